Background: an optimization exercise with open tools, aiming at small area, a short achievable clock period and few clock cycles per item. Do not read the settings as production practice.
Where RTL was checked, it was by simulation tests only, not by an equivalence proof against the original.
The runs stand in the order in which they began. Some may have run side by side, so a run need not build on the results above it, and the first need not be the original design.
The series may have gaps, and a smaller design here may also do less where the tests do not look.
For runs 3, 9 and 14, only the layout was checked, not whether the RTL still works.

<file path="flow/design.v">
`timescale 1ns / 1ps
package lfpd_pkg;
    localparam int DRIVE_MAX   = 1999;
    localparam int LAP_COUNTS  = 43000;
    localparam int ALERT_TICKS = 200;
    localparam int LOST_SHORT  = 30;
    localparam int LOST_MED    = 100;
    localparam int LOST_LONG   = 120;
    localparam int SCALE_SPLIT = (LOST_SHORT + LOST_MED) / 2;
    localparam int SCALE_NEAR  = 70;
    localparam int SCALE_FAR   = 50;
    localparam int INTEG_LIM   = 500;
    localparam int DRIVE_FLOOR = 100;
    localparam int GAIN_LIM    = 999;
    localparam int SENSOR_W = 8;
    localparam int DELTA_W  = 16;
    localparam int DRIVE_W  = 13;
    localparam int ERR_W    = 7;
    localparam int BASE_W   = 12;
    localparam int GAIN_W   = 10;
    localparam int CFG_IDX_W  = 3;
    localparam int CFG_DATA_W = 12;
    localparam int DIST_CAP   = 4 * LAP_COUNTS;
    localparam int DIST_W     = 18;   
    localparam int DIST_SUM_W = 18;   
    localparam int MUL_W  = 20;
    localparam int PROD_W = 2 * MUL_W;
    localparam int SHIFT_CNT  = 16;
    localparam int SHIFT10    = 19;
    localparam int SHIFT10K   = 32;
    localparam int SHIFT100   = 26;
    localparam longint RECIP10   = ((64'd1 << SHIFT10) + 9) / 10;
    localparam longint RECIP10K  = ((64'd1 << SHIFT10K) + 9999) / 10000;
    localparam longint RECIP100  = ((64'd1 << SHIFT100) + 99) / 100;
    typedef enum logic [CFG_IDX_W-1:0] {
        CFG_BASE_DRIVE   = 3'd0,
        CFG_GAIN_P       = 3'd1,
        CFG_GAIN_I       = 3'd2,
        CFG_GAIN_D       = 3'd3,
        CFG_TWO_LAP_MODE = 3'd4
    } cfg_index_t;
    typedef enum logic [1:0] {
        ST_ON_LINE = 2'd0,
        ST_SHORT   = 2'd1,
        ST_MEDIUM  = 2'd2,
        ST_LONG    = 2'd3
    } line_status_t;
    function automatic logic signed [ERR_W-1:0] sensor_weight(input int i);
        logic signed [ERR_W-1:0] w;
        case (i)
            0:       w = -7'sd40;
            1:       w = -7'sd28;
            2:       w = -7'sd20;
            3:       w = -7'sd15;
            4:       w = 7'sd15;
            5:       w = 7'sd20;
            6:       w = 7'sd28;
            default: w = 7'sd40;
        endcase
        sensor_weight = w;
    endfunction
    function automatic logic [SHIFT_CNT:0] cnt_recip(input logic [3:0] cnt);
        logic [SHIFT_CNT:0] r;
        unique case (cnt)
            4'd1:    r = 17'd65536;
            4'd2:    r = 17'd32768;
            4'd3:    r = 17'd21846;
            4'd4:    r = 17'd16384;
            4'd5:    r = 17'd13108;
            4'd6:    r = 17'd10923;
            4'd7:    r = 17'd9363;
            4'd8:    r = 17'd8192;
            default: r = 17'd0;
        endcase
        cnt_recip = r;
    endfunction
endpackage
`timescale 1ns / 1ps
module lfpd_mul (
    input  logic                         clk,
    input  logic [lfpd_pkg::MUL_W-1:0]   op_a,
    input  logic [lfpd_pkg::MUL_W-1:0]   op_b,
    output logic [lfpd_pkg::PROD_W-1:0]  prod
);
    logic [lfpd_pkg::PROD_W-1:0] prod_reg;
    always_ff @(posedge clk)
    begin
        prod_reg <= lfpd_pkg::PROD_W'(op_a) * lfpd_pkg::PROD_W'(op_b);
    end
    assign prod = prod_reg;
endmodule
`timescale 1ns / 1ps
module line_follow_pid_drive_core (
    input  logic                                 clk,
    input  logic                                 rst_n,
    input  logic                                 cfg_we,
    input  logic [lfpd_pkg::CFG_IDX_W-1:0]       cfg_index,
    input  logic [lfpd_pkg::CFG_DATA_W-1:0]      cfg_data,
    input  logic                                 in_valid,
    output logic                                 in_ready,
    input  logic [lfpd_pkg::SENSOR_W-1:0]        in_sensor_bits,
    input  logic                                 in_read_failed,
    input  logic signed [lfpd_pkg::DELTA_W-1:0]  in_left_delta,
    input  logic signed [lfpd_pkg::DELTA_W-1:0]  in_right_delta,
    output logic                                 out_valid,
    input  logic                                 out_ready,
    output logic signed [lfpd_pkg::DRIVE_W-1:0]  out_left_drive,
    output logic signed [lfpd_pkg::DRIVE_W-1:0]  out_right_drive,
    output logic                                 out_motor_stop,
    output logic [1:0]                           out_line_status,
    output logic                                 out_run_finished,
    output logic                                 out_alert_on,
    output logic                                 out_notify_stop,
    output logic signed [lfpd_pkg::ERR_W-1:0]    out_line_error
);
    localparam int MW = lfpd_pkg::MUL_W;
    localparam int PW = lfpd_pkg::PROD_W;
    localparam int DW = lfpd_pkg::DIST_W;
    localparam int SW = lfpd_pkg::DIST_SUM_W;
    localparam logic signed [15:0] DRV_HI    = 16'(lfpd_pkg::DRIVE_MAX);
    localparam logic signed [15:0] DRV_LO    = -(16'(lfpd_pkg::DRIVE_MAX));
    localparam logic signed [15:0] DRV_FLOOR = 16'(lfpd_pkg::DRIVE_FLOOR);
    localparam logic signed [11:0] INT_HI    = 12'(lfpd_pkg::INTEG_LIM);
    localparam logic signed [11:0] INT_LO    = -(12'(lfpd_pkg::INTEG_LIM));
    typedef enum logic [3:0] {
        S_IDLE,
        S_CALC,
        S_DECIDE,
        S_P_MUL,
        S_P_DIV,
        S_I_MUL,
        S_I_DIV,
        S_D_MUL,
        S_D_DIV,
        S_SUM,
        S_L_MUL,
        S_L_DIV,
        S_R_MUL,
        S_R_DIV,
        S_R_END,
        S_FINISH
    } state_t;
    function automatic logic signed [lfpd_pkg::DRIVE_W-1:0] finish_drive(
        input logic signed [15:0] v
    );
        logic signed [15:0] c;
        if (v > DRV_HI)
            c = DRV_HI;
        else if (v < DRV_LO)
            c = DRV_LO;
        else if (v > 16'sd0 && v < DRV_FLOOR)
            c = DRV_FLOOR;
        else
            c = v;
        finish_drive = c[lfpd_pkg::DRIVE_W-1:0];
    endfunction
    logic [lfpd_pkg::BASE_W-1:0]  base_reg;
    logic [lfpd_pkg::GAIN_W-1:0]  gp_reg;
    logic [lfpd_pkg::GAIN_W-1:0]  gi_reg;
    logic [lfpd_pkg::GAIN_W-1:0]  gd_reg;
    logic                         two_lap_reg;
    logic signed [6:0]   prev_reg;
    logic signed [10:0]  integ_reg;
    logic [6:0]          lost_reg;
    logic [DW-1:0]       dist_reg;
    logic                given_reg;
    logic                ended_reg;
    logic [7:0]          alert_ticks_reg;
    logic                halted_reg;
    logic [7:0]          bits_reg;
    logic                fail_reg;
    logic signed [15:0]  dl_reg;
    logic signed [15:0]  dr_reg;
    state_t                   state_reg;
    logic signed [6:0]        err_reg;
    lfpd_pkg::line_status_t   status_reg;
    logic signed [7:0]        diff_reg;
    logic [12:0]              p_reg;
    logic [5:0]               i_reg;
    logic signed [15:0]       l_reg;
    logic signed [15:0]       r_reg;
    logic                     stop_reg;
    logic                     fin_reg;
    logic                     notify_reg;
    logic                                out_valid_reg;
    logic signed [lfpd_pkg::DRIVE_W-1:0] out_left_reg;
    logic signed [lfpd_pkg::DRIVE_W-1:0] out_right_reg;
    logic                                out_stop_reg;
    logic [1:0]                          out_status_reg;
    logic                                out_fin_reg;
    logic                                out_alert_reg;
    logic                                out_notify_reg;
    logic signed [lfpd_pkg::ERR_W-1:0]   out_err_reg;
    logic [MW-1:0] mul_a;
    logic [MW-1:0] mul_b;
    logic [PW-1:0] prod;
    lfpd_mul u_mul (
        .clk  (clk),
        .op_a (mul_a),
        .op_b (mul_b),
        .prod (prod)
    );
    always_ff @(posedge clk or negedge rst_n)
    begin
        if (!rst_n)
        begin
            base_reg    <= 12'd700;
            gp_reg      <= 10'd60;
            gi_reg      <= 10'd3;
            gd_reg      <= 10'd40;
            two_lap_reg <= 1'b0;
        end
        else if (cfg_we)
        begin
            unique case (cfg_index)
                lfpd_pkg::CFG_BASE_DRIVE:   base_reg    <= cfg_data[lfpd_pkg::BASE_W-1:0];
                lfpd_pkg::CFG_GAIN_P:       gp_reg      <= cfg_data[lfpd_pkg::GAIN_W-1:0];
                lfpd_pkg::CFG_GAIN_I:       gi_reg      <= cfg_data[lfpd_pkg::GAIN_W-1:0];
                lfpd_pkg::CFG_GAIN_D:       gd_reg      <= cfg_data[lfpd_pkg::GAIN_W-1:0];
                lfpd_pkg::CFG_TWO_LAP_MODE: two_lap_reg <= cfg_data[0];
                default: ;
            endcase
        end
    end
    logic [lfpd_pkg::GAIN_W-1:0] gp_eff;
    logic [lfpd_pkg::GAIN_W-1:0] gi_eff;
    logic [lfpd_pkg::GAIN_W-1:0] gd_eff;
    logic [lfpd_pkg::BASE_W-1:0] base_eff;
    assign gp_eff = (gp_reg > 10'(lfpd_pkg::GAIN_LIM)) ? 10'(lfpd_pkg::GAIN_LIM) : gp_reg;
    assign gi_eff = (gi_reg > 10'(lfpd_pkg::GAIN_LIM)) ? 10'(lfpd_pkg::GAIN_LIM) : gi_reg;
    assign gd_eff = (gd_reg > 10'(lfpd_pkg::GAIN_LIM)) ? 10'(lfpd_pkg::GAIN_LIM) : gd_reg;
    assign base_eff = (base_reg > 12'(lfpd_pkg::DRIVE_MAX))
                    ? 12'(lfpd_pkg::DRIVE_MAX) : base_reg;
    logic signed [8:0] wsum;
    logic [3:0]        wcnt;
    logic [7:0]        wsum_mag;
    always_comb
    begin
        wsum = '0;
        wcnt = '0;
        for (int i = 0; i < lfpd_pkg::SENSOR_W; i++)
        begin
            if (!bits_reg[i])
            begin
                wsum = wsum + 9'(lfpd_pkg::sensor_weight(i));
                wcnt = wcnt + 4'd1;
            end
        end
        wsum_mag = wsum[8] ? 8'(-wsum) : wsum[7:0];
    end
    logic [5:0]             calc_mag;
    logic signed [6:0]      calc_val;
    logic                   all_white;
    logic [6:0]             lost_inc;
    logic [6:0]             lost_next;
    logic                   long_loss;
    lfpd_pkg::line_status_t status_c;
    logic signed [6:0]      err_c;
    logic [16:0]            dl_mag;
    logic [16:0]            dr_mag;
    logic [SW-1:0]          dist_sum;
    logic [DW-1:0]          dist_next;
    logic [7:0]             ticks_inc;
    logic                   given_next;
    logic                   ended_next;
    logic [7:0]             ticks_next;
    logic                   target_hit;
    logic signed [11:0]     integ_sum;
    logic signed [10:0]     integ_next;
    logic signed [7:0]      diff_c;
    always_comb
    begin
        calc_mag = prod[lfpd_pkg::SHIFT_CNT +: 6];
        calc_val = wsum[8] ? -(7'(calc_mag)) : 7'(calc_mag);
        all_white = (bits_reg == 8'hFF);
        lost_inc  = lost_reg + 7'd1;
        lost_next = all_white ? lost_inc : 7'd0;
        long_loss = 1'b0;
        status_c  = lfpd_pkg::ST_ON_LINE;
        err_c     = calc_val;
        if (all_white)
        begin
            if (lost_inc < 7'(lfpd_pkg::LOST_SHORT))
            begin
                status_c = lfpd_pkg::ST_SHORT;
                err_c    = prev_reg;
            end
            else if (lost_inc < 7'(lfpd_pkg::LOST_LONG))
            begin
                status_c = lfpd_pkg::ST_MEDIUM;
            end
            else
            begin
                status_c  = lfpd_pkg::ST_LONG;
                long_loss = 1'b1;
            end
        end
        dl_mag    = dl_reg[15] ? ({1'b0, ~dl_reg} + 17'd1) : {1'b0, dl_reg};
        dr_mag    = dr_reg[15] ? ({1'b0, ~dr_reg} + 17'd1) : {1'b0, dr_reg};
        dist_sum  = SW'(dist_reg) + SW'(dl_mag) + SW'(dr_mag);
        dist_next = (dist_sum > SW'(lfpd_pkg::DIST_CAP))
                  ? DW'(lfpd_pkg::DIST_CAP) : dist_sum[DW-1:0];
        ticks_inc  = (alert_ticks_reg == 8'hFF) ? alert_ticks_reg : alert_ticks_reg + 8'd1;
        given_next = given_reg;
        ended_next = ended_reg;
        ticks_next = alert_ticks_reg;
        if (two_lap_reg)
        begin
            if (given_reg && !ended_reg)
            begin
                ticks_next = ticks_inc;
                if (ticks_inc >= 8'(lfpd_pkg::ALERT_TICKS))
                    ended_next = 1'b1;
            end
            if (!given_reg && dist_next >= DW'(lfpd_pkg::LAP_COUNTS))
            begin
                given_next = 1'b1;
                ticks_next = 8'd0;
            end
        end
        target_hit = two_lap_reg ? (dist_next >= DW'(2 * lfpd_pkg::LAP_COUNTS))
                                 : (dist_next >= DW'(lfpd_pkg::LAP_COUNTS));
        if (target_hit && given_next)
            ended_next = 1'b1;
        integ_sum = 12'(integ_reg) + 12'(err_c);
        if (integ_sum > INT_HI)
            integ_next = 11'(INT_HI);
        else if (integ_sum < INT_LO)
            integ_next = 11'(INT_LO);
        else
            integ_next = integ_sum[10:0];
        diff_c = 8'(err_c) - 8'(prev_reg);
    end
    logic [5:0]          err_mag;
    logic [8:0]          integ_mag;
    logic [6:0]          diff_mag;
    logic [15:0]         l_mag;
    logic [15:0]         r_mag;
    logic [6:0]          scale_f;
    assign err_mag   = err_reg[6] ? 6'(-err_reg) : err_reg[5:0];
    assign integ_mag = integ_reg[10] ? 9'(-integ_reg) : integ_reg[8:0];
    assign diff_mag  = diff_reg[7] ? 7'(-diff_reg) : diff_reg[6:0];
    assign l_mag     = l_reg[15] ? 16'(-l_reg) : l_reg;
    assign r_mag     = r_reg[15] ? 16'(-r_reg) : r_reg;
    assign scale_f   = (lost_reg < 7'(lfpd_pkg::SCALE_SPLIT))
                     ? 7'(lfpd_pkg::SCALE_NEAR) : 7'(lfpd_pkg::SCALE_FAR);
    always_comb
    begin
        unique case (state_reg)
            S_CALC:
            begin
                mul_a = MW'(wsum_mag);
                mul_b = MW'(lfpd_pkg::cnt_recip(wcnt));
            end
            S_P_MUL:
            begin
                mul_a = MW'(err_mag);
                mul_b = MW'(gp_eff);
            end
            S_P_DIV, S_D_DIV:
            begin
                mul_a = prod[MW-1:0];
                mul_b = MW'(lfpd_pkg::RECIP10);
            end
            S_I_MUL:
            begin
                mul_a = MW'(integ_mag);
                mul_b = MW'(gi_eff);
            end
            S_I_DIV:
            begin
                mul_a = prod[MW-1:0];
                mul_b = MW'(lfpd_pkg::RECIP10K);
            end
            S_D_MUL:
            begin
                mul_a = MW'(diff_mag);
                mul_b = MW'(gd_eff);
            end
            S_L_MUL:
            begin
                mul_a = MW'(l_mag);
                mul_b = MW'(scale_f);
            end
            S_R_MUL:
            begin
                mul_a = MW'(r_mag);
                mul_b = MW'(scale_f);
            end
            S_L_DIV, S_R_DIV:
            begin
                mul_a = prod[MW-1:0];
                mul_b = MW'(lfpd_pkg::RECIP100);
            end
            default:
            begin
                mul_a = '0;
                mul_b = '0;
            end
        endcase
    end
    logic signed [15:0] p_term;
    logic signed [15:0] i_term;
    logic signed [15:0] d_term;
    logic signed [15:0] pid_sum;
    logic [12:0]        d_quot;
    logic [13:0]        scaled_mag;
    assign d_quot     = prod[lfpd_pkg::SHIFT10 +: 13];
    assign p_term     = err_reg[6] ? -(16'(p_reg)) : 16'(p_reg);
    assign i_term     = integ_reg[10] ? -(16'(i_reg)) : 16'(i_reg);
    assign d_term     = diff_reg[7] ? -(16'(d_quot)) : 16'(d_quot);
    assign pid_sum    = p_term + i_term + d_term;
    assign scaled_mag = prod[lfpd_pkg::SHIFT100 +: 14];
    always_ff @(posedge clk or negedge rst_n)
    begin
        if (!rst_n)
        begin
            state_reg       <= S_IDLE;
            prev_reg        <= '0;
            integ_reg       <= '0;
            lost_reg        <= '0;
            dist_reg        <= '0;
            given_reg       <= 1'b0;
            ended_reg       <= 1'b0;
            alert_ticks_reg <= '0;
            halted_reg      <= 1'b0;
            out_valid_reg   <= 1'b0;
        end
        else
        begin
            if (out_valid_reg && out_ready && state_reg != S_FINISH)
                out_valid_reg <= 1'b0;
            unique case (state_reg)
                S_IDLE:
                begin
                    if (in_valid)
                    begin
                        bits_reg  <= in_sensor_bits;
                        fail_reg  <= in_read_failed;
                        dl_reg    <= in_left_delta;
                        dr_reg    <= in_right_delta;
                        state_reg <= S_CALC;
                    end
                end
                S_CALC:
                begin
                    state_reg <= S_DECIDE;
                end
                S_DECIDE:
                begin
                    l_reg      <= '0;
                    r_reg      <= '0;
                    fin_reg    <= 1'b0;
                    notify_reg <= 1'b0;
                    stop_reg   <= 1'b1;
                    err_reg    <= '0;
                    priority if (halted_reg)
                    begin
                        status_reg <= lfpd_pkg::ST_ON_LINE;
                        state_reg  <= S_FINISH;
                    end
                    else if (fail_reg)
                    begin
                        status_reg <= lfpd_pkg::ST_LONG;
                        state_reg  <= S_FINISH;
                    end
                    else if (long_loss)
                    begin
                        lost_reg   <= lost_next;
                        halted_reg <= 1'b1;
                        status_reg <= lfpd_pkg::ST_LONG;
                        state_reg  <= S_FINISH;
                    end
                    else
                    begin
                        lost_reg        <= lost_next;
                        dist_reg        <= dist_next;
                        given_reg       <= given_next;
                        ended_reg       <= ended_next;
                        alert_ticks_reg <= ticks_next;
                        status_reg      <= status_c;
                        err_reg         <= err_c;
                        if (target_hit)
                        begin
                            halted_reg <= 1'b1;
                            fin_reg    <= 1'b1;
                            notify_reg <= !two_lap_reg;
                            state_reg  <= S_FINISH;
                        end
                        else
                        begin
                            stop_reg <= 1'b0;
                            diff_reg <= diff_c;
                            if (status_c == lfpd_pkg::ST_ON_LINE)
                            begin
                                integ_reg <= integ_next;
                                prev_reg  <= calc_val;
                            end
                            state_reg <= S_P_MUL;
                        end
                    end
                end
                S_P_MUL:
                begin
                    state_reg <= S_P_DIV;
                end
                S_P_DIV:
                begin
                    state_reg <= S_I_MUL;
                end
                S_I_MUL:
                begin
                    p_reg     <= prod[lfpd_pkg::SHIFT10 +: 13];
                    state_reg <= S_I_DIV;
                end
                S_I_DIV:
                begin
                    state_reg <= S_D_MUL;
                end
                S_D_MUL:
                begin
                    i_reg     <= prod[lfpd_pkg::SHIFT10K +: 6];
                    state_reg <= S_D_DIV;
                end
                S_D_DIV:
                begin
                    state_reg <= S_SUM;
                end
                S_SUM:
                begin
                    l_reg     <= 16'(base_eff) + pid_sum;
                    r_reg     <= 16'(base_eff) - pid_sum;
                    state_reg <= (status_reg == lfpd_pkg::ST_MEDIUM) ? S_L_MUL : S_FINISH;
                end
                S_L_MUL:
                begin
                    state_reg <= S_L_DIV;
                end
                S_L_DIV:
                begin
                    state_reg <= S_R_MUL;
                end
                S_R_MUL:
                begin
                    l_reg     <= l_reg[15] ? -(16'(scaled_mag)) : 16'(scaled_mag);
                    state_reg <= S_R_DIV;
                end
                S_R_DIV:
                begin
                    state_reg <= S_R_END;
                end
                S_R_END:
                begin
                    r_reg     <= r_reg[15] ? -(16'(scaled_mag)) : 16'(scaled_mag);
                    state_reg <= S_FINISH;
                end
                S_FINISH:
                begin
                    if (!out_valid_reg || out_ready)
                    begin
                        out_valid_reg  <= 1'b1;
                        out_left_reg   <= finish_drive(l_reg);
                        out_right_reg  <= finish_drive(r_reg);
                        out_stop_reg   <= stop_reg;
                        out_status_reg <= status_reg;
                        out_fin_reg    <= fin_reg;
                        out_alert_reg  <= given_reg && !ended_reg;
                        out_notify_reg <= notify_reg;
                        out_err_reg    <= err_reg;
                        state_reg      <= S_IDLE;
                    end
                end
                default:
                begin
                    state_reg <= S_IDLE;
                end
            endcase
        end
    end
    assign in_ready         = (state_reg == S_IDLE);
    assign out_valid        = out_valid_reg;
    assign out_left_drive   = out_left_reg;
    assign out_right_drive  = out_right_reg;
    assign out_motor_stop   = out_stop_reg;
    assign out_line_status  = out_status_reg;
    assign out_run_finished = out_fin_reg;
    assign out_alert_on     = out_alert_reg;
    assign out_notify_stop  = out_notify_reg;
    assign out_line_error   = out_err_reg;
endmodule
</file>
<file path="flow/run.sh">
#!/bin/bash
# synth_recipe.tcl (not shown) runs the flow's synth.tcl, then flattens the netlist and writes it again
# the make line also repeats each setting of config.mk as NAME=value (left out here)
make -C /OpenROAD-flow-scripts/flow DESIGN_CONFIG=/design/flow/config.mk WORK_HOME=/design/flow/orfs CLKGATE_MAP_FILE= SYNTH_SCRIPT=/design/flow/synth_recipe.tcl finish
</file>
<file path="flow/config.mk">
export PLATFORM = sky130hd
export DESIGN_NAME = line_follow_pid_drive_core
export DESIGN_NICKNAME = line_follow_pid_drive_core
export VERILOG_FILES = /design/flow/design.v
export SDC_FILE = /design/flow/constraint.sdc
export NUM_CORES = 4
export LEC_CHECK = 0
export CAP_MARGIN = 20
export CORE_MARGIN = 2
export CORE_UTILIZATION = 40
export SLEW_MARGIN = 20
</file>
<file path="flow/constraint.sdc">
create_clock -name core_clock -period 12.0 [get_ports {clk}]
set_input_delay 2.4000 -clock core_clock [delete_from_list [all_inputs] [get_ports {clk}]]
set_output_delay 2.4000 -clock core_clock [all_outputs]
set_load 0.01 [all_outputs]
</file>
==> results of run 1 <==
-- repair_timing --
| action | CTS | global route |
|---|---|---|
| gates resized for setup | 6 | 42 |
| pin swaps | 0 | 9 |
| endpoints found under the setup margin | 2 | 17 |
| setup buffers | 0 | 7 |
-- worst paths after layout --
| check | startpoint | end | slack [ps] |
|---|---|---|---|
| max in group asynchronous | rst_n | base_reg[6]$_DFFE_PN0P_ | 8710 |
| setup reg to reg | bits_reg[1]$_DFFE_PP_ | u_mul.prod_reg[38]$_DFF_P_ | 540 |
| hold / removal | fin_reg$_SDFFCE_PP0P_ | out_fin_reg$_DFFE_PP_ | 440 |
| setup / recovery | bits_reg[1]$_DFFE_PP_ | u_mul.prod_reg[38]$_DFF_P_ | 540 |
| min in group asynchronous | rst_n | alert_ticks_reg[1]$_DFFE_PN0P_ | 1790 |
| hold reg to reg | fin_reg$_SDFFCE_PP0P_ | out_fin_reg$_DFFE_PP_ | 440 |
-- logic make-up after synthesis --
kind of cell,share of synthesized area [%]
multiplexers,2.78
AO/OA/AOI/OAI,14.3
adder cells (fa/ha/maj),30.6
AND/OR/NAND/NOR,14.2
XOR/XNOR,6.65
other,0.0221
buffers and inverters,8.17
flip-flops,23.3
-- layer usage --
metal  global-route usage [%]  up-vias  routed length, um
met5                        0        -                 12
met4                     8.08        2               3780
met1                     34.0    13300              46400
li1                         -    12800                  -
met3                     3.92      176               7770
met2                     37.8      955              46800
-- metrics by stage --
| stage | TNS [ps] | setup slack, ps | hold WS [ps] |
|---|---|---|---|
| finish | 0 | 541 | 441 |
| CTS | 0 | 51.5 | 449 |
| global placement | 0 | 51.3 | 429 |
| global route | -54.0 | -52.3 | 453 |
| floorplan | 0 | 265 | 400 |
| detailed placement | -332 | -259 | 421 |
-- final cells by class --
cell class,count,share of cell area [%]
clock buffers,49,2.56
clock inverters,13,0.484
inverters,590,5.79
multi-input cells,2707,61.9
flip-flops and latches,293,20.7
well taps,1134,3.71
repair buffers,211,4.86
-- cells in the mapped netlist (all sizes together) (65+ instances only) --
cell	n	area (um^2)
o31ai	91	683
inv	586	2200
dfrtp	88	2200
a21oi	119	599
nand2	369	1390
fa	358	7170
o21ai	135	679
xnor2	123	1080
o22ai	65	407
clkbuf	110	413
edfxtp	151	4530
nor2	201	754
xor2	134	1170
ha	259	3240
-- critical path, delay by kind of cell, from the launching register on --
family	cells	cell delay, ps
buffers and inverters	8	760
adders and majority gates	15	5560
and+or+nand+nor	12	2360
DFF	1	400
muxes	2	360
AOI/OAI and AO/OA	11	1900
==> impl_metrics.tcl, run 1 <==
set metrics [dict create \
    outcome "finished clean" \
    synth_cell_types 99 \
    ys_ff_latch 293 \
    wl_per_cell_um 21.0 \
    worst_pin_slew_ps 1060 \
    clockBufferDepth 3 \
    skew_ps 16.0 \
    cp-start-kind "register" \
    maxSlewViolCount 0 \
    port-buffer-count 101 \
    endpoint_kind "register" \
    yosysSeqAreaShare_pct 23.3 \
    instances_no_fill 4997 \
    die_area_um2 87200 \
    grt_pass1_wl_um 161000 \
    dieHeight_um 295 \
    r2r_cells 48 \
    start_util_pct 40.5 \
    hold_path_depth 0 \
    mostFrequentLayoutCells "585 x inv_1, 368 x nand2_1, 358 x fa_1" \
    antenna_found_initial 2 \
    cp_common_cell "ha_1" \
    root_buffer "clkbuf_16" \
    ant_nets 0 \
    htree_levels 2 \
    layout-drive-gt1-share_pct 8.59 \
    io_pins 102 \
    max_cap_violations 0 \
    min_path_type "register to register" \
    finalSetupViolCount 0 \
    largest_reg_flops 40 \
    rows 106 \
    drt-initial-drc-count 2406 \
    final.min_clock_period_ps 11460 \
    gp_congestion 1.01 \
    syn_inst 3698 \
    final_common_cell "inv_1" \
    fillers 8233 \
    timing.fmax_mhz 87.3 \
    syn_area_um2 34000 \
    async_reset_ff_share_pct 34.8 \
    final_util_pct 45.6 \
    firstDrtPassIters 7 \
    overflow 0 \
    post-route-period-util_pct 95.5 \
    stdcell_area_um2 38200 \
    hold_viol 0 \
    place_inst 4928 \
    syn_avg_cell_area_um2 9.18 \
    antenna_cells 0 \
    cts.reportedPaths.clkPinSlew_ps 60 \
    ys.flop_type "edfxtp_1" \
    synthToLayoutAreaGrowth_pct 12.6 \
    vias 27200 \
    hold_buffers 0 \
    yosysWarnings 2 \
    seqCellArea_um2 7910 \
    clk_latency_ps 550 \
    hpwl_um 86000 \
    grt_usage_pct 24.2 \
    max_stage_delay_ps 540 \
    multi_input_area_um2 23700 \
    grt_max_degree 51 \
    nets 4515 \
    slew_headroom_pct 28.8 \
    core_um2 83800 \
    die_x_um 295 \
    numCtsBuffers 34 \
    drt-total-wl_um 105000 \
    rsz0062_at_grt "yes" \
    drc_errors 0 \
    clock-sinks 293 \
    arrival_ps 11900 \
    grt_pass1_vias 26600 \
    cts_tree "built" \
    placed_cell_area_um2 36800 \
    vias_per_cell 5.45 \
    worstPathMaxFanout 8 \
    slowest_stage "fa_1" \
    cp.required_ps 12440 \
    synth_edf_count 151 \
    worst-setup-path-type "register to register" \
]
Testbench counts, summed over its fixed seeds: cycles 38,991, items 3,482.
Power of run 1 is not shown: default switching activity piles up to over one toggle a cycle in this logic, so the estimate is an artifact.
==> run 2: changes to the inputs <==
==> flow/design.v (replaced) <==
`timescale 1ns / 1ps
package lfpd_pkg;
    localparam int DRIVE_MAX   = 1999;
    localparam int LAP_COUNTS  = 43000;
    localparam int ALERT_TICKS = 200;
    localparam int LOST_SHORT  = 30;
    localparam int LOST_MED    = 100;
    localparam int LOST_LONG   = 120;
    localparam int SCALE_SPLIT = (LOST_SHORT + LOST_MED) / 2;
    localparam int SCALE_NEAR  = 70;
    localparam int SCALE_FAR   = 50;
    localparam int INTEG_LIM   = 500;
    localparam int DRIVE_FLOOR = 100;
    localparam int GAIN_LIM    = 999;
    localparam int SENSOR_W = 8;
    localparam int DELTA_W  = 16;
    localparam int DRIVE_W  = 13;
    localparam int ERR_W    = 7;
    localparam int BASE_W   = 12;
    localparam int GAIN_W   = 10;
    localparam int CFG_IDX_W  = 3;
    localparam int CFG_DATA_W = 12;
    localparam int DIST_CAP   = 4 * LAP_COUNTS;
    localparam int DIST_W     = 18;   
    localparam int DIST_SUM_W = 18;   
    localparam int MUL_W  = 20;
    localparam int PROD_W = 2 * MUL_W;
    localparam int SHIFT_CNT  = 16;
    localparam int SHIFT10    = 19;
    localparam int SHIFT10K   = 32;
    localparam int SHIFT100   = 26;
    localparam longint RECIP10   = ((64'd1 << SHIFT10) + 9) / 10;
    localparam longint RECIP10K  = ((64'd1 << SHIFT10K) + 9999) / 10000;
    localparam longint RECIP100  = ((64'd1 << SHIFT100) + 99) / 100;
    typedef enum logic [CFG_IDX_W-1:0] {
        CFG_BASE_DRIVE   = 3'd0,
        CFG_GAIN_P       = 3'd1,
        CFG_GAIN_I       = 3'd2,
        CFG_GAIN_D       = 3'd3,
        CFG_TWO_LAP_MODE = 3'd4
    } cfg_index_t;
    typedef enum logic [1:0] {
        ST_ON_LINE = 2'd0,
        ST_SHORT   = 2'd1,
        ST_MEDIUM  = 2'd2,
        ST_LONG    = 2'd3
    } line_status_t;
    function automatic logic signed [ERR_W-1:0] sensor_weight(input int i);
        logic signed [ERR_W-1:0] w;
        case (i)
            0:       w = -7'sd40;
            1:       w = -7'sd28;
            2:       w = -7'sd20;
            3:       w = -7'sd15;
            4:       w = 7'sd15;
            5:       w = 7'sd20;
            6:       w = 7'sd28;
            default: w = 7'sd40;
        endcase
        sensor_weight = w;
    endfunction
    function automatic logic [SHIFT_CNT:0] cnt_recip(input logic [3:0] cnt);
        logic [SHIFT_CNT:0] r;
        unique case (cnt)
            4'd1:    r = 17'd65536;
            4'd2:    r = 17'd32768;
            4'd3:    r = 17'd21846;
            4'd4:    r = 17'd16384;
            4'd5:    r = 17'd13108;
            4'd6:    r = 17'd10923;
            4'd7:    r = 17'd9363;
            4'd8:    r = 17'd8192;
            default: r = 17'd0;
        endcase
        cnt_recip = r;
    endfunction
endpackage
`timescale 1ns / 1ps
module lfpd_mul (
    input  logic                         clk,
    input  logic [lfpd_pkg::MUL_W-1:0]   op_a,
    input  logic [lfpd_pkg::MUL_W-1:0]   op_b,
    output logic [lfpd_pkg::PROD_W-1:0]  prod
);
    logic [lfpd_pkg::PROD_W-1:0] prod_reg;
    always_ff @(posedge clk)
    begin
        prod_reg <= lfpd_pkg::PROD_W'(op_a) * lfpd_pkg::PROD_W'(op_b);
    end
    assign prod = prod_reg;
endmodule
`timescale 1ns / 1ps
module line_follow_pid_drive_core (
    input  logic                                 clk,
    input  logic                                 rst_n,
    input  logic                                 cfg_we,
    input  logic [lfpd_pkg::CFG_IDX_W-1:0]       cfg_index,
    input  logic [lfpd_pkg::CFG_DATA_W-1:0]      cfg_data,
    input  logic                                 in_valid,
    output logic                                 in_ready,
    input  logic [lfpd_pkg::SENSOR_W-1:0]        in_sensor_bits,
    input  logic                                 in_read_failed,
    input  logic signed [lfpd_pkg::DELTA_W-1:0]  in_left_delta,
    input  logic signed [lfpd_pkg::DELTA_W-1:0]  in_right_delta,
    output logic                                 out_valid,
    input  logic                                 out_ready,
    output logic signed [lfpd_pkg::DRIVE_W-1:0]  out_left_drive,
    output logic signed [lfpd_pkg::DRIVE_W-1:0]  out_right_drive,
    output logic                                 out_motor_stop,
    output logic [1:0]                           out_line_status,
    output logic                                 out_run_finished,
    output logic                                 out_alert_on,
    output logic                                 out_notify_stop,
    output logic signed [lfpd_pkg::ERR_W-1:0]    out_line_error
);
    function automatic logic signed [6:0] sensor_avg(input logic [7:0] b);
        logic signed [6:0] v;
        case (b)
            8'd0: v = 7'sd0;
            8'd1: v = 7'sd5;
            8'd2: v = 7'sd4;
            8'd3: v = 7'sd11;
            8'd4: v = 7'sd2;
            8'd5: v = 7'sd10;
            8'd6: v = 7'sd8;
            8'd7: v = 7'sd17;
            8'd8: v = 7'sd2;
            8'd9: v = 7'sd9;
            8'd10: v = 7'sd7;
            8'd11: v = 7'sd16;
            8'd12: v = 7'sd5;
            8'd13: v = 7'sd15;
            8'd14: v = 7'sd12;
            8'd15: v = 7'sd25;
            8'd16: v = -7'sd2;
            8'd17: v = 7'sd4;
            8'd18: v = 7'sd2;
            8'd19: v = 7'sd10;
            8'd20: v = 7'sd0;
            8'd21: v = 7'sd9;
            8'd22: v = 7'sd6;
            8'd23: v = 7'sd18;
            8'd24: v = 7'sd0;
            8'd25: v = 7'sd8;
            8'd26: v = 7'sd5;
            8'd27: v = 7'sd17;
            8'd28: v = 7'sd4;
            8'd29: v = 7'sd15;
            8'd30: v = 7'sd12;
            8'd31: v = 7'sd29;
            8'd32: v = -7'sd2;
            8'd33: v = 7'sd3;
            8'd34: v = 7'sd1;
            8'd35: v = 7'sd9;
            8'd36: v = 7'sd0;
            8'd37: v = 7'sd8;
            8'd38: v = 7'sd5;
            8'd39: v = 7'sd17;
            8'd40: v = 7'sd0;
            8'd41: v = 7'sd7;
            8'd42: v = 7'sd4;
            8'd43: v = 7'sd15;
            8'd44: v = 7'sd3;
            8'd45: v = 7'sd13;
            8'd46: v = 7'sd10;
            8'd47: v = 7'sd27;
            8'd48: v = -7'sd5;
            8'd49: v = 7'sd1;
            8'd50: v = -7'sd1;
            8'd51: v = 7'sd8;
            8'd52: v = -7'sd3;
            8'd53: v = 7'sd6;
            8'd54: v = 7'sd3;
            8'd55: v = 7'sd17;
            8'd56: v = -7'sd4;
            8'd57: v = 7'sd5;
            8'd58: v = 7'sd2;
            8'd59: v = 7'sd16;
            8'd60: v = 7'sd0;
            8'd61: v = 7'sd13;
            8'd62: v = 7'sd9;
            8'd63: v = 7'sd34;
            8'd64: v = -7'sd4;
            8'd65: v = 7'sd2;
            8'd66: v = 7'sd0;
            8'd67: v = 7'sd8;
            8'd68: v = -7'sd1;
            8'd69: v = 7'sd6;
            8'd70: v = 7'sd4;
            8'd71: v = 7'sd15;
            8'd72: v = -7'sd2;
            8'd73: v = 7'sd5;
            8'd74: v = 7'sd3;
            8'd75: v = 7'sd13;
            8'd76: v = 7'sd1;
            8'd77: v = 7'sd11;
            8'd78: v = 7'sd8;
            8'd79: v = 7'sd25;
            8'd80: v = -7'sd7;
            8'd81: v = 7'sd0;
            8'd82: v = -7'sd3;
            8'd83: v = 7'sd6;
            8'd84: v = -7'sd4;
            8'd85: v = 7'sd4;
            8'd86: v = 7'sd1;
            8'd87: v = 7'sd15;
            8'd88: v = -7'sd5;
            8'd89: v = 7'sd3;
            8'd90: v = 7'sd0;
            8'd91: v = 7'sd13;
            8'd92: v = -7'sd2;
            8'd93: v = 7'sd10;
            8'd94: v = 7'sd6;
            8'd95: v = 7'sd30;
            8'd96: v = -7'sd8;
            8'd97: v = -7'sd1;
            8'd98: v = -7'sd4;
            8'd99: v = 7'sd5;
            8'd100: v = -7'sd5;
            8'd101: v = 7'sd3;
            8'd102: v = 7'sd0;
            8'd103: v = 7'sd13;
            8'd104: v = -7'sd6;
            8'd105: v = 7'sd1;
            8'd106: v = -7'sd1;
            8'd107: v = 7'sd11;
            8'd108: v = -7'sd3;
            8'd109: v = 7'sd9;
            8'd110: v = 7'sd5;
            8'd111: v = 7'sd27;
            8'd112: v = -7'sd12;
            8'd113: v = -7'sd5;
            8'd114: v = -7'sd8;
            8'd115: v = 7'sd1;
            8'd116: v = -7'sd10;
            8'd117: v = -7'sd1;
            8'd118: v = -7'sd5;
            8'd119: v = 7'sd12;
            8'd120: v = -7'sd12;
            8'd121: v = -7'sd2;
            8'd122: v = -7'sd6;
            8'd123: v = 7'sd10;
            8'd124: v = -7'sd9;
            8'd125: v = 7'sd6;
            8'd126: v = 7'sd0;
            8'd127: v = 7'sd40;
            8'd128: v = -7'sd5;
            8'd129: v = 7'sd0;
            8'd130: v = -7'sd2;
            8'd131: v = 7'sd5;
            8'd132: v = -7'sd3;
            8'd133: v = 7'sd4;
            8'd134: v = 7'sd1;
            8'd135: v = 7'sd12;
            8'd136: v = -7'sd4;
            8'd137: v = 7'sd3;
            8'd138: v = 7'sd0;
            8'd139: v = 7'sd10;
            8'd140: v = -7'sd1;
            8'd141: v = 7'sd8;
            8'd142: v = 7'sd5;
            8'd143: v = 7'sd21;
            8'd144: v = -7'sd9;
            8'd145: v = -7'sd3;
            8'd146: v = -7'sd5;
            8'd147: v = 7'sd3;
            8'd148: v = -7'sd7;
            8'd149: v = 7'sd1;
            8'd150: v = -7'sd1;
            8'd151: v = 7'sd11;
            8'd152: v = -7'sd8;
            8'd153: v = 7'sd0;
            8'd154: v = -7'sd3;
            8'd155: v = 7'sd9;
            8'd156: v = -7'sd5;
            8'd157: v = 7'sd6;
            8'd158: v = 7'sd2;
            8'd159: v = 7'sd24;
            8'd160: v = -7'sd10;
            8'd161: v = -7'sd4;
            8'd162: v = -7'sd6;
            8'd163: v = 7'sd2;
            8'd164: v = -7'sd8;
            8'd165: v = 7'sd0;
            8'd166: v = -7'sd3;
            8'd167: v = 7'sd9;
            8'd168: v = -7'sd9;
            8'd169: v = -7'sd1;
            8'd170: v = -7'sd4;
            8'd171: v = 7'sd7;
            8'd172: v = -7'sd6;
            8'd173: v = 7'sd5;
            8'd174: v = 7'sd1;
            8'd175: v = 7'sd21;
            8'd176: v = -7'sd15;
            8'd177: v = -7'sd8;
            8'd178: v = -7'sd11;
            8'd179: v = -7'sd2;
            8'd180: v = -7'sd13;
            8'd181: v = -7'sd5;
            8'd182: v = -7'sd9;
            8'd183: v = 7'sd6;
            8'd184: v = -7'sd15;
            8'd185: v = -7'sd6;
            8'd186: v = -7'sd10;
            8'd187: v = 7'sd4;
            8'd188: v = -7'sd13;
            8'd189: v = 7'sd0;
            8'd190: v = -7'sd6;
            8'd191: v = 7'sd28;
            8'd192: v = -7'sd11;
            8'd193: v = -7'sd5;
            8'd194: v = -7'sd8;
            8'd195: v = 7'sd0;
            8'd196: v = -7'sd9;
            8'd197: v = -7'sd2;
            8'd198: v = -7'sd5;
            8'd199: v = 7'sd6;
            8'd200: v = -7'sd10;
            8'd201: v = -7'sd3;
            8'd202: v = -7'sd6;
            8'd203: v = 7'sd5;
            8'd204: v = -7'sd8;
            8'd205: v = 7'sd2;
            8'd206: v = -7'sd1;
            8'd207: v = 7'sd17;
            8'd208: v = -7'sd16;
            8'd209: v = -7'sd10;
            8'd210: v = -7'sd13;
            8'd211: v = -7'sd5;
            8'd212: v = -7'sd15;
            8'd213: v = -7'sd7;
            8'd214: v = -7'sd11;
            8'd215: v = 7'sd2;
            8'd216: v = -7'sd17;
            8'd217: v = -7'sd9;
            8'd218: v = -7'sd13;
            8'd219: v = 7'sd0;
            8'd220: v = -7'sd16;
            8'd221: v = -7'sd4;
            8'd222: v = -7'sd10;
            8'd223: v = 7'sd20;
            8'd224: v = -7'sd17;
            8'd225: v = -7'sd12;
            8'd226: v = -7'sd15;
            8'd227: v = -7'sd6;
            8'd228: v = -7'sd17;
            8'd229: v = -7'sd9;
            8'd230: v = -7'sd13;
            8'd231: v = 7'sd0;
            8'd232: v = -7'sd18;
            8'd233: v = -7'sd11;
            8'd234: v = -7'sd15;
            8'd235: v = -7'sd2;
            8'd236: v = -7'sd17;
            8'd237: v = -7'sd6;
            8'd238: v = -7'sd12;
            8'd239: v = 7'sd15;
            8'd240: v = -7'sd25;
            8'd241: v = -7'sd21;
            8'd242: v = -7'sd25;
            8'd243: v = -7'sd17;
            8'd244: v = -7'sd27;
            8'd245: v = -7'sd21;
            8'd246: v = -7'sd27;
            8'd247: v = -7'sd15;
            8'd248: v = -7'sd29;
            8'd249: v = -7'sd24;
            8'd250: v = -7'sd30;
            8'd251: v = -7'sd20;
            8'd252: v = -7'sd34;
            8'd253: v = -7'sd28;
            8'd254: v = -7'sd40;
            8'd255: v = 7'sd0;
            default: v = 7'sd0;
        endcase
        sensor_avg = v;
    endfunction
    logic [10:0] base_reg;
    logic [9:0]  gp_reg;
    logic [9:0]  gi_reg;
    logic [9:0]  gd_reg;
    logic        two_lap_reg;
    logic [9:0]  cfg_gain;
    logic [10:0] cfg_base;
    assign cfg_gain = (cfg_data[9:0] > 10'd999) ? 10'd999 : cfg_data[9:0];
    assign cfg_base = (cfg_data > 12'd1999) ? 11'd1999 : cfg_data[10:0];
    always_ff @(posedge clk or negedge rst_n)
    begin
        if (!rst_n)
        begin
            base_reg    <= 11'd700;
            gp_reg      <= 10'd60;
            gi_reg      <= 10'd3;
            gd_reg      <= 10'd40;
            two_lap_reg <= 1'b0;
        end
        else if (cfg_we)
        begin
            case (cfg_index)
                3'd0: base_reg    <= cfg_base;
                3'd1: gp_reg      <= cfg_gain;
                3'd2: gi_reg      <= cfg_gain;
                3'd3: gd_reg      <= cfg_gain;
                3'd4: two_lap_reg <= cfg_data[0];
                default: ;
            endcase
        end
    end
    logic out_valid_reg;
    logic adv;
    assign adv      = !out_valid_reg || out_ready;
    assign in_ready = adv;
    logic               fail_a;
    logic               white_a;
    logic signed [6:0]  calc_a;
    logic [16:0]        dsum_a;
    logic               va;
    logic [15:0] dl_mag;
    logic [15:0] dr_mag;
    assign dl_mag  = in_left_delta[15]  ? 16'(-in_left_delta)  : in_left_delta;
    assign dr_mag  = in_right_delta[15] ? 16'(-in_right_delta) : in_right_delta;
    assign va      = in_valid;
    assign fail_a  = in_read_failed;
    assign white_a = (in_sensor_bits == 8'hFF);
    assign calc_a  = sensor_avg(in_sensor_bits);
    assign dsum_a  = 17'(dl_mag) + 17'(dr_mag);
    logic signed [6:0]  h_reg;
    logic signed [9:0]  integ_reg;
    logic [6:0]         lost_reg;
    logic [17:0]        dist_reg;
    logic               started_reg;
    logic               done_reg;
    logic [7:0]         acnt_reg;
    logic               halted_reg;
    logic [6:0]         lost_inc;
    logic               status_short;
    logic [1:0]         status_c;
    logic signed [6:0]  err_c;
    logic [18:0]        dist_sum;
    logic [17:0]        dist_next;
    logic               lap1;
    logic               target_hit;
    logic               started_next;
    logic               done_next;
    logic [7:0]         acnt_next;
    logic [7:0]         acnt_inc;
    logic signed [10:0] integ_sum;
    logic signed [9:0]  integ_next;
    always_comb
    begin
        lost_inc     = lost_reg + 7'd1;
        status_short = (lost_inc < 7'd30);
        status_c     = !white_a ? 2'd0 : (status_short ? 2'd1 : 2'd2);
        err_c        = (white_a && status_short) ? h_reg : calc_a;
        dist_sum  = 19'(dist_reg) + 19'(dsum_a);
        dist_next = (dist_sum > 19'd172000) ? 18'd172000 : dist_sum[17:0];
        lap1      = (dist_next >= 18'd43000);
        target_hit = two_lap_reg ? (dist_next >= 18'd86000) : lap1;
        acnt_inc     = acnt_reg + 8'd1;
        started_next = started_reg;
        done_next    = done_reg;
        acnt_next    = acnt_reg;
        if (two_lap_reg)
        begin
            if (started_reg && !done_reg)
            begin
                acnt_next = acnt_inc;
                if (acnt_inc >= 8'd200)
                    done_next = 1'b1;
            end
            if (!started_reg && lap1)
            begin
                started_next = 1'b1;
                acnt_next    = 8'd0;
            end
        end
        if (target_hit && started_next)
            done_next = 1'b1;
        integ_sum = 11'(integ_reg) + 11'(calc_a);
        if (integ_sum > 11'sd500)
            integ_next = 10'sd500;
        else if (integ_sum < -11'sd500)
            integ_next = -10'sd500;
        else
            integ_next = integ_sum[9:0];
    end
    logic               vb;
    logic               norm_b;      
    logic [1:0]         status_b;
    logic signed [6:0]  err_b;
    logic               fin_b;
    logic               notify_b;
    logic               alert_b;
    logic signed [7:0]  diff_b;
    always_ff @(posedge clk or negedge rst_n)
    begin
        if (!rst_n)
        begin
            vb          <= 1'b0;
            h_reg       <= '0;
            integ_reg   <= '0;
            lost_reg    <= '0;
            dist_reg    <= '0;
            started_reg <= 1'b0;
            done_reg    <= 1'b0;
            acnt_reg    <= '0;
            halted_reg  <= 1'b0;
        end
        else if (adv)
        begin
            vb <= va;
            if (va && !halted_reg && !fail_a)
            begin
                if (white_a && lost_inc >= 7'd120)
                begin
                    lost_reg   <= lost_inc;
                    halted_reg <= 1'b1;
                end
                else
                begin
                    lost_reg    <= white_a ? lost_inc : 7'd0;
                    dist_reg    <= dist_next;
                    started_reg <= started_next;
                    done_reg    <= done_next;
                    acnt_reg    <= acnt_next;
                    if (target_hit)
                        halted_reg <= 1'b1;
                    else if (!white_a)
                    begin
                        integ_reg <= integ_next;
                        h_reg     <= calc_a;
                    end
                end
            end
        end
    end
    always_ff @(posedge clk)
    begin
        if (adv)
        begin
            norm_b   <= 1'b0;
            status_b <= 2'd0;
            err_b    <= '0;
            fin_b    <= 1'b0;
            notify_b <= 1'b0;
            alert_b  <= started_reg && !done_reg;
            diff_b   <= 8'(err_c) - 8'(h_reg);
            if (halted_reg)
                ;
            else if (fail_a || (white_a && lost_inc >= 7'd120))
                status_b <= 2'd3;
            else
            begin
                status_b <= status_c;
                err_b    <= err_c;
                alert_b  <= started_next && !done_next;
                if (target_hit)
                begin
                    fin_b    <= 1'b1;
                    notify_b <= !two_lap_reg;
                end
                else
                    norm_b <= 1'b1;
            end
        end
    end
    logic [5:0]  e_mag;
    logic [8:0]  i_mag;
    logic [6:0]  d_mag;
    logic [15:0] p_prod;
    logic [18:0] i_prod;
    logic [16:0] d_prod;
    logic [11:0] p_q;
    logic [5:0]  i_q;
    logic [12:0] d_q;
    logic signed [14:0] pid_c;
    assign e_mag  = err_b[6] ? 6'(-err_b) : err_b[5:0];
    assign i_mag  = integ_reg[9] ? 9'(-integ_reg) : integ_reg[8:0];
    assign d_mag  = diff_b[7] ? 7'(-diff_b) : diff_b[6:0];
    assign p_prod = 16'(gp_reg) * 16'(e_mag);
    assign i_prod = 19'(gi_reg) * 19'(i_mag);
    assign d_prod = 17'(gd_reg) * 17'(d_mag);
    assign p_q = 12'(p_prod / 16'd10);
    assign i_q = 6'(i_prod[18:4] / 15'd625);
    assign d_q = 13'(d_prod / 17'd10);
    assign pid_c = (err_b[6] ? -(15'(p_q)) : 15'(p_q))
                 + (integ_reg[9] ? -(15'(i_q)) : 15'(i_q))
                 + (diff_b[7] ? -(15'(d_q)) : 15'(d_q));
    logic               vc;
    logic               norm_c;
    logic [1:0]         status_c2;
    logic signed [6:0]  err_c2;
    logic               fin_c;
    logic               notify_c;
    logic               alert_c;
    logic               far_c;
    logic signed [14:0] pid_r;
    always_ff @(posedge clk or negedge rst_n)
    begin
        if (!rst_n)
            vc <= 1'b0;
        else if (adv)
            vc <= vb;
    end
    always_ff @(posedge clk)
    begin
        if (adv)
        begin
            norm_c    <= norm_b;
            status_c2 <= status_b;
            err_c2    <= err_b;
            fin_c     <= fin_b;
            notify_c  <= notify_b;
            alert_c   <= alert_b;
            far_c     <= (lost_reg >= 7'd65);
            pid_r     <= pid_c;
        end
    end
    function automatic logic signed [12:0] drive(input logic signed [15:0] v, input logic med,
                                                 input logic far);
        logic [15:0] m;
        logic [11:0] mc;
        logic [14:0] m7;
        logic [15:0] s;
        logic signed [15:0] sv;
        logic signed [12:0] c;
        m  = v[15] ? 16'(-v) : v;
        mc = (m > 16'd2857) ? 12'd2857 : m[11:0];
        m7 = 15'(mc) * 15'd7;
        s  = !med ? m : (far ? (m >> 1) : 16'(m7 / 15'd10));
        sv = v[15] ? -(s) : s;
        if (sv > 16'sd1999)
            c = 13'sd1999;
        else if (sv < -16'sd1999)
            c = -13'sd1999;
        else if (sv > 16'sd0 && sv < 16'sd100)
            c = 13'sd100;
        else
            c = sv[12:0];
        drive = c;
    endfunction
    logic signed [15:0] l_raw;
    logic signed [15:0] r_raw;
    logic               med_d;
    assign l_raw = 16'(base_reg) + 16'(pid_r);
    assign r_raw = 16'(base_reg) - 16'(pid_r);
    assign med_d = (status_c2 == 2'd2);
    logic signed [12:0] out_left_reg;
    logic signed [12:0] out_right_reg;
    logic               out_stop_reg;
    logic [1:0]         out_status_reg;
    logic               out_fin_reg;
    logic               out_alert_reg;
    logic               out_notify_reg;
    logic signed [6:0]  out_err_reg;
    always_ff @(posedge clk or negedge rst_n)
    begin
        if (!rst_n)
            out_valid_reg <= 1'b0;
        else if (adv)
            out_valid_reg <= vc;
    end
    always_ff @(posedge clk)
    begin
        if (adv)
        begin
            out_left_reg   <= norm_c ? drive(l_raw, med_d, far_c) : 13'sd0;
            out_right_reg  <= norm_c ? drive(r_raw, med_d, far_c) : 13'sd0;
            out_stop_reg   <= !norm_c;
            out_status_reg <= status_c2;
            out_fin_reg    <= fin_c;
            out_alert_reg  <= alert_c;
            out_notify_reg <= notify_c;
            out_err_reg    <= err_c2;
        end
    end
    assign out_valid        = out_valid_reg;
    assign out_left_drive   = out_left_reg;
    assign out_right_drive  = out_right_reg;
    assign out_motor_stop   = out_stop_reg;
    assign out_line_status  = out_status_reg;
    assign out_run_finished = out_fin_reg;
    assign out_alert_on     = out_alert_reg;
    assign out_notify_stop  = out_notify_reg;
    assign out_line_error   = out_err_reg;
endmodule
==> run 2 against run 1 <==
- worst setup slack got worse by 1500 ps
- via count rose by 41%
- clock skew increased by 9.9 ps
- first-iteration DRC count rose by 16%
- die area is 4.4% higher
- critical path type unchanged
- worst hold slack got worse by 21 ps
- the layout now fails its checks (negative setup slack)
==> impl_metrics.tcl, run 2 <==
set metrics [dict create \
    max_cap_violations 0 \
    nets 6116 \
    min_path_type "register to register" \
    mostFrequentLayoutCells "1089 x buf_4, 525 x nand2_1, 362 x inv_1" \
    cp-start-kind "register" \
    port-buffer-count 101 \
    finalSetupViolCount 7 \
    largest_reg_flops 18 \
    drc_errors 0 \
    maxSlewViolCount 0 \
    vias 38300 \
    endpoint_kind "register" \
    firstDrtPassIters 6 \
    worst-setup-path-type "register to register" \
    vias_per_cell 5.61 \
    grt_pass1_wl_um 185000 \
    yosys-top-cells-area "fa_1 11%, ha_1 7.8%, edfxtp_1 7.5%, dfrtp_1 5.9%, nand2_1 5.8%" \
    synth_cell_types 137 \
    yosysWarnings 1 \
    layout-drive-gt1-share_pct 31.5 \
    start_util_pct 40.3 \
    ys.flop_type "edfxtp_1" \
    core_um2 88100 \
    final_common_cell "buf_4" \
    ant_nets 0 \
    async_reset_ff_share_pct 52.4 \
    numCtsBuffers 17 \
    clock-sinks 187 \
    hpwl_um 88500 \
    cts.reportedPaths.clkPinSlew_ps 80 \
    wl_per_cell_um 16.6 \
    skew_ps 26.0 \
    hold_viol 0 \
    cp.required_ps 12220 \
    timing.fmax_mhz 77.1 \
    synthToLayoutAreaGrowth_pct 38.5 \
    clockBufferDepth 2 \
    syn_avg_cell_area_um2 7.71 \
    worst_pin_slew_ps 1070 \
    fin_tns_setup_ps -2810 \
    drt-total-wl_um 113000 \
    synth_most_common_cell "nand2_1" \
    htree_levels 4 \
    hold_buffers 0 \
    drt-initial-drc-count 2784 \
    overflow 0 \
    ys_ff_latch 187 \
    slowest_stage "fa_1" \
    yosysSeqAreaShare_pct 14.5 \
    synth_edf_count 89 \
    dieHeight_um 302 \
    synth_top_area_cell "fa_1" \
    slew_headroom_pct 27.8 \
    root_buffer "clkbuf_16" \
    synth_commonest_cells "544 x nand2_1, 373 x inv_1, 333 x nor2_1" \
    r2r_cells 54 \
    netlist.area_leader.share_pct 10.6 \
    clk_latency_ps 500 \
    syn_inst 4603 \
    cts_tree "built" \
    outcome "complete, but fails checks" \
    worstPathMaxFanout 8 \
    gp_congestion 0.925 \
    io_pins 102 \
    die_area_um2 91100 \
    final.min_clock_period_ps 12980 \
    rsz0062_at_grt "yes" \
    antenna_found_initial 5 \
    final.setup.worst_slack_ps -978 \
    die_x_um 302 \
    syn_area_um2 35500 \
    hold_path_depth 0 \
    so_faults "negative setup slack" \
    grt_pass1_vias 37100 \
    arrival_ps 13200 \
    fillers 8192 \
    rows 109 \
    max_stage_delay_ps 530 \
    post-route-period-util_pct 108 \
    grt_usage_pct 24.1 \
    grt_max_degree 86 \
]
## run 2: path summary, 6_finish.rpt
kind | endpoint | start | slack, ps
max in group asynchronous | base_reg[1]$_DFFE_PN0P_ | rst_n | 8900
min | out_err_reg[3]$_DFFE_PN_ | err_c2[3]$_DFFE_PN_ | 420
max | pid_r[14]$_DFFE_PN_ | integ_reg[1]$_DFFE_PN0P_ | -980
max reg2reg | pid_r[14]$_DFFE_PN_ | integ_reg[1]$_DFFE_PN0P_ | -980
min in group asynchronous | gp_reg[8]$_DFFE_PN0P_ | rst_n | 1870
min reg2reg | out_err_reg[3]$_DFFE_PN_ | err_c2[3]$_DFFE_PN_ | 420
## run 2: cell type report
| type | count | area, um^2 | area share, % |
|---|---|---|---|
| Clock buffer | 18 | 439 | 0.894 |
| Multi-Input combinational cell | 3834 | 30900 | 62.8 |
| Tap cell | 1165 | 1460 | 2.97 |
| Timing Repair Buffer | 1225 | 9600 | 19.5 |
| Inverter | 381 | 1430 | 2.91 |
| Sequential cell | 187 | 5140 | 10.5 |
| Antenna cell | 1 | 2.50 | 0.00509 |
| Clock inverter | 14 | 189 | 0.385 |
## run 2: stage by stage
stage	setup slack, ps	instances	utilization (%)	hold slack [ps]	area, um^2
after CTS	-767	6767	53.5	420	47100
after detailed placement	-1100	6694	51.4	405	45300
final	-978	6825	55.8	420	49100
after global placement	-915	6694	51.4	401	45300
after global routing	-1550	6824	55.8	419	49100
after floorplan	-858	4603	-	400	35900
## run 2: worst max-delay path: cells and delay by family, from the launching register on
family / cells / cell delay [ps]
and+or+nand+nor: 10 / 2320
adders and majority gates: 9 / 3270
buffers and inverters: 1 / 50
AOI/OAI and AO/OA: 23 / 4520
muxes: 2 / 680
xor gates and xnor gates: 9 / 1460
DFF: 1 / 410
## run 2: per-layer routing
metal | wire length, um | global-route usage (%) | vias to the layer above
met2 | 55700 | 42.4 | 952
met5 | 25 | 0 | -
li1 | - | - | 18700
met4 | 2680 | 6.20 | 4
met1 | 50400 | 31.7 | 18400
met3 | 4390 | 2.36 | 176
## run 2: timing repair
item | CTS | global route
setup buffers | 41 | 74
gates resized for setup | 193 | 343
pin swaps | 90 | 178
hold endpoints to repair | 0 | 0
setup endpoints to repair | 33 | 35
cloned | 1 | 1
## run 2: kinds of logic (layout without fill, tap and decap cells)
group	after synthesis	in the layout	share of synthesized area [%]
other	0	1	0
flip-flops	187	187	14.5
XOR/XNOR	290	290	7.26
AO/OA/AOI/OAI	1396	1398	27.4
multiplexers	86	86	2.77
buffers and inverters	584	1638	6.44
adder cells (fa/ha/maj)	421	421	18.8
AND/OR/NAND/NOR	1639	1639	22.9
Testbench counts for the RTL of run 2, summed over its fixed seeds: cycles 3,506, items 3,482.
Power of run 2 is left out for the same reason.
==> run 3: changes to the inputs <==
--- a/flow/design.v
+++ b/flow/design.v
@@ -378,11 +378,108 @@
     endfunction
+    function automatic logic [13:0] iq_scale(input logic [5:0] x);
+        logic [13:0] v;
+        case (x)
+            6'd0: v = {7'h00, 7'h00};
+            6'd1: v = {7'h7f, 7'h00};
+            6'd2: v = {7'h7e, 7'h01};
+            6'd3: v = {7'h7d, 7'h02};
+            6'd4: v = {7'h7d, 7'h02};
+            6'd5: v = {7'h7c, 7'h03};
+            6'd6: v = {7'h7b, 7'h04};
+            6'd7: v = {7'h7b, 7'h04};
+            6'd8: v = {7'h7a, 7'h05};
+            6'd9: v = {7'h79, 7'h06};
+            6'd10: v = {7'h79, 7'h06};
+            6'd11: v = {7'h78, 7'h07};
+            6'd12: v = {7'h77, 7'h08};
+            6'd13: v = {7'h76, 7'h09};
+            6'd14: v = {7'h76, 7'h09};
+            6'd15: v = {7'h75, 7'h0a};
+            6'd16: v = {7'h74, 7'h0b};
+            6'd17: v = {7'h74, 7'h0b};
+            6'd18: v = {7'h73, 7'h0c};
+            6'd19: v = {7'h72, 7'h0d};
+            6'd20: v = {7'h72, 7'h0d};
+            6'd21: v = {7'h71, 7'h0e};
+            6'd22: v = {7'h70, 7'h0f};
+            6'd23: v = {7'h6f, 7'h10};
+            6'd24: v = {7'h6f, 7'h10};
+            6'd25: v = {7'h6e, 7'h11};
+            6'd26: v = {7'h6d, 7'h12};
+            6'd27: v = {7'h6d, 7'h12};
+            6'd28: v = {7'h6c, 7'h13};
+            6'd29: v = {7'h6b, 7'h14};
+            6'd30: v = {7'h6b, 7'h14};
+            6'd31: v = {7'h6a, 7'h15};
+            6'd32: v = {7'h69, 7'h16};
+            6'd33: v = {7'h68, 7'h17};
+            6'd34: v = {7'h68, 7'h17};
+            6'd35: v = {7'h67, 7'h18};
+            6'd36: v = {7'h66, 7'h19};
+            6'd37: v = {7'h66, 7'h19};
+            6'd38: v = {7'h65, 7'h1a};
+            6'd39: v = {7'h64, 7'h1b};
+            6'd40: v = {7'h64, 7'h1b};
+            6'd41: v = {7'h63, 7'h1c};
+            6'd42: v = {7'h62, 7'h1d};
+            6'd43: v = {7'h61, 7'h1e};
+            6'd44: v = {7'h61, 7'h1e};
+            6'd45: v = {7'h60, 7'h1f};
+            6'd46: v = {7'h5f, 7'h20};
+            6'd47: v = {7'h5f, 7'h20};
+            6'd48: v = {7'h5e, 7'h21};
+            6'd49: v = {7'h5d, 7'h22};
+            6'd50: v = {7'h5d, 7'h22};
+            6'd51: v = {7'h5c, 7'h23};
+            6'd52: v = {7'h5b, 7'h24};
+            6'd53: v = {7'h5a, 7'h25};
+            6'd54: v = {7'h5a, 7'h25};
+            6'd55: v = {7'h59, 7'h26};
+            6'd56: v = {7'h58, 7'h27};
+            6'd57: v = {7'h58, 7'h27};
+            6'd58: v = {7'h57, 7'h28};
+            6'd59: v = {7'h56, 7'h29};
+            6'd60: v = {7'h56, 7'h29};
+            6'd61: v = {7'h55, 7'h2a};
+            6'd62: v = {7'h54, 7'h2b};
+            6'd63: v = {7'h53, 7'h2c};
+            default: v = 14'd0;
+        endcase
+        iq_scale = v;
+    endfunction
+    logic        cfg_we_r;
+    logic [2:0]  cfg_index_r;
+    logic [10:0] cfg_val_r;     
+    logic [7:0]  cfg_q5_r;      
+    logic        cfg_big;
+    logic [9:0]  cfg_gain;
+    logic [17:0] cfg_g205;
+    assign cfg_big  = (cfg_data[9:0] > 10'd999);
+    assign cfg_gain = cfg_big ? 10'd999 : cfg_data[9:0];
+    assign cfg_g205 = 18'(cfg_data[9:0]) * 18'd205;     
+    always_ff @(posedge clk or negedge rst_n)
+    begin
+        if (!rst_n)
+            cfg_we_r <= 1'b0;
+        else
+            cfg_we_r <= cfg_we;
+    end
+    always_ff @(posedge clk)
+    begin
+        cfg_index_r <= cfg_index;
+        cfg_q5_r    <= cfg_big ? 8'd199 : cfg_g205[10 +: 8];
+        if (cfg_index == 3'd0)
+            cfg_val_r <= (cfg_data > 12'd1999) ? 11'd1999 : cfg_data[10:0];
+        else
+            cfg_val_r <= {1'b0, cfg_gain};
+    end
     logic [10:0] base_reg;
-    logic [9:0]  gp_reg;
+    logic [15:0] fp_reg;    
     logic [9:0]  gi_reg;
-    logic [9:0]  gd_reg;
+    logic [16:0] fd_reg;    
     logic        two_lap_reg;
-    logic [9:0]  cfg_gain;
-    logic [10:0] cfg_base;
-    assign cfg_gain = (cfg_data[9:0] > 10'd999) ? 10'd999 : cfg_data[9:0];
-    assign cfg_base = (cfg_data > 12'd1999) ? 11'd1999 : cfg_data[10:0];
+    logic [2:0]  g_r5;      
+    logic [15:0] g_s;       
+    assign g_r5 = 3'(cfg_val_r[2:0] - 3'(cfg_q5_r[2:0] * 3'd5));
+    assign g_s  = 16'(cfg_val_r[9:0]) * 16'd51 + 16'(cfg_q5_r);
     always_ff @(posedge clk or negedge rst_n)
@@ -392,15 +489,15 @@
             base_reg    <= 11'd700;
-            gp_reg      <= 10'd60;
+            fp_reg      <= 16'd3073;
             gi_reg      <= 10'd3;
-            gd_reg      <= 10'd40;
+            fd_reg      <= 17'd4097;
             two_lap_reg <= 1'b0;
         end
-        else if (cfg_we)
+        else if (cfg_we_r)
         begin
-            case (cfg_index)
-                3'd0: base_reg    <= cfg_base;
-                3'd1: gp_reg      <= cfg_gain;
-                3'd2: gi_reg      <= cfg_gain;
-                3'd3: gd_reg      <= cfg_gain;
-                3'd4: two_lap_reg <= cfg_data[0];
+            case (cfg_index_r)
+                3'd0: base_reg    <= cfg_val_r;
+                3'd1: fp_reg      <= g_s + 16'd1;
+                3'd2: gi_reg      <= cfg_val_r[9:0];
+                3'd3: fd_reg      <= {g_s, 1'b1} + 17'(g_r5 >= 3'd3);
+                3'd4: two_lap_reg <= cfg_val_r[0];
                 default: ;
@@ -413,16 +510,27 @@
     assign in_ready = adv;
+    logic               va;
+    logic [7:0]         bits_a;
     logic               fail_a;
-    logic               white_a;
-    logic signed [6:0]  calc_a;
     logic [16:0]        dsum_a;
-    logic               va;
-    logic [15:0] dl_mag;
-    logic [15:0] dr_mag;
-    assign dl_mag  = in_left_delta[15]  ? 16'(-in_left_delta)  : in_left_delta;
-    assign dr_mag  = in_right_delta[15] ? 16'(-in_right_delta) : in_right_delta;
-    assign va      = in_valid;
-    assign fail_a  = in_read_failed;
-    assign white_a = (in_sensor_bits == 8'hFF);
-    assign calc_a  = sensor_avg(in_sensor_bits);
-    assign dsum_a  = 17'(dl_mag) + 17'(dr_mag);
+    logic dl_neg;
+    logic dr_neg;
+    assign dl_neg = in_left_delta[15];
+    assign dr_neg = in_right_delta[15];
+    always_ff @(posedge clk or negedge rst_n)
+    begin
+        if (!rst_n)
+            va <= 1'b0;
+        else if (adv)
+            va <= in_valid;
+    end
+    always_ff @(posedge clk)
+    begin
+        if (adv)
+        begin
+            bits_a <= in_sensor_bits;
+            fail_a <= in_read_failed;
+            dsum_a <= 17'(16'(in_left_delta) ^ {16{dl_neg}}) + 17'(16'(in_right_delta) ^ {16{dr_neg}})
+                    + 17'(dl_neg) + 17'(dr_neg);
+        end
+    end
     logic signed [6:0]  h_reg;
@@ -435,6 +543,9 @@
     logic               halted_reg;
+    logic               white_a;
+    logic signed [6:0]  calc_a;
     logic [6:0]         lost_inc;
+    logic               long_loss;
     logic               status_short;
-    logic [1:0]         status_c;
-    logic signed [6:0]  err_c;
+    logic [1:0]         status_n;
+    logic signed [6:0]  err_n;
     logic [18:0]        dist_sum;
@@ -451,9 +562,12 @@
     begin
+        white_a      = (bits_a == 8'hFF);
+        calc_a       = sensor_avg(bits_a);
         lost_inc     = lost_reg + 7'd1;
+        long_loss    = white_a && (lost_inc >= 7'd120);
         status_short = (lost_inc < 7'd30);
-        status_c     = !white_a ? 2'd0 : (status_short ? 2'd1 : 2'd2);
-        err_c        = (white_a && status_short) ? h_reg : calc_a;
-        dist_sum  = 19'(dist_reg) + 19'(dsum_a);
-        dist_next = (dist_sum > 19'd172000) ? 18'd172000 : dist_sum[17:0];
-        lap1      = (dist_next >= 18'd43000);
+        status_n     = !white_a ? 2'd0 : (status_short ? 2'd1 : 2'd2);
+        err_n        = (white_a && status_short) ? h_reg : calc_a;
+        dist_sum   = 19'(dist_reg) + 19'(dsum_a);
+        dist_next  = (dist_sum > 19'd172000) ? 18'd172000 : dist_sum[17:0];
+        lap1       = (dist_next >= 18'd43000);
         target_hit = two_lap_reg ? (dist_next >= 18'd86000) : lap1;
@@ -490,3 +604,7 @@
     logic [1:0]         status_b;
-    logic signed [6:0]  err_b;
+    logic [5:0]         emag_b;      
+    logic               eneg_b;
+    logic [8:0]         imag_b;      
+    logic               ineg_b;
+    logic signed [9:0]  integ_new;
     logic               fin_b;
@@ -494,3 +612,8 @@
     logic               alert_b;
-    logic signed [7:0]  diff_b;
+    logic [6:0]         dmag_b;      
+    logic               dneg_b;
+    logic signed [7:0]  diff_n;
+    assign diff_n = 8'(err_n) - 8'(h_reg);
+    assign integ_new = (va && !halted_reg && !fail_a && !white_a && !target_hit)
+                     ? integ_next : integ_reg;
     always_ff @(posedge clk or negedge rst_n)
@@ -514,3 +637,3 @@
             begin
-                if (white_a && lost_inc >= 7'd120)
+                if (long_loss)
                 begin
@@ -543,3 +666,6 @@
             status_b <= 2'd0;
-            err_b    <= '0;
+            emag_b   <= '0;
+            eneg_b   <= 1'b0;
+            ineg_b   <= integ_new[9];
+            imag_b   <= integ_new[9] ? 9'(-integ_new) : integ_new[8:0];
             fin_b    <= 1'b0;
@@ -547,6 +673,7 @@
             alert_b  <= started_reg && !done_reg;
-            diff_b   <= 8'(err_c) - 8'(h_reg);
+            dneg_b   <= diff_n[7];
+            dmag_b   <= diff_n[7] ? 7'(-diff_n) : diff_n[6:0];
             if (halted_reg)
                 ;
-            else if (fail_a || (white_a && lost_inc >= 7'd120))
+            else if (fail_a || long_loss)
                 status_b <= 2'd3;
@@ -554,4 +681,5 @@
             begin
-                status_b <= status_c;
-                err_b    <= err_c;
+                status_b <= status_n;
+                eneg_b   <= err_n[6];
+                emag_b   <= err_n[6] ? 6'(-err_n) : err_n[5:0];
                 alert_b  <= started_next && !done_next;
@@ -570,25 +698,15 @@
     logic [6:0]  d_mag;
-    logic [15:0] p_prod;
+    logic [21:0] p_prod;
     logic [18:0] i_prod;
-    logic [16:0] d_prod;
-    logic [11:0] p_q;
-    logic [5:0]  i_q;
-    logic [12:0] d_q;
-    logic signed [14:0] pid_c;
-    assign e_mag  = err_b[6] ? 6'(-err_b) : err_b[5:0];
-    assign i_mag  = integ_reg[9] ? 9'(-integ_reg) : integ_reg[8:0];
-    assign d_mag  = diff_b[7] ? 7'(-diff_b) : diff_b[6:0];
-    assign p_prod = 16'(gp_reg) * 16'(e_mag);
+    logic [23:0] d_prod;
+    assign e_mag  = emag_b;
+    assign i_mag  = imag_b;
+    assign d_mag  = dmag_b;
+    assign p_prod = 22'(fp_reg) * 22'(e_mag);
     assign i_prod = 19'(gi_reg) * 19'(i_mag);
-    assign d_prod = 17'(gd_reg) * 17'(d_mag);
-    assign p_q = 12'(p_prod / 16'd10);
-    assign i_q = 6'(i_prod[18:4] / 15'd625);
-    assign d_q = 13'(d_prod / 17'd10);
-    assign pid_c = (err_b[6] ? -(15'(p_q)) : 15'(p_q))
-                 + (integ_reg[9] ? -(15'(i_q)) : 15'(i_q))
-                 + (diff_b[7] ? -(15'(d_q)) : 15'(d_q));
+    assign d_prod = 24'(fd_reg) * 24'(d_mag);
     logic               vc;
     logic               norm_c;
-    logic [1:0]         status_c2;
-    logic signed [6:0]  err_c2;
+    logic [1:0]         status_c;
+    logic signed [6:0]  err_c;
     logic               fin_c;
@@ -597,3 +715,8 @@
     logic               far_c;
-    logic signed [14:0] pid_r;
+    logic               pneg_c;
+    logic               dneg_c;
+    logic               ineg_c;
+    logic [11:0]        pq_c;        
+    logic [12:0]        dq_c;        
+    logic [14:0]        iprod_c;     
     always_ff @(posedge clk or negedge rst_n)
@@ -609,25 +732,149 @@
         begin
-            norm_c    <= norm_b;
-            status_c2 <= status_b;
-            err_c2    <= err_b;
-            fin_c     <= fin_b;
-            notify_c  <= notify_b;
-            alert_c   <= alert_b;
-            far_c     <= (lost_reg >= 7'd65);
-            pid_r     <= pid_c;
-        end
-    end
-    function automatic logic signed [12:0] drive(input logic signed [15:0] v, input logic med,
-                                                 input logic far);
-        logic [15:0] m;
-        logic [11:0] mc;
-        logic [14:0] m7;
-        logic [15:0] s;
-        logic signed [15:0] sv;
+            norm_c   <= norm_b;
+            status_c <= status_b;
+            err_c    <= eneg_b ? -(7'(emag_b)) : 7'(emag_b);
+            fin_c    <= fin_b;
+            notify_c <= notify_b;
+            alert_c  <= alert_b;
+            far_c    <= (lost_reg >= 7'd65);
+            pneg_c   <= eneg_b;
+            dneg_c   <= dneg_b;
+            ineg_c   <= ineg_b;
+            pq_c     <= p_prod[9 +: 12];
+            dq_c     <= d_prod[10 +: 13];
+            iprod_c  <= i_prod[18:4];
+        end
+    end
+    logic [17:0] i_t;
+    logic [5:0]  i_q;
+    assign i_t = 18'({iprod_c, 3'b000}) - 18'({iprod_c, 1'b0}) + 18'(iprod_c[14:1])
+               + 18'(iprod_c[14:4]) - 18'(iprod_c[14:7]) - 18'(iprod_c[14:10]);
+    assign i_q = i_t[12 +: 6];
+    logic [15:0] lp;
+    logic [15:0] rp;
+    logic [6:0]  iqs;       
+    assign lp  = 16'(base_reg) + (16'(pq_c) ^ {16{pneg_c}}) + (16'(dq_c) ^ {16{dneg_c}})
+               + 16'(pneg_c) + 16'(dneg_c);
+    assign rp  = 16'(base_reg) + (16'(pq_c) ^ {16{!pneg_c}}) + (16'(dq_c) ^ {16{!dneg_c}})
+               + 16'(!pneg_c) + 16'(!dneg_c);
+    assign iqs = ineg_c ? -(7'(i_q)) : 7'(i_q);
+    logic signed [6:0] qiu;
+    logic signed [6:0] qin;
+    assign {qin, qiu} = iq_scale(i_q);
+    logic               ve;
+    logic               norm_e;
+    logic [1:0]         status_e;
+    logic signed [6:0]  err_e;
+    logic               fin_e;
+    logic               notify_e;
+    logic               alert_e;
+    logic               far_e;
+    logic [15:0]        lp_e;        
+    logic [15:0]        rp_e;        
+    logic signed [6:0]  iqs_e;       
+    logic signed [6:0]  qil_e;       
+    logic signed [6:0]  qir_e;       
+    always_ff @(posedge clk or negedge rst_n)
+    begin
+        if (!rst_n)
+            ve <= 1'b0;
+        else if (adv)
+            ve <= vc;
+    end
+    always_ff @(posedge clk)
+    begin
+        if (adv)
+        begin
+            norm_e   <= norm_c;
+            status_e <= status_c;
+            err_e    <= err_c;
+            fin_e    <= fin_c;
+            notify_e <= notify_c;
+            alert_e  <= alert_c;
+            far_e    <= far_c;
+            lp_e     <= lp;
+            rp_e     <= rp;
+            iqs_e    <= iqs;
+            qil_e    <= ineg_c ? qin : qiu;
+            qir_e    <= ineg_c ? qiu : qin;
+        end
+    end
+    typedef struct packed {
+        logic signed [15:0] sel;     
+        logic               add1;    
+        logic               s70;     
+        logic               vneg;
+        logic [5:0]         r7;      
+    } scaled_t;
+    function automatic scaled_t scale_step(input logic signed [15:0] p, input logic signed [6:0] iq,
+                                           input logic signed [6:0] qi,
+                                           input logic med, input logic far);
+        logic signed [27:0] t;
+        logic signed [15:0] v;
+        scaled_t s;
+        v      = p + 16'(iq);
+        t      = (28'(p) <<< 11) + (28'(p) <<< 9) + (28'(p) <<< 8) + (28'(p) <<< 5)
+               + (28'(p) <<< 4) + (28'(p) <<< 1) + 28'(p) + (28'(qi) <<< 12);
+        s.vneg = v[15];
+        s.r7   = 6'(v[5:0] * 6'd7);
+        s.s70  = med && !far;
+        s.add1 = med && far && v[15] && v[0];
+        if (!med)
+            s.sel = v;
+        else if (far)
+            s.sel = v >>> 1;
+        else
+            s.sel = 16'($signed(t[12 +: 14]));
+        scale_step = s;
+    endfunction
+    logic               vf;
+    logic               norm_f;
+    logic [1:0]         status_f;
+    logic signed [6:0]  err_f;
+    logic               fin_f;
+    logic               notify_f;
+    logic               alert_f;
+    scaled_t            ls_f;
+    scaled_t            rs_f;
+    logic med_e;
+    assign med_e = (status_e == 2'd2);
+    always_ff @(posedge clk or negedge rst_n)
+    begin
+        if (!rst_n)
+            vf <= 1'b0;
+        else if (adv)
+            vf <= ve;
+    end
+    always_ff @(posedge clk)
+    begin
+        if (adv)
+        begin
+            norm_f   <= norm_e;
+            status_f <= status_e;
+            err_f    <= err_e;
+            fin_f    <= fin_e;
+            notify_f <= notify_e;
+            alert_f  <= alert_e;
+            ls_f     <= scale_step(lp_e, iqs_e, qil_e, med_e, far_e);
+            rs_f     <= scale_step(rp_e, -iqs_e, qir_e, med_e, far_e);
+        end
+    end
+    function automatic logic signed [15:0] finish(input scaled_t s);
+        logic signed [5:0]  r;
+        logic signed [2:0]  adj;
+        r = 6'(s.r7 - 6'(6'(s.sel) * 6'd10));
+        if (!s.s70)
+            adj = {2'b00, s.add1};
+        else if (r < 6'sd0)
+            adj = (s.vneg && r != -6'sd10) ? 3'sd0 : -3'sd1;
+        else if (r >= 6'sd20)
+            adj = (s.vneg && r != 6'sd20) ? 3'sd3 : 3'sd2;
+        else if (r >= 6'sd10)
+            adj = (s.vneg && r != 6'sd10) ? 3'sd2 : 3'sd1;
+        else
+            adj = (s.vneg && r != 6'sd0) ? 3'sd1 : 3'sd0;
+        finish = s.sel + 16'(adj);
+    endfunction
+    function automatic logic signed [12:0] limit(input logic signed [15:0] sv);
         logic signed [12:0] c;
-        m  = v[15] ? 16'(-v) : v;
-        mc = (m > 16'd2857) ? 12'd2857 : m[11:0];
-        m7 = 15'(mc) * 15'd7;
-        s  = !med ? m : (far ? (m >> 1) : 16'(m7 / 15'd10));
-        sv = v[15] ? -(s) : s;
         if (sv > 16'sd1999)
@@ -640,12 +887,6 @@
             c = sv[12:0];
-        drive = c;
+        limit = c;
     endfunction
-    logic signed [15:0] l_raw;
-    logic signed [15:0] r_raw;
-    logic               med_d;
-    assign l_raw = 16'(base_reg) + 16'(pid_r);
-    assign r_raw = 16'(base_reg) - 16'(pid_r);
-    assign med_d = (status_c2 == 2'd2);
-    logic signed [12:0] out_left_reg;
-    logic signed [12:0] out_right_reg;
+    logic signed [15:0] out_left_reg;
+    logic signed [15:0] out_right_reg;
     logic               out_stop_reg;
@@ -661,3 +902,3 @@
         else if (adv)
-            out_valid_reg <= vc;
+            out_valid_reg <= vf;
     end
@@ -667,10 +908,10 @@
         begin
-            out_left_reg   <= norm_c ? drive(l_raw, med_d, far_c) : 13'sd0;
-            out_right_reg  <= norm_c ? drive(r_raw, med_d, far_c) : 13'sd0;
-            out_stop_reg   <= !norm_c;
-            out_status_reg <= status_c2;
-            out_fin_reg    <= fin_c;
-            out_alert_reg  <= alert_c;
-            out_notify_reg <= notify_c;
-            out_err_reg    <= err_c2;
+            out_left_reg   <= norm_f ? finish(ls_f) : 16'sd0;
+            out_right_reg  <= norm_f ? finish(rs_f) : 16'sd0;
+            out_stop_reg   <= !norm_f;
+            out_status_reg <= status_f;
+            out_fin_reg    <= fin_f;
+            out_alert_reg  <= alert_f;
+            out_notify_reg <= notify_f;
+            out_err_reg    <= err_f;
         end
@@ -678,4 +919,4 @@
     assign out_valid        = out_valid_reg;
-    assign out_left_drive   = out_left_reg;
-    assign out_right_drive  = out_right_reg;
+    assign out_left_drive   = limit(out_left_reg);
+    assign out_right_drive  = limit(out_right_reg);
     assign out_motor_stop   = out_stop_reg;
==> run 3 against run 2 <==
- highest routed layer is now met4
- the run now finishes clean
- register-to-register slack better by 6700 ps
- critical path type is now input pin to output port
- critical path depth down 51
- global-route usage down 6.5 points
- fmax up 93%
- worst setup slack better by 6300 ps
==> impl_metrics.tcl, run 3 <==
set metrics [dict create \
    outcome "finished clean" \
    mostFrequentLayoutCells "559 x inv_1, 543 x ha_1, 529 x nand2_1" \
    rows 125 \
    fin_tns_setup_ps 0 \
    cts_tree "built" \
    ys.flop_type "edfxtp_1" \
    drt-initial-drc-count 1927 \
    htree_levels 2 \
    core_um2 116000 \
    dieHeight_um 345 \
    synth_most_common_cell "inv_1" \
    firstDrtPassIters 6 \
    largest_reg_flops 25 \
    drc_errors 0 \
    vias 33600 \
    grt_pass1_wl_um 175000 \
    grt_pass1_vias 34400 \
    async_reset_ff_share_pct 26.6 \
    antenna_cells 0 \
    die_area_um2 119000 \
    synthToLayoutAreaGrowth_pct 8.79 \
    drt-total-wl_um 104000 \
    layout-drive-gt1-share_pct 4.33 \
    netlist.area_leader.share_pct 18.6 \
    arrival_ps 4320 \
    clk_latency_ps 660 \
    worst-setup-path-type "input pin to output port" \
    antenna_found_initial 1 \
    start_util_pct 40.2 \
    hold_viol 0 \
    rsz0062_at_grt "no" \
    syn_inst 4841 \
    maxSlewViolCount 0 \
    endpoint_kind "output port" \
    die_x_um 345 \
    cp.required_ps 9600 \
    port-buffer-count 101 \
    yosysSeqAreaShare_pct 26.0 \
    io_pins 102 \
    hpwl_um 81600 \
    cts-resized-gates 0 \
    final.min_clock_period_ps 6720 \
    post-cts-setup-buffers 0 \
    worstPathMaxFanout 42 \
    gp_congestion 0.889 \
    synth_top_area_cell "fa_1" \
    grt_max_degree 162 \
    synth_cell_types 97 \
    synth_edf_count 288 \
    yosys-top-cells-area "fa_1 19%, edfxtp_1 19%, ha_1 15%, dfrtp_1 5.5%, inv_1 4.5%" \
    finalSetupViolCount 0 \
    clockBufferDepth 3 \
    ant_nets 0 \
    clock-sinks 432 \
    numCtsBuffers 51 \
    skew_ps 39.8 \
    root_buffer "clkbuf_16" \
    wl_per_cell_um 16.3 \
    yosysWarnings 1 \
    grt_usage_pct 17.7 \
    slew_headroom_pct 25.5 \
    syn_area_um2 46600 \
    worst-r2r-setup-slack_ps 5680 \
    post-route-period-util_pct 56.0 \
    max_cap_violations 0 \
    final_util_pct 43.8 \
    syn_avg_cell_area_um2 9.63 \
    timing.fmax_mhz 149 \
    min_path_type "register to register" \
    worst_pin_slew_ps 1110 \
    synth_commonest_cells "559 x inv_1, 543 x ha_1, 529 x nand2_1" \
    cp-start-kind "input pin" \
    overflow 0 \
    cts.reportedPaths.clkPinSlew_ps 60 \
    ys_ff_latch 432 \
    final_common_cell "inv_1" \
    hold_buffers 0 \
    nets 5874 \
    vias_per_cell 5.25 \
]
-- run 3: cell types whose count changed in the layout (fill, tap and decap cells not counted), moves of 63 or more --
cell / previous run / this run
fa_1: 179 / 434
buf_4: 1089 / 19
nand3_1: 115 / 51
inv_1: 362 / 559
edfxtp_1: 89 / 288
ha_1: 192 / 543
xnor2_1: 174 / 237
-- run 3: worst paths after layout --
path                                      startpoint  depth (start not counted)                 endpoint
worst max-delay path                       out_ready                          3                 in_ready
worst min-delay path               alert_c$_DFFE_PN_                          0        alert_e$_DFFE_PN_
worst max register to register  iprod_c[5]$_DFFE_PN_                         17       qir_e[1]$_DFFE_PN_
worst min register to register     alert_c$_DFFE_PN_                          0        alert_e$_DFFE_PN_
max in group asynchronous                      rst_n                          3    fp_reg[1]$_DFFE_PN0P_
min in group asynchronous                      rst_n                          1  dist_reg[2]$_DFFE_PN0P_
-- run 3: area by class of cell --
type                    instances  area, um^2
repair buffers                120        1160
fillers                     11200       65200
clock buffers                  67        1440
flip-flops and latches        432       12100
inverters                     560        2100
well taps                    1524        1910
multi-input cells            3671       31700
clock inverters                27         244
-- run 3: critical path, stage by stage --
cell,delay (ps)
clkdlybuf4s50_1,450
nand2b_4,550
clkdlybuf4s50_1,910
-- run 3: metal layers --
layer  track usage, %  part of all wire (%)  vias up
met5                0                     0        -
met4             4.48                   2.2        0
met3             1.96                   3.6      144
met2             31.0                    48      637
met1             23.1                    46    16200
li1                 -                     -    16600
-- run 3: cell families (layout without fill, tap and decap cells) --
family | after synthesis | count (layout) | synth area share [%]
XOR/XNOR | 357 | 357 | 6.71
buffers and inverters | 738 | 774 | 6.00
adder cells (fa/ha/maj) | 981 | 981 | 33.3
flip-flops | 432 | 432 | 26.0
AO/OA/AOI/OAI | 977 | 977 | 13.5
multiplexers | 89 | 89 | 2.07
AND/OR/NAND/NOR | 1267 | 1267 | 12.5
-- run 3: through the flow --
step	worst slack (ps)	cell area (um^2)	instances	hold slack, ps
finish	5280	50700	6401	412
global route	5190	50700	6401	418
CTS	5230	50700	6400	410
detailed placement	5000	49000	6306	405
global placement	4980	49000	6306	402
floorplan	2710	46600	4841	400
Power of run 3 is left out for the same reason.
==> run 4: changes to the inputs <==
--- a/flow/design.v
+++ b/flow/design.v
@@ -826,3 +826,3 @@
         else
-            s.sel = 16'($signed(t[12 +: 14]));
+            s.sel = 16'(signed'(t[12 +: 14]));
         scale_step = s;
==> run 4 against run 3 <==
- still clean
- via count unchanged
- global-route usage unchanged
- first-iteration DRC count unchanged
- worst hold slack did not move
- die area unchanged
- non-clock buffer count did not move
- flip-flop and latch count did not move
- critical path type unchanged
==> impl_metrics.tcl, run 4 <==
set metrics [dict create \
    yosysWarnings 1 \
    endpoint_kind "output port" \
    largest_reg_flops 25 \
    maxSlewViolCount 0 \
    clk_latency_ps 660 \
    rsz0062_at_grt "no" \
    die_x_um 345 \
    vias 33600 \
    vias_per_cell 5.25 \
    ant_nets 0 \
    hold_viol 0 \
    post-route-period-util_pct 56.0 \
    core_um2 116000 \
    cp-start-kind "input pin" \
    arrival_ps 4320 \
    finalSetupViolCount 0 \
    worstPathMaxFanout 42 \
    slew_headroom_pct 25.5 \
    worst_pin_slew_ps 1110 \
    antenna_cells 0 \
    final_common_cell "inv_1" \
    synth_commonest_cells "559 x inv_1, 543 x ha_1, 529 x nand2_1" \
    ys_ff_latch 432 \
    netlist.area_leader.share_pct 18.6 \
    io_pins 102 \
    nets 5874 \
    root_buffer "clkbuf_16" \
    rows 125 \
    clock-sinks 432 \
    timing.fmax_mhz 149 \
    ys.flop_type "edfxtp_1" \
    start_util_pct 40.2 \
    fin_tns_setup_ps 0 \
    yosysSeqAreaShare_pct 26.0 \
    numCtsBuffers 51 \
    hold_buffers 0 \
    startpoint "out_ready" \
    worst-r2r-setup-slack_ps 5680 \
    yosys-top-cells-area "fa_1 19%, edfxtp_1 19%, ha_1 15%, dfrtp_1 5.5%, inv_1 4.5%" \
    syn_area_um2 46600 \
    port-buffer-count 101 \
    hpwl_um 81600 \
    synthToLayoutAreaGrowth_pct 8.79 \
    r2r_cells 17 \
    post-cts-setup-buffers 0 \
    outcome "finished clean" \
    synth_top_area_cell "fa_1" \
    async_reset_ff_share_pct 26.6 \
    cts_tree "built" \
    syn_inst 4841 \
    synth_cell_types 97 \
    max_cap_violations 0 \
    drc_errors 0 \
    cp.required_ps 9600 \
    overflow 0 \
    grt_usage_pct 17.7 \
    syn_avg_cell_area_um2 9.63 \
    post-place-ws_ps 5000 \
    skew_ps 39.8 \
    cts-resized-gates 0 \
    reg2reg_from "iprod_c[5]$_DFFE_PN_" \
    final.min_clock_period_ps 6720 \
    grt_max_degree 162 \
    r2r-end "qir_e[1]$_DFFE_PN_" \
    worst-setup-path-type "input pin to output port" \
    drt-initial-drc-count 1927 \
    place_inst 6306 \
    dieHeight_um 345 \
    grt_pass1_vias 34400 \
    synth_edf_count 288 \
    antenna_found_initial 1 \
    cts.reportedPaths.clkPinSlew_ps 60 \
    final.setup.worst_slack_ps 5280 \
    wl_per_cell_um 16.3 \
    die_area_um2 119000 \
    crit_path_end "in_ready" \
    clockBufferDepth 3 \
    layout-drive-gt1-share_pct 4.33 \
    grt_pass1_wl_um 175000 \
    htree_levels 2 \
    gp_congestion 0.889 \
    synth_most_common_cell "inv_1" \
    min_path_type "register to register" \
    instances_no_fill 6401 \
    mostFrequentLayoutCells "559 x inv_1, 543 x ha_1, 529 x nand2_1" \
    drt-total-wl_um 104000 \
    firstDrtPassIters 6 \
]
-- run 4: cell type report --
cell class,instances,area [um^2]
Sequential cell,432,12100
Inverter,560,2100
Fill cell,11200,65200
Clock buffer,67,1440
Tap cell,1524,1910
Multi-Input combinational cell,3671,31700
Clock inverter,27,244
Timing Repair Buffer,120,1160
-- run 4: logic make-up after synthesis --
logic type	Yosys count	synth area share [%]
DFF	432	26.0
muxes	89	2.07
AOI/OAI and AO/OA	977	13.5
and+or+nand+nor	1267	12.5
xor gates and xnor gates	357	6.71
adders and majority gates	981	33.3
buffers and inverters	738	6.00
-- run 4: worst min path at each step --
stage | start | endpoint | slack (ps) | cells after the start
6_report | alert_c$_DFFE_PN_ | alert_e$_DFFE_PN_ | 410 | 0
5_1_grt | fin_c$_DFFE_PN_ | fin_e$_DFFE_PN_ | 420 | 0
4_1_cts | alert_c$_DFFE_PN_ | alert_e$_DFFE_PN_ | 410 | 0
3_5_place_dp | err_c[2]$_DFFE_PN_ | err_e[2]$_DFFE_PN_ | 400 | 0
3_3_place_gp | err_c[3]$_DFFE_PN_ | err_e[3]$_DFFE_PN_ | 400 | 0
2_1_floorplan | alert_b$_DFFE_PN_ | alert_c$_DFFE_PN_ | 400 | 0
-- run 4: critical path, cell delays in order --
cell and delay, ps:
clkdlybuf4s50_1 450, nand2b_4 550, clkdlybuf4s50_1 910
-- run 4: per-layer routing --
layer,vias up,share of wire [%],GRT usage [%]
met5,-,0,0
met4,0,2.2,4.48
met3,144,3.6,1.96
met2,637,48,31.0
met1,16200,46,23.1
li1,16600,-,-
-- run 4: metrics by stage --
step,hold WS [ps],instance area (um^2),utilization [%]
finish,412,50700,43.8
global route,418,50700,43.8
CTS,410,50700,43.7
detailed placement,405,49000,42.3
global placement,402,49000,42.3
floorplan,400,46600,-
Testbench counts for the RTL of run 4, summed over its fixed seeds: cycles 3,530, items 3,482.
Power of run 4 is left out for the same reason.
==> run 5: changes to the inputs <==
--- a/flow/config.mk
+++ b/flow/config.mk
@@ -7,2 +7,3 @@
 export LEC_CHECK = 0
+export ABC_AREA = 1
 export CAP_MARGIN = 20
@@ -10,2 +11,3 @@
 export CORE_UTILIZATION = 40
+export CTS_BUF_LIST = sky130_fd_sc_hd__clkbuf_4 sky130_fd_sc_hd__clkbuf_8
 export SLEW_MARGIN = 20
==> run 5 against run 4 <==
- worst hold slack gained 4.2 ps
- final cell count grew 9.8%
- via count increased by 3.6%
- first-iteration DRC count shrank 7.3%
- synthesized cell count increased by 11%
- count of clock-buffer cells in the layout grew 43
- non-clock buffer count up 9
- clock skew is 1.2 ps higher
- core utilization increased by 0.57 points
- die area fell by 0.51%
- flip-flop and latch count is the same
- critical path type unchanged
- largest cell class unchanged
==> impl_metrics.tcl, run 5 <==
set metrics [dict create \
    rsz0062_at_grt "no" \
    largest_reg_flops 25 \
    grt_pass1_wl_um 179000 \
    synth_commonest_cells "1043 x nand2_1, 988 x inv_1, 543 x ha_1" \
    cp_top_family "buffers and inverters" \
    synth_top_area_cell "fa_1" \
    critPathBufInv 3 \
    grt_pass1_vias 35300 \
    drt-total-wl_um 107000 \
    slowest_stage "nor2_1" \
    die_area_um2 119000 \
    fillers 11200 \
    io_pins 102 \
    antenna_found_initial 5 \
    timing.fmax_mhz 147 \
    min_path_type "register to register" \
    clock-sinks 432 \
    ys.flop_type "edfxtp_1" \
    syn_inst 5375 \
    ant_nets 0 \
    path_cells "clkdlybuf4s50_1, nor2_1, inv_8, clkdlybuf4s50_1" \
    skew_ps 41.1 \
    syn_avg_cell_area_um2 8.63 \
    maxSlewViolCount 0 \
    netlist.area_leader.share_pct 18.7 \
    grt_max_degree 77 \
    vias_per_cell 4.95 \
    endpoint_kind "output port" \
    hold_viol 0 \
    nets 6486 \
    htree_levels 3 \
    outcome "finished clean" \
    cp-start-kind "input pin" \
    finalSetupViolCount 0 \
    dieHeight_um 345 \
    final_common_cell "nand2_1" \
    layout-drive-gt1-share_pct 4.28 \
    port-buffer-count 101 \
    ys_ff_latch 432 \
    whs_ps 416 \
    worstPathMaxFanout 76 \
    numCtsBuffers 83 \
    wl_per_cell_um 15.3 \
    gp_congestion 0.910 \
    synth_most_common_cell "nand2_1" \
    overflow 0 \
    syn_area_um2 46400 \
    arrival_ps 4390 \
    worst-setup-path-type "input pin to output port" \
    placed_cell_area_um2 48900 \
    cp.required_ps 9600 \
    vias 34800 \
    start_util_pct 40.4 \
    final.min_clock_period_ps 6790 \
    cts.reportedPaths.clkPinSlew_ps 50 \
    rows 124 \
    die_x_um 345 \
    drc_errors 0 \
    hpwl_um 85600 \
    cts_tree "built" \
    yosysWarnings 1 \
    core_um2 115000 \
    synth_cell_types 65 \
    final_util_pct 44.3 \
    clk_latency_ps 720 \
    yosys-top-cells-area "fa_1 19%, edfxtp_1 19%, ha_1 15%, nand2_1 8.4%, inv_1 8.0%" \
    fin_tns_setup_ps 0 \
    drt-initial-drc-count 1787 \
    yosysSeqAreaShare_pct 26.1 \
    post-route-period-util_pct 56.6 \
    root_buffer "clkbuf_8" \
    mostFrequentLayoutCells "1043 x nand2_1, 987 x inv_1, 543 x ha_1" \
    cp_common_cell "clkdlybuf4s50_1" \
    hold_buffers 0 \
    synth_edf_count 288 \
    cts-resized-gates 0 \
    async_reset_ff_share_pct 26.6 \
    post-cts-setup-buffers 0 \
    clockBufferDepth 3 \
    worst_pin_slew_ps 1010 \
    synthToLayoutAreaGrowth_pct 9.58 \
    grt_usage_pct 18.6 \
    stdcell_area_um2 50800 \
    max_stage_delay_ps 620 \
    max_cap_violations 0 \
    slew_headroom_pct 32.5 \
    firstDrtPassIters 6 \
]
[run 5: cells by family after synthesis]
family / count (synthesis) / share of synthesized area (%)
AOI/OAI and AO/OA: 839 / 10.3
xor gates and xnor gates: 323 / 6.10
adders and majority gates: 977 / 33.4
buffers and inverters: 1137 / 9.27
DFF: 432 / 26.1
muxes: 2 / 0.0486
and+or+nand+nor: 1665 / 14.7
[run 5: per-stage QoR]
stage | setup slack (ps) | std cells
global placement | 4690 | 6874
finish | 5210 | 7030
global route | 5020 | 7030
floorplan | 2730 | 5375
CTS | 5190 | 7027
detailed placement | 4770 | 6874
[run 5: layer usage]
metal	global-route usage, %	share of wire, %	routed length (um)	vias up
met1	24.9	46	49800	16500
li1	-	-	-	17500
met5	0	0.019	20	-
met3	2.55	4.3	4560	197
met4	6.69	3.4	3610	4
met2	30.8	46	49200	618
[run 5: cell type report]
type	instances	area (um^2)	share of cell area (%)
antenna	2	5.00	0.00985
clock buffer	110	1410	2.77
clock inverter	43	445	0.876
inverter	996	3750	7.37
multi-input combinational	3806	30000	59.0
sequential	432	12100	23.9
tap	1512	1890	3.72
timing repair buffer	129	1230	2.42
[run 5: final timing paths]
check	startpoint	to	slack, ps	cells after the start
setup / recovery	out_ready	in_ready	5210	4
hold / removal	err_f[2]$_DFFE_PN_	out_err_reg[2]$_DFFE_PN_	420	0
setup reg to reg	iprod_c[6]$_DFFE_PN_	qir_e[2]$_DFFE_PN_	5770	26
hold reg to reg	err_f[2]$_DFFE_PN_	out_err_reg[2]$_DFFE_PN_	420	0
max in group asynchronous	rst_n	fp_reg[11]$_DFFE_PN1P_	8990	3
min in group asynchronous	rst_n	vb$_DFFE_PN0N_	1700	1
Power of run 5 is left out for the same reason.
==> run 6: changes to the inputs <==
==> flow/flow/run.sh (new file) <==
#!/bin/bash
set -e
export SETUP_SLACK_MARGIN=6.5
bash standard.sh > standard.log 2>&1
==> flow/standard.sh (new file) <==
#!/bin/bash
# synth_recipe.tcl (not shown) runs the flow's synth.tcl, then flattens the netlist and writes it again
# the make line also repeats each setting of config.mk as NAME=value (left out here)
make -C /OpenROAD-flow-scripts/flow DESIGN_CONFIG=/design/flow/config.mk WORK_HOME=/design/flow/orfs CLKGATE_MAP_FILE= SYNTH_SCRIPT=/design/flow/synth_recipe.tcl "${@:-finish}"
--- a/flow/config.mk
+++ b/flow/config.mk
@@ -11,3 +11,2 @@
 export CORE_UTILIZATION = 40
-export CTS_BUF_LIST = sky130_fd_sc_hd__clkbuf_4 sky130_fd_sc_hd__clkbuf_8
 export SLEW_MARGIN = 20
removed: flow/run.sh
==> run 6 against run 5 <==
- clock skew decreased by 11 ps
- core utilization is 1.7 points higher
- count of clock-buffer cells in the layout down 52
- critical path depth increased by 20
- non-clock buffer count increased by 172
- flip-flop and latch count did not move
- first-iteration DRC count is 3.2% higher
- highest routed layer unchanged
==> impl_metrics.tcl, run 6 <==
set metrics [dict create \
    dieHeight_um 345 \
    clockBufferDepth 3 \
    finalSetupViolCount 0 \
    rows 124 \
    hpwl_um 85900 \
    die_x_um 345 \
    yosys-mux-area-fraction_pct 0.0486 \
    endpoint_kind "register" \
    skew_ps 30.2 \
    outcome "finished clean" \
    grt_pass1_wl_um 179000 \
    htree_levels 2 \
    drc_errors 0 \
    drt-initial-drc-count 1844 \
    start_util_pct 40.4 \
    vias 35500 \
    synthToLayoutAreaGrowth_pct 13.8 \
    slew_headroom_pct 34.0 \
    yosysSeqAreaShare_pct 26.1 \
    cp-start-kind "input pin" \
    rsz0062_at_grt "yes" \
    io_pins 102 \
    worst-setup-path-type "input pin to register" \
    worstPathMaxFanout 4 \
    hold_viol 0 \
    overflow 0 \
    grt_max_degree 75 \
    post-route-period-util_pct 46.6 \
    die_area_um2 119000 \
    grt_pass1_vias 35300 \
    mostFrequentLayoutCells "1034 x nand2_1, 972 x inv_1, 528 x ha_1" \
    syn_inst 5375 \
    yosys-top-cells-area "fa_1 19%, edfxtp_1 19%, ha_1 15%, nand2_1 8.4%, inv_1 8.0%" \
    synthSimpleGateAreaFrac_pct 14.7 \
    root_buffer "clkbuf_16" \
    max_cap_violations 0 \
    ys.flop_type "edfxtp_1" \
    firstDrtPassIters 5 \
    synth_edf_count 288 \
    nets 6635 \
    layout-drive-gt1-share_pct 8.46 \
    netlist.area_leader.share_pct 18.7 \
    worst_pin_slew_ps 987 \
    synth_top_area_cell "fa_1" \
    final.min_clock_period_ps 5590 \
    antenna_found_initial 4 \
    clk_latency_ps 650 \
    syn_avg_cell_area_um2 8.63 \
    yosysWarnings 1 \
    final_common_cell "nand2_1" \
    port-buffer-count 101 \
    maxSlewViolCount 0 \
    min_path_type "register to register" \
    yosys.area_share.xor_xnor_pct 6.10 \
    cp.required_ps 12540 \
    ant_nets 0 \
    final_util_pct 46.0 \
    drt-total-wl_um 110000 \
    numCtsBuffers 53 \
    arrival_ps 6120 \
    wl_per_cell_um 15.3 \
    clock-sinks 432 \
    syn_area_um2 46400 \
    core_um2 115000 \
    ys_ff_latch 432 \
    cts.reportedPaths.clkPinSlew_ps 70 \
    fin_tns_setup_ps 0 \
    async_reset_ff_share_pct 26.6 \
    synth_compound_area_share_pct 10.3 \
    synth_most_common_cell "nand2_1" \
    grt_usage_pct 18.6 \
    synth_commonest_cells "1043 x nand2_1, 988 x inv_1, 543 x ha_1" \
    largest_reg_flops 25 \
    synth_cell_types 65 \
    synth_comb_area_leader "adder cells" \
    gp_congestion 0.911 \
    synth_fa_ha_area_share_pct 33.4 \
    cts_tree "built" \
    vias_per_cell 4.97 \
    timing.fmax_mhz 179 \
]
## run 6: logic make-up after synthesis
group / after synthesis
adder cells (fa/ha/maj): 977
flip-flops: 432
buffers and inverters: 1137
multiplexers: 2
AO/OA/AOI/OAI: 839
XOR/XNOR: 323
AND/OR/NAND/NOR: 1665
## run 6: layout make-up
cell class                      instances  area [um^2]
Clock inverter                         40          489
Sequential cell                       432        12100
Timing Repair Buffer                  301         2580
Tap cell                             1512         1890
Inverter                              996         3780
Antenna cell                            1         2.50
Clock buffer                           58         1380
Multi-Input combinational cell       3806        30500
Timing Repair inverter                  7         53.8
Fill cell                           11000        61900
## run 6: per-stage QoR
stage,hold slack [ps],std cells,worst slack (ps),cell area [um^2]
floorplan,400,5375,5920,46500
global placement,401,6872,4840,49000
detailed placement,405,6872,4890,49000
CTS,415,7023,6410,51400
global route,422,7152,6190,52800
finish,413,7153,6410,52800
## run 6: per-layer routing
| layer | global-route usage (%) | vias to the layer above | wire length (um) |
|---|---|---|---|
| met3 | 2.03 | 162 | 4000 |
| met4 | 5.46 | 4 | 2880 |
| met5 | 0 | - | 21 |
| met1 | 24.5 | 16900 | 49500 |
| met2 | 32.2 | 660 | 53300 |
| li1 | - | 17800 | - |
## run 6: worst paths after layout
path                                       startpoint                         to  slack (ps)  cells past startpoint
worst max-delay path                      cfg_data[2]     cfg_q5_r[7]$_SDFF_PP1_        6410                     24
worst min-delay path            status_c[0]$_DFFE_PN_      status_e[0]$_DFFE_PN_         410                      0
worst max register to register     rp_e[11]$_DFFE_PN_         rs_f[22]$_DFFE_PN_        6730                     18
worst min register to register  status_c[0]$_DFFE_PN_      status_e[0]$_DFFE_PN_         410                      0
max in group asynchronous                       rst_n      fp_reg[9]$_DFFE_PN0P_        9240                      2
min in group asynchronous                       rst_n  out_valid_reg$_DFFE_PN0N_        1710                      1
## run 6: critical path: stages
cell	delay, ps
buf_12	110
ha_4	270
inv_4	30
fa_1	460
fa_1	510
inv_2	40
fa_1	450
ha_1	300
a21oi_2	140
o21bai_2	100
a21oi_2	170
o21bai_1	110
a21oi_1	140
inv_1	70
nand2_2	70
nand2_2	60
nand2_2	70
nand2_2	60
a21oi_2	170
inv_2	60
a21oi_2	100
inv_1	50
a21oi_1	100
o21ai_1	70
## run 6: timing repair
action | CTS | global route
resized for setup | 84 | 106
hold buffers | 0 | 0
endpoints found under the setup margin | 42 | 63
setup buffers | 49 | 126
gates cloned | 4 | 3
pin swaps | 29 | 45
Power of run 6 is left out for the same reason.
==> run 7: changes to the inputs <==
==> flow/flow/run.sh (replaced) <==
#!/bin/bash
set -e
export SETUP_SLACK_MARGIN=7.2
bash standard.sh > standard.log 2>&1
==> run 7 against run 6 <==
- worst hold slack got worse by 4.7 ps
- routed wire length rose by 7.3%
- core utilization rose by 3.5 points
- first-iteration DRC count rose by 7.0%
- register-to-register slack got worse by 170 ps
- non-clock buffer count rose by 235
- cell area rose by 7.6%
- global-route usage rose by 1.1 points
- critical endpoint is now cfg_q5_r[4]$_SDFF_PP0_
- critical path depth fell by 1
- still clean on timing, DRC and antenna
- count of clock-buffer cells in the layout rose by 1
- via count rose by 4.7%
- die area did not move
==> impl_metrics.tcl, run 7 <==
set metrics [dict create \
    grt_pass1_vias 37200 \
    final_common_cell "nand2_1" \
    hold_path_end "err_e[1]$_DFFE_PN_" \
    root_buffer "clkbuf_16" \
    cts.reportedPaths.clkPinSlew_ps 60 \
    overflow 0 \
    hpwl_um 85700 \
    ant_nets 0 \
    htree_levels 2 \
    cp.depth 23 \
    ys.flop_type "edfxtp_1" \
    cp-start-kind "input pin" \
    syn_area_um2 46400 \
    nets 6871 \
    clockBufferDepth 3 \
    worst_pin_slew_ps 892 \
    fin_tns_setup_ps 0 \
    whs_ps 409 \
    syn_avg_cell_area_um2 8.63 \
    netlist.area_leader.share_pct 18.7 \
    antenna_found_initial 4 \
    io_pins 102 \
    ys_ff_latch 432 \
    port-buffer-count 101 \
    arrival_ps 6320 \
    firstDrtPassIters 5 \
    yosysSeqAreaShare_pct 26.1 \
    yosysWarnings 1 \
    max_stage_delay_ps 540 \
    skew_ps 42.3 \
    maxSlewViolCount 0 \
    synthToLayoutAreaGrowth_pct 22.5 \
    outcome "finished clean" \
    layout-drive-gt1-share_pct 18.3 \
    synth_edf_count 288 \
    max_cap_violations 0 \
    post-route-period-util_pct 48.1 \
    worstPathMaxFanout 5 \
    path_cells "clkdlybuf4s15_2, ha_1, inv_1, fa_1, inv_1, fa_1, fa_1, ha_4, a21oi_2, o21bai_1, a21oi_1, inv_1, nand2_2, nand2_2, nand2_2, buf_4, buf_6, buf_6, buf_6, buf_6, buf_6, nand2_2, nor2_2" \
    finalSetupViolCount 0 \
    r2r-end "out_left_reg[14]$_SDFFCE_PN0N_" \
    syn_inst 5375 \
    synth_most_common_cell "nand2_1" \
    core_um2 115000 \
    numCtsBuffers 54 \
    die_x_um 345 \
    grt_usage_pct 19.7 \
    drc_errors 0 \
    clock-sinks 432 \
    min_path_type "register to register" \
    drt-total-wl_um 118000 \
    yosys-top-cells-area "fa_1 19%, edfxtp_1 19%, ha_1 15%, nand2_1 8.4%, inv_1 8.0%" \
    rows 124 \
    slew_headroom_pct 40.5 \
    wl_per_cell_um 15.9 \
    critPathBufInv 10 \
    endpoint_kind "register" \
    gp_congestion 0.919 \
    synth_top_area_cell "fa_1" \
    mostFrequentLayoutCells "966 x nand2_1, 936 x inv_1, 480 x ha_1" \
    worst-r2r-setup-slack_ps 6560 \
    cp_common_cell "buf_6" \
    hold_viol 0 \
    drt-initial-drc-count 1973 \
    timing.fmax_mhz 173 \
    rsz0062_at_grt "yes" \
    hold_path_depth 0 \
    start_util_pct 40.4 \
    cp_top_family "adder cells" \
    dieHeight_um 345 \
    worst-setup-path-type "input pin to register" \
    reg2reg_from "ls_f[12]$_DFFE_PN_" \
    async_reset_ff_share_pct 26.6 \
    vias_per_cell 5.03 \
    final_util_pct 49.5 \
    clk_latency_ps 680 \
    min_from "err_c[1]$_DFFE_PN_" \
    synth_commonest_cells "1043 x nand2_1, 988 x inv_1, 543 x ha_1" \
    vias 37200 \
    r2r_cells 36 \
    grt_max_degree 131 \
    cts_tree "built" \
    cp.required_ps 12540 \
    final.setup.worst_slack_ps 6230 \
    die_area_um2 119000 \
    post-place-ws_ps 4890 \
    grt_pass1_wl_um 189000 \
    slowest_stage "fa_1" \
    hold_buffers 0 \
    largest_reg_flops 25 \
    final.min_clock_period_ps 5770 \
    synth_cell_types 65 \
    antenna_cells 0 \
]
==> run 7: cell types whose count changed in the layout (fill, tap and decap cells not counted), moves of 36 or more <==
cell     previous run  this run
buf_4             197       329
buf_6               3       101
nand2_1          1034       966
nand2_2            24        78
o21ai_0           280       226
ha_1              528       480
a21oi_1           283       238
a21oi_2            23        61
ha_4               13        51
inv_1             972       936
==> run 7: layer usage <==
| metal | share of wire (%) | up-vias | track usage (%) |
|---|---|---|---|
| li1 | - | 18300 | - |
| met1 | 44 | 17800 | 25.8 |
| met2 | 49 | 863 | 34.4 |
| met3 | 4.1 | 205 | 2.12 |
| met4 | 2.8 | 2 | 5.83 |
| met5 | 0.011 | - | 0 |
==> run 7: worst max-delay path by stage <==
stage	startpoint	to	slack, ps
2_1_floorplan	cfg_data[2]	cfg_q5_r[7]$_SDFF_PP1_	5930
3_3_place_gp	cfg_data[5]	cfg_q5_r[7]$_SDFF_PP1_	4850
3_5_place_dp	cfg_data[5]	cfg_q5_r[7]$_SDFF_PP1_	4890
4_1_cts	cfg_data[6]	cfg_q5_r[7]$_SDFF_PP1_	6430
5_1_grt	ls_f[12]$_DFFE_PN_	out_left_reg[14]$_SDFFCE_PN0N_	6090
6_report	cfg_data[8]	cfg_q5_r[4]$_SDFF_PP0_	6230
==> run 7: cells by family after synthesis <==
logic type / share of synthesized area, %
buffers and inverters: 9.27
XOR/XNOR: 6.10
adder cells (fa/ha/maj): 33.4
multiplexers: 0.0486
AO/OA/AOI/OAI: 10.3
flip-flops: 26.1
AND/OR/NAND/NOR: 14.7
==> run 7: worst register-to-register path, delay by kind of cell, from the launching register on <==
kind	cells	cell delay [ps]
and+or+nand+nor	10	900
xor gates and xnor gates	2	450
DFF	1	440
buffers and inverters	5	290
AOI/OAI and AO/OA	14	1910
adders and majority gates	5	1280
==> run 7: layout make-up <==
class	instances	area (um^2)
fill	10600	57900
inverter	996	3800
clock inverter	41	531
timing repair buffer	536	4800
tap	1512	1890
timing repair inverter	6	45.0
multi-input combinational	3807	32200
clock buffer	59	1380
sequential	432	12100
==> run 7: repair_timing <==
| item | CTS | global route |
|---|---|---|
| endpoints found under the setup margin | 128 | 148 |
| pin swaps | 173 | 265 |
| setup buffers | 282 | 127 |
| cloned | 8 | 2 |
| resized for setup | 416 | 376 |
==> run 7: metrics by stage <==
stage	area, um^2	instances
after floorplan	46900	5375
after global placement	49200	6870
after detailed placement	49200	6870
after CTS	54500	7260
after global routing	56800	7389
final	56800	7389
Power of run 7 is left out for the same reason.
==> run 8: changes to the inputs <==
--- a/flow/design.v
+++ b/flow/design.v
@@ -449,2 +449,5 @@
     endfunction
+    logic        cfg_we_0;
+    logic [2:0]  cfg_index_0;
+    logic [11:0] cfg_data_0;
     logic        cfg_we_r;
@@ -456,5 +459,5 @@
     logic [17:0] cfg_g205;
-    assign cfg_big  = (cfg_data[9:0] > 10'd999);
-    assign cfg_gain = cfg_big ? 10'd999 : cfg_data[9:0];
-    assign cfg_g205 = 18'(cfg_data[9:0]) * 18'd205;     
+    assign cfg_big  = (cfg_data_0[9:0] > 10'd999);
+    assign cfg_gain = cfg_big ? 10'd999 : cfg_data_0[9:0];
+    assign cfg_g205 = 18'(cfg_data_0[9:0]) * 18'd205;     
     always_ff @(posedge clk or negedge rst_n)
@@ -462,5 +465,11 @@
         if (!rst_n)
+        begin
+            cfg_we_0 <= 1'b0;
             cfg_we_r <= 1'b0;
+        end
         else
-            cfg_we_r <= cfg_we;
+        begin
+            cfg_we_0 <= cfg_we;
+            cfg_we_r <= cfg_we_0;
+        end
     end
@@ -468,6 +477,8 @@
     begin
-        cfg_index_r <= cfg_index;
+        cfg_index_0 <= cfg_index;
+        cfg_data_0  <= cfg_data;
+        cfg_index_r <= cfg_index_0;
         cfg_q5_r    <= cfg_big ? 8'd199 : cfg_g205[10 +: 8];
-        if (cfg_index == 3'd0)
-            cfg_val_r <= (cfg_data > 12'd1999) ? 11'd1999 : cfg_data[10:0];
+        if (cfg_index_0 == 3'd0)
+            cfg_val_r <= (cfg_data_0 > 12'd1999) ? 11'd1999 : cfg_data_0[10:0];
         else
@@ -487,2 +498,9 @@
         if (!rst_n)
+            two_lap_reg <= 1'b0;
+        else if (cfg_we_0 && cfg_index_0 == 3'd4)
+            two_lap_reg <= cfg_data_0[0];
+    end
+    always_ff @(posedge clk or negedge rst_n)
+    begin
+        if (!rst_n)
         begin
@@ -492,3 +510,2 @@
             fd_reg      <= 17'd4097;
-            two_lap_reg <= 1'b0;
         end
@@ -501,3 +518,2 @@
                 3'd3: fd_reg      <= {g_s, 1'b1} + 17'(g_r5 >= 3'd3);
-                3'd4: two_lap_reg <= cfg_val_r[0];
                 default: ;
@@ -511,3 +527,4 @@
     logic               va;
-    logic [7:0]         bits_a;
+    logic               white_a;
+    logic signed [6:0]  calc_a;
     logic               fail_a;
@@ -529,3 +546,4 @@
         begin
-            bits_a <= in_sensor_bits;
+            white_a <= (in_sensor_bits == 8'hFF);
+            calc_a  <= sensor_avg(in_sensor_bits);
             fail_a <= in_read_failed;
@@ -543,4 +561,2 @@
     logic               halted_reg;
-    logic               white_a;
-    logic signed [6:0]  calc_a;
     logic [6:0]         lost_inc;
@@ -562,4 +578,2 @@
     begin
-        white_a      = (bits_a == 8'hFF);
-        calc_a       = sensor_avg(bits_a);
         lost_inc     = lost_reg + 7'd1;
==> run 8 against run 7 <==
- die area increased by 0.26%
- synthesized cell count shrank 0.26%
- clock skew is 17 ps lower
- critical path depth is 19 lower
- first-iteration DRC count grew 15%
- flip-flop and latch count grew 9
==> impl_metrics.tcl, run 8 <==
set metrics [dict create \
    hpwl_um 86900 \
    nets 6803 \
    wl_per_cell_um 16.2 \
    synth_edf_count 288 \
    antenna_found_initial 3 \
    place_inst 6874 \
    cp.required_ps 9600 \
    ant_nets 0 \
    finalSetupViolCount 0 \
    instances_no_fill 7331 \
    drc_errors 0 \
    antenna_cells 0 \
    worstPathMaxFanout 2 \
    yosysWarnings 1 \
    multi_input_area_um2 31900 \
    r2r-end "dq_c[11]$_DFFE_PN_" \
    synth_most_common_cell "nand2_1" \
    vias 37100 \
    whs_ps 386 \
    synth_commonest_cells "1042 x nand2_1, 969 x inv_1, 544 x ha_1" \
    yosys-top-cells-area "fa_1 19%, edfxtp_1 19%, ha_1 15%, nand2_1 8.4%, inv_1 7.8%" \
    final_common_cell "nand2_1" \
    dieHeight_um 345 \
    worst_pin_slew_ps 1070 \
    final.min_clock_period_ps 5340 \
    drt-total-wl_um 119000 \
    rows 125 \
    firstDrtPassIters 6 \
    rsz0062_at_grt "yes" \
    post-route-period-util_pct 44.5 \
    endpoint_kind "output port" \
    reg2reg_from "dmag_b[3]$_DFFE_PN_" \
    slew_headroom_pct 28.7 \
    r2r_cells 26 \
    grt_usage_pct 19.8 \
    layout-drive-gt1-share_pct 16.8 \
    overflow 0 \
    timing.fmax_mhz 187 \
    grt_pass1_vias 36600 \
    syn_avg_cell_area_um2 8.67 \
    syn_area_um2 46500 \
    seqCellArea_um2 12300 \
    synthToLayoutAreaGrowth_pct 20.0 \
    min_path_type "register to register" \
    fin_tns_setup_ps 0 \
    mostFrequentLayoutCells "985 x nand2_1, 929 x inv_1, 499 x ha_1" \
    io_pins 102 \
    clk_latency_ps 640 \
    syn_inst 5361 \
    cts.reportedPaths.clkPinSlew_ps 60 \
    vias_per_cell 5.06 \
    max_cap_violations 0 \
    die_x_um 345 \
    port-buffer-count 101 \
    ys_ff_latch 441 \
    maxSlewViolCount 0 \
    die_area_um2 119000 \
    start_util_pct 40.2 \
    htree_levels 2 \
    skew_ps 25.7 \
    largest_reg_flops 25 \
    fillers 10900 \
    netlist.area_leader.share_pct 18.7 \
    grt_pass1_wl_um 190000 \
    core_um2 116000 \
    gp_congestion 0.927 \
    cp-start-kind "input pin" \
    startpoint "out_ready" \
    async_reset_ff_share_pct 26.3 \
    worst-setup-path-type "input pin to output port" \
    grt_max_degree 66 \
    root_buffer "clkbuf_16" \
    ys.flop_type "edfxtp_1" \
    synth_cell_types 72 \
    synth_top_area_cell "fa_1" \
    cts_tree "built" \
    worst-r2r-setup-slack_ps 6750 \
    numCtsBuffers 53 \
    arrival_ps 2940 \
    clockBufferDepth 3 \
    outcome "finished clean" \
    yosysSeqAreaShare_pct 26.5 \
    hold_viol 0 \
    hold_buffers 0 \
    clock-sinks 441 \
    crit_path_end "in_ready" \
    drt-initial-drc-count 2278 \
]
## run 8: repair_timing
item	in CTS	in global routing
endpoints found under the setup margin	186	137
cloned	7	5
setup buffers	227	120
gates resized for setup	261	358
pin swaps	147	215
## run 8: per-layer routing
layer	GRT usage [%]	routed length [um]	up-vias
met5	0	0	-
met4	5.74	3370	0
met3	2.23	5580	229
met2	33.3	57100	889
met1	26.8	53000	17900
li1	-	-	18100
## run 8: cell families (layout without fill, tap and decap cells)
| logic type | after synthesis | in the layout | share of synthesized area [%] |
|---|---|---|---|
| and+or+nand+nor | 1682 | 1684 | 15.0 |
| muxes | 1 | 1 | 0.0242 |
| adders and majority gates | 978 | 978 | 33.3 |
| buffers and inverters | 1124 | 1568 | 9.15 |
| AOI/OAI and AO/OA | 830 | 830 | 10.3 |
| DFF | 441 | 441 | 26.5 |
| xor gates and xnor gates | 305 | 305 | 5.74 |
## run 8: area by class of cell
type | count | area share [%]
well taps | 1524 | 3.42
flip-flops and latches | 441 | 22.1
repair buffers | 476 | 7.21
inverters | 987 | 6.77
clock buffers | 71 | 2.74
repair inverters | 7 | 0.144
clock inverters | 27 | 0.442
multi-input cells | 3798 | 57.2
## run 8: worst max-delay path, stage by stage
cell       delay [ps]
buf_6              90
nor2_4            240
clkinv_16          80
buf_6             120
## run 8: worst min path at each step
stage | start | to | slack (ps) | cells after the start
4_1_cts | cfg_we_0$_DFF_PN0_ | cfg_we_r$_DFF_PN0_ | 380 | 0
3_3_place_gp | cfg_we_0$_DFF_PN0_ | cfg_we_r$_DFF_PN0_ | 360 | 0
6_report | cfg_we_0$_DFF_PN0_ | cfg_we_r$_DFF_PN0_ | 390 | 0
2_1_floorplan | cfg_index_0[1]$_DFF_P_ | cfg_index_r[1]$_DFF_P_ | 330 | 0
3_5_place_dp | cfg_we_0$_DFF_PN0_ | cfg_we_r$_DFF_PN0_ | 370 | 0
5_1_grt | cfg_index_0[0]$_DFF_P_ | cfg_index_r[0]$_DFF_P_ | 400 | 0
## run 8: through the flow
step	setup slack, ps	area (um^2)	utilization [%]
2_1_floorplan	6370	46800	-
3_3_place_gp	5590	49300	42.6
3_5_place_dp	5580	49300	42.6
4_1_cts	6640	53500	46.3
5_1_grt	6340	55800	48.2
6_report	6660	55800	48.2
Testbench counts for the RTL of run 8, summed over its fixed seeds: cycles 3,530, items 3,482.
Power of run 8 is left out for the same reason.
==> run 9: changes to the inputs <==
--- a/flow/design.v
+++ b/flow/design.v
@@ -391,3 +391,3 @@
             6'd9: v = {7'h79, 7'h06};
-            6'd10: v = {7'h79, 7'h06};
+            6'd10: v = {7'h79, 7'h07};
             6'd11: v = {7'h78, 7'h07};
@@ -401,3 +401,3 @@
             6'd19: v = {7'h72, 7'h0d};
-            6'd20: v = {7'h72, 7'h0d};
+            6'd20: v = {7'h72, 7'h0e};
             6'd21: v = {7'h71, 7'h0e};
@@ -411,3 +411,3 @@
             6'd29: v = {7'h6b, 7'h14};
-            6'd30: v = {7'h6b, 7'h14};
+            6'd30: v = {7'h6b, 7'h15};
             6'd31: v = {7'h6a, 7'h15};
@@ -421,3 +421,3 @@
             6'd39: v = {7'h64, 7'h1b};
-            6'd40: v = {7'h64, 7'h1b};
+            6'd40: v = {7'h64, 7'h1c};
             6'd41: v = {7'h63, 7'h1c};
@@ -431,3 +431,3 @@
             6'd49: v = {7'h5d, 7'h22};
-            6'd50: v = {7'h5d, 7'h22};
+            6'd50: v = {7'h5d, 7'h23};
             6'd51: v = {7'h5c, 7'h23};
@@ -441,3 +441,3 @@
             6'd59: v = {7'h56, 7'h29};
-            6'd60: v = {7'h56, 7'h29};
+            6'd60: v = {7'h56, 7'h2a};
             6'd61: v = {7'h55, 7'h2a};
@@ -449,2 +449,139 @@
     endfunction
+    function automatic logic [4:0] rem_split(input logic [7:0] r);
+        logic [4:0] v;
+        case (r)
+            8'd0: v = {4'h0, 1'b0};
+            8'd1: v = {4'h0, 1'b1};
+            8'd2: v = {4'h0, 1'b1};
+            8'd3: v = {4'h0, 1'b1};
+            8'd4: v = {4'h0, 1'b1};
+            8'd5: v = {4'h0, 1'b1};
+            8'd6: v = {4'h0, 1'b1};
+            8'd7: v = {4'h0, 1'b1};
+            8'd8: v = {4'h0, 1'b1};
+            8'd9: v = {4'h0, 1'b1};
+            8'd10: v = {4'h1, 1'b0};
+            8'd11: v = {4'h1, 1'b1};
+            8'd12: v = {4'h1, 1'b1};
+            8'd13: v = {4'h1, 1'b1};
+            8'd14: v = {4'h1, 1'b1};
+            8'd15: v = {4'h1, 1'b1};
+            8'd16: v = {4'h1, 1'b1};
+            8'd17: v = {4'h1, 1'b1};
+            8'd18: v = {4'h1, 1'b1};
+            8'd19: v = {4'h1, 1'b1};
+            8'd20: v = {4'h2, 1'b0};
+            8'd21: v = {4'h2, 1'b1};
+            8'd22: v = {4'h2, 1'b1};
+            8'd23: v = {4'h2, 1'b1};
+            8'd24: v = {4'h2, 1'b1};
+            8'd25: v = {4'h2, 1'b1};
+            8'd26: v = {4'h2, 1'b1};
+            8'd27: v = {4'h2, 1'b1};
+            8'd28: v = {4'h2, 1'b1};
+            8'd29: v = {4'h2, 1'b1};
+            8'd30: v = {4'h3, 1'b0};
+            8'd31: v = {4'h3, 1'b1};
+            8'd32: v = {4'h3, 1'b1};
+            8'd33: v = {4'h3, 1'b1};
+            8'd34: v = {4'h3, 1'b1};
+            8'd35: v = {4'h3, 1'b1};
+            8'd36: v = {4'h3, 1'b1};
+            8'd37: v = {4'h3, 1'b1};
+            8'd38: v = {4'h3, 1'b1};
+            8'd39: v = {4'h3, 1'b1};
+            8'd40: v = {4'h4, 1'b0};
+            8'd41: v = {4'h4, 1'b1};
+            8'd42: v = {4'h4, 1'b1};
+            8'd43: v = {4'h4, 1'b1};
+            8'd44: v = {4'h4, 1'b1};
+            8'd45: v = {4'h4, 1'b1};
+            8'd46: v = {4'h4, 1'b1};
+            8'd47: v = {4'h4, 1'b1};
+            8'd48: v = {4'h4, 1'b1};
+            8'd49: v = {4'h4, 1'b1};
+            8'd50: v = {4'h5, 1'b0};
+            8'd51: v = {4'h5, 1'b1};
+            8'd52: v = {4'h5, 1'b1};
+            8'd53: v = {4'h5, 1'b1};
+            8'd54: v = {4'h5, 1'b1};
+            8'd55: v = {4'h5, 1'b1};
+            8'd56: v = {4'h5, 1'b1};
+            8'd57: v = {4'h5, 1'b1};
+            8'd58: v = {4'h5, 1'b1};
+            8'd59: v = {4'h5, 1'b1};
+            8'd60: v = {4'h6, 1'b0};
+            8'd61: v = {4'h6, 1'b1};
+            8'd62: v = {4'h6, 1'b1};
+            8'd63: v = {4'h6, 1'b1};
+            8'd64: v = {4'h6, 1'b1};
+            8'd65: v = {4'h6, 1'b1};
+            8'd66: v = {4'h6, 1'b1};
+            8'd67: v = {4'h6, 1'b1};
+            8'd68: v = {4'h6, 1'b1};
+            8'd69: v = {4'h6, 1'b1};
+            8'd70: v = {4'h7, 1'b0};
+            8'd71: v = {4'h7, 1'b1};
+            8'd72: v = {4'h7, 1'b1};
+            8'd73: v = {4'h7, 1'b1};
+            8'd74: v = {4'h7, 1'b1};
+            8'd75: v = {4'h7, 1'b1};
+            8'd76: v = {4'h7, 1'b1};
+            8'd77: v = {4'h7, 1'b1};
+            8'd78: v = {4'h7, 1'b1};
+            8'd79: v = {4'h7, 1'b1};
+            8'd80: v = {4'h8, 1'b0};
+            8'd81: v = {4'h8, 1'b1};
+            8'd82: v = {4'h8, 1'b1};
+            8'd83: v = {4'h8, 1'b1};
+            8'd84: v = {4'h8, 1'b1};
+            8'd85: v = {4'h8, 1'b1};
+            8'd86: v = {4'h8, 1'b1};
+            8'd87: v = {4'h8, 1'b1};
+            8'd88: v = {4'h8, 1'b1};
+            8'd89: v = {4'h8, 1'b1};
+            8'd90: v = {4'h9, 1'b0};
+            8'd91: v = {4'h9, 1'b1};
+            8'd92: v = {4'h9, 1'b1};
+            8'd93: v = {4'h9, 1'b1};
+            8'd94: v = {4'h9, 1'b1};
+            8'd95: v = {4'h9, 1'b1};
+            8'd96: v = {4'h9, 1'b1};
+            8'd97: v = {4'h9, 1'b1};
+            8'd98: v = {4'h9, 1'b1};
+            8'd99: v = {4'h9, 1'b1};
+            8'd226: v = {4'hd, 1'b0};
+            8'd227: v = {4'hd, 1'b1};
+            8'd228: v = {4'hd, 1'b1};
+            8'd229: v = {4'hd, 1'b1};
+            8'd230: v = {4'hd, 1'b1};
+            8'd231: v = {4'hd, 1'b1};
+            8'd232: v = {4'hd, 1'b1};
+            8'd233: v = {4'hd, 1'b1};
+            8'd234: v = {4'hd, 1'b1};
+            8'd235: v = {4'hd, 1'b1};
+            8'd236: v = {4'he, 1'b0};
+            8'd237: v = {4'he, 1'b1};
+            8'd238: v = {4'he, 1'b1};
+            8'd239: v = {4'he, 1'b1};
+            8'd240: v = {4'he, 1'b1};
+            8'd241: v = {4'he, 1'b1};
+            8'd242: v = {4'he, 1'b1};
+            8'd243: v = {4'he, 1'b1};
+            8'd244: v = {4'he, 1'b1};
+            8'd245: v = {4'he, 1'b1};
+            8'd246: v = {4'hf, 1'b0};
+            8'd247: v = {4'hf, 1'b1};
+            8'd248: v = {4'hf, 1'b1};
+            8'd249: v = {4'hf, 1'b1};
+            8'd250: v = {4'hf, 1'b1};
+            8'd251: v = {4'hf, 1'b1};
+            8'd252: v = {4'hf, 1'b1};
+            8'd253: v = {4'hf, 1'b1};
+            8'd254: v = {4'hf, 1'b1};
+            8'd255: v = {4'hf, 1'b1};
+            default: v = 5'd0;
+        endcase
+        rem_split = v;
+    endfunction
     logic        cfg_we_0;
@@ -817,6 +954,3 @@
         logic signed [15:0] sel;     
-        logic               add1;    
-        logic               s70;     
-        logic               vneg;
-        logic [5:0]         r7;      
+        logic signed [4:0]  adj;     
     } scaled_t;
@@ -825,18 +959,35 @@
                                            input logic med, input logic far);
-        logic signed [27:0] t;
+        logic signed [13:0] p14;
+        logic signed [13:0] q0;
         logic signed [15:0] v;
+        logic [7:0]         v8;
+        logic [7:0]         q08;
+        logic [7:0]         r;
+        logic signed [3:0]  k;
+        logic               nz;
         scaled_t s;
         v      = p + 16'(iq);
-        t      = (28'(p) <<< 11) + (28'(p) <<< 9) + (28'(p) <<< 8) + (28'(p) <<< 5)
-               + (28'(p) <<< 4) + (28'(p) <<< 1) + 28'(p) + (28'(qi) <<< 12);
-        s.vneg = v[15];
-        s.r7   = 6'(v[5:0] * 6'd7);
-        s.s70  = med && !far;
-        s.add1 = med && far && v[15] && v[0];
+        p14    = p[13:0];
+        q0     = (p14 >>> 1) + (p14 >>> 3) + (p14 >>> 4) + (p14 >>> 7) + (p14 >>> 8)
+               + 14'(qi);
+        v8     = p[7:0] + 8'(iq);
+        q08    = 8'(p14 >>> 1) + 8'(p14 >>> 3) + 8'(p14 >>> 4) + 8'(p14 >>> 7)
+               + 8'(p14 >>> 8) + 8'(qi);
+        r      = 8'(v8 * 8'd7) - 8'(q08 * 8'd10);
+        {k, nz} = rem_split(r);
         if (!med)
+        begin
             s.sel = v;
+            s.adj = 5'sd0;
+        end
         else if (far)
+        begin
             s.sel = v >>> 1;
+            s.adj = {4'b0000, v[15] && v[0]};
+        end
         else
-            s.sel = 16'(signed'(t[12 +: 14]));
+        begin
+            s.sel = 16'(q0);
+            s.adj = 5'(k) + 5'(v[15] && nz);
+        end
         scale_step = s;
@@ -875,20 +1026,6 @@
     end
-    function automatic logic signed [15:0] finish(input scaled_t s);
-        logic signed [5:0]  r;
-        logic signed [2:0]  adj;
-        r = 6'(s.r7 - 6'(6'(s.sel) * 6'd10));
-        if (!s.s70)
-            adj = {2'b00, s.add1};
-        else if (r < 6'sd0)
-            adj = (s.vneg && r != -6'sd10) ? 3'sd0 : -3'sd1;
-        else if (r >= 6'sd20)
-            adj = (s.vneg && r != 6'sd20) ? 3'sd3 : 3'sd2;
-        else if (r >= 6'sd10)
-            adj = (s.vneg && r != 6'sd10) ? 3'sd2 : 3'sd1;
-        else
-            adj = (s.vneg && r != 6'sd0) ? 3'sd1 : 3'sd0;
-        finish = s.sel + 16'(adj);
-    endfunction
-    function automatic logic signed [12:0] limit(input logic signed [15:0] sv);
+    function automatic logic signed [12:0] drive(input scaled_t s);
+        logic signed [15:0] sv;
         logic signed [12:0] c;
+        sv = s.sel + 16'(s.adj);
         if (sv > 16'sd1999)
@@ -901,6 +1038,6 @@
             c = sv[12:0];
-        limit = c;
+        drive = c;
     endfunction
-    logic signed [15:0] out_left_reg;
-    logic signed [15:0] out_right_reg;
+    logic signed [12:0] out_left_reg;
+    logic signed [12:0] out_right_reg;
     logic               out_stop_reg;
@@ -922,4 +1059,4 @@
         begin
-            out_left_reg   <= norm_f ? finish(ls_f) : 16'sd0;
-            out_right_reg  <= norm_f ? finish(rs_f) : 16'sd0;
+            out_left_reg   <= norm_f ? drive(ls_f) : 13'sd0;
+            out_right_reg  <= norm_f ? drive(rs_f) : 13'sd0;
             out_stop_reg   <= !norm_f;
@@ -933,4 +1070,4 @@
     assign out_valid        = out_valid_reg;
-    assign out_left_drive   = limit(out_left_reg);
-    assign out_right_drive  = limit(out_right_reg);
+    assign out_left_drive   = out_left_reg;
+    assign out_right_drive  = out_right_reg;
     assign out_motor_stop   = out_stop_reg;
==> flow/flow/run.sh (replaced) <==
#!/bin/bash
set -e
export SETUP_SLACK_MARGIN=6.6
bash standard.sh > standard.log 2>&1
==> run 9 against run 8 <==
- still clean
- non-clock buffer count decreased by 236
- count of clock-buffer cells in the layout down 13
- worst hold slack worse by 35 ps
- die area is 4.3% lower
- fmax shrank 26%
- critical path depth is 28 higher
- global-route usage shrank 0.66 points
==> impl_metrics.tcl, run 9 <==
set metrics [dict create \
    vias_per_cell 4.99 \
    start_util_pct 40.2 \
    port-buffer-count 101 \
    synth_comb_area_leader "adder cells" \
    worstPathMaxFanout 7 \
    final_common_cell "nand2_1" \
    gp_congestion 0.948 \
    yosys-top-cells-area "edfxtp_1 19%, fa_1 17%, ha_1 14%, nand2_1 8.7%, inv_1 8.4%" \
    die_x_um 337 \
    cts_tree "built" \
    clock-sinks 428 \
    slowest_stage "fa_1" \
    max_cap_violations 0 \
    clockBufferDepth 3 \
    synth_top_area_cell "edfxtp_1" \
    synth_compound_area_share_pct 10.8 \
    htree_levels 2 \
    clk_latency_ps 650 \
    hold_path_depth 0 \
    cp-start-kind "register" \
    numCtsBuffers 52 \
    synth_most_common_cell "nand2_1" \
    nets 6353 \
    placed_cell_area_um2 47100 \
    min_path_type "register to register" \
    cp.required_ps 12360 \
    timing.fmax_mhz 139 \
    dieHeight_um 337 \
    firstDrtPassIters 6 \
    cp_common_cell "fa_1" \
    ys_ff_latch 428 \
    io_pins 102 \
    root_buffer "clkbuf_16" \
    layout-drive-gt1-share_pct 8.10 \
    yosys.area_share.xor_xnor_pct 6.62 \
    ys.flop_type "edfxtp_1" \
    final.min_clock_period_ps 7190 \
    rows 122 \
    yosys-mux-area-fraction_pct 0.0253 \
    hpwl_um 83700 \
    syn_avg_cell_area_um2 8.45 \
    worst_pin_slew_ps 1040 \
    grt_pass1_wl_um 177000 \
    r2r_cells 32 \
    drt-initial-drc-count 2266 \
    hold_buffers 0 \
    synthSimpleGateAreaFrac_pct 15.1 \
    synth_fa_ha_area_share_pct 30.8 \
    stdcell_area_um2 50300 \
    overflow 0 \
    grt_usage_pct 19.1 \
    max_stage_delay_ps 540 \
    synthToLayoutAreaGrowth_pct 13.2 \
    wl_per_cell_um 15.4 \
    yosysSeqAreaShare_pct 26.8 \
    endpoint_kind "register" \
    synth_cell_types 67 \
    grt_max_degree 75 \
    maxSlewViolCount 0 \
    synth_edf_count 275 \
    outcome "finished clean" \
    syn_inst 5266 \
    async_reset_ff_share_pct 27.1 \
    slew_headroom_pct 30.4 \
    arrival_ps 7540 \
    grt_pass1_vias 35000 \
    skew_ps 35.4 \
    hold_viol 0 \
    antenna_found_initial 1 \
    rsz0062_at_grt "yes" \
    finalSetupViolCount 0 \
    fin_tns_setup_ps 0 \
    netlist.area_leader.share_pct 18.6 \
    mostFrequentLayoutCells "1011 x nand2_1, 975 x inv_1, 469 x ha_1" \
    worst-setup-path-type "register to register" \
    fillers 10900 \
    yosysWarnings 1 \
    die_area_um2 114000 \
    ant_nets 0 \
    vias 34700 \
    drt-total-wl_um 107000 \
    post-route-period-util_pct 59.9 \
    synth_commonest_cells "1028 x nand2_1, 999 x inv_1, 492 x ha_1" \
    cts.reportedPaths.clkPinSlew_ps 60 \
    core_um2 111000 \
    syn_area_um2 44500 \
    drc_errors 0 \
]
==> run 9: changes by cell type in the layout (fill, tap and decap cells not counted), moves of 30 or more <==
| cell | delta |
|---|---|
| a21oi_1 | +76 |
| a21oi_2 | -53 |
| buf_4 | -198 |
| buf_6 | -32 |
| fa_1 | -51 |
| ha_1 | -30 |
| inv_1 | +46 |
| nand2_2 | -40 |
| o21ai_0 | +55 |
| xor2_1 | +44 |
==> run 9: final timing paths <==
path	start	endpoint	slack (ps)
worst max register to register	rp_e[5]$_DFFE_PN_	rs_f[3]$_SDFFCE_PP0N_	4810
min in group asynchronous	rst_n	fd_reg[8]$_DFFE_PN0P_	1840
worst max-delay path	rp_e[5]$_DFFE_PN_	rs_f[3]$_SDFFCE_PP0N_	4810
max in group asynchronous	rst_n	fd_reg[2]$_DFFE_PN0P_	8750
worst min-delay path	cfg_index_0[0]$_DFF_P_	cfg_index_r[0]$_DFF_P_	350
worst min register to register	cfg_index_0[0]$_DFF_P_	cfg_index_r[0]$_DFF_P_	350
==> run 9: cells by family (layout without fill, tap and decap cells) <==
kind of cell,Yosys count,in the layout
AO/OA/AOI/OAI,841,841
XOR/XNOR,336,336
adder cells (fa/ha/maj),868,868
buffers and inverters,1153,1355
flip-flops,428,428
multiplexers,1,1
other,0,1
AND/OR/NAND/NOR,1639,1639
==> run 9: layout make-up <==
type / instances / area (um^2) / share of cell area [%]
Antenna cell: 1 / 2.50 / 0.00497
Timing Repair inverter: 3 / 26.3 / 0.0522
Inverter: 1014 / 3830 / 7.61
Multi-Input combinational cell: 3685 / 28900 / 57.3
Clock buffer: 58 / 1380 / 2.73
Tap cell: 1488 / 1860 / 3.70
Sequential cell: 428 / 11900 / 23.7
Timing Repair Buffer: 240 / 2100 / 4.18
Clock inverter: 40 / 342 / 0.679
==> run 9: routing by layer <==
metal	global-route usage (%)	up-vias	share of wire (%)
li1	-	17300	-
met5	0	-	0
met4	6.07	0	3.1
met2	33.4	773	49
met3	2.56	190	4.6
met1	24.4	16500	43
==> run 9: per-stage QoR <==
| stage | instances | setup WS (ps) | util [%] | hold WS [ps] |
|---|---|---|---|---|
| after floorplan | 5266 | 4860 | - | 331 |
| after global placement | 6736 | 4480 | 42.6 | 341 |
| after detailed placement | 6736 | 4350 | 42.6 | 340 |
| after CTS | 6899 | 4820 | 44.7 | 352 |
| after global routing | 6956 | 4500 | 45.5 | 361 |
| final | 6957 | 4810 | 45.5 | 351 |
==> run 9: worst max-delay path: cells and delay by family, from the launching register on <==
family / cells / cell delay [ps]
xor+xnor: 2 / 310
flops: 1 / 470
fa+ha+maj: 12 / 4450
compound gates: 4 / 310
simple gates: 6 / 790
buf+inv: 8 / 550
==> run 9: repair_timing <==
action	in CTS	in global routing
pin swaps	33	44
setup buffers	62	56
gates cloned	3	0
resized for setup	61	116
setup endpoints to repair	36	44
Power of run 9 is left out for the same reason.
==> run 10: changes to the inputs <==
==> flow/design.v: back to that of run 8 <==
==> run 10 against run 9 <==
- still clean on timing, DRC and antenna
- core utilization is 0.22 points lower
- via count is 2.9% higher
- worst hold slack better by 8.6 ps
- synthesized cell count is 1.8% higher
- clock skew is 2.9 ps higher
- register-to-register slack better by 1900 ps
- critical path depth is 28 lower
- non-clock buffer count is 29 higher
- critical endpoint is now in_ready
==> impl_metrics.tcl, run 10 <==
set metrics [dict create \
    dieHeight_um 345 \
    layout-drive-gt1-share_pct 8.04 \
    worst_pin_slew_ps 1030 \
    synth_most_common_cell "nand2_1" \
    vias 35700 \
    max_stage_delay_ps 240 \
    hold_viol 0 \
    mostFrequentLayoutCells "1038 x nand2_1, 962 x inv_1, 533 x ha_1" \
    final_util_pct 45.3 \
    worst-setup-path-type "input pin to output port" \
    core_um2 116000 \
    die_x_um 345 \
    port-buffer-count 101 \
    synthToLayoutAreaGrowth_pct 12.8 \
    largest_reg_flops 25 \
    htree_levels 2 \
    post-place-ws_ps 5520 \
    synth_commonest_cells "1042 x nand2_1, 969 x inv_1, 544 x ha_1" \
    firstDrtPassIters 6 \
    slew_headroom_pct 30.8 \
    numCtsBuffers 54 \
    final_common_cell "nand2_1" \
    nets 6591 \
    critPathBufInv 3 \
    synth_edf_count 288 \
    ys.flop_type "edfxtp_1" \
    finalSetupViolCount 0 \
    r2r_cells 34 \
    grt_max_degree 76 \
    clk_latency_ps 670 \
    rsz0062_at_grt "yes" \
    grt_pass1_vias 35300 \
    synth_cell_types 72 \
    hpwl_um 86700 \
    arrival_ps 2930 \
    clock-sinks 441 \
    drt-initial-drc-count 2294 \
    clockBufferDepth 3 \
    ant_nets 0 \
    slowest_stage "nor2_4" \
    wl_per_cell_um 15.8 \
    cp-start-kind "input pin" \
    cts_tree "built" \
    yosysWarnings 1 \
    cp.required_ps 9600 \
    yosys-top-cells-area "fa_1 19%, edfxtp_1 19%, ha_1 15%, nand2_1 8.4%, inv_1 7.8%" \
    placed_cell_area_um2 49100 \
    io_pins 102 \
    overflow 0 \
    yosysSeqAreaShare_pct 26.5 \
    start_util_pct 40.2 \
    netlist.area_leader.share_pct 18.7 \
    antenna_cells 0 \
    final.min_clock_period_ps 5330 \
    fin_tns_setup_ps 0 \
    cts.reportedPaths.clkPinSlew_ps 60 \
    path_cells "clkbuf_2, nor2_4, clkinv_16, buf_6" \
    max_cap_violations 0 \
    maxSlewViolCount 0 \
    synth_top_area_cell "fa_1" \
    rows 125 \
    outcome "finished clean" \
    syn_avg_cell_area_um2 8.67 \
    hold_buffers 0 \
    drt-total-wl_um 113000 \
    endpoint_kind "output port" \
    syn_area_um2 46500 \
    post-route-period-util_pct 44.4 \
    cp_top_family "buffers and inverters" \
    min_path_type "register to register" \
    final.setup.worst_slack_ps 6670 \
    r2r-end "out_right_reg[14]$_SDFFCE_PN0N_" \
    fillers 11300 \
    async_reset_ff_share_pct 26.3 \
    crit_path_end "in_ready" \
    skew_ps 38.3 \
    worst-r2r-setup-slack_ps 6740 \
    drc_errors 0 \
    gp_congestion 0.899 \
    grt_usage_pct 19.1 \
    grt_pass1_wl_um 183000 \
    stdcell_area_um2 52500 \
    root_buffer "clkbuf_16" \
    startpoint "out_ready" \
    die_area_um2 119000 \
    reg2reg_from "rs_f[12]$_DFFE_PN_" \
    cp.depth 4 \
    vias_per_cell 5.02 \
    syn_inst 5361 \
    timing.fmax_mhz 188 \
    worstPathMaxFanout 2 \
    antenna_found_initial 0 \
    ys_ff_latch 441 \
    min_from "cfg_index_0[1]$_DFF_P_" \
]
## run 10: final cells by class
type	instances	area [um^2]	share of cell area (%)
Clock buffer	68	1410	2.69
Clock inverter	33	279	0.532
Inverter	987	3740	7.14
Multi-Input combinational cell	3796	30500	58.0
Sequential cell	441	12300	23.5
Tap cell	1524	1910	3.63
Timing Repair Buffer	269	2300	4.39
Timing Repair inverter	3	48.8	0.0930
## run 10: cells by family after synthesis
logic type	after synthesis	synth area share, %
compound gates	830	10.3
xor+xnor	305	5.74
fa+ha+maj	978	33.3
buf+inv	1124	9.15
flops	441	26.5
mux	1	0.0242
simple gates	1682	15.0
## run 10: repair_timing
item                                    4_1_cts  5_1_grt
resized for setup                            44      111
pin swaps                                    20       74
cloned                                        3        0
endpoints found under the setup margin       48       75
endpoints found under the hold margin         0        0
setup buffers                                54       93
## run 10: per-layer routing
layer	vias up	global-route usage [%]	part of all wire, %
li1	17700	-	-
met1	17200	25.5	45
met2	664	32.7	48
met3	160	1.96	3.6
met4	0	5.58	2.8
met5	-	0	0
## run 10: worst min path at each step
stage / endpoint / cells after the start / slack [ps]
floorplan: cfg_index_r[1]$_DFF_P_ / 0 / 330
global placement: cfg_index_r[0]$_DFF_P_ / 0 / 340
detailed placement: cfg_index_r[0]$_DFF_P_ / 0 / 360
CTS: cfg_index_r[0]$_DFF_P_ / 0 / 360
global route: cfg_index_r[0]$_DFF_P_ / 0 / 370
finish: cfg_index_r[1]$_DFF_P_ / 0 / 360
## run 10: stage by stage
stage / instances / hold WS [ps]
after floorplan: 5361 / 331
after global placement: 6870 / 340
after detailed placement: 6870 / 356
after CTS: 7028 / 359
after global routing: 7121 / 369
final: 7121 / 360
Testbench counts for the RTL of run 10, summed over its fixed seeds: cycles 3,530, items 3,482.
Power of run 10 is left out for the same reason.
==> run 11: changes to the inputs <==
==> flow/flow/run.sh (replaced) <==
#!/bin/bash
set -e
export SETUP_SLACK_MARGIN=6.3
bash standard.sh > standard.log 2>&1
==> run 11 against run 10 <==
- routed wire length is 1.7% lower
- first-iteration DRC count is 19% lower
- critical path depth is 20 higher
- largest cell class unchanged
- count of clock-buffer cells in the layout stayed put
- synthesized cell count stayed put
- flip-flop and latch count stayed put
- fmax is 1.9% lower
- non-clock buffer count is 69 lower
- final cell count is 1.0% lower
- register-to-register slack worse by 170 ps
- cell area is 1.3% lower
==> impl_metrics.tcl, run 11 <==
set metrics [dict create \
    final.setup.worst_slack_ps 6570 \
    ys.flop_type "edfxtp_1" \
    antenna_found_initial 1 \
    vias_per_cell 5.01 \
    antenna_cells 0 \
    clockBufferDepth 3 \
    slew_headroom_pct 35.4 \
    min_path_type "register to register" \
    netlist.area_leader.share_pct 18.7 \
    start_util_pct 40.2 \
    grtUsageMet3_pct 1.73 \
    grt_usage_pct 18.9 \
    arrival_ps 5830 \
    finalSetupViolCount 0 \
    grt_max_degree 72 \
    yosysWarnings 1 \
    vias 35300 \
    worst_pin_slew_ps 968 \
    hpwl_um 87200 \
    largest_reg_flops 25 \
    worst-setup-path-type "register to register" \
    synth_edf_count 288 \
    synth_cell_types 72 \
    maxSlewViolCount 0 \
    syn_avg_cell_area_um2 8.67 \
    final.min_clock_period_ps 5430 \
    skew_ps 40.8 \
    syn_inst 5361 \
    synthToLayoutAreaGrowth_pct 11.4 \
    synth_commonest_cells "1042 x nand2_1, 969 x inv_1, 544 x ha_1" \
    cts.reportedPaths.clkPinSlew_ps 60 \
    cts_tree "built" \
    drt-total-wl_um 111000 \
    max_cap_violations 0 \
    post-place-ws_ps 5480 \
    fin_tns_setup_ps 0 \
    io_pins 102 \
    hold_viol 0 \
    mostFrequentLayoutCells "1042 x nand2_1, 967 x inv_1, 537 x ha_1" \
    ys_ff_latch 441 \
    numCtsBuffers 53 \
    layout-drive-gt1-share_pct 6.12 \
    async_reset_ff_share_pct 26.3 \
    timing.fmax_mhz 184 \
    gr-usage-met2_pct 32.6 \
    nets 6521 \
    instances_no_fill 7050 \
    cp-start-kind "register" \
    rsz0062_at_grt "yes" \
    grt_pass1_wl_um 181000 \
    final_common_cell "nand2_1" \
    endpoint_kind "register" \
    die_x_um 345 \
    dieHeight_um 345 \
    clk_latency_ps 650 \
    clock-sinks 441 \
    rows 125 \
    seqCellArea_um2 12300 \
    post-route-period-util_pct 45.3 \
    port-buffer-count 101 \
    grt_pass1_vias 35100 \
    place_inst 6868 \
    cp.required_ps 12400 \
    grtUsageMet1_pct 25.0 \
    outcome "finished clean" \
    worstPathMaxFanout 7 \
    drc_errors 0 \
    firstDrtPassIters 6 \
    wl_per_cell_um 15.7 \
    yosys-top-cells-area "fa_1 19%, edfxtp_1 19%, ha_1 15%, nand2_1 8.4%, inv_1 7.8%" \
    gp_congestion 0.934 \
    yosysSeqAreaShare_pct 26.5 \
    synth_top_area_cell "fa_1" \
    die_area_um2 119000 \
    syn_area_um2 46500 \
    multi_input_area_um2 30200 \
    fillers 11400 \
    htree_levels 2 \
    synth_most_common_cell "nand2_1" \
    core_um2 116000 \
    drt-initial-drc-count 1855 \
    overflow 0 \
    root_buffer "clkbuf_16" \
    busiest_layer "met2" \
    ant_nets 0 \
]
[run 11: cell count changes in the layout (fill, tap and decap cells not counted), moves of 5 or more]
cell and change:
buf_4 -66, a21oi_1 +19, a21oi_2 -18, o21ai_0 +12, clkinv_1 -10, clkbuf_1 -8, o21ai_2 -6, clkbuf_8 +5
inv_1 +5, o21ai_1 -5
[run 11: worst max-delay path, stage by stage (launching register included)]
cell	delay, ps
dfstp_2	600
nand2_1	100
fa_1	570
fa_1	440
fa_1	540
inv_1	60
fa_1	470
ha_1	320
a21oi_1	150
o21ai_0	100
a21oi_1	150
nor2_1	70
a211oi_2	180
inv_1	90
a21oi_2	200
inv_1	90
a21oi_2	180
o21ba_2	190
o21bai_2	90
a21o_1	190
nand2_1	60
nand2_1	70
nand3_1	70
nand2_1	70
xor2_1	140
[run 11: cell families after synthesis]
logic type / count (synthesis) / share of synthesized area [%]
buf+inv: 1124 / 9.15
xor+xnor: 305 / 5.74
fa+ha+maj: 978 / 33.3
flops: 441 / 26.5
mux: 1 / 0.0242
simple gates: 1682 / 15.0
compound gates: 830 / 10.3
[run 11: cell type report]
| type | count | share of cell area, % |
|---|---|---|
| inverters | 987 | 7.23 |
| flip-flops and latches | 441 | 23.8 |
| repair buffers | 200 | 3.39 |
| multi-input cells | 3796 | 58.2 |
| clock inverters | 31 | 0.679 |
| well taps | 1524 | 3.68 |
| clock buffers | 68 | 2.91 |
| repair inverters | 3 | 0.0942 |
[run 11: per-layer routing]
metal | wire, um | vias up
li1 | - | 17600
met1 | 50400 | 16900
met2 | 53400 | 612
met3 | 3540 | 176
met4 | 3430 | 0
met5 | 0 | -
[run 11: what timing repair did]
action / in CTS / in global routing
setup endpoints to repair: 15 / 55
hold buffers: 0 / 0
resized for setup: 6 / 62
pin swaps: 1 / 36
setup buffers: 15 / 65
gates cloned: 3 / 0
[run 11: path summary, 6_finish.rpt]
| check | endpoint | from | slack, ps | cells past startpoint |
|---|---|---|---|---|
| worst max-delay path | dq_c[11]$_DFFE_PN_ | fd_reg[0]$_DFFE_PN1P_ | 6570 | 24 |
| worst min-delay path | cfg_we_r$_DFF_PN0_ | cfg_we_0$_DFF_PN0_ | 370 | 0 |
| worst max register to register | dq_c[11]$_DFFE_PN_ | fd_reg[0]$_DFFE_PN1P_ | 6570 | 24 |
| worst min register to register | cfg_we_r$_DFF_PN0_ | cfg_we_0$_DFF_PN0_ | 370 | 0 |
| max in group asynchronous | fd_reg[5]$_DFFE_PN0P_ | rst_n | 8760 | 2 |
| min in group asynchronous | dist_reg[1]$_DFFE_PN0P_ | rst_n | 1780 | 1 |
[run 11: metrics by stage]
step	hold slack [ps]	cell area, um^2	utilization (%)
2_1_floorplan	331	46500	-
3_3_place_gp	362	49000	42.4
3_5_place_dp	360	49000	42.4
4_1_cts	376	51100	44.1
5_1_grt	393	51800	44.8
6_report	374	51800	44.8
Power of run 11 is left out for the same reason.
==> run 12: changes to the inputs <==
--- a/flow/design.v
+++ b/flow/design.v
@@ -624,3 +624,2 @@
     logic               fin_b;
-    logic               notify_b;
     logic               alert_b;
@@ -685,3 +684,2 @@
             fin_b    <= 1'b0;
-            notify_b <= 1'b0;
             alert_b  <= started_reg && !done_reg;
@@ -700,6 +698,3 @@
                 if (target_hit)
-                begin
                     fin_b    <= 1'b1;
-                    notify_b <= !two_lap_reg;
-                end
                 else
@@ -726,3 +721,2 @@
     logic               fin_c;
-    logic               notify_c;
     logic               alert_c;
@@ -750,3 +744,2 @@
             fin_c    <= fin_b;
-            notify_c <= notify_b;
             alert_c  <= alert_b;
@@ -782,3 +775,2 @@
     logic               fin_e;
-    logic               notify_e;
     logic               alert_e;
@@ -805,3 +797,2 @@
             fin_e    <= fin_c;
-            notify_e <= notify_c;
             alert_e  <= alert_c;
@@ -848,3 +839,2 @@
     logic               fin_f;
-    logic               notify_f;
     logic               alert_f;
@@ -869,3 +859,2 @@
             fin_f    <= fin_e;
-            notify_f <= notify_e;
             alert_f  <= alert_e;
@@ -909,3 +898,2 @@
     logic               out_alert_reg;
-    logic               out_notify_reg;
     logic signed [6:0]  out_err_reg;
@@ -928,3 +916,2 @@
             out_alert_reg  <= alert_f;
-            out_notify_reg <= notify_f;
             out_err_reg    <= err_f;
@@ -939,3 +926,3 @@
     assign out_alert_on     = out_alert_reg;
-    assign out_notify_stop  = out_notify_reg;
+    assign out_notify_stop  = out_fin_reg && !two_lap_reg;
     assign out_line_error   = out_err_reg;
==> flow/flow/run.sh (replaced) <==
#!/bin/bash
set -e
export SETUP_SLACK_MARGIN=6.5
bash standard.sh > standard.log 2>&1
==> run 12 against run 11 <==
- still clean on timing, DRC and antenna
- routed wire length rose by 1.6%
- core utilization increased by 1.4 points
- final cell count rose by 1.3%
- synthesized area fell by 0.76%
- worst hold slack worse by 24 ps
- first-iteration DRC count rose by 20%
- sequential share of layout area down 0.72 points
- critical path type unchanged
==> impl_metrics.tcl, run 12 <==
set metrics [dict create \
    outcome "finished clean" \
    arrival_ps 5960 \
    slew_headroom_pct 24.2 \
    grt_pass1_vias 35300 \
    ant_nets 0 \
    yosysWarnings 1 \
    vias_per_cell 5.02 \
    drt-total-wl_um 112000 \
    drc_errors 0 \
    hold_viol 0 \
    die_area_um2 118000 \
    port-buffer-count 101 \
    cp.required_ps 12400 \
    overflow 0 \
    timing.fmax_mhz 180 \
    rows 124 \
    drt-initial-drc-count 2231 \
    synth_top_area_cell "fa_1" \
    yosys-top-cells-area "fa_1 19%, edfxtp_1 18%, ha_1 15%, nand2_1 8.5%, inv_1 8.0%" \
    grt_max_degree 80 \
    cp-start-kind "register" \
    synth_cell_types 63 \
    cts_tree "built" \
    final_common_cell "nand2_1" \
    seqCellArea_um2 12200 \
    post-route-period-util_pct 46.3 \
    ys.flop_type "edfxtp_1" \
    synth_commonest_cells "1050 x nand2_1, 981 x inv_1, 542 x ha_1" \
    clk_latency_ps 660 \
    synth_most_common_cell "nand2_1" \
    max_stage_delay_ps 460 \
    max_cap_violations 0 \
    worst_pin_slew_ps 1130 \
    multi_input_area_um2 30300 \
    async_reset_ff_share_pct 26.6 \
    dieHeight_um 344 \
    final.min_clock_period_ps 5560 \
    hpwl_um 85200 \
    fillers 10900 \
    antenna_found_initial 1 \
    io_pins 102 \
    maxSlewViolCount 0 \
    min_path_type "register to register" \
    antenna_cells 0 \
    firstDrtPassIters 8 \
    grt_usage_pct 19.2 \
    cp_common_cell "buf_6" \
    skew_ps 27.6 \
    cts.reportedPaths.clkPinSlew_ps 60 \
    start_util_pct 40.4 \
    syn_inst 5339 \
    grt_pass1_wl_um 183000 \
    numCtsBuffers 53 \
    synth_edf_count 283 \
    clock-sinks 436 \
    finalSetupViolCount 0 \
    ys_ff_latch 436 \
    fin_tns_setup_ps 0 \
    vias 35900 \
    root_buffer "clkbuf_16" \
    die_x_um 344 \
    yosysSeqAreaShare_pct 26.3 \
    core_um2 114000 \
    layout-drive-gt1-share_pct 8.97 \
    mostFrequentLayoutCells "1035 x nand2_1, 967 x inv_1, 528 x ha_1" \
    worstPathMaxFanout 3 \
    largest_reg_flops 25 \
    synthToLayoutAreaGrowth_pct 14.4 \
    rsz0062_at_grt "yes" \
    wl_per_cell_um 15.7 \
    nets 6624 \
    endpoint_kind "register" \
    worst-setup-path-type "register to register" \
    syn_avg_cell_area_um2 8.64 \
    syn_area_um2 46100 \
    clockBufferDepth 3 \
    htree_levels 2 \
    netlist.area_leader.share_pct 18.8 \
    gp_congestion 0.901 \
    slowest_stage "edfxtp_1" \
]
run 12: cell types whose count changed after synthesis, sizes merged, moves of 9 or more:
cell    before  now
or2         16    6
nor2       305  319
a21oi      297  284
o311ai       7   16
run 12: layer usage:
metal / vias to the layer above / track usage (%) / wire length, um
met4: 0 / 6.18 / 3540
li1: 17700 / - / -
met3: 203 / 2.06 / 4670
met2: 762 / 32.1 / 53400
met5: - / 0 / 0
met1: 17200 / 25.9 / 50800
run 12: per-stage QoR:
step | hold WS, ps | worst slack (ps) | instance area, um^2 | util [%] | cells
after detailed placement | 348 | 5300 | 48700 | 42.6 | 6832
after global routing | 365 | 6170 | 52800 | 46.2 | 7143
after floorplan | 331 | 6380 | 46200 | - | 5339
after CTS | 356 | 6350 | 51200 | 44.7 | 6999
after global placement | 342 | 5340 | 48700 | 42.6 | 6832
final | 350 | 6440 | 52800 | 46.2 | 7143
run 12: path summary, 6_finish.rpt:
kind,start,to,slack [ps],depth (start not counted)
setup / recovery,ls_f[12]$_DFFE_PN_,out_left_reg[6]$_SDFFCE_PN0N_,6440,37
hold / removal,cfg_index_0[0]$_DFF_P_,cfg_index_r[0]$_DFF_P_,350,0
setup reg to reg,ls_f[12]$_DFFE_PN_,out_left_reg[6]$_SDFFCE_PN0N_,6440,37
hold reg to reg,cfg_index_0[0]$_DFF_P_,cfg_index_r[0]$_DFF_P_,350,0
max in group asynchronous,rst_n,lost_reg[6]$_DFFE_PN0P_,8780,2
min in group asynchronous,rst_n,fd_reg[4]$_DFFE_PN0P_,1790,1
run 12: cell type report:
| cell class | count | share of cell area [%] |
|---|---|---|
| inverter | 995 | 7.16 |
| sequential | 436 | 23.1 |
| timing repair inverter | 5 | 0.133 |
| multi-input combinational | 3769 | 57.3 |
| timing repair buffer | 327 | 5.26 |
| tap | 1512 | 3.58 |
| clock inverter | 39 | 0.861 |
| clock buffer | 60 | 2.60 |
run 12: timing repair:
item	4_1_cts	5_1_grt
setup endpoints to repair	40	72
cloned	4	2
hold buffers	0	0
pin swaps	10	95
gates resized for setup	31	150
setup buffers	64	142
run 12: cells by family after synthesis:
kind of cell | Yosys count | synth area share (%)
buffers and inverters | 1134 | 9.29
XOR/XNOR | 308 | 5.85
adder cells (fa/ha/maj) | 976 | 33.5
multiplexers | 1 | 0.0244
AND/OR/NAND/NOR | 1683 | 14.9
AO/OA/AOI/OAI | 801 | 10.0
flip-flops | 436 | 26.3
run 12: critical path, delay by kind of cell, from the launching register on:
family	cells	cell delay, ps
buffers and inverters	17	1340
flip-flops	1	460
AND/OR/NAND/NOR	7	550
adder cells (fa/ha/maj)	5	1430
XOR/XNOR	2	410
AO/OA/AOI/OAI	6	1120
Testbench counts for the RTL of run 12, summed over its fixed seeds: cycles 3,530, items 3,482.
Power of run 12 is left out for the same reason.
==> run 13: changes to the inputs <==
--- a/flow/config.mk
+++ b/flow/config.mk
@@ -10,3 +10,3 @@
 export CORE_MARGIN = 2
-export CORE_UTILIZATION = 40
+export CORE_UTILIZATION = 55
 export SLEW_MARGIN = 20
==> run 13 against run 12 <==
- fmax grew 2.9%
- first-iteration DRC count shrank 4.1%
- synthesized cell count is the same
- highest routed layer unchanged
- still clean
- global-route usage grew 6.8 points
- largest cell class unchanged
- synthesized area is the same
==> impl_metrics.tcl, run 13 <==
set metrics [dict create \
    skew_ps 25.1 \
    busiest_layer "met2" \
    grt_pass1_vias 34700 \
    die_area_um2 86200 \
    slew_headroom_pct 36.7 \
    clk_latency_ps 620 \
    worst-setup-path-type "input pin to output port" \
    rsz0062_at_grt "yes" \
    dieHeight_um 294 \
    synthToLayoutAreaGrowth_pct 12.0 \
    cts_tree "built" \
    overflow 0 \
    mostFrequentLayoutCells "1038 x nand2_1, 969 x inv_1, 530 x ha_1" \
    fin_tns_setup_ps 0 \
    synth_top_area_cell "fa_1" \
    antenna_found_initial 1 \
    drt-total-wl_um 111000 \
    yosysSeqAreaShare_pct 26.3 \
    htree_levels 2 \
    ant_nets 0 \
    firstDrtPassIters 5 \
    root_buffer "clkbuf_16" \
    syn_inst 5339 \
    largest_reg_flops 25 \
    rows 106 \
    grtUsageMet3_pct 2.98 \
    yosysWarnings 1 \
    path_cells "clkbuf_2, nor2_4, clkinv_16, buf_8" \
    ys.flop_type "edfxtp_1" \
    post-route-period-util_pct 45.0 \
    core_um2 83400 \
    hold_buffers 0 \
    syn_area_um2 46100 \
    finalSetupViolCount 0 \
    drt-initial-drc-count 2139 \
    worstPathMaxFanout 2 \
    die_x_um 294 \
    slowest_stage "nor2_4" \
    final.min_clock_period_ps 5400 \
    synth_cell_types 63 \
    final_util_pct 62.0 \
    ys_ff_latch 436 \
    async_reset_ff_share_pct 26.6 \
    start_util_pct 55.3 \
    io_pins 102 \
    grt_usage_pct 25.9 \
    wl_per_cell_um 16.6 \
    numCtsBuffers 52 \
    max_cap_violations 0 \
    final_common_cell "nand2_1" \
    vias 35400 \
    antenna_cells 0 \
    layout-drive-gt1-share_pct 7.73 \
    endpoint_kind "output port" \
    syn_avg_cell_area_um2 8.64 \
    min_path_type "register to register" \
    clockBufferDepth 3 \
    vias_per_cell 5.32 \
    worst_pin_slew_ps 949 \
    synth_most_common_cell "nand2_1" \
    hpwl_um 84300 \
    grtUsageMet1_pct 36.8 \
    drc_errors 0 \
    cp-start-kind "input pin" \
    cp_top_family "buffers and inverters" \
    clock-sinks 436 \
    fillers 7360 \
    yosys-top-cells-area "fa_1 19%, edfxtp_1 18%, ha_1 15%, nand2_1 8.5%, inv_1 8.0%" \
    arrival_ps 3000 \
    port-buffer-count 101 \
    critPathBufInv 3 \
    max_stage_delay_ps 240 \
    hold_viol 0 \
    cts.reportedPaths.clkPinSlew_ps 60 \
    grt_max_degree 142 \
    grt_pass1_wl_um 180000 \
    cp.required_ps 9600 \
    multi_input_area_um2 30100 \
    outcome "finished clean" \
    maxSlewViolCount 0 \
    seqCellArea_um2 12200 \
    synth_edf_count 283 \
    gr-usage-met2_pct 42.6 \
    netlist.area_leader.share_pct 18.8 \
    synth_commonest_cells "1050 x nand2_1, 981 x inv_1, 542 x ha_1" \
    timing.fmax_mhz 185 \
    gp_congestion 0.921 \
    nets 6570 \
]
## run 13: worst paths after layout
kind | startpoint | to | slack [ps] | cells past startpoint
setup / recovery | out_ready | in_ready | 6600 | 4
hold / removal | cfg_index_0[0]$_DFF_P_ | cfg_index_r[0]$_DFF_P_ | 350 | 0
setup reg to reg | dmag_b[2]$_DFFE_PN_ | dq_c[11]$_DFFE_PN_ | 6690 | 25
hold reg to reg | cfg_index_0[0]$_DFF_P_ | cfg_index_r[0]$_DFF_P_ | 350 | 0
max in group asynchronous | rst_n | gi_reg[4]$_DFFE_PN0P_ | 8640 | 2
min in group asynchronous | rst_n | dist_reg[8]$_DFFE_PN0P_ | 1830 | 1
## run 13: layout make-up
class	instances	share of cell area, %
Timing Repair Buffer	276	4.65
Tap cell	1080	2.61
Timing Repair inverter	3	0.0944
Clock inverter	27	0.610
Clock buffer	71	2.86
Sequential cell	436	23.5
Multi-Input combinational cell	3769	58.3
Inverter	995	7.31
## run 13: what timing repair did
action                     in CTS  in global routing
setup buffers                  65                 88
setup endpoints to repair      32                 67
resized for setup              22                130
gates cloned                    3                  1
pin swaps                       8                 76
## run 13: cell families after synthesis
family / after synthesis / synth area share [%]
muxes: 1 / 0.0244
buffers and inverters: 1134 / 9.29
AOI/OAI and AO/OA: 801 / 10.0
adders and majority gates: 976 / 33.5
xor gates and xnor gates: 308 / 5.85
and+or+nand+nor: 1683 / 14.9
DFF: 436 / 26.3
## run 13: worst reg2reg max path, cell delays in order (launching register included)
cell	delay, ps
edfxtp_1	420
buf_12	160
nand2_1	60
inv_1	50
fa_1	520
inv_2	40
fa_1	470
fa_1	510
inv_1	50
fa_1	380
ha_1	330
nand2_1	90
a21oi_1	50
a211oi_1	240
o221ai_1	190
a21oi_2	210
inv_1	80
a21oi_2	160
inv_1	70
a21oi_2	200
o21ai_2	100
a21o_1	220
a21o_1	200
nand2_1	70
a21oi_2	60
xor2_1	140
## run 13: metal layers
| layer | part of all wire, % | vias up |
|---|---|---|
| met1 | 46 | 16900 |
| met5 | 0 | - |
| met3 | 4.4 | 165 |
| met2 | 47 | 687 |
| li1 | - | 17600 |
| met4 | 2.4 | 0 |
## run 13: metrics by stage
stage                     hold WS [ps]  worst slack, ps  cell area (um^2)  cells
after detailed placement           344             5410             48200   6402
final                              348             6600             51700   6657
after CTS                          349             6400             50600   6568
after global placement             341             5430             48200   6402
after global routing               356             6320             51700   6657
after floorplan                    331             6380             46200   5339
Power of run 13 is left out for the same reason.
==> run 14: changes to the inputs <==
--- a/flow/design.v
+++ b/flow/design.v
@@ -391,3 +391,3 @@
             6'd9: v = {7'h79, 7'h06};
-            6'd10: v = {7'h79, 7'h06};
+            6'd10: v = {7'h79, 7'h07};
             6'd11: v = {7'h78, 7'h07};
@@ -401,3 +401,3 @@
             6'd19: v = {7'h72, 7'h0d};
-            6'd20: v = {7'h72, 7'h0d};
+            6'd20: v = {7'h72, 7'h0e};
             6'd21: v = {7'h71, 7'h0e};
@@ -411,3 +411,3 @@
             6'd29: v = {7'h6b, 7'h14};
-            6'd30: v = {7'h6b, 7'h14};
+            6'd30: v = {7'h6b, 7'h15};
             6'd31: v = {7'h6a, 7'h15};
@@ -421,3 +421,3 @@
             6'd39: v = {7'h64, 7'h1b};
-            6'd40: v = {7'h64, 7'h1b};
+            6'd40: v = {7'h64, 7'h1c};
             6'd41: v = {7'h63, 7'h1c};
@@ -431,3 +431,3 @@
             6'd49: v = {7'h5d, 7'h22};
-            6'd50: v = {7'h5d, 7'h22};
+            6'd50: v = {7'h5d, 7'h23};
             6'd51: v = {7'h5c, 7'h23};
@@ -441,3 +441,3 @@
             6'd59: v = {7'h56, 7'h29};
-            6'd60: v = {7'h56, 7'h29};
+            6'd60: v = {7'h56, 7'h2a};
             6'd61: v = {7'h55, 7'h2a};
@@ -449,2 +449,139 @@
     endfunction
+    function automatic logic [9:0] rem_adj(input logic [7:0] r);
+        logic [9:0] v;
+        case (r)
+            8'd0: v = {5'h00, 5'h00};
+            8'd1: v = {5'h01, 5'h00};
+            8'd2: v = {5'h01, 5'h00};
+            8'd3: v = {5'h01, 5'h00};
+            8'd4: v = {5'h01, 5'h00};
+            8'd5: v = {5'h01, 5'h00};
+            8'd6: v = {5'h01, 5'h00};
+            8'd7: v = {5'h01, 5'h00};
+            8'd8: v = {5'h01, 5'h00};
+            8'd9: v = {5'h01, 5'h00};
+            8'd10: v = {5'h01, 5'h01};
+            8'd11: v = {5'h02, 5'h01};
+            8'd12: v = {5'h02, 5'h01};
+            8'd13: v = {5'h02, 5'h01};
+            8'd14: v = {5'h02, 5'h01};
+            8'd15: v = {5'h02, 5'h01};
+            8'd16: v = {5'h02, 5'h01};
+            8'd17: v = {5'h02, 5'h01};
+            8'd18: v = {5'h02, 5'h01};
+            8'd19: v = {5'h02, 5'h01};
+            8'd20: v = {5'h02, 5'h02};
+            8'd21: v = {5'h03, 5'h02};
+            8'd22: v = {5'h03, 5'h02};
+            8'd23: v = {5'h03, 5'h02};
+            8'd24: v = {5'h03, 5'h02};
+            8'd25: v = {5'h03, 5'h02};
+            8'd26: v = {5'h03, 5'h02};
+            8'd27: v = {5'h03, 5'h02};
+            8'd28: v = {5'h03, 5'h02};
+            8'd29: v = {5'h03, 5'h02};
+            8'd30: v = {5'h03, 5'h03};
+            8'd31: v = {5'h04, 5'h03};
+            8'd32: v = {5'h04, 5'h03};
+            8'd33: v = {5'h04, 5'h03};
+            8'd34: v = {5'h04, 5'h03};
+            8'd35: v = {5'h04, 5'h03};
+            8'd36: v = {5'h04, 5'h03};
+            8'd37: v = {5'h04, 5'h03};
+            8'd38: v = {5'h04, 5'h03};
+            8'd39: v = {5'h04, 5'h03};
+            8'd40: v = {5'h04, 5'h04};
+            8'd41: v = {5'h05, 5'h04};
+            8'd42: v = {5'h05, 5'h04};
+            8'd43: v = {5'h05, 5'h04};
+            8'd44: v = {5'h05, 5'h04};
+            8'd45: v = {5'h05, 5'h04};
+            8'd46: v = {5'h05, 5'h04};
+            8'd47: v = {5'h05, 5'h04};
+            8'd48: v = {5'h05, 5'h04};
+            8'd49: v = {5'h05, 5'h04};
+            8'd50: v = {5'h05, 5'h05};
+            8'd51: v = {5'h06, 5'h05};
+            8'd52: v = {5'h06, 5'h05};
+            8'd53: v = {5'h06, 5'h05};
+            8'd54: v = {5'h06, 5'h05};
+            8'd55: v = {5'h06, 5'h05};
+            8'd56: v = {5'h06, 5'h05};
+            8'd57: v = {5'h06, 5'h05};
+            8'd58: v = {5'h06, 5'h05};
+            8'd59: v = {5'h06, 5'h05};
+            8'd60: v = {5'h06, 5'h06};
+            8'd61: v = {5'h07, 5'h06};
+            8'd62: v = {5'h07, 5'h06};
+            8'd63: v = {5'h07, 5'h06};
+            8'd64: v = {5'h07, 5'h06};
+            8'd65: v = {5'h07, 5'h06};
+            8'd66: v = {5'h07, 5'h06};
+            8'd67: v = {5'h07, 5'h06};
+            8'd68: v = {5'h07, 5'h06};
+            8'd69: v = {5'h07, 5'h06};
+            8'd70: v = {5'h07, 5'h07};
+            8'd71: v = {5'h08, 5'h07};
+            8'd72: v = {5'h08, 5'h07};
+            8'd73: v = {5'h08, 5'h07};
+            8'd74: v = {5'h08, 5'h07};
+            8'd75: v = {5'h08, 5'h07};
+            8'd76: v = {5'h08, 5'h07};
+            8'd77: v = {5'h08, 5'h07};
+            8'd78: v = {5'h08, 5'h07};
+            8'd79: v = {5'h08, 5'h07};
+            8'd80: v = {5'h08, 5'h08};
+            8'd81: v = {5'h09, 5'h08};
+            8'd82: v = {5'h09, 5'h08};
+            8'd83: v = {5'h09, 5'h08};
+            8'd84: v = {5'h09, 5'h08};
+            8'd85: v = {5'h09, 5'h08};
+            8'd86: v = {5'h09, 5'h08};
+            8'd87: v = {5'h09, 5'h08};
+            8'd88: v = {5'h09, 5'h08};
+            8'd89: v = {5'h09, 5'h08};
+            8'd90: v = {5'h09, 5'h09};
+            8'd91: v = {5'h0a, 5'h09};
+            8'd92: v = {5'h0a, 5'h09};
+            8'd93: v = {5'h0a, 5'h09};
+            8'd94: v = {5'h0a, 5'h09};
+            8'd95: v = {5'h0a, 5'h09};
+            8'd96: v = {5'h0a, 5'h09};
+            8'd97: v = {5'h0a, 5'h09};
+            8'd98: v = {5'h0a, 5'h09};
+            8'd99: v = {5'h0a, 5'h09};
+            8'd226: v = {5'h1d, 5'h1d};
+            8'd227: v = {5'h1e, 5'h1d};
+            8'd228: v = {5'h1e, 5'h1d};
+            8'd229: v = {5'h1e, 5'h1d};
+            8'd230: v = {5'h1e, 5'h1d};
+            8'd231: v = {5'h1e, 5'h1d};
+            8'd232: v = {5'h1e, 5'h1d};
+            8'd233: v = {5'h1e, 5'h1d};
+            8'd234: v = {5'h1e, 5'h1d};
+            8'd235: v = {5'h1e, 5'h1d};
+            8'd236: v = {5'h1e, 5'h1e};
+            8'd237: v = {5'h1f, 5'h1e};
+            8'd238: v = {5'h1f, 5'h1e};
+            8'd239: v = {5'h1f, 5'h1e};
+            8'd240: v = {5'h1f, 5'h1e};
+            8'd241: v = {5'h1f, 5'h1e};
+            8'd242: v = {5'h1f, 5'h1e};
+            8'd243: v = {5'h1f, 5'h1e};
+            8'd244: v = {5'h1f, 5'h1e};
+            8'd245: v = {5'h1f, 5'h1e};
+            8'd246: v = {5'h1f, 5'h1f};
+            8'd247: v = {5'h00, 5'h1f};
+            8'd248: v = {5'h00, 5'h1f};
+            8'd249: v = {5'h00, 5'h1f};
+            8'd250: v = {5'h00, 5'h1f};
+            8'd251: v = {5'h00, 5'h1f};
+            8'd252: v = {5'h00, 5'h1f};
+            8'd253: v = {5'h00, 5'h1f};
+            8'd254: v = {5'h00, 5'h1f};
+            8'd255: v = {5'h00, 5'h1f};
+            default: v = 10'd0;
+        endcase
+        rem_adj = v;
+    endfunction
     logic        cfg_we_0;
@@ -811,3 +948,3 @@
         logic               vneg;
-        logic [5:0]         r7;      
+        logic [7:0]         r7;      
     } scaled_t;
@@ -816,3 +953,4 @@
                                            input logic med, input logic far);
-        logic signed [27:0] t;
+        logic signed [13:0] p14;
+        logic signed [13:0] q0;
         logic signed [15:0] v;
@@ -820,6 +958,7 @@
         v      = p + 16'(iq);
-        t      = (28'(p) <<< 11) + (28'(p) <<< 9) + (28'(p) <<< 8) + (28'(p) <<< 5)
-               + (28'(p) <<< 4) + (28'(p) <<< 1) + 28'(p) + (28'(qi) <<< 12);
+        p14    = p[13:0];
+        q0     = (p14 >>> 1) + (p14 >>> 3) + (p14 >>> 4) + (p14 >>> 7) + (p14 >>> 8)
+               + 14'(qi);
         s.vneg = v[15];
-        s.r7   = 6'(v[5:0] * 6'd7);
+        s.r7   = 8'(v[7:0] * 8'd7);
         s.s70  = med && !far;
@@ -831,3 +970,3 @@
         else
-            s.sel = 16'(signed'(t[12 +: 14]));
+            s.sel = 16'(q0);
         scale_step = s;
@@ -865,15 +1004,12 @@
     function automatic logic signed [15:0] finish(input scaled_t s);
-        logic signed [5:0]  r;
-        logic signed [2:0]  adj;
-        r = 6'(s.r7 - 6'(6'(s.sel) * 6'd10));
+        logic [7:0]         r;
+        logic signed [4:0]  adj_n;
+        logic signed [4:0]  adj_p;
+        logic signed [4:0]  adj;
+        r = s.r7 - 8'(s.sel[7:0] * 8'd10);
+        {adj_n, adj_p} = rem_adj(r);
         if (!s.s70)
-            adj = {2'b00, s.add1};
-        else if (r < 6'sd0)
-            adj = (s.vneg && r != -6'sd10) ? 3'sd0 : -3'sd1;
-        else if (r >= 6'sd20)
-            adj = (s.vneg && r != 6'sd20) ? 3'sd3 : 3'sd2;
-        else if (r >= 6'sd10)
-            adj = (s.vneg && r != 6'sd10) ? 3'sd2 : 3'sd1;
+            adj = {4'b0000, s.add1};
         else
-            adj = (s.vneg && r != 6'sd0) ? 3'sd1 : 3'sd0;
+            adj = s.vneg ? adj_n : adj_p;
         finish = s.sel + 16'(adj);
==> run 14 against run 13 <==
- still clean on timing, DRC and antenna
- cell area shrank 2.8%
- fmax fell by 2.2%
- highest routed layer unchanged
- core utilization increased by 0.34 points
==> impl_metrics.tcl, run 14 <==
set metrics [dict create \
    outcome "finished clean" \
    drc_errors 0 \
    fin_tns_setup_ps 0 \
    die_x_um 290 \
    timing.fmax_mhz 181 \
    ys.flop_type "edfxtp_1" \
    worstPathMaxFanout 3 \
    grt_max_degree 83 \
    drt-total-wl_um 112000 \
    cts_tree "built" \
    synth_most_common_cell "nand2_1" \
    die_area_um2 83900 \
    yosysWarnings 1 \
    nets 6381 \
    grt_pass1_vias 34300 \
    port-buffer-count 101 \
    antenna_found_initial 2 \
    synth_edf_count 287 \
    maxSlewViolCount 0 \
    wl_per_cell_um 17.1 \
    clockBufferDepth 3 \
    syn_inst 5299 \
    yosys-top-cells-area "edfxtp_1 19%, fa_1 16%, ha_1 14%, nand2_1 8.5%, inv_1 8.1%" \
    cp_common_cell "nand2_1" \
    reg2reg_from "ls_f[12]$_DFFE_PN_" \
    worst-setup-path-type "register to register" \
    worst_pin_slew_ps 1040 \
    clock-sinks 440 \
    grt_usage_pct 26.9 \
    core_um2 80700 \
    hpwl_um 87400 \
    cts.reportedPaths.clkPinSlew_ps 60 \
    ant_nets 0 \
    synth_cell_types 67 \
    gp_congestion 0.976 \
    min_path_type "register to register" \
    overflow 0 \
    hold_buffers 0 \
    antenna_cells 0 \
    synthToLayoutAreaGrowth_pct 11.9 \
    final.min_clock_period_ps 5520 \
    max_cap_violations 0 \
    clk_latency_ps 620 \
    endpoint_kind "register" \
    rows 104 \
    synth_top_area_cell "edfxtp_1" \
    htree_levels 2 \
    vias_per_cell 5.38 \
    post-route-period-util_pct 46.0 \
    startpoint "ls_f[12]$_DFFE_PN_" \
    start_util_pct 55.7 \
    netlist.area_leader.share_pct 19.2 \
    min_from "cfg_index_0[2]$_DFF_P_" \
    slowest_stage "fa_2" \
    cp-start-kind "register" \
    ys_ff_latch 440 \
    largest_reg_flops 27 \
    vias 35300 \
    syn_area_um2 44900 \
    cp.required_ps 12460 \
    numCtsBuffers 52 \
    yosysSeqAreaShare_pct 27.3 \
    syn_avg_cell_area_um2 8.47 \
    layout-drive-gt1-share_pct 7.70 \
    io_pins 102 \
    root_buffer "clkbuf_16" \
    final_common_cell "nand2_1" \
    final.setup.worst_slack_ps 6480 \
    post-place-ws_ps 5370 \
    max_stage_delay_ps 520 \
    hold_viol 0 \
    grt_pass1_wl_um 180000 \
    finalSetupViolCount 0 \
    drt-initial-drc-count 2042 \
    synth_commonest_cells "1012 x nand2_1, 970 x inv_1, 499 x ha_1" \
    slew_headroom_pct 29.9 \
    skew_ps 34.1 \
    firstDrtPassIters 6 \
    async_reset_ff_share_pct 26.4 \
    rsz0062_at_grt "yes" \
    dieHeight_um 290 \
    arrival_ps 5980 \
    mostFrequentLayoutCells "1000 x nand2_1, 958 x inv_1, 490 x ha_1" \
]
[run 14: area by class of cell]
| class | count | area, um^2 |
|---|---|---|
| clock inverter | 31 | 337 |
| multi-input combinational | 3730 | 28900 |
| tap | 1060 | 1330 |
| timing repair inverter | 5 | 72.6 |
| timing repair buffer | 242 | 2130 |
| clock buffer | 66 | 1460 |
| inverter | 982 | 3740 |
| sequential | 440 | 12300 |
| fill | 7200 | 30400 |
[run 14: critical path: cells and delay by family, from the launching register on]
family	cells	cell delay, ps
xor gates and xnor gates	1	110
adders and majority gates	5	1520
and+or+nand+nor	10	750
buffers and inverters	4	350
DFF	1	430
AOI/OAI and AO/OA	15	2230
[run 14: worst paths after layout]
kind	to	slack, ps	cells past startpoint
setup / recovery	out_left_reg[15]$_SDFFCE_PN0N_	6480	35
hold / removal	cfg_index_r[2]$_DFF_P_	380	0
setup reg to reg	out_left_reg[15]$_SDFFCE_PN0N_	6480	35
hold reg to reg	cfg_index_r[2]$_DFF_P_	380	0
max in group asynchronous	fd_reg[1]$_DFFE_PN0P_	9070	2
min in group asynchronous	lost_reg[4]$_DFFE_PN0P_	1720	1
[run 14: per-stage QoR]
step                      instances  cell area [um^2]  hold slack, ps  utilization [%]
after detailed placement       6331             46800             372             58.0
after CTS                      6479             49300             383             61.1
after global routing           6556             50300             391             62.3
after global placement         6331             46800             370             58.0
final                          6556             50300             378             62.3
after floorplan                5299             44900             331                -
[run 14: layer usage]
metal	global-route usage [%]	vias up	part of all wire, %
li1	-	17500	-
met1	37.6	16800	46
met2	44.3	762	47
met3	3.30	182	4.5
met4	7.54	0	2.8
met5	0	-	0
[run 14: cell families after synthesis]
| logic type | count (synthesis) | synth area share (%) |
|---|---|---|
| buffers and inverters | 1130 | 9.54 |
| muxes | 1 | 0.0251 |
| adders and majority gates | 867 | 30.3 |
| and+or+nand+nor | 1679 | 15.5 |
| AOI/OAI and AO/OA | 870 | 11.2 |
| DFF | 440 | 27.3 |
| xor gates and xnor gates | 312 | 6.09 |
[run 14: repair_timing]
item | 4_1_cts | 5_1_grt
pin swaps | 17 | 44
setup buffers | 47 | 75
gates resized for setup | 59 | 119
setup endpoints to repair | 42 | 49
gates cloned | 4 | 2
Power of run 14 is left out for the same reason.
==> run 15: changes to the inputs <==
--- a/flow/design.v
+++ b/flow/design.v
@@ -1008,2 +1008,4 @@
         logic signed [4:0]  adj;
+        logic signed [6:0]  lo;
+        logic [10:0]        hi;
         r = s.r7 - 8'(s.sel[7:0] * 8'd10);
@@ -1014,3 +1016,10 @@
             adj = s.vneg ? adj_n : adj_p;
-        finish = s.sel + 16'(adj);
+        lo = signed'({2'b00, s.sel[4:0]}) + 7'(adj);
+        if (lo[6])
+            hi = s.sel[15:5] - 11'd1;
+        else if (lo[5])
+            hi = s.sel[15:5] + 11'd1;
+        else
+            hi = s.sel[15:5];
+        finish = {hi, lo[4:0]};
     endfunction
==> run 15 against run 14 <==
- first-iteration DRC count rose by 3.6%
- synthesized cell count up 0.53%
- via count up 0.60%
- die area down 0.19%
- count of clock-buffer cells in the layout increased by 4
- register-to-register slack better by 240 ps
- fmax grew 1.2%
- non-clock buffer count increased by 9
- sequential share of layout area about the same
- final cell count rose by 0.63%
- clock skew up 3.0 ps
- critical path type is now input pin to output port
- highest routed layer unchanged
==> impl_metrics.tcl, run 15 <==
set metrics [dict create \
    mostFrequentLayoutCells "1030 x nand2_1, 970 x inv_1, 482 x ha_1" \
    critPathBufInv 3 \
    layout-drive-gt1-share_pct 7.19 \
    grt_max_degree 168 \
    max_stage_delay_ps 250 \
    synth_edf_count 287 \
    overflow 0 \
    syn_inst 5327 \
    yosys-top-cells-area "edfxtp_1 19%, fa_1 16%, ha_1 14%, nand2_1 8.7%, inv_1 8.3%" \
    gp_congestion 0.972 \
    grt_usage_pct 26.5 \
    die_area_um2 83800 \
    firstDrtPassIters 6 \
    wl_per_cell_um 16.7 \
    core_um2 80500 \
    antenna_found_initial 2 \
    ys_ff_latch 440 \
    multi_input_area_um2 28600 \
    netlist.area_leader.share_pct 19.2 \
    maxSlewViolCount 0 \
    vias_per_cell 5.38 \
    drt-initial-drc-count 2116 \
    syn_area_um2 44800 \
    grtUsageMet1_pct 36.9 \
    antenna_cells 0 \
    endpoint_kind "output port" \
    rows 104 \
    vias 35500 \
    cp_top_family "buffers and inverters" \
    syn_avg_cell_area_um2 8.41 \
    root_buffer "clkbuf_16" \
    synth_top_area_cell "edfxtp_1" \
    timing.fmax_mhz 183 \
    numCtsBuffers 54 \
    synth_commonest_cells "1039 x nand2_1, 985 x inv_1, 484 x ha_1" \
    grt_pass1_vias 34100 \
    outcome "finished clean" \
    cts_tree "built" \
    final_common_cell "nand2_1" \
    drt-total-wl_um 110000 \
    dieHeight_um 289 \
    arrival_ps 3060 \
    clk_latency_ps 630 \
    seqCellArea_um2 12300 \
    io_pins 102 \
    yosysWarnings 1 \
    synthToLayoutAreaGrowth_pct 12.2 \
    hold_viol 0 \
    skew_ps 37.1 \
    clock-sinks 440 \
    worst-setup-path-type "input pin to output port" \
    busiest_layer "met2" \
    worstPathMaxFanout 2 \
    clockBufferDepth 3 \
    drc_errors 0 \
    cp.required_ps 9600 \
    fillers 7085 \
    htree_levels 2 \
    min_path_type "register to register" \
    nets 6405 \
    grt_pass1_wl_um 178000 \
    start_util_pct 55.6 \
    yosysSeqAreaShare_pct 27.4 \
    slew_headroom_pct 25.7 \
    fin_tns_setup_ps 0 \
    cts.reportedPaths.clkPinSlew_ps 60 \
    hpwl_um 85100 \
    die_x_um 289 \
    slowest_stage "nor2_4" \
    max_cap_violations 0 \
    worst_pin_slew_ps 1110 \
    finalSetupViolCount 0 \
    ys.flop_type "edfxtp_1" \
    async_reset_ff_share_pct 26.4 \
    post-route-period-util_pct 45.5 \
    final.min_clock_period_ps 5460 \
    rsz0062_at_grt "yes" \
    path_cells "clkdlybuf4s15_1, nor2_4, clkinv_16, buf_6" \
    largest_reg_flops 27 \
    cp-start-kind "input pin" \
    port-buffer-count 101 \
    grtUsageMet3_pct 2.72 \
    ant_nets 0 \
    synth_cell_types 70 \
    synth_most_common_cell "nand2_1" \
    gr-usage-met2_pct 43.4 \
]
[run 15: logic make-up (layout without fill, tap and decap cells)]
group / after synthesis / count (layout) / synth area share, %
AOI/OAI and AO/OA: 887 / 887 / 11.4
xor gates and xnor gates: 314 / 314 / 6.14
adders and majority gates: 852 / 852 / 30.0
buffers and inverters: 1140 / 1348 / 9.60
DFF: 440 / 440 / 27.4
muxes: 1 / 1 / 0.0251
and+or+nand+nor: 1693 / 1695 / 15.5
[run 15: what timing repair did]
action | CTS | global route
cloned | 3 | 2
setup endpoints to repair | 44 | 61
setup buffers | 32 | 100
resized for setup | 38 | 104
pin swaps | 5 | 22
hold buffers | 0 | 0
[run 15: path summary, 6_finish.rpt]
check                                             endpoint              startpoint  cells after the start  slack (ps)
setup / recovery                                  in_ready               out_ready                      4        6540
hold / removal                      cfg_index_r[1]$_DFF_P_  cfg_index_0[1]$_DFF_P_                      0         360
setup reg to reg           out_right_reg[14]$_SDFFCE_PN0N_      rs_f[14]$_DFFE_PN_                     26        6720
hold reg to reg                     cfg_index_r[1]$_DFF_P_  cfg_index_0[1]$_DFF_P_                      0         360
max in group asynchronous         dist_reg[11]$_DFFE_PN0P_                   rst_n                      2        8810
min in group asynchronous          two_lap_reg$_DFFE_PN0P_                   rst_n                      1        1880
[run 15: metrics by stage]
step	hold slack, ps	area (um^2)	instances	worst slack [ps]	util [%]
floorplan	331	44900	5327	6410	-
global placement	365	46800	6359	5370	58.1
detailed placement	355	46800	6359	5350	58.1
CTS	363	49100	6495	6430	61.0
global route	371	50300	6597	6360	62.4
finish	364	50300	6597	6540	62.4
[run 15: final cells by class]
type | count | share of cell area (%)
inverters | 993 | 7.52
flip-flops and latches | 440 | 24.4
multi-input cells | 3749 | 57.0
repair buffers | 251 | 4.52
clock inverters | 31 | 0.824
well taps | 1060 | 2.64
clock buffers | 70 | 2.99
repair inverters | 3 | 0.0971
[run 15: layer usage]
layer	part of all wire, %	up-vias
met2	47	930
li1	-	17600
met5	0	-
met3	4.8	211
met4	3.3	0
met1	45	16800
Testbench counts for the RTL of run 15, summed over its fixed seeds: cycles 3,530, items 3,482.
Power of run 15 is left out for the same reason.
==> run 16: changes to the inputs <==
--- a/flow/config.mk
+++ b/flow/config.mk
@@ -10,3 +10,3 @@
 export CORE_MARGIN = 2
-export CORE_UTILIZATION = 55
+export CORE_UTILIZATION = 68
 export SLEW_MARGIN = 20
==> run 16 against run 15 <==
- critical path depth rose by 1
- first-iteration DRC count increased by 48%
- via count increased by 3.1%
- sequential share of layout area grew 0.31 points
- die area down 19%
- register-to-register slack got worse by 60 ps
- non-clock buffer count decreased by 13
- global-route usage grew 5.4 points
- fmax is 0.11% lower
- cell area decreased by 1.3%
- critical endpoint unchanged
==> impl_metrics.tcl, run 16 <==
set metrics [dict create \
    core_um2 65500 \
    fillers 4711 \
    hold_viol 0 \
    synth_most_common_cell "nand2_1" \
    rsz0062_at_grt "yes" \
    slew_headroom_pct 27.6 \
    instances_no_fill 6382 \
    final.min_clock_period_ps 5460 \
    htree_levels 2 \
    skew_ps 37.0 \
    seqCellArea_um2 12300 \
    drt-initial-drc-count 3125 \
    cp.required_ps 9600 \
    netlist.area_leader.share_pct 19.2 \
    grt_usage_pct 31.9 \
    firstDrtPassIters 16 \
    drt-total-wl_um 109000 \
    die_area_um2 68000 \
    ys.flop_type "edfxtp_1" \
    wl_per_cell_um 17.1 \
    min_path_type "register to register" \
    final_common_cell "nand2_1" \
    maxSlewViolCount 0 \
    layout-drive-gt1-share_pct 6.82 \
    overflow 0 \
    worstPathMaxFanout 2 \
    clockBufferDepth 3 \
    async_reset_ff_share_pct 26.4 \
    dieHeight_um 261 \
    yosysSeqAreaShare_pct 27.4 \
    nets 6388 \
    yosysWarnings 1 \
    vias 36600 \
    worst_pin_slew_ps 1080 \
    grt_pass1_vias 35100 \
    timing.fmax_mhz 183 \
    cp-start-kind "input pin" \
    syn_avg_cell_area_um2 8.41 \
    ys_ff_latch 440 \
    synth_cell_types 70 \
    yosys-top-cells-area "edfxtp_1 19%, fa_1 16%, ha_1 14%, nand2_1 8.7%, inv_1 8.3%" \
    mostFrequentLayoutCells "1030 x nand2_1, 975 x inv_1, 481 x ha_1" \
    ant_nets 0 \
    die_x_um 261 \
    grt_pass1_wl_um 175000 \
    synthToLayoutAreaGrowth_pct 10.7 \
    clk_latency_ps 620 \
    start_util_pct 68.4 \
    synth_top_area_cell "edfxtp_1" \
    clock-sinks 440 \
    syn_area_um2 44800 \
    cts_tree "built" \
    vias_per_cell 5.73 \
    multi_input_area_um2 28600 \
    place_inst 6163 \
    rows 94 \
    port-buffer-count 101 \
    numCtsBuffers 50 \
    finalSetupViolCount 0 \
    fin_tns_setup_ps 0 \
    post-route-period-util_pct 45.5 \
    gp_congestion 0.970 \
    worst-setup-path-type "input pin to output port" \
    final_util_pct 75.7 \
    hpwl_um 82800 \
    synth_edf_count 287 \
    cts.reportedPaths.clkPinSlew_ps 60 \
    max_cap_violations 0 \
    largest_reg_flops 27 \
    root_buffer "clkbuf_16" \
    drc_errors 0 \
    grt_max_degree 85 \
    syn_inst 5327 \
    outcome "finished clean" \
    endpoint_kind "output port" \
    synth_commonest_cells "1039 x nand2_1, 985 x inv_1, 484 x ha_1" \
    arrival_ps 3060 \
    antenna_found_initial 1 \
    io_pins 102 \
]
==> run 16: cell counts after synthesis <==
Identical to the previous run, type by type.
==> run 16: cell type report <==
type / count / area share, %
Antenna cell: 1 / 0.00504
Timing Repair inverter: 3 / 0.0983
Timing Repair Buffer: 238 / 4.27
Inverter: 993 / 7.61
Clock buffer: 62 / 2.80
Sequential cell: 440 / 24.8
Multi-Input combinational cell: 3749 / 57.7
Clock inverter: 32 / 0.577
Tap cell: 864 / 2.18
==> run 16: per-stage QoR <==
stage / setup WS [ps] / hold slack [ps] / cell area [um^2]
finish: 6540 / 372 / 49600
global route: 6310 / 384 / 49600
CTS: 6440 / 371 / 48600
detailed placement: 5250 / 359 / 46500
global placement: 5380 / 364 / 46500
floorplan: 6410 / 331 / 44900
==> run 16: worst paths after layout <==
path                       depth (start not counted)                               to  slack [ps]          startpoint
min in group asynchronous                          1               cfg_we_0$_DFF_PN0_        1860               rst_n
max                                                5                         in_ready        6540           out_ready
max in group asynchronous                          2         dist_reg[15]$_DFFE_PN0P_        8820               rst_n
min reg2reg                                        0               cfg_we_r$_DFF_PN0_         370  cfg_we_0$_DFF_PN0_
max reg2reg                                       27  out_right_reg[15]$_SDFFCE_PN0N_        6660  rs_f[12]$_DFFE_PN_
min                                                0               cfg_we_r$_DFF_PN0_         370  cfg_we_0$_DFF_PN0_
==> run 16: kinds of logic (layout without fill, tap and decap cells) <==
family | Yosys count | after routing | share of synthesized area, %
and+or+nand+nor | 1693 | 1695 | 15.5
buffers and inverters | 1140 | 1328 | 9.60
AOI/OAI and AO/OA | 887 | 887 | 11.4
adders and majority gates | 852 | 852 | 30.0
DFF | 440 | 440 | 27.4
xor gates and xnor gates | 314 | 314 | 6.14
muxes | 1 | 1 | 0.0251
other | 0 | 1 | 0
==> run 16: what timing repair did <==
| item | in CTS | in global routing |
|---|---|---|
| pin swaps | 5 | 19 |
| setup endpoints to repair | 50 | 57 |
| gates resized for setup | 37 | 97 |
| setup buffers | 32 | 87 |
| hold buffers | 0 | 0 |
| gates cloned | 3 | 2 |
==> run 16: layer usage <==
| layer | global-route usage, % | vias up | share of wire [%] |
|---|---|---|---|
| met4 | 12.3 | 0 | 3.9 |
| li1 | - | 17600 | - |
| met2 | 53.2 | 1290 | 48 |
| met5 | 0 | - | 0 |
| met1 | 43.2 | 17400 | 41 |
| met3 | 3.29 | 317 | 6.3 |
==> run 16: worst max-delay path: stages <==
cell	delay, ps
dlygate4sd2_1	260
nor2_4	100
buf_12	130
clkinv_16	50
buf_6	110
Power of run 16 is left out for the same reason.
==> run 17: changes to the inputs <==
==> flow/flow/run.sh (replaced) <==
#!/bin/bash
set -e
export SETUP_SLACK_MARGIN=6.5
export BUFFER_PORTS_ARGS="-buffer_cell sky130_fd_sc_hd__buf_2"
bash standard.sh > standard.log 2>&1
==> run 17 against run 16 <==
- fmax increased by 0.55%
- critical endpoint unchanged
- first-iteration DRC count fell by 6.7%
- critical path type unchanged
- critical path depth unchanged
- worst setup slack gained 30 ps
- cell area decreased by 0.98%
- sequential share of layout area up 0.24 points
- via count decreased by 0.30%
- largest cell class unchanged
- clock skew is 2.3 ps lower
- synthesized cell count is the same
- still clean on timing, DRC and antenna
- final cell count barely moved
==> impl_metrics.tcl, run 17 <==
set metrics [dict create \
    cts_tree "built" \
    finalSetupViolCount 0 \
    place_inst 6161 \
    layout-drive-gt1-share_pct 8.57 \
    grt_pass1_vias 35200 \
    die_area_um2 68000 \
    syn_inst 5327 \
    gp_congestion 0.993 \
    synthToLayoutAreaGrowth_pct 9.65 \
    cp_top_family "buffers and inverters" \
    drt-total-wl_um 109000 \
    fillers 4750 \
    rsz0062_at_grt "no" \
    ant_nets 0 \
    worst-setup-path-type "input pin to output port" \
    synth_commonest_cells "1039 x nand2_1, 985 x inv_1, 484 x ha_1" \
    netlist.area_leader.share_pct 19.2 \
    synth_edf_count 287 \
    cts.reportedPaths.clkPinSlew_ps 60 \
    largest_reg_flops 27 \
    mostFrequentLayoutCells "1030 x nand2_1, 970 x inv_1, 483 x ha_1" \
    cp-start-kind "input pin" \
    critPathBufInv 4 \
    antenna_found_initial 4 \
    rows 94 \
    io_pins 102 \
    min_path_type "register to register" \
    max_cap_violations 0 \
    slowest_stage "buf_2" \
    post-place-ws_ps 5930 \
    overflow 0 \
    arrival_ps 3030 \
    nets 6390 \
    maxSlewViolCount 0 \
    post-route-period-util_pct 45.3 \
    slew_headroom_pct 26.5 \
    start_util_pct 68.4 \
    skew_ps 34.7 \
    hold_viol 0 \
    final_common_cell "nand2_1" \
    clockBufferDepth 3 \
    wl_per_cell_um 17.1 \
    worstPathMaxFanout 16 \
    ys.flop_type "edfxtp_1" \
    path_cells "buf_2, nor2_4, buf_12, clkinv_16, buf_2" \
    die_x_um 261 \
    yosysWarnings 1 \
    dieHeight_um 261 \
    yosys-top-cells-area "edfxtp_1 19%, fa_1 16%, ha_1 14%, nand2_1 8.7%, inv_1 8.3%" \
    endpoint_kind "output port" \
    htree_levels 2 \
    fin_tns_setup_ps 0 \
    syn_avg_cell_area_um2 8.41 \
    final.setup.worst_slack_ps 6570 \
    whs_ps 379 \
    grt_usage_pct 31.6 \
    final.min_clock_period_ps 5430 \
    synth_cell_types 70 \
    port-buffer-count 101 \
    root_buffer "clkbuf_16" \
    cp_common_cell "buf_2" \
    yosysSeqAreaShare_pct 27.4 \
    instances_no_fill 6383 \
    firstDrtPassIters 8 \
    outcome "finished clean" \
    drt-initial-drc-count 2917 \
    cp.required_ps 9600 \
    hold_buffers 0 \
    async_reset_ff_share_pct 26.4 \
    max_stage_delay_ps 160 \
    vias 36500 \
    clk_latency_ps 620 \
    vias_per_cell 5.71 \
    worst_pin_slew_ps 1090 \
    synth_most_common_cell "nand2_1" \
    synth_top_area_cell "edfxtp_1" \
    grt_max_degree 88 \
    antenna_cells 0 \
    timing.fmax_mhz 184 \
    core_um2 65500 \
    clock-sinks 440 \
    ys_ff_latch 440 \
    drc_errors 0 \
    hpwl_um 81600 \
    grt_pass1_wl_um 174000 \
    syn_area_um2 44800 \
    numCtsBuffers 50 \
]
run 17: final timing paths:
kind	to	cells after the start	slack, ps	from
min reg2reg	cfg_index_r[2]$_DFF_P_	0	380	cfg_index_0[2]$_DFF_P_
min	cfg_index_r[2]$_DFF_P_	0	380	cfg_index_0[2]$_DFF_P_
max	in_ready	5	6570	out_ready
min in group asynchronous	cfg_we_0$_DFF_PN0_	1	1840	rst_n
max in group asynchronous	dist_reg[7]$_DFFE_PN0P_	2	8810	rst_n
max reg2reg	out_right_reg[9]$_SDFFCE_PN0N_	32	6660	rs_f[12]$_DFFE_PN_
run 17: final cells by class:
type / instances / area, um^2 / share of cell area (%)
sequential: 440 / 12300 / 25.0
clock buffer: 67 / 1410 / 2.87
timing repair buffer: 240 / 1690 / 3.43
multi-input combinational: 3749 / 28600 / 58.2
clock inverter: 27 / 267 / 0.542
timing repair inverter: 3 / 43.8 / 0.0891
inverter: 993 / 3780 / 7.68
tap: 864 / 1080 / 2.20
run 17: kinds of logic (layout without fill, tap and decap cells):
| kind of cell | count (synthesis) | count (layout) | synth area share [%] |
|---|---|---|---|
| mux | 1 | 1 | 0.0251 |
| fa+ha+maj | 852 | 852 | 30.0 |
| buf+inv | 1140 | 1330 | 9.60 |
| flops | 440 | 440 | 27.4 |
| simple gates | 1693 | 1694 | 15.5 |
| xor+xnor | 314 | 315 | 6.14 |
| compound gates | 887 | 887 | 11.4 |
run 17: repair_timing:
item	4_1_cts	5_1_grt
endpoints found under the setup margin	36	55
gates resized for setup	17	101
setup buffers	23	100
pin swaps	6	20
cloned	2	3
run 17: through the flow:
step,util [%],instance area (um^2)
2_1_floorplan,-,44900
3_3_place_gp,70.2,46000
3_5_place_dp,70.2,46000
4_1_cts,73.2,48000
5_1_grt,75.0,49100
6_report,75.0,49100
run 17: per-layer routing:
layer | track usage, % | vias up | part of all wire, %
li1 | - | 17600 | -
met1 | 42.0 | 17400 | 42
met2 | 54.1 | 1241 | 49
met3 | 3.75 | 270 | 5.8
met4 | 10.3 | 4 | 3.3
met5 | 0 | - | 0.021
Power of run 17 is left out for the same reason.

## port drivers added, routing unchanged
In the flow no input, the clock included, has a driving cell. The finished layouts below were timed again as built, in two steps.
Step 1 (the two cells are an assumption about what drives the block):
set clk [get_ports {clk}]
set_driving_cell -lib_cell sky130_fd_sc_hd__clkbuf_16 $clk
set_driving_cell -lib_cell sky130_fd_sc_hd__buf_2 [delete_from_list [all_inputs] $clk]
Step 2 also shifts input and output timing later by t, the mid clock arrival at the registers, as if the neighbouring blocks saw the same clock.
Three values: no drivers, after step 1, after step 2; two values: the first two.
run	t (ns)	setup WS [ns]	clock arrival spread, ns	slew at the worst register clock pin (ns)	worst data-port slew with drivers (ns)
run 1	0.617	0.541 / 0.541 / 0.541	0.017 / 0.017	0.06 / 0.06	0.05
run 2	0.543	-0.978 / -0.978 / -0.978	0.026 / 0.026	0.10 / 0.10	0.12
run 3	0.712	5.277 / 5.255 / 4.999	0.044 / 0.045	0.07 / 0.07	0.05
run 4	0.712	5.277 / 5.255 / 4.999	0.044 / 0.045	0.07 / 0.07	0.05
run 5	0.767	5.206 / 5.185 / 4.774	0.044 / 0.044	0.07 / 0.07	0.08
run 6	0.706	6.413 / 6.435 / 5.728	0.030 / 0.031	0.07 / 0.07	0.08
run 7	0.734	6.226 / 6.273 / 5.540	0.047 / 0.047	0.07 / 0.07	0.07
run 8	0.709	6.656 / 6.621 / 6.621	0.034 / 0.034	0.07 / 0.07	0.07
run 9	0.708	4.813 / 4.813 / 4.813	0.037 / 0.037	0.07 / 0.07	0.06
run 10	0.718	6.673 / 6.650 / 5.997	0.039 / 0.040	0.06 / 0.06	0.06
run 11	0.704	6.569 / 6.569 / 5.957	0.042 / 0.042	0.06 / 0.06	0.06
run 12	0.722	6.442 / 6.442 / 6.187	0.031 / 0.031	0.06 / 0.06	0.07
run 13	0.671	6.599 / 6.576 / 6.101	0.027 / 0.027	0.07 / 0.07	0.07
run 14	0.668	6.480 / 6.480 / 6.059	0.034 / 0.034	0.07 / 0.07	0.06
run 15	0.674	6.544 / 6.522 / 6.141	0.039 / 0.038	0.06 / 0.06	0.04
run 16	0.664	6.538 / 6.518 / 6.114	0.037 / 0.038	0.07 / 0.07	0.05
run 17	0.669	6.568 / 6.549 / 6.163	0.036 / 0.037	0.07 / 0.07	0.03
For run 7, which loses most, drivers alone change the setup slack by +0.047 ns; drivers and shift together by -0.686 ns.
